This design comes from an exercise in tuning for small area on the open sky130 flow, not from production work.
Only simulation tests tie the RTL to the original design; equivalence was not proved.
Runs are listed by start time; runs that overlapped did not see each other's results, and the first one shown may already differ from the original design.
Not every run is shown, and edits may drop behaviour that the tests do not exercise.
Power is estimated from default activity; no workload was simulated. No driver is modelled on the clock port, so clocking that relies on it looks cheaper here than on a real chip.

==> design.v <==
package mac_pkg;
    localparam logic [47:0] local_mac     = 48'h02_00_00_00_00_01;
    localparam logic [47:0] broadcast_mac = 48'hFFFF_FFFF_FFFF;
    localparam logic [15:0] ether_type_ip = 16'h0800;
    localparam logic [7:0]  preamble_byte = 8'h55;
    localparam logic [7:0]  sfd_byte      = 8'hD5;
    localparam int preamble_len = 7;
    localparam int header_len   = 14;
    localparam int fcs_len      = 4;
    localparam int gap_len      = 12;    
    localparam int max_payload  = 64;
    localparam int buf_words    = 16;
    localparam logic [31:0] crc_poly_refl = 32'hEDB8_8320;
    localparam logic [31:0] crc_residue   = 32'hDEBB_20E3;
    localparam logic [2:0] tx_st_collect  = 3'd0;
    localparam logic [2:0] tx_st_preamble = 3'd1;
    localparam logic [2:0] tx_st_sfd      = 3'd2;
    localparam logic [2:0] tx_st_header   = 3'd3;
    localparam logic [2:0] tx_st_payload  = 3'd4;
    localparam logic [2:0] tx_st_fcs      = 3'd5;
    localparam logic [2:0] tx_st_gap      = 3'd6;
    localparam logic [2:0] rx_st_idle     = 3'd0;
    localparam logic [2:0] rx_st_preamble = 3'd1;
    localparam logic [2:0] rx_st_header   = 3'd2;
    localparam logic [2:0] rx_st_body     = 3'd3;
    localparam logic [2:0] rx_st_skip     = 3'd4;    
    typedef logic [6:0] payload_len_t;   
    typedef union packed {
        logic [0:header_len-1][7:0] bytes;
        struct packed {
            logic [47:0] dst;
            logic [47:0] src;
            logic [15:0] ether_type;
        } fields;
    } mac_header_u;
endpackage
import mac_pkg::*;
module crc32_engine
(
    input  logic        clk,
    input  logic        rst_n,
    input  logic        init,
    input  logic        en,
    input  logic [7:0]  data_byte,
    output logic [31:0] crc
);
    logic [31:0] crc_next;
    always_comb begin
        crc_next = crc;
        for (int i = 0; i < 8; i++) begin
            if (crc_next[0] ^ data_byte[i]) begin
                crc_next = (crc_next >> 1) ^ crc_poly_refl;
            end else begin
                crc_next = crc_next >> 1;
            end
        end
    end
    always_ff @(posedge clk or negedge rst_n) begin
        if (!rst_n) begin
            crc <= '1;
        end else if (init) begin
            crc <= '1;
        end else if (en) begin
            crc <= crc_next;
        end
    end
endmodule
import mac_pkg::*;
module tx_framer
(
    input  logic         clk,
    input  logic         rst_n,
    input  logic [31:0]  tx_data,
    input  logic [6:0] tx_len,
    input  logic         tx_req,
    output logic         tx_ack,
    output logic [7:0]   gmii_tx_d,
    output logic         gmii_tx_en,
    output logic [31:0]  tx_frame_count
);
    logic [2:0]      state;
    logic [6:0]      cnt;            
    logic [3:0]      word_idx;
    logic [6:0]    len_q;
    logic [6:0]    len_m1;
    logic [3:0][7:0] payload_mem [buf_words];
    mac_pkg::mac_header_u     hdr;
    logic [7:0]      next_byte;
    logic [31:0]     crc;
    logic [3:0][7:0] fcs;
    assign hdr.fields = {broadcast_mac, local_mac, ether_type_ip};
    assign len_m1     = tx_len - 7'd1;
    assign fcs        = ~crc;    
    always_comb begin
        case (state)
            tx_st_preamble: next_byte = preamble_byte;
            tx_st_sfd:      next_byte = sfd_byte;
            tx_st_header:   next_byte = hdr.bytes[cnt[3:0]];
            tx_st_payload:  next_byte = payload_mem[cnt[5:2]][cnt[1:0]];
            tx_st_fcs:      next_byte = fcs[cnt[1:0]];
            default:        next_byte = 8'h00;
        endcase
    end
    crc32_engine u_crc (
        .clk       (clk),
        .rst_n     (rst_n),
        .init      (state == tx_st_collect),
        .en        (state == tx_st_header || state == tx_st_payload),
        .data_byte (next_byte),
        .crc       (crc)
    );
    always_ff @(posedge clk) begin
        if (state == tx_st_collect && tx_req && !tx_ack) begin
            payload_mem[word_idx] <= tx_data;
        end
    end
    always_ff @(posedge clk or negedge rst_n) begin
        if (!rst_n) begin
            state          <= tx_st_collect;
            cnt            <= '0;
            word_idx       <= '0;
            len_q          <= '0;
            tx_ack         <= 1'b0;
            gmii_tx_d      <= '0;
            gmii_tx_en     <= 1'b0;
            tx_frame_count <= '0;
        end else begin
            gmii_tx_d  <= next_byte;
            gmii_tx_en <= state != tx_st_collect && state != tx_st_gap;
            cnt        <= cnt + 7'd1;
            case (state)
                tx_st_collect: begin
                    cnt <= '0;
                    if (tx_req && !tx_ack) begin
                        tx_ack <= 1'b1;
                    end else if (!tx_req && tx_ack) begin
                        tx_ack   <= 1'b0;
                        word_idx <= word_idx + 4'd1;
                        if (word_idx == len_m1[5:2]) begin     
                            word_idx <= '0;
                            len_q    <= tx_len;
                            state    <= tx_st_preamble;
                        end
                    end
                end
                tx_st_preamble: begin
                    if (cnt == 7'(preamble_len - 1)) begin
                        state <= tx_st_sfd;
                    end
                end
                tx_st_sfd: begin
                    cnt   <= '0;
                    state <= tx_st_header;
                end
                tx_st_header: begin
                    if (cnt == 7'(header_len - 1)) begin
                        cnt   <= '0;
                        state <= tx_st_payload;
                    end
                end
                tx_st_payload: begin
                    if (cnt == len_q - 7'd1) begin
                        cnt   <= '0;
                        state <= tx_st_fcs;
                    end
                end
                tx_st_fcs: begin
                    if (cnt == 7'(fcs_len - 1)) begin
                        cnt   <= '0;
                        state <= tx_st_gap;
                    end
                end
                default: begin   
                    if (cnt == 7'd0) begin
                        tx_frame_count <= tx_frame_count + 32'd1;
                    end
                    if (cnt == 7'(gap_len - 1)) begin
                        state <= tx_st_collect;
                    end
                end
            endcase
        end
    end
endmodule
import mac_pkg::*;
module rx_parser
(
    input  logic        clk,
    input  logic        rst_n,
    input  logic [7:0]  gmii_rx_d,
    input  logic        gmii_rx_dv,
    input  logic        gmii_rx_er,
    output logic        store_wr_en,
    output logic [6:0]  store_wr_index,
    output logic [7:0]  store_wr_byte,
    output logic        store_commit,
    output logic [6:0] store_commit_len,
    output logic        store_abort,
    input  logic        store_busy,
    output logic [31:0] rx_drop_count
);
    logic [2:0]  state;
    logic [7:0]  cnt;           
    logic        accept;        
    logic        err_seen;
    mac_pkg::mac_header_u hdr;
    logic [31:0] crc;
    logic        addr_ok;
    logic        len_ok;
    logic        frame_good;
    assign addr_ok    = hdr.fields.dst == local_mac || hdr.fields.dst == broadcast_mac;
    assign len_ok     = cnt >= 8'(fcs_len + 1) && cnt <= 8'(max_payload + fcs_len);
    assign frame_good = accept && !err_seen && addr_ok && len_ok && crc == crc_residue;
    assign store_wr_en    = state == rx_st_body && gmii_rx_dv && accept &&
                            cnt < 8'(max_payload + fcs_len);
    assign store_wr_index = cnt[6:0];
    assign store_wr_byte  = gmii_rx_d;
    crc32_engine u_crc (
        .clk       (clk),
        .rst_n     (rst_n),
        .init      (state == rx_st_idle || state == rx_st_preamble),
        .en        (gmii_rx_dv && (state == rx_st_header || state == rx_st_body)),
        .data_byte (gmii_rx_d),
        .crc       (crc)
    );
    always_ff @(posedge clk) begin
        if (state == rx_st_header && gmii_rx_dv) begin
            hdr.bytes[cnt[3:0]] <= gmii_rx_d;
        end
    end
    always_ff @(posedge clk or negedge rst_n) begin
        if (!rst_n) begin
            state            <= rx_st_idle;
            cnt              <= '0;
            accept           <= 1'b0;
            err_seen         <= 1'b0;
            store_commit     <= 1'b0;
            store_commit_len <= '0;
            store_abort      <= 1'b0;
            rx_drop_count    <= '0;
        end else begin
            store_commit <= 1'b0;
            store_abort  <= 1'b0;
            if (store_abort) begin
                rx_drop_count <= rx_drop_count + 32'd1;
            end
            case (state)
                rx_st_idle: begin
                    if (gmii_rx_dv) begin
                        state <= (gmii_rx_d == preamble_byte) ? rx_st_preamble : rx_st_skip;
                    end
                end
                rx_st_preamble: begin
                    if (!gmii_rx_dv) begin
                        state <= rx_st_idle;
                    end else if (gmii_rx_d == sfd_byte) begin
                        state    <= rx_st_header;
                        cnt      <= '0;
                        accept   <= !store_busy;
                        err_seen <= gmii_rx_er;
                    end else if (gmii_rx_d != preamble_byte) begin
                        state <= rx_st_skip;
                    end
                end
                rx_st_header: begin
                    if (!gmii_rx_dv) begin
                        store_abort <= 1'b1;     
                        state       <= rx_st_idle;
                    end else begin
                        cnt      <= cnt + 8'd1;
                        err_seen <= err_seen | gmii_rx_er;
                        if (cnt == 8'(header_len - 1)) begin
                            cnt   <= '0;
                            state <= rx_st_body;
                        end
                    end
                end
                rx_st_body: begin
                    if (gmii_rx_dv) begin
                        if (cnt != 8'hFF) begin
                            cnt <= cnt + 8'd1;
                        end
                        err_seen <= err_seen | gmii_rx_er;
                    end else begin
                        store_commit     <= frame_good;
                        store_commit_len <= 7'(cnt - 8'(fcs_len));
                        store_abort      <= !frame_good;
                        state            <= rx_st_idle;
                    end
                end
                default: begin
                    if (!gmii_rx_dv) begin
                        state <= rx_st_idle;
                    end
                end
            endcase
        end
    end
endmodule
import mac_pkg::*;
module rx_frame_buffer
(
    input  logic         clk,
    input  logic         rst_n,
    input  logic         store_wr_en,
    input  logic [6:0]   store_wr_index,
    input  logic [7:0]   store_wr_byte,
    input  logic         store_commit,
    input  logic [6:0] store_commit_len,
    input  logic         store_abort,
    output logic         store_busy,
    output logic [31:0]  rx_data,
    output logic [6:0] rx_len,
    output logic         rx_last,
    output logic         rx_req,
    input  logic         rx_ack
);
    logic [3:0][7:0] mem [buf_words];
    logic [3:0]      rd_idx;
    logic            busy;
    logic [6:0]    len_m1;
    logic [3:0][7:0] word;
    assign store_busy = busy;
    assign len_m1     = rx_len - 7'd1;
    assign rx_last    = rd_idx == len_m1[5:2];
    assign rx_data    = word;
    always_comb begin
        word = mem[rd_idx];
        for (int b = 0; b < 4; b++) begin
            if ({1'b0, rd_idx, 2'(b)} >= rx_len) begin
                word[b] = 8'h00;
            end
        end
    end
    always_ff @(posedge clk) begin
        if (store_wr_en && store_wr_index < 7'(max_payload)) begin
            mem[store_wr_index[5:2]][store_wr_index[1:0]] <= store_wr_byte;
        end
    end
    always_ff @(posedge clk or negedge rst_n) begin
        if (!rst_n) begin
            busy   <= 1'b0;
            rx_req <= 1'b0;
            rd_idx <= '0;
            rx_len <= '0;
        end else if (store_commit) begin
            busy   <= 1'b1;
            rx_req <= 1'b1;
            rd_idx <= '0;
            rx_len <= store_commit_len;
        end else if (rx_req && rx_ack) begin
            rx_req <= 1'b0;
        end else if (busy && !rx_req && !rx_ack) begin
            if (rx_last) begin
                busy <= 1'b0;
            end else begin
                rd_idx <= rd_idx + 4'd1;
                rx_req <= 1'b1;
            end
        end
    end
endmodule
import mac_pkg::*;
module ethernet_mac
(
    input  logic         clk,
    input  logic         rst_n,
    input  logic [31:0]  tx_data,
    input  logic [6:0] tx_len,
    input  logic         tx_req,
    output logic         tx_ack,
    output logic [31:0]  rx_data,
    output logic [6:0] rx_len,
    output logic         rx_last,
    output logic         rx_req,
    input  logic         rx_ack,
    output logic [7:0]   gmii_tx_d,
    output logic         gmii_tx_en,
    input  logic [7:0]   gmii_rx_d,
    input  logic         gmii_rx_dv,
    input  logic         gmii_rx_er,
    output logic [31:0]  tx_frame_count,
    output logic [31:0]  rx_drop_count
);
    logic         store_wr_en;
    logic [6:0]   store_wr_index;
    logic [7:0]   store_wr_byte;
    logic         store_commit;
    logic [6:0] store_commit_len;
    logic         store_abort;
    logic         store_busy;
    tx_framer u_tx_framer (
        .clk            (clk),
        .rst_n          (rst_n),
        .tx_data        (tx_data),
        .tx_len         (tx_len),
        .tx_req         (tx_req),
        .tx_ack         (tx_ack),
        .gmii_tx_d      (gmii_tx_d),
        .gmii_tx_en     (gmii_tx_en),
        .tx_frame_count (tx_frame_count)
    );
    rx_parser u_rx_parser (
        .clk           (clk),
        .rst_n         (rst_n),
        .gmii_rx_d     (gmii_rx_d),
        .gmii_rx_dv    (gmii_rx_dv),
        .gmii_rx_er    (gmii_rx_er),
        .store_wr_en      (store_wr_en),
        .store_wr_index   (store_wr_index),
        .store_wr_byte    (store_wr_byte),
        .store_commit     (store_commit),
        .store_commit_len (store_commit_len),
        .store_abort      (store_abort),
        .store_busy       (store_busy),
        .rx_drop_count (rx_drop_count)
    );
    rx_frame_buffer u_rx_buffer (
        .clk     (clk),
        .rst_n   (rst_n),
        .store_wr_en      (store_wr_en),
        .store_wr_index   (store_wr_index),
        .store_wr_byte    (store_wr_byte),
        .store_commit     (store_commit),
        .store_commit_len (store_commit_len),
        .store_abort      (store_abort),
        .store_busy       (store_busy),
        .rx_data (rx_data),
        .rx_len  (rx_len),
        .rx_last (rx_last),
        .rx_req  (rx_req),
        .rx_ack  (rx_ack)
    );
endmodule
==> run.sh <==
#!/bin/bash
# synth_recipe.tcl (not shown) runs the flow's synth.tcl, then flattens the netlist and writes it again
# the make line also repeats each setting of config.mk as NAME=value (left out here)
make -C /OpenROAD-flow-scripts/flow DESIGN_CONFIG=/design/flow/config.mk WORK_HOME=/design/flow/orfs CLKGATE_MAP_FILE= SYNTH_SCRIPT=/design/flow/synth_recipe.tcl finish
==> config.mk <==
export PLATFORM = sky130hd
export DESIGN_NAME = ethernet_mac
export DESIGN_NICKNAME = ethernet_mac
export VERILOG_FILES = /design/flow/design.v
export SDC_FILE = /design/flow/constraint.sdc
export NUM_CORES = 4
export LEC_CHECK = 0
export CAP_MARGIN = 20
export CORE_MARGIN = 2
export CORE_UTILIZATION = 40
export SLEW_MARGIN = 20
==> constraint.sdc <==
create_clock -name core_clock -period 8.0 [get_ports {clk}]
set_input_delay 1.6000 -clock core_clock [delete_from_list [all_inputs] [get_ports {clk}]]
set_output_delay 1.6000 -clock core_clock [all_outputs]
set_load 0.01 [all_outputs]
==> key figures, run 1 <==
Synthesis
  – Mapped cell area: 0.05360 mm²
  – Post-synthesis sequential area ratio: 0.6926
  – Synth warn: 4
  – Post-synthesis net count: 3,181
  – Post-synth cell types: 95
  – Syn avg cell area: 17.37 µm²
  – Synth Register Bits: 1,266
  – EDFF count, synth: 1,072
  – Ys async rst share: 0.1532
  – Post-synthesis cell count: 3,086
  – Synth Flop Type: edfxtp_1

Timing
  – Fin. Hold Viols: 0
  – Fmax: 161.5 MHz
  – Setup ws final: 1807 ps
  – Worst slew margin: 0.2555
  – Final Setup Violations: 0
  – RSZ-0062 raised after global routing: false
  – Skew final: 24.37 ps
  – Setup TNS: 0 ps
  – Final min period: 6193 ps
  – Slew Viols, Final: 0
  – Tcrit/Tclk final: 0.7742
  – Worst slew pin tran: 1117 ps

GRT
  – First-pass GRT wire length: 199.0 mm
  – Grt ovf: 0
  – Vias in the first global route: 28,830
  – GRT Util Overall: 0.1984
  – Largest net degree at the start of global routing: 105
  – Initial antenna violation count: 8

Layout
  – Area Growth Syn to Fin: 15.06%
  – Fillers: 11,370
  – Most frequent cells in the layout: 1,072 x edfxtp_1, 226 x mux4_2, 167 x nand2_1
  – Share of layout cells above drive strength 1: 0.1952
  – Commonest non-fill, non-tap cell in the layout: edfxtp_1
  – Total Nets Final: 3,389

Routing
  – Post-route ant nets: 0
  – Avg WL per Cell: 26.27 µm
  – Routed WL: 135.8 mm
  – Initial drt markers: 2,860
  – Initial DRT Pass Iterations: 5
  – Detail-routed via count per cell: 5.570
  – Residual DRC: 0
  – Via count: 28,800

Worst setup path
  – Critical Path RT: 6400 ps
  – CP Capture Type: output pin
  – CP Capture Point: rx_data[27]
  – Worst reg2reg path depth: 11
  – Worst path top cell family by delay: buffers and inverters
  – Worst reg2reg startpoint: u_tx_framer.cnt[2]
  – CP Class: register to output pin
  – Critical path origin: u_rx_buffer.rd_idx[1]
  – Critical-path cell list: buf_4, buf_4, mux4_2, mux4_2, nor2b_1, clkdlybuf4s50_1
  – R2R setup slack: 2990 ps
  – CP Buf/Inv Count: 3
  – Critical Path Stages: 6
  – Crit-path max FO: 47
  – Startpoint class of the critical path: register
  – CP max stage cell: dfrtp_4
  – Slowest stage delay, CP: 870 ps
  – Worst reg2reg endpoint: u_tx_framer.u_crc.crc[19]
  – WP data arrival: 4590 ps

Min path
  – Hold Path Class: register to register

Floorplan
  – Die ar.: 0.1369 mm²
  – Die height: 370.1 µm
  – Initial Utilization: 0.4021
  – Die W: 370.1 µm
  – # IOs: 168
  – Core area: 0.1333 mm²
  – Rows: 134

Placement
  – Routability cong.: 0.8361
  – Pre-CTS setup slack: 2612 ps
  – Port Buf Inserts: 167
  – HPWL after DPL: 82.81 mm

Pwr
  – Peak supply drop: 0.2938 mV
  – PD cells: 292.4 mW/mm²
  – Static Leak: 19.47 nW

Clocking
  – Clock Pin Slew Worst Setup and Hold Paths: 60 ps
  – CTS Buf Count: 137
  – Clock Tree Root: clkbuf_16
  – Post-CTS setup buffer count: 0
  – Clock Sink Count: 1,266
  – Post-CTS Hold Fix Bufs: 0
  – PostCTS Resize Cnt: 0
  – Clk buf depth: 3
  – H-tree depth: 4
  – Clk latency of the worst-skew pair: 790 ps
  – TritonCTS clock tree: built

Run
  – Max-capacitance violation count: 0

Run status
  – Outcome: no timing/DRC/antenna violations
==> through the flow <==
stage	power, W	hold WS [ps]	utilization	instances	instance area [µm²]
after floorplan	0.01093	444.4	-	3086	53600
after global placement	0.01182	459.7	0.4293	4923	57220
after detailed placement	0.01184	465.1	0.4293	4923	57220
after CTS	0.01816	476.9	0.4627	5169	61670
after global routing	0.01874	484.5	0.4627	5170	61670
final	0.01803	472.9	0.4627	5171	61670
==> worst min-delay path by stage <==
stage,from,endpoint,slack (ps),depth (start not counted)
after floorplan,u_rx_parser.store_commit_len[6],u_rx_parser.store_commit_len[6],440,2
after global placement,u_tx_framer.tx_frame_count[31],u_tx_framer.tx_frame_count[31],460,1
after CTS,u_rx_parser.rx_drop_count[31],u_rx_parser.rx_drop_count[31],480,1
after global routing,u_rx_parser.rx_drop_count[31],u_rx_parser.rx_drop_count[31],480,1
after detailed placement,u_rx_parser.rx_drop_count[31],u_rx_parser.rx_drop_count[31],470,1
final,u_rx_parser.rx_drop_count[31],u_rx_parser.rx_drop_count[31],470,1
==> where the power goes <==
part | switching [W] | total [W] | internal, W
combinational | 0.00216 | 0.00406 | 0.00190
sequential | 0.000256 | 0.00767 | 0.00741
clock | 0.00268 | 0.00631 | 0.00363
total | 0.00509 | 0.0180 | 0.0129
==> sequential cells by signal, indices dropped and copies added, names as in the netlist, 7 cells and up <==
| register | cells |
|---|---|
| u_rx_parser.store_commit_len | 7 |
| u_rx_parser.hdr | 48 |
| u_tx_framer.gmii_tx_d | 8 |
| u_rx_parser.rx_drop_count | 32 |
| u_rx_parser.u_crc.crc | 32 |
| u_tx_framer.len_q | 7 |
| u_tx_framer.payload_mem | 512 |
| u_rx_buffer.rx_len | 7 |
| u_tx_framer.tx_frame_count | 32 |
| u_rx_parser.cnt | 8 |
| u_rx_buffer.mem | 512 |
| u_tx_framer.cnt | 7 |
| u_tx_framer.u_crc.crc | 32 |
==> final cells by class <==
class,instances,area [µm²],area share
sequential,1266,37140,0.6023
tap,1768,2212,0.03587
timing repair buffer,226,2145,0.03477
clock inverter,84,843.3,0.01367
clock buffer,162,3605,0.05845
antenna,2,5.005,0.00008115
multi-input combinational,1625,15580,0.2526
inverter,38,142.6,0.002313
==> layer usage <==
metal | GRT usage | wire, µm | up-vias | part of all wire
met3 | 0.03188 | 7766 | 192 | 0.057
met5 | 0 | 49 | - | 0.00036
met1 | 0.2719 | 57720 | 15100 | 0.42
li1 | - | - | 12560 | -
met2 | 0.3191 | 66110 | 948 | 0.49
met4 | 0.07559 | 4194 | 8 | 0.031
==> cells by family (layout without fill, tap and decap cells) <==
family | count (synthesis) | in the layout | share of synthesized area
AO/OA/AOI/OAI | 318 | 318 | 0.04223
AND/OR/NAND/NOR | 636 | 636 | 0.05805
buffers and inverters | 195 | 510 | 0.01919
multiplexers | 394 | 394 | 0.1346
other | 0 | 2 | 0
adder cells (fa/ha/maj) | 42 | 42 | 0.009804
XOR/XNOR | 235 | 235 | 0.04349
flip-flops | 1266 | 1266 | 0.6926
==> cells in the mapped netlist (9+ instances only) <==
master,count,area share
nand2_1,167,0.012
mux2i_1,89,0.017
a31oi_1,12,0.0014
a22o_1,19,0.0031
nor2b_1,54,0.0063
a211oi_1,12,0.0017
a22oi_1,23,0.0032
and3_1,48,0.0056
inv_1,37,0.0026
nor4_1,25,0.0029
xnor2_1,153,0.025
buf_8,12,0.0034
o22ai_1,19,0.0022
a21oi_1,67,0.0063
clkbuf_1,96,0.0067
dfrtp_1,130,0.061
buf_1,12,0.00084
o31ai_1,9,0.0013
nand4_1,32,0.0037
o21ai_0,50,0.0047
nor2_1,170,0.012
xor2_1,61,0.010
o22a_1,38,0.0062
nand3_1,40,0.0037
and2_1,14,0.0016
nor3_1,32,0.0030
mux4_1,23,0.011
mux4_2,226,0.095
buf_2,18,0.0017
edfxtp_1,1072,0.60
dfstp_2,64,0.031
mux2_2,53,0.011
nand2b_1,12,0.0014
ha_1,42,0.0098
==> run 2: changes to the inputs <==
==> design.v (replaced) <==
package mac_pkg;
    localparam logic [47:0] local_mac     = 48'h02_00_00_00_00_01;
    localparam logic [7:0]  preamble_byte = 8'h55;
    localparam logic [7:0]  sfd_byte      = 8'hD5;
    localparam logic [31:0] crc_poly_refl = 32'hEDB8_8320;
    localparam logic [31:0] crc_residue   = 32'hDEBB_20E3;
    localparam logic [31:0] crc_after_hdr = 32'h2336_3C1D;
endpackage
import mac_pkg::*;
module crc32_engine
(
    input  logic [31:0] crc,
    input  logic [7:0]  x,
    output logic [31:0] crc_next
);
    function automatic logic [31:0] crc_table(input logic [7:0] x);
        logic [31:0] c;
        c = {24'h0, x};
        for (int i = 0; i < 8; i++) begin
            c = c[0] ? ((c >> 1) ^ crc_poly_refl) : (c >> 1);
        end
        crc_table = c;
    endfunction
    assign crc_next = {8'h00, crc[31:8]} ^ crc_table(x);
endmodule
import mac_pkg::*;
module tx_framer
(
    input  logic         clk,
    input  logic         rst_n,
    input  logic [31:0]  tx_data,
    input  logic [6:0]   tx_len,
    input  logic         tx_req,
    output logic         tx_ack,
    output logic [7:0]   gmii_tx_d,
    output logic         gmii_tx_en,
    output logic [31:0]  tx_frame_count
);
    localparam logic [1:0] st_collect = 2'd0;
    localparam logic [1:0] st_pre     = 2'd1;    
    localparam logic [1:0] st_payload = 2'd2;
    localparam logic [1:0] st_tail    = 2'd3;    
    logic [1:0]  state;
    logic [5:0]  cnt;
    logic [3:0]  wcnt;           
    logic [5:0]  lenm1;
    logic [31:0] words [16];
    logic        shift;
    logic        take;
    logic [7:0]  pre_byte;
    logic [7:0]  pay_byte;
    logic [7:0]  next_byte;
    logic [31:0] crc;
    logic [31:0] crc_next;
    logic [7:0]  crc_x;
    assign take  = state == st_collect && tx_req && !tx_ack;
    assign shift = take || (state == st_pre && wcnt != 4'd0) ||
                   (state == st_payload && cnt[1:0] == 2'd3);
    always_ff @(posedge clk) begin
        if (shift) begin
            for (int k = 0; k < 15; k++) words[k] <= words[k + 1];
            words[15] <= tx_data;
        end
    end
    always_comb begin
        case (cnt[4:0])
            5'd7:                     pre_byte = sfd_byte;
            5'd8,  5'd9,  5'd10,
            5'd11, 5'd12, 5'd13:      pre_byte = 8'hFF;
            5'd14:                    pre_byte = 8'h02;
            5'd15, 5'd16, 5'd17,
            5'd18, 5'd21:             pre_byte = 8'h00;
            5'd19:                    pre_byte = 8'h01;
            5'd20:                    pre_byte = 8'h08;
            default:                  pre_byte = preamble_byte;
        endcase
    end
    assign pay_byte = words[0][8 * cnt[1:0] +: 8];
    always_comb begin
        case (state)
            st_pre:     next_byte = pre_byte;
            st_payload: next_byte = pay_byte;
            default:    next_byte = ~crc[7:0];
        endcase
    end
    assign crc_x = (state == st_payload) ? (crc[7:0] ^ pay_byte) : 8'h00;
    crc32_engine u_crc (
        .crc      (crc),
        .x        (crc_x),
        .crc_next (crc_next)
    );
    always_ff @(posedge clk) begin
        crc       <= state[1] ? crc_next : crc_after_hdr;
        gmii_tx_d <= next_byte;
    end
    always_ff @(posedge clk) begin
        if (state == st_collect && !tx_req && tx_ack) begin
            lenm1 <= 6'(tx_len - 7'd1);
        end
    end
    always_ff @(posedge clk or negedge rst_n) begin
        if (!rst_n) begin
            state          <= st_collect;
            cnt            <= '0;
            wcnt           <= '0;
            tx_ack         <= 1'b0;
            gmii_tx_en     <= 1'b0;
            tx_frame_count <= '0;
        end else begin
            gmii_tx_en <= state == st_pre || state == st_payload ||
                          (state == st_tail && cnt[5:2] == 4'd0);
            cnt        <= cnt + 6'd1;
            case (state)
                st_collect: begin
                    cnt <= '0;
                    if (take) begin
                        tx_ack <= 1'b1;
                        wcnt   <= wcnt + 4'd1;
                    end else if (!tx_req && tx_ack) begin
                        tx_ack <= 1'b0;
                        if (wcnt == 4'((tx_len + 7'd3) >> 2)) begin    
                            state <= st_pre;
                        end
                    end
                end
                st_pre: begin
                    if (wcnt != 4'd0) begin
                        wcnt <= wcnt + 4'd1;
                    end
                    if (cnt == 6'd21) begin
                        cnt   <= '0;
                        state <= st_payload;
                    end
                end
                st_payload: begin
                    if (cnt == lenm1) begin
                        cnt   <= '0;
                        state <= st_tail;
                    end
                end
                default: begin
                    if (cnt == 6'd4) begin
                        tx_frame_count <= tx_frame_count + 32'd1;
                    end
                    if (cnt == 6'd15) begin
                        state <= st_collect;
                    end
                end
            endcase
        end
    end
endmodule
import mac_pkg::*;
module rx_parser
(
    input  logic        clk,
    input  logic        rst_n,
    input  logic [7:0]  gmii_rx_d,
    input  logic        gmii_rx_dv,
    input  logic        gmii_rx_er,
    output logic        store_wr_en,      
    output logic        store_start,      
    output logic [1:0]  store_lane,
    output logic        store_commit,
    output logic [6:0]  store_commit_len,
    input  logic        store_busy,
    output logic [31:0] rx_drop_count
);
    localparam logic [2:0] st_idle     = 3'd0;
    localparam logic [2:0] st_preamble = 3'd1;
    localparam logic [2:0] st_header   = 3'd2;
    localparam logic [2:0] st_body     = 3'd3;
    localparam logic [2:0] st_skip     = 3'd4;    
    logic [2:0]  state;
    logic [6:0]  cnt;           
    logic        accept;        
    logic        err_seen;
    logic        is_local;      
    logic        is_bcast;      
    logic        store_abort;
    logic [31:0] crc;
    logic [31:0] crc_next;
    logic        len_ok;
    logic        frame_good;
    logic [7:0]  local_byte;
    assign len_ok     = cnt >= 7'd5 && cnt <= 7'd68;
    assign frame_good = accept && !err_seen && (is_local || is_bcast) && len_ok &&
                        crc == crc_residue;
    assign store_wr_en      = state == st_body && accept && gmii_rx_dv;
    assign store_start      = store_wr_en && cnt == 7'd0;
    assign store_lane       = cnt[1:0];
    assign store_commit_len = cnt - 7'd4;
    crc32_engine u_crc (
        .crc      (crc),
        .x        (crc[7:0] ^ gmii_rx_d),
        .crc_next (crc_next)
    );
    always_ff @(posedge clk) begin
        crc <= (state == st_header || state == st_body) ? crc_next : '1;
    end
    always_comb begin
        case (cnt[2:0])
            3'd0:    local_byte = 8'h02;
            3'd5:    local_byte = 8'h01;
            default: local_byte = 8'h00;
        endcase
    end
    always_ff @(posedge clk) begin
        if (state == st_preamble) begin
            accept   <= !store_busy;
            err_seen <= gmii_rx_er;
            is_local <= 1'b1;
            is_bcast <= 1'b1;
        end else if ((state == st_header || state == st_body) && gmii_rx_dv) begin
            err_seen <= err_seen | gmii_rx_er;
            if (state == st_header && cnt < 7'd6) begin
                is_local <= is_local && gmii_rx_d == local_byte;
                is_bcast <= is_bcast && gmii_rx_d == 8'hFF;
            end
        end
    end
    always_ff @(posedge clk or negedge rst_n) begin
        if (!rst_n) begin
            state         <= st_idle;
            cnt           <= '0;
            store_commit  <= 1'b0;
            store_abort   <= 1'b0;
            rx_drop_count <= '0;
        end else begin
            store_commit <= 1'b0;
            store_abort  <= 1'b0;
            if (store_abort) begin
                rx_drop_count <= rx_drop_count + 32'd1;
            end
            case (state)
                st_idle: begin
                    if (gmii_rx_dv) begin
                        state <= (gmii_rx_d == preamble_byte) ? st_preamble : st_skip;
                    end
                end
                st_preamble: begin
                    cnt <= '0;
                    if (!gmii_rx_dv) begin
                        state <= st_idle;
                    end else if (gmii_rx_d == sfd_byte) begin
                        state <= st_header;
                    end else if (gmii_rx_d != preamble_byte) begin
                        state <= st_skip;
                    end
                end
                st_header: begin
                    if (!gmii_rx_dv) begin
                        store_abort <= 1'b1;     
                        state       <= st_idle;
                    end else begin
                        cnt <= cnt + 7'd1;
                        if (cnt == 7'd13) begin
                            cnt   <= '0;
                            state <= st_body;
                        end
                    end
                end
                st_body: begin
                    if (gmii_rx_dv) begin
                        if (cnt != 7'h7F) begin
                            cnt <= cnt + 7'd1;
                        end
                    end else begin
                        store_commit <= frame_good;
                        store_abort  <= !frame_good;
                        state        <= st_idle;
                    end
                end
                default: begin
                    if (!gmii_rx_dv) begin
                        state <= st_idle;
                    end
                end
            endcase
        end
    end
endmodule
import mac_pkg::*;
module rx_frame_buffer
(
    input  logic         clk,
    input  logic         rst_n,
    input  logic         store_wr_en,
    input  logic         store_start,
    input  logic [1:0]   store_lane,
    input  logic [7:0]   store_wr_byte,
    input  logic         store_commit,
    input  logic [6:0]   store_commit_len,
    output logic         store_busy,
    output logic [31:0]  rx_data,
    output logic [6:0]   rx_len,
    output logic         rx_last,
    output logic         rx_req,
    input  logic         rx_ack
);
    localparam int ring_len = 17;
    logic [3:0][7:0] ring [ring_len];
    logic [4:0]      rd_pos;         
    logic [4:0]      pos_inc;
    logic [3:0]      rd_idx;
    logic            busy;
    logic            advance;
    logic [6:0]      len_m1;
    logic [3:0][7:0] word;
    assign store_busy = busy;
    assign len_m1     = rx_len - 7'd1;
    assign rx_last    = rd_idx == len_m1[5:2];
    assign advance    = busy && !store_commit && !rx_req && !rx_ack && !rx_last;
    always_ff @(posedge clk) begin
        for (int p = 0; p < ring_len; p++) begin
            for (int j = 0; j < 4; j++) begin
                if (p == j && store_wr_en && store_lane == 2'(j)) begin
                    ring[p][j] <= store_wr_byte;
                end else begin
                    ring[p][j] <= ring[(p + ring_len - 1) % ring_len][j];
                end
            end
        end
    end
    assign pos_inc = (rd_pos == 5'd16) ? 5'd0 : rd_pos + 5'd1;
    always_ff @(posedge clk) begin
        if (store_start) begin
            rd_pos <= 5'd0;
        end else if (advance) begin
            rd_pos <= (rd_pos >= 5'd3) ? rd_pos - 5'd3 : rd_pos + 5'd14;
        end else begin
            rd_pos <= pos_inc;
        end
    end
    always_comb begin
        word = ring[rd_pos];
        for (int b = 0; b < 4; b++) begin
            if (rx_last && 2'(b) > len_m1[1:0]) begin
                word[b] = 8'h00;
            end
        end
    end
    assign rx_data = word;
    always_ff @(posedge clk) begin
        if (store_commit) begin
            rd_idx <= '0;
            rx_len <= store_commit_len;
        end else if (advance) begin
            rd_idx <= rd_idx + 4'd1;
        end
    end
    always_ff @(posedge clk or negedge rst_n) begin
        if (!rst_n) begin
            busy   <= 1'b0;
            rx_req <= 1'b0;
        end else if (store_commit) begin
            busy   <= 1'b1;
            rx_req <= 1'b1;
        end else if (rx_req && rx_ack) begin
            rx_req <= 1'b0;
        end else if (busy && !rx_req && !rx_ack) begin
            if (rx_last) begin
                busy <= 1'b0;
            end else begin
                rx_req <= 1'b1;
            end
        end
    end
endmodule
import mac_pkg::*;
module ethernet_mac
(
    input  logic         clk,
    input  logic         rst_n,
    input  logic [31:0]  tx_data,
    input  logic [6:0]   tx_len,
    input  logic         tx_req,
    output logic         tx_ack,
    output logic [31:0]  rx_data,
    output logic [6:0]   rx_len,
    output logic         rx_last,
    output logic         rx_req,
    input  logic         rx_ack,
    output logic [7:0]   gmii_tx_d,
    output logic         gmii_tx_en,
    input  logic [7:0]   gmii_rx_d,
    input  logic         gmii_rx_dv,
    input  logic         gmii_rx_er,
    output logic [31:0]  tx_frame_count,
    output logic [31:0]  rx_drop_count
);
    logic         store_wr_en;
    logic         store_start;
    logic [1:0]   store_lane;
    logic         store_commit;
    logic [6:0]   store_commit_len;
    logic         store_busy;
    tx_framer u_tx_framer (
        .clk            (clk),
        .rst_n          (rst_n),
        .tx_data        (tx_data),
        .tx_len         (tx_len),
        .tx_req         (tx_req),
        .tx_ack         (tx_ack),
        .gmii_tx_d      (gmii_tx_d),
        .gmii_tx_en     (gmii_tx_en),
        .tx_frame_count (tx_frame_count)
    );
    rx_parser u_rx_parser (
        .clk              (clk),
        .rst_n            (rst_n),
        .gmii_rx_d        (gmii_rx_d),
        .gmii_rx_dv       (gmii_rx_dv),
        .gmii_rx_er       (gmii_rx_er),
        .store_wr_en      (store_wr_en),
        .store_start      (store_start),
        .store_lane       (store_lane),
        .store_commit     (store_commit),
        .store_commit_len (store_commit_len),
        .store_busy       (store_busy),
        .rx_drop_count    (rx_drop_count)
    );
    rx_frame_buffer u_rx_buffer (
        .clk              (clk),
        .rst_n            (rst_n),
        .store_wr_en      (store_wr_en),
        .store_start      (store_start),
        .store_lane       (store_lane),
        .store_wr_byte    (gmii_rx_d),
        .store_commit     (store_commit),
        .store_commit_len (store_commit_len),
        .store_busy       (store_busy),
        .rx_data          (rx_data),
        .rx_len           (rx_len),
        .rx_last          (rx_last),
        .rx_req           (rx_req),
        .rx_ack           (rx_ack)
    );
endmodule
==> run 2 against run 1 <==
Still clean on timing, DRC and antenna; combinational power is about 20% higher; maximum frequency decreased by 4.0%; first-iteration DRC count decreased by 31%; synthesized cell count is 15% lower; sequential share of layout area is 3.9 points higher; core utilization increased by 1.6 points; non-clock buffer count decreased by 15; power up 10%; clock skew is 8.6 ps higher; largest power group unchanged.
==> key figures, run 2 <==
Worst setup path
  – Startpoint class of the critical path: register
  – CP Class: register to output pin
  – Crit-path max FO: 21
  – CP Capture Type: output pin
  – Critical Path RT: 6400 ps
  – WP data arrival: 4850 ps

GRT
  – Initial antenna violation count: 5
  – First-pass GRT wire length: 130.3 mm
  – Largest net degree at the start of global routing: 181
  – Vias in the first global route: 22,310
  – Grt ovf: 0
  – GRT Util Overall: 0.1624

Clocking
  – Clk buf depth: 3
  – Clock Tree Root: clkbuf_16
  – PostCTS Resize Cnt: 0
  – Clk latency of the worst-skew pair: 690 ps
  – Post-CTS Hold Fix Bufs: 0
  – Post-CTS setup buffer count: 0
  – Clock Pin Slew Worst Setup and Hold Paths: 60 ps
  – TritonCTS clock tree: built
  – H-tree depth: 3
  – CTS Buf Count: 119
  – Clock Sink Count: 1,246

Layout
  – Area Growth Syn to Fin: 18.53%
  – Max reg flops: 544
  – Most frequent cells in the layout: 625 x dfxtp_1, 527 x edfxtp_1, 165 x clkdlybuf4s50_1
  – Commonest non-fill, non-tap cell in the layout: dfxtp_1
  – Total Nets Final: 2,927
  – Share of layout cells above drive strength 1: 0.1206
  – Top reg by flops: u_rx_buffer.ring
  – Antenna cells: 0

Synthesis
  – Synth warn: 6
  – Area leader, netlist: edfxtp_1
  – Mapped cell area: 0.04037 mm²
  – Synth Flop Type: dfxtp_1
  – Post-synthesis net count: 2,699
  – Largest cells by area after synthesis: edfxtp_1 39%, dfxtp_1 31%, dfrtp_1 5.7%, xnor2_1 2.9%, mux2_2 1.9%
  – Post-synthesis sequential area ratio: 0.7600
  – Count leader, synth: dfxtp_1
  – Syn avg cell area: 15.46 µm²
  – Synth Register Bits: 1,246
  – Post-synth top area share: 0.3920
  – EDFF count, synth: 527
  – Post-synth cell types: 79
  – Post-synthesis cell count: 2,612
  – Most frequent cells after synthesis: 627 x dfxtp_1, 527 x edfxtp_1, 133 x xnor2_1, 123 x nor2_1, 121 x nand2_1
  – Ys async rst share: 0.07384

Routing
  – Via count: 21,910
  – Detail-routed via count per cell: 5.167
  – Routed WL: 84.95 mm
  – Avg WL per Cell: 20.03 µm
  – Post-route ant nets: 0
  – Initial drt markers: 1,984
  – Initial DRT Pass Iterations: 6
  – Residual DRC: 0

Placement
  – HPWL after DPL: 51.49 mm
  – Port Buf Inserts: 166
  – Routability cong.: 0.8606

Floorplan
  – Die height: 321.7 µm
  – # IOs: 168
  – Die W: 321.7 µm
  – Die ar.: 0.1035 mm²
  – Rows: 116
  – Initial Utilization: 0.4037
  – Core area: 0.1000 mm²

Timing
  – Fin. Hold Viols: 0
  – Hold Slack: 327.2 ps
  – Final Setup Violations: 0
  – Tcrit/Tclk final: 0.8065
  – Worst slew margin: 0.1871
  – Fmax: 155.0 MHz
  – Worst slew pin tran: 1218 ps
  – Final min period: 6452 ps
  – RSZ-0062 raised after global routing: false
  – Setup TNS: 0 ps
  – Skew final: 32.98 ps
  – Slew Viols, Final: 0

Pwr
  – Static Leak: 17.24 nW
  – Peak supply drop: 0.3466 mV
  – PD cells: 414.9 mW/mm²

Run status
  – Outcome: no timing/DRC/antenna violations

Run
  – Max-capacitance violation count: 0

Min path
  – Hold Path Class: register to register
run 2: cell types whose count changed after synthesis, sizes merged, moves of 33 or more:
cell,previous run,this run
o22a,38,0
nor2,170,123
dfxtp,0,627
a222oi,0,33
dfrtp,130,92
mux4,249,8
mux2i,89,16
nand2,168,122
edfxtp,1072,527
dfstp,64,0
buf,57,23
a22oi,23,93
run 2: logic make-up (layout without fill, tap and decap cells):
family,count (synthesis),count (layout),synth area share
DFF,1246,1246,0.7600
xor gates and xnor gates,215,215,0.05418
buffers and inverters,141,472,0.01364
and+or+nand+nor,496,496,0.06143
muxes,91,91,0.02721
AOI/OAI and AO/OA,389,389,0.07302
adders and majority gates,34,34,0.01054
run 2: worst max-delay path: stages (launching register included):
cell and delay [ps]:
dfxtp_2 320, buf_4 250, nor2_2 810, and3_2 550
buf_4 470, a222oi_1 130, o21ai_0 140, nor2_1 80
a311oi_1 690, clkdlybuf4s50_1 690
run 2: cell type report:
cell class | instances | area, µm²
clock buffers | 161 | 3318
clock inverters | 63 | 753.2
fillers | 8401 | 52150
inverters | 37 | 138.9
multi-input cells | 1225 | 9296
flip-flops and latches | 1246 | 30680
well taps | 1298 | 1624
repair buffers | 211 | 2038
run 2: stage by stage:
| step | utilization | std cells | setup WS (ps) | total power [W] | instance area [µm²] |
|---|---|---|---|---|---|
| after floorplan | - | 2612 | 2193 | 0.01253 | 40380 |
| final | 0.4785 | 4241 | 1548 | 0.01985 | 47850 |
| after CTS | 0.4785 | 4241 | 1606 | 0.02005 | 47850 |
| after global placement | 0.4377 | 4017 | 2381 | 0.01412 | 43770 |
| after detailed placement | 0.4378 | 4017 | 2386 | 0.01430 | 43780 |
| after global routing | 0.4785 | 4241 | 1377 | 0.02080 | 47850 |
run 2: path summary, 6_finish.rpt:
path,end,startpoint,slack [ps],depth (start not counted)
hold / removal,u_rx_buffer.ring[16][19],u_rx_buffer.ring[15][19],330,0
setup reg to reg,u_tx_framer.words[9][25],u_tx_framer.state[1],4180,4
max in group asynchronous,u_rx_parser.rx_drop_count[23],rst_n,6260,2
min in group asynchronous,u_tx_framer.wcnt[0],rst_n,770,1
hold reg to reg,u_rx_buffer.ring[16][19],u_rx_buffer.ring[15][19],330,0
setup / recovery,rx_data[16],u_rx_buffer.rd_pos[2],1550,9
run 2: where the power goes:
part / total [W] / internal [W] / switching [W]
clock network: 0.00573 / 0.00337 / 0.00237
registers: 0.00923 / 0.00877 / 0.000462
logic: 0.00489 / 0.00183 / 0.00306
run 2: per-layer routing:
| metal | GRT usage | wire (µm) |
|---|---|---|
| met1 | 0.2203 | 37700 |
| met2 | 0.2486 | 38120 |
| met3 | 0.03666 | 5970 |
| met4 | 0.07404 | 3136 |
| met5 | 0 | 24 |
==> run 3: changes to the inputs <==
--- a/config.mk
+++ b/config.mk
@@ -8,4 +8,7 @@
 export CAP_MARGIN = 20
 export CORE_MARGIN = 2
 export CORE_UTILIZATION = 40
+export CTS_BUF_LIST = sky130_fd_sc_hd__clkbuf_8
+export CTS_CLUSTER_DIAMETER = 40
+export CTS_CLUSTER_SIZE = 18
 export SLEW_MARGIN = 20
==> run 3 against run 2 <==
Core utilization is 0.76 points lower; routed wire length is 0.18% lower; setup slack worse by 160 ps; sequential share of layout area rose by 1.0 points; power down 4.6%; largest cell class unchanged; synthesized cell count did not move; largest power group unchanged; via count up 0.11%; critical endpoint unchanged; highest routed layer unchanged; flip-flop and latch count did not move; area after synthesis unchanged; clock skew grew 14 ps.
==> key figures, run 3 <==
Routing
  – Initial drt markers: 1,945
  – Routed WL: 84.80 mm
  – Residual DRC: 0
  – Initial DRT Pass Iterations: 6
  – Post-route ant nets: 0
  – Avg WL per Cell: 19.82 µm
  – Detail-routed via count per cell: 5.126
  – Via count: 21,940

Worst setup path
  – CP Capture Type: output pin
  – Worst reg2reg endpoint: u_tx_framer.words[13][14]
  – Cell mode on critical path: buf_4
  – Critical-path cell list: buf_4, nor2_2, and3_2, buf_4, a222oi_1, o21ai_0, nor2_1, a311oi_1, clkdlybuf4s50_1
  – Crit-path max FO: 21
  – Slowest stage delay, CP: 780 ps
  – Worst path top cell family by delay: buffers and inverters
  – CP max stage cell: nor2_2
  – Worst reg2reg path depth: 4
  – WP data arrival: 5020 ps
  – CP Class: register to output pin
  – CP Buf/Inv Count: 3
  – Startpoint class of the critical path: register
  – R2R setup slack: 4220 ps
  – Critical Path Stages: 9
  – Critical Path RT: 6400 ps
  – Worst reg2reg startpoint: u_tx_framer.state[1]

Timing
  – Final min period: 6617 ps
  – Hold Slack: 325.4 ps
  – Tcrit/Tclk final: 0.8271
  – Final Setup Violations: 0
  – Setup TNS: 0 ps
  – RSZ-0062 raised after global routing: false
  – Fin. Hold Viols: 0
  – Worst slew margin: 0.1972
  – Worst slew pin tran: 1202 ps
  – Slew Viols, Final: 0
  – Skew final: 46.64 ps
  – Fmax: 151.1 MHz

Clocking
  – PostCTS Resize Cnt: 0
  – Post-CTS setup buffer count: 0
  – CTS Buf Count: 142
  – TritonCTS clock tree: built
  – Clock Tree Root: clkbuf_8
  – Clock Pin Slew Worst Setup and Hold Paths: 80 ps
  – Post-CTS Hold Fix Bufs: 0
  – Clock Sink Count: 1,246
  – Clk latency of the worst-skew pair: 820 ps
  – H-tree depth: 4
  – Clk buf depth: 3

Synthesis
  – Post-synthesis sequential area ratio: 0.7600
  – Synth Register Bits: 1,246
  – EDFF count, synth: 527
  – Post-synthesis net count: 2,699
  – Area leader, netlist: edfxtp_1
  – Synth Flop Type: dfxtp_1
  – Post-synthesis cell count: 2,612
  – Mapped cell area: 0.04037 mm²
  – Synth warn: 6
  – Post-synth cell types: 79
  – Largest cells by area after synthesis: edfxtp_1 39%, dfxtp_1 31%, dfrtp_1 5.7%, xnor2_1 2.9%, mux2_2 1.9%
  – Syn avg cell area: 15.46 µm²
  – Post-synth top area share: 0.3920
  – Count leader, synth: dfxtp_1
  – Ys async rst share: 0.07384
  – Most frequent cells after synthesis: 627 x dfxtp_1, 527 x edfxtp_1, 133 x xnor2_1, 123 x nor2_1, 121 x nand2_1

GRT
  – Grt ovf: 0
  – GRT Util Overall: 0.1635
  – Vias in the first global route: 22,470
  – Largest net degree at the start of global routing: 181
  – Initial antenna violation count: 5
  – First-pass GRT wire length: 130.3 mm

Placement
  – Port Buf Inserts: 166
  – Placed inst area: 0.04378 mm²
  – Routability cong.: 0.8606
  – HPWL after DPL: 51.49 mm
  – DP Cell Count: 4,017

Layout
  – Commonest non-fill, non-tap cell in the layout: dfxtp_1
  – Most frequent cells in the layout: 625 x dfxtp_1, 527 x edfxtp_1, 165 x clkdlybuf4s50_1
  – Area Growth Syn to Fin: 16.65%
  – Total Nets Final: 2,950
  – Post-route cell area: 0.04709 mm²
  – Max reg flops: 544
  – Top reg by flops: u_rx_buffer.ring
  – Non-filler instance count after layout: 4,279
  – Share of layout cells above drive strength 1: 0.1409

Pwr
  – Static Leak: 16.96 nW
  – PD cells: 402.4 mW/mm²
  – Total chip power: 0.01895 W
  – Peak supply drop: 0.3418 mV

Min path
  – Worst hold path endpoint: u_rx_buffer.ring[0][27]
  – Hold path depth: 0
  – Hold Path Class: register to register
  – Min-delay src: u_rx_buffer.ring[16][27]

Floorplan
  – # IOs: 168
  – Die W: 321.7 µm
  – Rows: 116
  – Die ar.: 0.1035 mm²
  – Die height: 321.7 µm
  – Initial Utilization: 0.4037
  – Core area: 0.1000 mm²

Run
  – Max-capacitance violation count: 0

Run status
  – Outcome: no timing/DRC/antenna violations
## run 3: stage by stage
step           setup slack, ps    util
2_1_floorplan             2193       -
3_3_place_gp              2381  0.4377
3_5_place_dp              2386  0.4378
4_1_cts                   1460  0.4708
5_1_grt                   1337  0.4709
6_report                  1383  0.4709
## run 3: worst register-to-register path, cell delays in order (launching register included)
cell and delay, ps:
dfrtp_1 640, inv_1 580, ha_1 550, a221o_4 740, buf_12 710
## run 3: cell type report
cell class                      count  area, µm²
Timing Repair Buffer              211       2038
Multi-Input combinational cell   1225       9296
Clock inverter                    110       1229
Inverter                           37      138.9
Antenna cell                        1      2.502
Clock buffer                      151       2078
Tap cell                         1298       1624
Fill cell                        8499      52910
Sequential cell                  1246      30680
## run 3: worst max path at each step
| stage | start | end | slack (ps) |
|---|---|---|---|
| 2_1_floorplan | tx_req | u_tx_framer.words[0][0] | 2190 |
| 3_3_place_gp | u_rx_buffer.rd_pos[2] | rx_data[16] | 2380 |
| 3_5_place_dp | u_rx_buffer.rd_pos[2] | rx_data[16] | 2390 |
| 4_1_cts | u_rx_buffer.rd_pos[2] | rx_data[16] | 1460 |
| 5_1_grt | u_rx_buffer.rd_pos[3] | rx_data[16] | 1340 |
| 6_report | u_rx_buffer.rd_pos[2] | rx_data[16] | 1380 |
## run 3: power breakdown
group          switching (W)  internal [W]
clock network        0.00247       0.00236
logic                0.00307       0.00183
registers           0.000461       0.00875
total                0.00601        0.0129
## run 3: cells by family after synthesis
kind of cell | count (synthesis) | share of synthesized area
buffers and inverters | 141 | 0.01364
muxes | 91 | 0.02721
AOI/OAI and AO/OA | 389 | 0.07302
DFF | 1246 | 0.7600
xor gates and xnor gates | 215 | 0.05418
adders and majority gates | 34 | 0.01054
and+or+nand+nor | 496 | 0.06143
## run 3: layer usage
| layer | vias up | global-route usage | share of wire |
|---|---|---|---|
| met5 | - | 0 | 0.00015 |
| met4 | 2 | 0.07695 | 0.039 |
| met3 | 199 | 0.04175 | 0.072 |
| met2 | 770 | 0.2481 | 0.45 |
| met1 | 10790 | 0.2197 | 0.44 |
| li1 | 10180 | - | - |
==> run 4: changes to the inputs <==
--- a/config.mk
+++ b/config.mk
@@ -8,7 +8,7 @@
 export CAP_MARGIN = 20
 export CORE_MARGIN = 2
 export CORE_UTILIZATION = 40
-export CTS_BUF_LIST = sky130_fd_sc_hd__clkbuf_8
-export CTS_CLUSTER_DIAMETER = 40
-export CTS_CLUSTER_SIZE = 18
+export CTS_BUF_LIST = sky130_fd_sc_hd__clkbuf_16
+export CTS_CLUSTER_DIAMETER = 60
+export CTS_CLUSTER_SIZE = 30
 export SLEW_MARGIN = 20
==> run 4 against run 3 <==
Sequential share of layout area rose by 0.078 points; clock power rose by 1%; routed wire length fell by 0.81%; via count fell by 0.90%; sequential power barely moved; flip-flop and latch count did not move; largest power group unchanged; non-clock buffer count did not move; combinational power barely moved; global-route usage fell by 0.22 points; first-iteration DRC count rose by 1.9%; die area did not move; largest cell class unchanged.
==> key figures, run 4 <==
Run status
  – Outcome: no timing/DRC/antenna violations

Clocking
  – Clk buf depth: 3
  – CTS Buf Count: 88
  – H-tree depth: 3
  – Clock Pin Slew Worst Setup and Hold Paths: 100 ps
  – Clock Tree Root: clkbuf_16
  – Post-CTS setup buffer count: 0
  – PostCTS Resize Cnt: 0
  – TritonCTS clock tree: built
  – Clock Sink Count: 1,246
  – Clk latency of the worst-skew pair: 690 ps
  – Post-CTS Hold Fix Bufs: 0

Floorplan
  – Die ar.: 0.1035 mm²
  – # IOs: 168
  – Core area: 0.1000 mm²
  – Initial Utilization: 0.4037
  – Rows: 116
  – Die height: 321.7 µm
  – Die W: 321.7 µm

Worst setup path
  – Startpoint class of the critical path: register
  – Slowest stage delay, CP: 730 ps
  – CP max stage cell: a311oi_1
  – Worst path top cell family by delay: adder cells
  – CP Buf/Inv Count: 2
  – Critical Path RT: 6400 ps
  – CP Class: register to output pin
  – WP data arrival: 4840 ps
  – Critical-path cell list: ha_1, and3_1, ha_2, buf_4, a221o_1, a221oi_1, a311oi_1, clkdlybuf4s50_1
  – Crit-path max FO: 22
  – CP Capture Type: output pin

Routing
  – Initial drt markers: 1,981
  – Routed WL: 84.11 mm
  – Detail-routed via count per cell: 5.199
  – Post-route ant nets: 0
  – Initial DRT Pass Iterations: 8
  – Residual DRC: 0
  – Avg WL per Cell: 20.12 µm
  – Via count: 21,740

GRT
  – Vias in the first global route: 22,090
  – Largest net degree at the start of global routing: 181
  – Grt ovf: 0
  – Initial antenna violation count: 5
  – First-pass GRT wire length: 129.3 mm
  – GRT Util Overall: 0.1613

Layout
  – Total Nets Final: 2,896
  – Top reg by flops: u_rx_buffer.ring
  – Multi-input gate area: 0.009296 mm²
  – Share of layout cells above drive strength 1: 0.1134
  – Commonest non-fill, non-tap cell in the layout: dfxtp_1
  – FF+latch area: 0.03068 mm²
  – Area Growth Syn to Fin: 16.51%
  – Fillers: 8,489
  – Antenna cells: 0
  – Max reg flops: 544
  – Most frequent cells in the layout: 625 x dfxtp_1, 527 x edfxtp_1, 165 x clkdlybuf4s50_1

Synthesis
  – Synth Register Bits: 1,246
  – Post-synth cell types: 79
  – Post-synthesis net count: 2,699
  – Largest cells by area after synthesis: edfxtp_1 39%, dfxtp_1 31%, dfrtp_1 5.7%, xnor2_1 2.9%, mux2_2 1.9%
  – Post-synth top area share: 0.3920
  – Most frequent cells after synthesis: 627 x dfxtp_1, 527 x edfxtp_1, 133 x xnor2_1, 123 x nor2_1, 121 x nand2_1
  – Post-synthesis cell count: 2,612
  – Synth warn: 6
  – Mapped cell area: 0.04037 mm²
  – Ys async rst share: 0.07384
  – Synth Flop Type: dfxtp_1
  – Area leader, netlist: edfxtp_1
  – Count leader, synth: dfxtp_1
  – EDFF count, synth: 527
  – Syn avg cell area: 15.46 µm²
  – Post-synthesis sequential area ratio: 0.7600

Placement
  – Routability cong.: 0.8606
  – Port Buf Inserts: 166
  – HPWL after DPL: 51.49 mm
  – Pre-CTS setup slack: 2386 ps

Timing
  – Hold Slack: 322.1 ps
  – Worst slew margin: 0.1847
  – Setup ws final: 1561 ps
  – Slew Viols, Final: 0
  – Skew final: 42.79 ps
  – Tcrit/Tclk final: 0.8049
  – Worst slew pin tran: 1221 ps
  – RSZ-0062 raised after global routing: false
  – Fin. Hold Viols: 0
  – Setup TNS: 0 ps
  – Fmax: 155.3 MHz
  – Final Setup Violations: 0
  – Final min period: 6439 ps

Pwr
  – PD cells: 403.9 mW/mm²
  – Reg power frac: 0.485
  – Internal: 0.01291 W
  – Switching power: 0.006087 W
  – Logic gate share of total power: 0.258
  – Peak supply drop: 0.3440 mV
  – Static Leak: 16.84 nW
  – Clock power share: 0.257
  – Sw frac: 0.3204

Min path
  – Hold Path Class: register to register

Run
  – Max-capacitance violation count: 0
[run 4: cell families after synthesis]
kind of cell    share of synthesized area
simple gates                      0.06143
xor+xnor                          0.05418
fa+ha+maj                         0.01054
buf+inv                           0.01364
mux                               0.02721
compound gates                    0.07302
flops                              0.7600
[run 4: worst paths after layout]
kind,start,to,slack [ps],cells after the start
min,u_rx_buffer.ring[4][16],u_rx_buffer.ring[5][16],320,0
min reg2reg,u_rx_buffer.ring[4][16],u_rx_buffer.ring[5][16],320,0
max in group asynchronous,rst_n,u_rx_buffer.rx_req,6210,2
min in group asynchronous,rst_n,u_tx_framer.wcnt[3],770,1
max reg2reg,u_tx_framer.state[1],u_tx_framer.words[11][3],4210,4
max,u_rx_buffer.rd_pos[0],rx_data[26],1560,8
[run 4: metal layers]
| metal | part of all wire | wire (µm) | track usage | up-vias |
|---|---|---|---|---|
| met3 | 0.074 | 6206 | 0.03622 | 172 |
| li1 | - | - | - | 10060 |
| met4 | 0.035 | 2936 | 0.07072 | 4 |
| met1 | 0.44 | 36980 | 0.2186 | 10750 |
| met2 | 0.45 | 37960 | 0.2489 | 746 |
| met5 | 0.00029 | 24 | 0 | - |
[run 4: layout make-up]
cell class	count	share of cell area
inverter	37	0.002953
sequential	1246	0.6524
clock buffer	88	0.04682
clock inverter	76	0.02235
multi-input combinational	1225	0.1977
timing repair buffer	211	0.04334
tap	1298	0.03453
[run 4: power groups by stage]
stage	Clock (W)	Combinational, W	Sequential [W]
final	0.00489	0.00489	0.00921
after detailed placement	0	0.00491	0.00938
after global routing	0.00527	0.00529	0.00938
after CTS	0.00502	0.00494	0.00924
after global placement	0	0.00482	0.00930
after floorplan	0	0.00317	0.00936
[run 4: through the flow]
stage               utilization  instance area, µm²  cells  power, W
floorplan                     -               40380   2612   0.01253
global placement         0.4377               43770   4017   0.01412
detailed placement       0.4378               43780   4017   0.01430
CTS                      0.4703               47030   4181   0.01920
global route             0.4703               47030   4181   0.01994
finish                   0.4703               47030   4181   0.01899
==> run 5: changes to the inputs <==
--- a/design.v
+++ b/design.v
@@ -49,7 +49,6 @@
     logic        take;
     logic [7:0]  pre_byte;
     logic [7:0]  pay_byte;
-    logic [7:0]  next_byte;
     logic [31:0] crc;
     logic [31:0] crc_next;
     logic [7:0]  crc_x;
@@ -64,23 +63,23 @@
     end
     always_comb begin
         case (cnt[4:0])
-            5'd7:                     pre_byte = sfd_byte;
-            5'd8,  5'd9,  5'd10,
-            5'd11, 5'd12, 5'd13:      pre_byte = 8'hFF;
-            5'd14:                    pre_byte = 8'h02;
-            5'd15, 5'd16, 5'd17,
-            5'd18, 5'd21:             pre_byte = 8'h00;
-            5'd19:                    pre_byte = 8'h01;
-            5'd20:                    pre_byte = 8'h08;
+            5'd8:                     pre_byte = sfd_byte;
+            5'd9,  5'd10, 5'd11,
+            5'd12, 5'd13, 5'd14:      pre_byte = 8'hFF;
+            5'd15:                    pre_byte = 8'h02;
+            5'd16, 5'd17, 5'd18,
+            5'd19, 5'd22:             pre_byte = 8'h00;
+            5'd20:                    pre_byte = 8'h01;
+            5'd21:                    pre_byte = 8'h08;
             default:                  pre_byte = preamble_byte;
         endcase
     end
     assign pay_byte = words[0][8 * cnt[1:0] +: 8];
     always_comb begin
         case (state)
-            st_pre:     next_byte = pre_byte;
-            st_payload: next_byte = pay_byte;
-            default:    next_byte = ~crc[7:0];
+            st_pre:     gmii_tx_d = pre_byte;
+            st_payload: gmii_tx_d = pay_byte;
+            default:    gmii_tx_d = ~crc[7:0];
         endcase
     end
     assign crc_x = (state == st_payload) ? (crc[7:0] ^ pay_byte) : 8'h00;
@@ -90,29 +89,32 @@
         .crc_next (crc_next)
     );
     always_ff @(posedge clk) begin
-        crc       <= state[1] ? crc_next : crc_after_hdr;
-        gmii_tx_d <= next_byte;
+        crc <= state[1] ? crc_next : crc_after_hdr;
     end
+    assign gmii_tx_en = (state == st_pre && cnt != 6'd0) || state == st_payload ||
+                        (state == st_tail && cnt[5:2] == 4'd0);
     always_ff @(posedge clk) begin
         if (state == st_collect && !tx_req && tx_ack) begin
             lenm1 <= 6'(tx_len - 7'd1);
         end
     end
+    always_ff @(posedge clk) begin
+        if (state == st_collect || (state == st_pre && cnt == 6'd22) ||
+            (state == st_payload && cnt == lenm1)) begin
+            cnt <= '0;
+        end else begin
+            cnt <= cnt + 6'd1;
+        end
+    end
     always_ff @(posedge clk or negedge rst_n) begin
         if (!rst_n) begin
             state          <= st_collect;
-            cnt            <= '0;
             wcnt           <= '0;
             tx_ack         <= 1'b0;
-            gmii_tx_en     <= 1'b0;
             tx_frame_count <= '0;
         end else begin
-            gmii_tx_en <= state == st_pre || state == st_payload ||
-                          (state == st_tail && cnt[5:2] == 4'd0);
-            cnt        <= cnt + 6'd1;
             case (state)
                 st_collect: begin
-                    cnt <= '0;
                     if (take) begin
                         tx_ack <= 1'b1;
                         wcnt   <= wcnt + 4'd1;
@@ -127,22 +129,20 @@
                     if (wcnt != 4'd0) begin
                         wcnt <= wcnt + 4'd1;
                     end
-                    if (cnt == 6'd21) begin
-                        cnt   <= '0;
+                    if (cnt == 6'd22) begin
                         state <= st_payload;
                     end
                 end
                 st_payload: begin
                     if (cnt == lenm1) begin
-                        cnt   <= '0;
                         state <= st_tail;
                     end
                 end
                 default: begin
-                    if (cnt == 6'd4) begin
+                    if (cnt == 6'd3) begin
                         tx_frame_count <= tx_frame_count + 32'd1;
                     end
-                    if (cnt == 6'd15) begin
+                    if (cnt == 6'd14) begin
                         state <= st_collect;
                     end
                 end
@@ -166,37 +166,38 @@
     input  logic        store_busy,
     output logic [31:0] rx_drop_count
 );
-    localparam logic [2:0] st_idle     = 3'd0;
-    localparam logic [2:0] st_preamble = 3'd1;
-    localparam logic [2:0] st_header   = 3'd2;
-    localparam logic [2:0] st_body     = 3'd3;
-    localparam logic [2:0] st_skip     = 3'd4;    
-    logic [2:0]  state;
+    localparam logic [1:0] st_idle     = 2'd0;
+    localparam logic [1:0] st_preamble = 2'd1;
+    localparam logic [1:0] st_frame    = 2'd2;    
+    localparam logic [1:0] st_skip     = 2'd3;    
+    logic [1:0]  state;
     logic [6:0]  cnt;           
     logic        accept;        
     logic        err_seen;
     logic        is_local;      
     logic        is_bcast;      
     logic        store_abort;
+    logic        in_body;
     logic [31:0] crc;
     logic [31:0] crc_next;
     logic        len_ok;
     logic        frame_good;
     logic [7:0]  local_byte;
-    assign len_ok     = cnt >= 7'd5 && cnt <= 7'd68;
+    assign in_body    = cnt >= 7'd14;
+    assign len_ok     = cnt >= 7'd19 && cnt <= 7'd82;
     assign frame_good = accept && !err_seen && (is_local || is_bcast) && len_ok &&
                         crc == crc_residue;
-    assign store_wr_en      = state == st_body && accept && gmii_rx_dv;
-    assign store_start      = store_wr_en && cnt == 7'd0;
-    assign store_lane       = cnt[1:0];
-    assign store_commit_len = cnt - 7'd4;
+    assign store_wr_en      = state == st_frame && in_body && accept && gmii_rx_dv;
+    assign store_start      = store_wr_en && cnt == 7'd14;
+    assign store_lane       = 2'(cnt + 7'd2);
+    assign store_commit_len = cnt - 7'd18;
     crc32_engine u_crc (
         .crc      (crc),
         .x        (crc[7:0] ^ gmii_rx_d),
         .crc_next (crc_next)
     );
     always_ff @(posedge clk) begin
-        crc <= (state == st_header || state == st_body) ? crc_next : '1;
+        crc <= (state == st_frame) ? crc_next : '1;
     end
     always_comb begin
         case (cnt[2:0])
@@ -207,13 +208,17 @@
     end
     always_ff @(posedge clk) begin
         if (state == st_preamble) begin
+            cnt      <= '0;
             accept   <= !store_busy;
             err_seen <= gmii_rx_er;
             is_local <= 1'b1;
             is_bcast <= 1'b1;
-        end else if ((state == st_header || state == st_body) && gmii_rx_dv) begin
+        end else if (state == st_frame && gmii_rx_dv) begin
+            if (cnt != 7'h7F) begin
+                cnt <= cnt + 7'd1;
+            end
             err_seen <= err_seen | gmii_rx_er;
-            if (state == st_header && cnt < 7'd6) begin
+            if (cnt < 7'd6) begin
                 is_local <= is_local && gmii_rx_d == local_byte;
                 is_bcast <= is_bcast && gmii_rx_d == 8'hFF;
             end
@@ -222,7 +227,6 @@
     always_ff @(posedge clk or negedge rst_n) begin
         if (!rst_n) begin
             state         <= st_idle;
-            cnt           <= '0;
             store_commit  <= 1'b0;
             store_abort   <= 1'b0;
             rx_drop_count <= '0;
@@ -239,35 +243,18 @@
                     end
                 end
                 st_preamble: begin
-                    cnt <= '0;
                     if (!gmii_rx_dv) begin
                         state <= st_idle;
                     end else if (gmii_rx_d == sfd_byte) begin
-                        state <= st_header;
+                        state <= st_frame;
                     end else if (gmii_rx_d != preamble_byte) begin
                         state <= st_skip;
                     end
                 end
-                st_header: begin
+                st_frame: begin
                     if (!gmii_rx_dv) begin
-                        store_abort <= 1'b1;     
-                        state       <= st_idle;
-                    end else begin
-                        cnt <= cnt + 7'd1;
-                        if (cnt == 7'd13) begin
-                            cnt   <= '0;
-                            state <= st_body;
-                        end
-                    end
-                end
-                st_body: begin
-                    if (gmii_rx_dv) begin
-                        if (cnt != 7'h7F) begin
-                            cnt <= cnt + 7'd1;
-                        end
-                    end else begin
-                        store_commit <= frame_good;
-                        store_abort  <= !frame_good;
+                        store_commit <= in_body && frame_good;
+                        store_abort  <= !(in_body && frame_good);
                         state        <= st_idle;
                     end
                 end
@@ -302,14 +289,14 @@
     logic [3:0][7:0] ring [ring_len];
     logic [4:0]      rd_pos;         
     logic [4:0]      pos_inc;
-    logic [3:0]      rd_idx;
+    logic [3:0]      words_left;     
     logic            busy;
     logic            advance;
-    logic [6:0]      len_m1;
+    logic [1:0]      last_lane;
     logic [3:0][7:0] word;
     assign store_busy = busy;
-    assign len_m1     = rx_len - 7'd1;
-    assign rx_last    = rd_idx == len_m1[5:2];
+    assign last_lane  = rx_len[1:0] - 2'd1;
+    assign rx_last    = words_left == 4'd0;
     assign advance    = busy && !store_commit && !rx_req && !rx_ack && !rx_last;
     always_ff @(posedge clk) begin
         for (int p = 0; p < ring_len; p++) begin
@@ -335,7 +322,7 @@
     always_comb begin
         word = ring[rd_pos];
         for (int b = 0; b < 4; b++) begin
-            if (rx_last && 2'(b) > len_m1[1:0]) begin
+            if (rx_last && 2'(b) > last_lane) begin
                 word[b] = 8'h00;
             end
         end
@@ -343,10 +330,10 @@
     assign rx_data = word;
     always_ff @(posedge clk) begin
         if (store_commit) begin
-            rd_idx <= '0;
-            rx_len <= store_commit_len;
+            words_left <= 4'((store_commit_len - 7'd1) >> 2);
+            rx_len     <= store_commit_len;
         end else if (advance) begin
-            rd_idx <= rd_idx + 4'd1;
+            words_left <= words_left - 4'd1;
         end
     end
     always_ff @(posedge clk or negedge rst_n) begin
==> run 5 against run 4 <==
Still clean on timing, DRC and antenna; cell count down 1.2%; die area down 0.53%; power down 24%; routed wire length down 2.9%; clock skew down 1.6 ps; sequential power down 26%; setup slack better by 130 ps; area after synthesis down 0.54%; maximum frequency up 2.1%; flip-flop and latch count down 4; sequential share of layout area up 0.17 points; largest cell class unchanged.
==> key figures, run 5 <==
Run status
  – Outcome: no timing/DRC/antenna violations

Floorplan
  – Die W: 320.8 µm
  – Initial Utilization: 0.4021
  – Rows: 116
  – Core area: 0.09986 mm²
  – Die ar.: 0.1029 mm²
  – Die height: 320.8 µm
  – # IOs: 168

Timing
  – Setup TNS: 0 ps
  – Slew Viols, Final: 0
  – Skew final: 41.23 ps
  – Worst slew margin: 0.2534
  – Hold Slack: 329.7 ps
  – Fmax: 158.6 MHz
  – Tcrit/Tclk final: 0.7884
  – Final min period: 6307 ps
  – Final Setup Violations: 0
  – Fin. Hold Viols: 0
  – RSZ-0062 raised after global routing: false
  – Worst slew pin tran: 1118 ps

Routing
  – Post-route ant nets: 0
  – Via count: 21,410
  – Initial DRT Pass Iterations: 6
  – Routed WL: 81.64 mm
  – Detail-routed via count per cell: 5.182
  – Initial drt markers: 2,337
  – Residual DRC: 0
  – Avg WL per Cell: 19.76 µm

GRT
  – Grt ovf: 0
  – Largest net degree at the start of global routing: 173
  – First-pass GRT wire length: 126.0 mm
  – Busiest grt layer: met2
  – Initial antenna violation count: 5
  – M3 GR Usage: 0.03243
  – Vias in the first global route: 21,410
  – Met2 Use GR: 0.2432
  – Grt met1 use: 0.2152
  – GRT Util Overall: 0.1571

Clocking
  – TritonCTS clock tree: built
  – Clk buf depth: 3
  – Post-CTS Hold Fix Bufs: 0
  – Clock Tree Root: clkbuf_16
  – Clock Pin Slew Worst Setup and Hold Paths: 110 ps
  – Clk latency of the worst-skew pair: 690 ps
  – PostCTS Resize Cnt: 0
  – CTS Buf Count: 86
  – Clock Sink Count: 1,242
  – H-tree depth: 3
  – Post-CTS setup buffer count: 0

Worst setup path
  – CP Class: register to output pin
  – Critical Path RT: 6400 ps
  – Startpoint class of the critical path: register
  – CP Capture Type: output pin
  – WP data arrival: 4710 ps
  – Crit-path max FO: 31

Layout
  – Total Nets Final: 2,847
  – Max reg flops: 544
  – Share of layout cells above drive strength 1: 0.1055
  – Most frequent cells in the layout: 632 x dfxtp_1, 531 x edfxtp_1, 165 x clkdlybuf4s50_1
  – Commonest non-fill, non-tap cell in the layout: dfxtp_1
  – Area Growth Syn to Fin: 16.40%
  – Top reg by flops: u_rx_buffer.ring

Placement
  – HPWL after DPL: 48.86 mm
  – Routability cong.: 0.8426
  – Port Buf Inserts: 166

Min path
  – Hold Path Class: register to register

Synthesis
  – Post-synthesis sequential area ratio: 0.7613
  – Post-synthesis cell count: 2,582
  – Post-synthesis net count: 2,669
  – Syn avg cell area: 15.55 µm²
  – Area leader, netlist: edfxtp_1
  – Largest cells by area after synthesis: edfxtp_1 40%, dfxtp_1 32%, dfrtp_1 4.8%, xnor2_1 2.7%, xor2_1 1.5%
  – Synth warn: 6
  – Count leader, synth: dfxtp_1
  – Synth Flop Type: dfxtp_1
  – EDFF count, synth: 531
  – Post-synth top area share: 0.3971
  – Most frequent cells after synthesis: 634 x dfxtp_1, 531 x edfxtp_1, 126 x xnor2_1, 116 x nand2_1, 113 x nor2_1
  – Post-synth cell types: 81
  – Mapped cell area: 0.04015 mm²
  – Synth Register Bits: 1,242
  – Ys async rst share: 0.06200

Pwr
  – PD cells: 309.7 mW/mm²
  – Peak supply drop: 0.2353 mV
  – Static Leak: 16.76 nW

Run
  – Max-capacitance violation count: 0
-- run 5: cell count changes in the layout (fill, tap and decap cells not counted), sizes merged, moves of 11 or more --
cell	change
nor3	+19
buf	-17
a22oi	-15
dfrtp	-15
xor2	+14
a211oi	-13
mux2	-13
a32oi	-12
nor2b	-12
a222oi	+11
-- run 5: cell families (layout without fill, tap and decap cells) --
group | after synthesis | after routing | synth area share
multiplexers | 74 | 74 | 0.02312
buffers and inverters | 149 | 400 | 0.01527
AO/OA/AOI/OAI | 365 | 365 | 0.06868
flip-flops | 1242 | 1242 | 0.7613
XOR/XNOR | 225 | 225 | 0.05843
adder cells (fa/ha/maj) | 34 | 34 | 0.01060
AND/OR/NAND/NOR | 493 | 493 | 0.06264
other | 0 | 1 | 0
-- run 5: stage by stage --
step / utilization / area (µm²) / power (W) / setup WS, ps / cells
final: 0.4680 / 46740 / 0.01447 / 1693 / 4132
after global routing: 0.4680 / 46740 / 0.01505 / 1499 / 4132
after CTS: 0.4679 / 46730 / 0.01462 / 1299 / 4131
after detailed placement: 0.4345 / 43380 / 0.009664 / 2049 / 3970
after global placement: 0.4345 / 43380 / 0.009641 / 2091 / 3970
after floorplan: - / 40160 / 0.008382 / 2143 / 2582
-- run 5: power by group --
part | internal [W] | switching (W)
logic | 0.00106 | 0.00164
registers | 0.00667 | 0.000175
clock network | 0.00231 | 0.00262
total | 0.0100 | 0.00443
-- run 5: final timing paths --
check,from,endpoint,slack (ps),depth (start not counted)
min in group asynchronous,rst_n,u_rx_parser.rx_drop_count[24],960,1
hold / removal,u_rx_buffer.ring[3][26],u_rx_buffer.ring[4][26],330,0
max in group asynchronous,rst_n,u_tx_framer.state[1],6530,1
setup reg to reg,u_tx_framer.state[1],u_tx_framer.pre_byte[3],3720,10
setup / recovery,u_rx_buffer.rd_pos[2],rx_data[23],1690,9
hold reg to reg,u_rx_buffer.ring[3][26],u_rx_buffer.ring[4][26],330,0
-- run 5: worst max-delay path, stage by stage, from the launching register on --
cell and delay, ps:
dfxtp_2 730, buf_4 550, and3_1 240, ha_2 420
buf_4 480, a222oi_1 180, nand3_1 100, a2111oi_0 70
a211oi_1 580, clkdlybuf4s50_1 650
-- run 5: cell type report --
cell class,count,area [µm²]
repair buffers,194,1898
flip-flops and latches,1242,30570
fillers,8524,53120
inverters,45,168.9
clock inverters,73,1141
clock buffers,88,2202
diodes,1,2.502
well taps,1298,1624
multi-input cells,1191,9130
-- run 5: per-layer routing --
| metal | share of wire | up-vias |
|---|---|---|
| li1 | - | 9894 |
| met1 | 0.44 | 10540 |
| met2 | 0.45 | 810 |
| met3 | 0.076 | 172 |
| met4 | 0.032 | 0 |
| met5 | 0 | - |
==> run 6: changes to the inputs <==
==> flow/run.sh (new file) <==
#!/bin/bash
# Standard layout with two changes: ports buffered with the smallest buffer,
# and clock tree synthesis without dummy loads.
set -euo pipefail
bash standard.sh \
  "BUFFER_PORTS_ARGS=-buffer_cell sky130_fd_sc_hd__buf_1" \
  "CTS_ARGS=-sink_clustering_enable -repair_clock_nets -dont_use_dummy_load -buf_list sky130_fd_sc_hd__clkbuf_16 -sink_clustering_size 30 -sink_clustering_max_diameter 60" \
  finish > flow.log 2>&1
==> standard.sh (new file) <==
#!/bin/bash
# synth_recipe.tcl (not shown) runs the flow's synth.tcl, then flattens the netlist and writes it again
# the make line also repeats each setting of config.mk as NAME=value (left out here)
make -C /OpenROAD-flow-scripts/flow DESIGN_CONFIG=/design/flow/config.mk WORK_HOME=/design/flow/orfs CLKGATE_MAP_FILE= SYNTH_SCRIPT=/design/flow/synth_recipe.tcl "${@:-finish}"
removed: run.sh
==> run 6 against run 5 <==
Non-clock buffer count is 10 higher; sequential power is essentially flat; synthesized cell count is the same; critical path type unchanged.
==> key figures, run 6 <==
Run status
  – Outcome: no timing/DRC/antenna violations

Synthesis
  – Post-synth top area share: 0.3971
  – EDFF count, synth: 531
  – Count leader, synth: dfxtp_1
  – Largest cells by area after synthesis: edfxtp_1 40%, dfxtp_1 32%, dfrtp_1 4.8%, xnor2_1 2.7%, xor2_1 1.5%
  – Post-synthesis sequential area ratio: 0.7613
  – Synth Flop Type: dfxtp_1
  – Ys async rst share: 0.06200
  – Area leader, netlist: edfxtp_1
  – Synth warn: 6
  – Post-synth cell types: 81
  – Mapped cell area: 0.04015 mm²
  – Synth Register Bits: 1,242
  – Syn avg cell area: 15.55 µm²
  – Most frequent cells after synthesis: 634 x dfxtp_1, 531 x edfxtp_1, 126 x xnor2_1, 116 x nand2_1, 113 x nor2_1
  – Post-synthesis net count: 2,669
  – Post-synthesis cell count: 2,582

Min path
  – Hold Path Class: register to register
  – Min-delay src: u_rx_buffer.ring[13][25]

Clocking
  – CTS Buf Count: 84
  – Clock Pin Slew Worst Setup and Hold Paths: 90 ps
  – TritonCTS clock tree: built
  – Clock Sink Count: 1,242
  – Post-CTS Hold Fix Bufs: 0
  – Clock Tree Root: clkbuf_16
  – Clk latency of the worst-skew pair: 670 ps
  – Post-CTS setup buffer count: 0
  – PostCTS Resize Cnt: 0
  – H-tree depth: 3
  – Clk buf depth: 3

Floorplan
  – Core area: 0.09986 mm²
  – Rows: 116
  – # IOs: 168
  – Die W: 320.8 µm
  – Die height: 320.8 µm
  – Die ar.: 0.1029 mm²
  – Initial Utilization: 0.4021

Timing
  – Setup TNS: 0 ps
  – Worst slew margin: 0.2052
  – Final Setup Violations: 0
  – Tcrit/Tclk final: 0.7605
  – Setup ws final: 1916 ps
  – Fmax: 164.4 MHz
  – Final min period: 6084 ps
  – Fin. Hold Viols: 0
  – Worst slew pin tran: 1190 ps
  – RSZ-0062 raised after global routing: false
  – Slew Viols, Final: 0
  – Skew final: 82.48 ps

Layout
  – Area Growth Syn to Fin: 10.94%
  – Commonest non-fill, non-tap cell in the layout: dfxtp_1
  – Max reg flops: 544
  – Share of layout cells above drive strength 1: 0.08424
  – Multi-input gate area: 0.009124 mm²
  – Fillers: 8,629
  – Most frequent cells in the layout: 632 x dfxtp_1, 531 x edfxtp_1, 165 x buf_1
  – FF+latch area: 0.03057 mm²
  – Total Nets Final: 2,855
  – Top reg by flops: u_rx_buffer.ring

Pwr
  – Static Leak: 15.85 nW
  – PD cells: 292.7 mW/mm²
  – Peak supply drop: 0.4339 mV

Worst setup path
  – Cell mode on critical path: buf_4
  – Worst reg2reg startpoint: u_tx_framer.state[1]
  – Slowest stage delay, CP: 1030 ps
  – Startpoint class of the critical path: register
  – CP Capture Type: output pin
  – CP max stage cell: nor4bb_4
  – Critical Path RT: 6400 ps
  – CP Class: register to output pin
  – Crit-path max FO: 29
  – Critical path origin: u_rx_buffer.rd_pos[3]
  – Critical-path cell list: buf_4, nor4bb_4, buf_4, a22oi_1, o211ai_1, nor2_1, and3_1, nor3_1, buf_1
  – WP data arrival: 4480 ps

GRT
  – Grt ovf: 0
  – GRT Util Overall: 0.1559
  – Largest net degree at the start of global routing: 213
  – First-pass GRT wire length: 124.6 mm
  – Vias in the first global route: 21,380
  – Initial antenna violation count: 3

Routing
  – Detail-routed via count per cell: 5.227
  – Via count: 21,250
  – Avg WL per Cell: 20.01 µm
  – Routed WL: 81.34 mm
  – Post-route ant nets: 0
  – Initial drt markers: 1,907
  – Initial DRT Pass Iterations: 8
  – Residual DRC: 0

Placement
  – HPWL after DPL: 49.43 mm
  – Pre-CTS setup slack: 2632 ps
  – Routability cong.: 0.8294
  – Port Buf Inserts: 166

Run
  – Max-capacitance violation count: 0
-- run 6: per-stage QoR --
step	power, W	std cells	area (µm²)	utilization	hold slack (ps)
5_1_grt	0.01355	4064	44540	0.4460	306.4
4_1_cts	0.01315	4063	44510	0.4457	314.1
2_1_floorplan	0.008382	2582	40160	-	325.7
6_report	0.01304	4065	44540	0.4461	307.7
3_3_place_gp	0.009368	3978	42390	0.4245	329.3
3_5_place_dp	0.009384	3979	42400	0.4246	335.5
-- run 6: critical path, delay by kind of cell, from the launching register on --
| kind | cells | cell delay, ps |
|---|---|---|
| buf+inv | 3 | 1240 |
| flops | 1 | 620 |
| simple gates | 4 | 1740 |
| compound gates | 2 | 250 |
-- run 6: final cells by class --
class	instances	share of cell area
antenna	1	0.00005618
timing repair buffer	204	0.02138
clock buffer	84	0.04719
sequential	1242	0.6863
multi-input combinational	1191	0.2048
tap	1298	0.03646
inverter	45	0.003792
-- run 6: path summary, 6_finish.rpt --
kind	slack [ps]	end	depth (start not counted)
max	1920	rx_data[26]	9
min	310	u_rx_buffer.ring[14][25]	0
max reg2reg	3710	u_tx_framer.pre_byte[3]	10
min reg2reg	310	u_rx_buffer.ring[14][25]	0
max in group asynchronous	6470	u_tx_framer.state[1]	1
min in group asynchronous	1000	u_rx_parser.rx_drop_count[22]	1
-- run 6: kinds of logic after synthesis --
| family | Yosys count | share of synthesized area |
|---|---|---|
| simple gates | 493 | 0.06264 |
| compound gates | 365 | 0.06868 |
| mux | 74 | 0.02312 |
| xor+xnor | 225 | 0.05843 |
| buf+inv | 149 | 0.01527 |
| fa+ha+maj | 34 | 0.01060 |
| flops | 1242 | 0.7613 |
-- run 6: layer usage --
metal  vias up  global-route usage  routed length, µm
met4         0             0.06179               2470
met2       742              0.2443              36990
met1     10550              0.2139              36260
met3       151             0.03066               5620
met5         -                   0                  0
li1       9807                   -                  -
-- run 6: power breakdown --
part / internal (W) / switching, W
logic: 0.000789 / 0.00166
clock network: 0.00185 / 0.00191
registers: 0.00667 / 0.000152
total: 0.00932 / 0.00372
==> run 7: changes to the inputs <==
==> flow/run.sh (replaced) <==
#!/bin/bash
# Standard layout with two changes: ports buffered with the smallest buffer,
# and clock tree synthesis without dummy loads.
set -euo pipefail
bash standard.sh \
  "BUFFER_PORTS_ARGS=-buffer_cell sky130_fd_sc_hd__buf_1" \
  "CTS_ARGS=-sink_clustering_enable -repair_clock_nets -dont_use_dummy_load -buf_list sky130_fd_sc_hd__clkbuf_16 -sink_clustering_size 40 -sink_clustering_max_diameter 45" \
  finish > flow.log 2>&1
==> run 7 against run 6 <==
Power grew 6.4%; flip-flop and latch count stayed put; first-iteration DRC count decreased by 2.5%; core utilization increased by 0.81 points; cell count grew 0.76%; via count grew 1.1%; global-route usage increased by 0.14 points; clock-buffer cell count increased by 33; synthesized cell count unchanged; area after synthesis is the same; critical path depth is the same; highest routed layer unchanged.
==> key figures, run 7 <==
Run status
  – Outcome: no timing/DRC/antenna violations

Pwr
  – PD cells: 305.8 mW/mm²
  – Static Leak: 16.24 nW
  – Peak supply drop: 0.4282 mV
  – Total chip power: 0.01387 W

Clocking
  – Post-CTS Hold Fix Bufs: 0
  – Post-CTS setup buffer count: 0
  – Clk latency of the worst-skew pair: 700 ps
  – Clock Tree Root: clkbuf_16
  – Clock Sink Count: 1,242
  – H-tree depth: 3
  – Clock Pin Slew Worst Setup and Hold Paths: 60 ps
  – PostCTS Resize Cnt: 0
  – Clk buf depth: 3
  – CTS Buf Count: 117
  – TritonCTS clock tree: built

Floorplan
  – Die W: 320.8 µm
  – Die ar.: 0.1029 mm²
  – Initial Utilization: 0.4021
  – # IOs: 168
  – Core area: 0.09986 mm²
  – Rows: 116
  – Die height: 320.8 µm

Worst setup path
  – CP Capture Type: output pin
  – Worst reg2reg endpoint: u_tx_framer.pre_byte[3]
  – R2R setup slack: 3700 ps
  – Worst reg2reg startpoint: u_tx_framer.state[1]
  – Cell mode on critical path: buf_4
  – Slowest stage delay, CP: 1030 ps
  – CP Class: register to output pin
  – WP data arrival: 4530 ps
  – Crit-path max FO: 29
  – Critical-path cell list: buf_4, nor4bb_4, buf_4, a22oi_1, o211ai_1, nor2_1, and3_1, nor3_1, buf_1
  – Critical Path RT: 6400 ps
  – CP max stage cell: nor4bb_4
  – Worst reg2reg path depth: 10
  – Startpoint class of the critical path: register

GRT
  – Largest net degree at the start of global routing: 213
  – Vias in the first global route: 21,830
  – GRT Util Overall: 0.1573
  – First-pass GRT wire length: 125.8 mm
  – Initial antenna violation count: 3
  – Grt ovf: 0

Synthesis
  – Syn avg cell area: 15.55 µm²
  – Most frequent cells after synthesis: 634 x dfxtp_1, 531 x edfxtp_1, 126 x xnor2_1, 116 x nand2_1, 113 x nor2_1
  – Synth Register Bits: 1,242
  – Post-synth cell types: 81
  – Post-synthesis sequential area ratio: 0.7613
  – EDFF count, synth: 531
  – Count leader, synth: dfxtp_1
  – Synth Flop Type: dfxtp_1
  – Post-synthesis cell count: 2,582
  – Post-synthesis net count: 2,669
  – Largest cells by area after synthesis: edfxtp_1 40%, dfxtp_1 32%, dfrtp_1 4.8%, xnor2_1 2.7%, xor2_1 1.5%
  – Area leader, netlist: edfxtp_1
  – Mapped cell area: 0.04015 mm²
  – Ys async rst share: 0.06200
  – Post-synth top area share: 0.3971
  – Synth warn: 6

Placement
  – Placed inst area: 0.04240 mm²
  – HPWL after DPL: 49.43 mm
  – Routability cong.: 0.8294
  – Port Buf Inserts: 166

Routing
  – Routed WL: 82.04 mm
  – Initial DRT Pass Iterations: 6
  – Residual DRC: 0
  – Via count: 21,490
  – Avg WL per Cell: 20.03 µm
  – Detail-routed via count per cell: 5.247
  – Initial drt markers: 1,859
  – Post-route ant nets: 0

Timing
  – Final min period: 6128 ps
  – Hold Slack: 317.3 ps
  – Fin. Hold Viols: 0
  – Slew Viols, Final: 0
  – Setup TNS: 0 ps
  – Worst slew pin tran: 1188 ps
  – RSZ-0062 raised after global routing: false
  – Final Setup Violations: 0
  – Fmax: 163.2 MHz
  – Tcrit/Tclk final: 0.7660
  – Worst slew margin: 0.2065
  – Skew final: 68.00 ps

Layout
  – Fillers: 8,577
  – FF+latch area: 0.03057 mm²
  – Top reg by flops: u_rx_buffer.ring
  – Multi-input gate area: 0.009134 mm²
  – Max reg flops: 544
  – Post-route cell area: 0.04535 mm²
  – Most frequent cells in the layout: 632 x dfxtp_1, 531 x edfxtp_1, 165 x buf_1
  – Area Growth Syn to Fin: 12.95%
  – Commonest non-fill, non-tap cell in the layout: dfxtp_1
  – Share of layout cells above drive strength 1: 0.09471
  – Antenna cells: 0
  – Total Nets Final: 2,887

Run
  – Max-capacitance violation count: 0

Min path
  – Hold path depth: 0
  – Hold Path Class: register to register
  – Worst hold path endpoint: u_rx_buffer.ring[13][8]
  – Min-delay src: u_rx_buffer.ring[12][8]
==> run 7: final cells by class <==
type | count | share of cell area
Timing Repair Buffer | 203 | 0.02039
Multi-Input combinational cell | 1191 | 0.2014
Tap cell | 1298 | 0.03581
Inverter | 45 | 0.003725
Clock buffer | 117 | 0.06456
Sequential cell | 1242 | 0.6741
==> run 7: critical path: cells and delay by family (launching register included) <==
kind | cells | cell delay [ps]
AND/OR/NAND/NOR | 4 | 1750
buffers and inverters | 3 | 1250
flip-flops | 1 | 600
AO/OA/AOI/OAI | 2 | 250
==> run 7: how the worst max path moves through the flow <==
| stage | startpoint | to |
|---|---|---|
| after global placement | u_rx_buffer.rd_pos[3] | rx_data[26] |
| after floorplan | tx_req | u_tx_framer.words[0][0] |
| after CTS | u_rx_buffer.rd_pos[3] | rx_data[26] |
| after detailed placement | u_rx_buffer.rd_pos[3] | rx_data[26] |
| final | u_rx_buffer.rd_pos[3] | rx_data[26] |
| after global routing | u_rx_buffer.rd_pos[3] | rx_data[26] |
==> run 7: logic make-up after synthesis <==
kind of cell | after synthesis | synth area share
flops | 1242 | 0.7613
fa+ha+maj | 34 | 0.01060
simple gates | 493 | 0.06264
xor+xnor | 225 | 0.05843
buf+inv | 149 | 0.01527
mux | 74 | 0.02312
compound gates | 365 | 0.06868
==> run 7: stage by stage <==
stage | instances | setup WS, ps | utilization
floorplan | 2582 | 2143 | -
global placement | 3978 | 2570 | 0.4245
detailed placement | 3979 | 2632 | 0.4246
CTS | 4096 | 1885 | 0.4540
global route | 4096 | 1797 | 0.4541
finish | 4096 | 1872 | 0.4541
==> run 7: where the power goes <==
part           internal [W]  switching, W
clock               0.00254       0.00205
combinational      0.000788       0.00166
sequential          0.00668      0.000152
==> run 7: metal layers <==
layer / GRT usage / share of wire / vias up
li1: - / - / 9888
met1: 0.2130 / 0.44 / 10650
met2: 0.2448 / 0.45 / 765
met3: 0.03488 / 0.075 / 184
met4: 0.06615 / 0.034 / 0
met5: 0 / 0 / -
==> run 8: changes to the inputs <==
==> flow/run.sh (replaced) <==
#!/bin/bash
# Standard layout with two changes: ports buffered with the smallest buffer,
# and clock tree synthesis without dummy loads.
set -euo pipefail
bash standard.sh \
  "BUFFER_PORTS_ARGS=-buffer_cell sky130_fd_sc_hd__buf_1" \
  "CTS_ARGS=-sink_clustering_enable -repair_clock_nets -dont_use_dummy_load -buf_list sky130_fd_sc_hd__clkbuf_8 -sink_clustering_size 16 -sink_clustering_max_diameter 35" \
  finish > flow.log 2>&1
==> run 8 against run 7 <==
Combinational power is essentially flat; power shrank 5.7%; critical endpoint unchanged; routed wire length grew 0.38%; die area is the same; global-route usage grew 0.18 points; critical path depth is the same; flip-flop and latch count is the same.
==> key figures, run 8 <==
Run
  – Max-capacitance violation count: 0

Synthesis
  – Post-synthesis sequential area ratio: 0.7613
  – Ys async rst share: 0.06200
  – Count leader, synth: dfxtp_1
  – Synth Register Bits: 1,242
  – EDFF count, synth: 531
  – Area leader, netlist: edfxtp_1
  – Synth warn: 6
  – Synth Flop Type: dfxtp_1
  – Post-synthesis net count: 2,669
  – Syn avg cell area: 15.55 µm²
  – Most frequent cells after synthesis: 634 x dfxtp_1, 531 x edfxtp_1, 126 x xnor2_1, 116 x nand2_1, 113 x nor2_1
  – Mapped cell area: 0.04015 mm²
  – Largest cells by area after synthesis: edfxtp_1 40%, dfxtp_1 32%, dfrtp_1 4.8%, xnor2_1 2.7%, xor2_1 1.5%
  – Post-synthesis cell count: 2,582
  – Post-synth top area share: 0.3971
  – Post-synth cell types: 81

GRT
  – GRT Util Overall: 0.1591
  – Initial antenna violation count: 4
  – Grt ovf: 0
  – Vias in the first global route: 22,120
  – Largest net degree at the start of global routing: 213
  – First-pass GRT wire length: 126.2 mm

Routing
  – Met2 WL: 36.53 mm
  – Residual DRC: 0
  – Met3 wire len: 6.886 mm
  – Avg WL per Cell: 19.87 µm
  – Initial drt markers: 1,925
  – Routed WL: 82.35 mm
  – Initial DRT Pass Iterations: 7
  – Via count: 21,660
  – M1 wire length: 35.62 mm
  – Detail-routed via count per cell: 5.227
  – Max layer used: met5
  – Post-route ant nets: 0

Clocking
  – CTS Buf Count: 165
  – Clock Sink Count: 1,242
  – H-tree depth: 4
  – Clk buf depth: 3
  – PostCTS Resize Cnt: 0
  – TritonCTS clock tree: built
  – Clk latency of the worst-skew pair: 820 ps
  – Clock Pin Slew Worst Setup and Hold Paths: 80 ps
  – Post-CTS setup buffer count: 0
  – Post-CTS Hold Fix Bufs: 0
  – Clock Tree Root: clkbuf_8

Floorplan
  – # IOs: 168
  – Core area: 0.09986 mm²
  – Rows: 116
  – Die height: 320.8 µm
  – Die ar.: 0.1029 mm²
  – Die W: 320.8 µm
  – Initial Utilization: 0.4021

Placement
  – HPWL after DPL: 49.43 mm
  – Port Buf Inserts: 166
  – Routability cong.: 0.8294
  – Pre-CTS setup slack: 2632 ps

Pwr
  – Static Leak: 15.99 nW
  – PD cells: 292.6 mW/mm²
  – Peak supply drop: 0.4448 mV

Worst setup path
  – Startpoint class of the critical path: register
  – Crit-path max FO: 29
  – WP data arrival: 4570 ps
  – Critical Path RT: 6400 ps
  – CP Class: register to output pin
  – CP Capture Type: output pin
  – Worst reg2reg path depth: 10

Timing
  – Fmax: 162.1 MHz
  – Skew final: 100.6 ps
  – Worst slew margin: 0.1927
  – Final min period: 6168 ps
  – Setup ws final: 1832 ps
  – Slew Viols, Final: 0
  – Tcrit/Tclk final: 0.7710
  – Final Setup Violations: 0
  – RSZ-0062 raised after global routing: false
  – Worst slew pin tran: 1211 ps
  – Fin. Hold Viols: 0
  – Setup TNS: 0 ps

Layout
  – Total Nets Final: 2,935
  – Share of layout cells above drive strength 1: 0.1100
  – Commonest non-fill, non-tap cell in the layout: dfxtp_1
  – Top reg by flops: u_rx_buffer.ring
  – Area Growth Syn to Fin: 11.29%
  – Max reg flops: 544
  – Most frequent cells in the layout: 632 x dfxtp_1, 531 x edfxtp_1, 165 x clkbuf_8, 165 x buf_1, 126 x xnor2_1

Run status
  – Outcome: no timing/DRC/antenna violations

Min path
  – Hold Path Class: register to register
  – Hold path depth: 0
[run 8: cell counts after synthesis]
No cell type changed its count.
[run 8: per-layer routing]
layer / vias up / track usage
met2: 879 / 0.2402
li1: 9965 / -
met3: 230 / 0.04653
met4: 2 / 0.07892
met1: 10590 / 0.2098
met5: - / 0
[run 8: worst max-delay path: stages (launching register included)]
cell and delay [ps]:
dfxtp_4 610, buf_4 520, nor4bb_4 1010, buf_4 500
a22oi_1 150, o211ai_1 100, nor2_1 80, and3_1 180
nor3_1 420, buf_1 210
[run 8: power by group]
part	internal, W	total [W]	switching, W
clock	0.00181	0.00380	0.00199
sequential	0.00668	0.00683	0.000152
combinational	0.000786	0.00244	0.00166
total	0.00928	0.0131	0.00380
[run 8: final cells by class]
class                   instances  area, µm²
flip-flops and latches       1242      30570
fillers                      8629      55170
clock buffers                 165       2271
repair buffers                203      924.6
inverters                      45      168.9
diodes                          1      2.502
multi-input cells            1191       9124
well taps                    1298       1624
[run 8: per-stage QoR]
stage / total power [W] / hold slack, ps / cells / cell area, µm² / util
floorplan: 0.008382 / 325.7 / 2582 / 40160 / -
global placement: 0.009368 / 329.3 / 3978 / 42390 / 0.4245
detailed placement: 0.009384 / 335.5 / 3979 / 42400 / 0.4246
CTS: 0.01322 / 291.4 / 4144 / 44670 / 0.4474
global route: 0.01365 / 292.8 / 4145 / 44680 / 0.4475
finish: 0.01307 / 286.9 / 4145 / 44680 / 0.4475
[run 8: cells by family after synthesis]
family                   after synthesis  synth area share
buffers and inverters                149           0.01527
flip-flops                          1242            0.7613
AND/OR/NAND/NOR                      493           0.06264
adder cells (fa/ha/maj)               34           0.01060
XOR/XNOR                             225           0.05843
multiplexers                          74           0.02312
AO/OA/AOI/OAI                        365           0.06868
[run 8: worst paths after layout]
kind                                               from                       endpoint  slack, ps
worst max register to register     u_tx_framer.state[1]        u_tx_framer.pre_byte[3]       3730
worst max-delay path              u_rx_buffer.rd_pos[3]                    rx_data[26]       1830
worst min-delay path            u_rx_buffer.ring[7][15]        u_rx_buffer.ring[8][15]        290
min in group asynchronous                         rst_n  u_rx_parser.rx_drop_count[22]        820
worst min register to register  u_rx_buffer.ring[7][15]        u_rx_buffer.ring[8][15]        290
max in group asynchronous                         rst_n  u_rx_parser.rx_drop_count[25]       6630
==> run 9: changes to the inputs <==
--- a/design.v
+++ b/design.v
@@ -287,17 +287,18 @@
 );
     localparam int ring_len = 17;
     logic [3:0][7:0] ring [ring_len];
-    logic [4:0]      rd_pos;         
-    logic [4:0]      pos_inc;
+    logic [3:0][7:0] tap [9];        
+    logic [3:0][7:0] word;           
+    logic [4:0]      next_pos;       
     logic [3:0]      words_left;     
     logic            busy;
     logic            advance;
+    logic            load;
     logic [1:0]      last_lane;
-    logic [3:0][7:0] word;
     assign store_busy = busy;
     assign last_lane  = rx_len[1:0] - 2'd1;
     assign rx_last    = words_left == 4'd0;
-    assign advance    = busy && !store_commit && !rx_req && !rx_ack && !rx_last;
+    assign advance    = busy && !rx_req && !rx_ack && !rx_last;
     always_ff @(posedge clk) begin
         for (int p = 0; p < ring_len; p++) begin
             for (int j = 0; j < 4; j++) begin
@@ -309,25 +310,32 @@
             end
         end
     end
-    assign pos_inc = (rd_pos == 5'd16) ? 5'd0 : rd_pos + 5'd1;
     always_ff @(posedge clk) begin
         if (store_start) begin
-            rd_pos <= 5'd0;
-        end else if (advance) begin
-            rd_pos <= (rd_pos >= 5'd3) ? rd_pos - 5'd3 : rd_pos + 5'd14;
+            next_pos <= 5'd0;
+        end else if (store_commit || advance) begin
+            next_pos <= (next_pos >= 5'd3) ? next_pos - 5'd3 : next_pos + 5'd14;
         end else begin
-            rd_pos <= pos_inc;
+            next_pos <= (next_pos == 5'd16) ? 5'd0 : next_pos + 5'd1;
+        end
+    end
+    for (genvar t = 0; t < 9; t++) begin : g_tap
+        assign tap[t] = ring[2 * t];
+    end
+    assign load = !next_pos[0] && (!busy || !rx_req || rx_ack);
+    always_ff @(posedge clk) begin
+        if (load) begin
+            word <= tap[next_pos[4:1]];
         end
     end
     always_comb begin
-        word = ring[rd_pos];
+        rx_data = word;
         for (int b = 0; b < 4; b++) begin
             if (rx_last && 2'(b) > last_lane) begin
-                word[b] = 8'h00;
+                rx_data[8 * b +: 8] = 8'h00;
             end
         end
     end
-    assign rx_data = word;
     always_ff @(posedge clk) begin
         if (store_commit) begin
             words_left <= 4'((store_commit_len - 7'd1) >> 2);
==> flow/run.sh (replaced) <==
#!/bin/bash
# Standard layout with two changes: ports buffered with the smallest buffer,
# and clock tree synthesis without dummy loads.
set -euo pipefail
bash standard.sh \
  "BUFFER_PORTS_ARGS=-buffer_cell sky130_fd_sc_hd__buf_1" \
  "CTS_ARGS=-sink_clustering_enable -repair_clock_nets -dont_use_dummy_load -buf_list sky130_fd_sc_hd__clkbuf_16 -sink_clustering_size 30 -sink_clustering_max_diameter 60" \
  finish > flow.log 2>&1
==> run 9 against run 8 <==
Cell count is 7.3% lower; routed wire length is 19% lower; critical path type unchanged; synthesized cell count shrank 8.3%; global-route usage down 2.7 points; sequential share of layout area rose by 4.1 points.
==> key figures, run 9 <==
Run status
  – Outcome: no timing/DRC/antenna violations

Synthesis
  – Synth Flop Type: dfxtp_1
  – Mux contribution to synthesized area: 0.01614
  – Area leader, netlist: edfxtp_1
  – Synth warn: 7
  – Adder-cell area share of the yosys netlist: 0.01054
  – Mapped cell area: 0.03916 mm²
  – Compound-Gate Fraction of Synth Area: 0.04183
  – Synth Register Bits: 1,274
  – Post-synthesis net count: 2,453
  – Post-synth top area share: 0.4317
  – Post-synthesis cell count: 2,367
  – Simple-gate share of the synthesized area: 0.05732
  – Post-synthesis sequential area ratio: 0.8051
  – Syn avg cell area: 16.54 µm²
  – Post-synth cell types: 69
  – Ys async rst share: 0.06044
  – XOR/XNOR share of the synthesized area: 0.05605
  – EDFF count, synth: 563
  – Count leader, synth: dfxtp_1
  – Largest cells by area after synthesis: edfxtp_1 43%, dfxtp_1 32%, dfrtp_1 4.9%, xnor2_1 2.8%, xor2_1 1.6%
  – Most frequent cells after synthesis: 634 x dfxtp_1, 563 x edfxtp_1, 138 x nand2_1, 127 x xnor2_1, 77 x dfrtp_1
  – Largest family of logic cells by synthesized area: simple AND/OR/NAND/NOR gates

GRT
  – Largest net degree at the start of global routing: 198
  – Initial antenna violation count: 2
  – Grt ovf: 0
  – GRT Util Overall: 0.1322
  – First-pass GRT wire length: 104.4 mm
  – Vias in the first global route: 18,780

Worst setup path
  – Critical Path RT: 6400 ps
  – Cell mode on critical path: inv_1
  – Critical-path cell list: inv_1, ha_1, inv_1, a221oi_1, a21oi_1, buf_1
  – Slowest stage delay, CP: 830 ps
  – CP Capture Type: output pin
  – CP max stage cell: dfrtp_1
  – CP Class: register to output pin
  – Crit-path max FO: 24
  – WP data arrival: 3260 ps
  – Startpoint class of the critical path: register

Clocking
  – H-tree depth: 3
  – PostCTS Resize Cnt: 0
  – TritonCTS clock tree: built
  – Post-CTS setup buffer count: 0
  – Post-CTS Hold Fix Bufs: 0
  – Clk buf depth: 3
  – Clock Sink Count: 1,274
  – Clock Tree Root: clkbuf_16
  – Clk latency of the worst-skew pair: 680 ps
  – Clock Pin Slew Worst Setup and Hold Paths: 100 ps
  – CTS Buf Count: 87

Layout
  – Non-filler instance count after layout: 3,842
  – Most frequent cells in the layout: 634 x dfxtp_1, 563 x edfxtp_1, 165 x buf_1
  – Fillers: 8,372
  – Total Nets Final: 2,652
  – Area Growth Syn to Fin: 10.99%
  – Commonest non-fill, non-tap cell in the layout: dfxtp_1
  – Share of layout cells above drive strength 1: 0.07410
  – Top reg by flops: u_rx_buffer.ring
  – Max reg flops: 544

Routing
  – Routed WL: 66.45 mm
  – Post-route ant nets: 0
  – Avg WL per Cell: 17.29 µm
  – Via count: 18,430
  – Residual DRC: 0
  – Detail-routed via count per cell: 4.798
  – Initial DRT Pass Iterations: 5
  – Initial drt markers: 1,184

Timing
  – Worst slew pin tran: 1127 ps
  – Final Setup Violations: 0
  – Slew Viols, Final: 0
  – Fmax: 205.7 MHz
  – Final min period: 4861 ps
  – Worst slew margin: 0.2485
  – Setup TNS: 0 ps
  – Fin. Hold Viols: 0
  – Skew final: 95.48 ps
  – Tcrit/Tclk final: 0.6076
  – RSZ-0062 raised after global routing: false

Placement
  – Routability cong.: 0.8460
  – DP Cell Count: 3,752
  – HPWL after DPL: 39.38 mm
  – Port Buf Inserts: 166

Floorplan
  – # IOs: 168
  – Initial Utilization: 0.4043
  – Die height: 316.9 µm
  – Die ar.: 0.1004 mm²
  – Core area: 0.09685 mm²
  – Die W: 316.9 µm
  – Rows: 114

Pwr
  – PD cells: 406.6 mW/mm²
  – Static Leak: 15.75 nW
  – Total chip power: 0.01767 W
  – Peak supply drop: 0.4398 mV

Min path
  – Hold Path Class: register to register

Run
  – Max-capacitance violation count: 0
run 9: cell count changes in the layout (fill, tap and decap cells not counted), moves of 32 or more:
cell / previous run / this run
clkbuf_8: 165 / 0
nor2_1: 113 / 74
a222oi_1: 44 / 0
clkbuf_16: 0 / 87
edfxtp_1: 531 / 563
run 9: per-layer routing:
metal,routed length [µm],track usage,vias to the layer above,part of all wire
li1,-,-,8779,-
met1,30930,0.1851,9111,0.47
met2,30090,0.2048,432,0.45
met3,3681,0.02491,110,0.055
met4,1740,0.05081,0,0.026
met5,0,0,-,0
run 9: cells by family after synthesis:
kind of cell | Yosys count
AO/OA/AOI/OAI | 226
XOR/XNOR | 222
adder cells (fa/ha/maj) | 33
buffers and inverters | 122
flip-flops | 1274
multiplexers | 47
AND/OR/NAND/NOR | 443
run 9: stage by stage:
step           hold WS, ps    util  setup slack [ps]  instance area (µm²)
2_1_floorplan        309.6       -              2145                39170
3_3_place_gp         309.8  0.4261              3698                41270
3_5_place_dp         312.1  0.4261              3745                41270
4_1_cts              293.5  0.4486              3041                43450
5_1_grt              292.8  0.4487              2863                43460
6_report             294.9  0.4488              3139                43460
run 9: cell type report:
| cell class | instances | area [µm²] | share of cell area |
|---|---|---|---|
| sequential | 1274 | 31530 | 0.7253 |
| multi-input combinational | 971 | 7168 | 0.1649 |
| clock buffer | 87 | 2177 | 0.05009 |
| tap | 1276 | 1597 | 0.03673 |
| timing repair buffer | 186 | 818.3 | 0.01883 |
| inverter | 46 | 172.7 | 0.003973 |
| antenna | 2 | 5.005 | 0.0001152 |
run 9: critical path: cells and delay by family (launching register included):
kind | cells | cell delay, ps
buffers and inverters | 3 | 1020
DFF | 1 | 830
adders and majority gates | 1 | 470
AOI/OAI and AO/OA | 2 | 340
run 9: final timing paths:
check / start / endpoint / slack, ps / depth (start not counted)
min in group asynchronous: rst_n / u_tx_framer.tx_frame_count[25] / 1120 / 2
min: u_rx_buffer.ring[15][27] / u_rx_buffer.ring[16][27] / 290 / 0
min reg2reg: u_rx_buffer.ring[15][27] / u_rx_buffer.ring[16][27] / 290 / 0
max in group asynchronous: rst_n / u_rx_parser.rx_drop_count[27] / 6320 / 2
max reg2reg: u_tx_framer.state[1] / u_tx_framer.words[13][22] / 3990 / 4
max: u_tx_framer.state[1] / gmii_tx_d[3] / 3140 / 6
run 9: where the power goes:
part	switching [W]	internal (W)	total (W)
logic	0.00252	0.00137	0.00389
registers	0.000572	0.00936	0.00993
clock network	0.00193	0.00192	0.00385
total	0.00503	0.0126	0.0177
==> run 10: changes to the inputs <==
==> flow/run.sh (replaced) <==
#!/bin/bash
# Standard layout with two changes: ports buffered with the smallest buffer,
# and clock tree synthesis without dummy loads.
set -euo pipefail
bash standard.sh \
  "BUFFER_PORTS_ARGS=-buffer_cell sky130_fd_sc_hd__buf_1" \
  "CTS_ARGS=-sink_clustering_enable -repair_clock_nets -dont_use_dummy_load -buf_list sky130_fd_sc_hd__clkbuf_16 -sink_clustering_size 36 -sink_clustering_max_diameter 70" \
  finish > flow.log 2>&1
--- a/config.mk
+++ b/config.mk
@@ -8,7 +8,4 @@
 export CAP_MARGIN = 20
 export CORE_MARGIN = 2
 export CORE_UTILIZATION = 40
-export CTS_BUF_LIST = sky130_fd_sc_hd__clkbuf_16
-export CTS_CLUSTER_DIAMETER = 60
-export CTS_CLUSTER_SIZE = 30
 export SLEW_MARGIN = 20
==> run 10 against run 9 <==
Flip-flop and latch count unchanged; sequential share of layout area up 1.4 points; combinational power hardly changed; register-to-register slack improved by 20 ps; setup slack lost 18 ps; largest power group unchanged; critical endpoint unchanged; die area did not move; core utilization is 0.83 points lower; clock power is 21% lower; still clean; clock skew is 29 ps higher; critical path type unchanged.
==> key figures, run 10 <==
Floorplan
  – Die height: 316.9 µm
  – Initial Utilization: 0.4043
  – Core area: 0.09685 mm²
  – Die W: 316.9 µm
  – # IOs: 168
  – Rows: 114
  – Die ar.: 0.1004 mm²

Synthesis
  – Post-synthesis cell count: 2,367
  – Synth warn: 7
  – Area leader, netlist: edfxtp_1
  – Post-synth top area share: 0.4317
  – Largest cells by area after synthesis: edfxtp_1 43%, dfxtp_1 32%, dfrtp_1 4.9%, xnor2_1 2.8%, xor2_1 1.6%
  – EDFF count, synth: 563
  – Post-synth cell types: 69
  – Mapped cell area: 0.03916 mm²
  – Most frequent cells after synthesis: 634 x dfxtp_1, 563 x edfxtp_1, 138 x nand2_1, 127 x xnor2_1, 77 x dfrtp_1
  – Synth Register Bits: 1,274
  – Syn avg cell area: 16.54 µm²
  – Post-synthesis net count: 2,453
  – Synth Flop Type: dfxtp_1
  – Count leader, synth: dfxtp_1
  – Ys async rst share: 0.06044
  – Post-synthesis sequential area ratio: 0.8051

Clocking
  – TritonCTS clock tree: built
  – Clk buf depth: 3
  – Post-CTS Hold Fix Bufs: 0
  – CTS Buf Count: 55
  – Clock Pin Slew Worst Setup and Hold Paths: 120 ps
  – Clock Sink Count: 1,274
  – PostCTS Resize Cnt: 0
  – Clk latency of the worst-skew pair: 710 ps
  – Post-CTS setup buffer count: 0
  – H-tree depth: 2
  – Clock Tree Root: clkbuf_16

Placement
  – Port Buf Inserts: 166
  – Pre-CTS setup slack: 3745 ps
  – HPWL after DPL: 39.38 mm
  – Routability cong.: 0.8460

Layout
  – Most frequent cells in the layout: 634 x dfxtp_1, 563 x edfxtp_1, 165 x buf_1
  – Top reg by flops: u_rx_buffer.ring
  – Area Growth Syn to Fin: 8.950%
  – Share of layout cells above drive strength 1: 0.06240
  – Max reg flops: 544
  – Commonest non-fill, non-tap cell in the layout: dfxtp_1
  – Total Nets Final: 2,620

Routing
  – Residual DRC: 0
  – Avg WL per Cell: 17.30 µm
  – Routed WL: 65.91 mm
  – Detail-routed via count per cell: 4.796
  – Via count: 18,270
  – Initial drt markers: 1,264
  – Post-route ant nets: 0
  – Initial DRT Pass Iterations: 5

Timing
  – RSZ-0062 raised after global routing: false
  – Setup ws final: 3121 ps
  – Fmax: 205.0 MHz
  – Setup TNS: 0 ps
  – Slew Viols, Final: 0
  – Worst slew margin: 0.2546
  – Fin. Hold Viols: 0
  – Final min period: 4879 ps
  – Skew final: 124.5 ps
  – Worst slew pin tran: 1118 ps
  – Final Setup Violations: 0
  – Tcrit/Tclk final: 0.6099
  – Hold Slack: 289.3 ps

GRT
  – Grt ovf: 0
  – Initial antenna violation count: 2
  – GRT Util Overall: 0.1302
  – Largest net degree at the start of global routing: 198
  – First-pass GRT wire length: 103.2 mm
  – Vias in the first global route: 18,380

Worst setup path
  – Startpoint class of the critical path: register
  – WP data arrival: 3280 ps
  – CP Class: register to output pin
  – CP Capture Type: output pin
  – Critical Path RT: 6400 ps
  – Crit-path max FO: 24

Min path
  – Hold Path Class: register to register

Pwr
  – PD cells: 394.6 mW/mm²
  – Peak supply drop: 0.4434 mV
  – Static Leak: 15.36 nW

Run status
  – Outcome: no timing/DRC/antenna violations

Run
  – Max-capacitance violation count: 0
-- run 10: cell counts after synthesis --
No cell type changed its count.
-- run 10: cells by family after synthesis --
family | share of synthesized area
xor+xnor | 0.05605
buf+inv | 0.01304
flops | 0.8051
mux | 0.01614
compound gates | 0.04183
fa+ha+maj | 0.01054
simple gates | 0.05732
-- run 10: per-stage QoR --
step | utilization | std cells | area [µm²] | power, W
finish | 0.4405 | 3810 | 42660 | 0.01683
CTS | 0.4403 | 3807 | 42650 | 0.01704
detailed placement | 0.4261 | 3752 | 41270 | 0.01402
global route | 0.4404 | 3808 | 42660 | 0.01780
global placement | 0.4261 | 3752 | 41270 | 0.01383
floorplan | - | 2367 | 39170 | 0.01302
-- run 10: final cells by class --
cell class,instances,area (µm²)
fill,8457,54190
sequential,1274,31530
multi-input combinational,971,7168
tap,1276,1597
clock buffer,55,1376
timing repair buffer,186,818.3
inverter,46,172.7
antenna,2,5.005
-- run 10: worst paths after layout --
| path | start | depth (start not counted) | endpoint | slack (ps) |
|---|---|---|---|---|
| worst max-delay path | u_tx_framer.state[1] | 6 | gmii_tx_d[3] | 3120 |
| worst min-delay path | u_rx_buffer.ring[7][6] | 0 | u_rx_buffer.ring[8][6] | 290 |
| worst max register to register | u_tx_framer.state[1] | 4 | u_tx_framer.words[14][13] | 4010 |
| worst min register to register | u_rx_buffer.ring[7][6] | 0 | u_rx_buffer.ring[8][6] | 290 |
| max in group asynchronous | rst_n | 2 | u_rx_parser.rx_drop_count[24] | 6330 |
| min in group asynchronous | rst_n | 2 | u_tx_framer.tx_frame_count[26] | 1120 |
-- run 10: critical path, stage by stage, from the launching register on --
cell	delay, ps
dfrtp_1	840
inv_1	500
ha_1	470
inv_1	330
a221oi_1	90
a21oi_1	250
buf_1	180
-- run 10: power by group --
group          switching [W]  internal (W)
clock                0.00180       0.00123
combinational        0.00252       0.00137
sequential          0.000573       0.00935
-- run 10: routing by layer --
metal  routed length, µm  vias to the layer above  GRT usage
met5                   0                        -          0
met4                1576                        0    0.03902
met3                3540                      102    0.02485
met2               29860                      386     0.2039
met1               30930                     9081     0.1846
li1                    -                     8705          -
==> run 11: changes to the inputs <==
==> flow/run.sh (replaced) <==
#!/bin/bash
# Standard layout with two changes: ports buffered with the smallest buffer,
# and clock tree synthesis without dummy loads.
set -euo pipefail
bash standard.sh \
  "BUFFER_PORTS_ARGS=-buffer_cell sky130_fd_sc_hd__buf_1" \
  "CTS_ARGS=-sink_clustering_enable -repair_clock_nets -dont_use_dummy_load -buf_list sky130_fd_sc_hd__clkbuf_16 -sink_clustering_size 36 -sink_clustering_max_diameter 60" \
  finish > flow.log 2>&1
==> run 11 against run 10 <==
Via count increased by 0.70%; register-to-register slack lost 20 ps; non-clock buffer count stayed put; routed wire length rose by 0.84%; clock power is 26% higher; still clean on timing, DRC and antenna; die area is the same; area after synthesis unchanged; core utilization rose by 0.80 points; critical endpoint unchanged; sequential share of layout area is 1.3 points lower.
==> key figures, run 11 <==
Layout
  – FF+latch area: 0.03153 mm²
  – Top reg by flops: u_rx_buffer.ring
  – Multi-input gate area: 0.007168 mm²
  – Post-route cell area: 0.04344 mm²
  – Area Growth Syn to Fin: 10.94%
  – Commonest non-fill, non-tap cell in the layout: dfxtp_1
  – Most frequent cells in the layout: 634 x dfxtp_1, 563 x edfxtp_1, 165 x buf_1
  – Total Nets Final: 2,651
  – Fillers: 8,371
  – Share of layout cells above drive strength 1: 0.07374
  – Max reg flops: 544

Timing
  – Final Setup Violations: 0
  – RSZ-0062 raised after global routing: false
  – Fin. Hold Viols: 0
  – Worst slew margin: 0.2471
  – Slew Viols, Final: 0
  – Final min period: 4855 ps
  – Hold Slack: 295.5 ps
  – Setup TNS: 0 ps
  – Tcrit/Tclk final: 0.6069
  – Fmax: 206.0 MHz
  – Setup ws final: 3145 ps
  – Skew final: 104.0 ps
  – Worst slew pin tran: 1129 ps

Synthesis
  – Synth Register Bits: 1,274
  – Largest cells by area after synthesis: edfxtp_1 43%, dfxtp_1 32%, dfrtp_1 4.9%, xnor2_1 2.8%, xor2_1 1.6%
  – Count leader, synth: dfxtp_1
  – Post-synth top area share: 0.4317
  – Post-synth cell types: 69
  – Post-synthesis sequential area ratio: 0.8051
  – Most frequent cells after synthesis: 634 x dfxtp_1, 563 x edfxtp_1, 138 x nand2_1, 127 x xnor2_1, 77 x dfrtp_1
  – EDFF count, synth: 563
  – Syn avg cell area: 16.54 µm²
  – Post-synthesis net count: 2,453
  – Area leader, netlist: edfxtp_1
  – Mapped cell area: 0.03916 mm²
  – Post-synthesis cell count: 2,367
  – Synth warn: 7
  – Synth Flop Type: dfxtp_1
  – Ys async rst share: 0.06044

Clocking
  – Clk buf depth: 3
  – H-tree depth: 3
  – Clock Sink Count: 1,274
  – Clock Tree Root: clkbuf_16
  – Post-CTS Hold Fix Bufs: 0
  – PostCTS Resize Cnt: 0
  – CTS Buf Count: 86
  – Clk latency of the worst-skew pair: 690 ps
  – TritonCTS clock tree: built
  – Clock Pin Slew Worst Setup and Hold Paths: 70 ps
  – Post-CTS setup buffer count: 0

GRT
  – Largest net degree at the start of global routing: 198
  – First-pass GRT wire length: 104.4 mm
  – M3 GR Usage: 0.02511
  – Met2 Use GR: 0.2051
  – Initial antenna violation count: 2
  – Grt ovf: 0
  – Busiest grt layer: met2
  – Grt met1 use: 0.1852
  – Vias in the first global route: 18,810
  – GRT Util Overall: 0.1322

Floorplan
  – Core area: 0.09685 mm²
  – Initial Utilization: 0.4043
  – Die W: 316.9 µm
  – Die ar.: 0.1004 mm²
  – # IOs: 168
  – Rows: 114
  – Die height: 316.9 µm

Routing
  – Post-route ant nets: 0
  – Avg WL per Cell: 17.30 µm
  – Residual DRC: 0
  – Initial drt markers: 1,199
  – Initial DRT Pass Iterations: 5
  – Detail-routed via count per cell: 4.790
  – Routed WL: 66.46 mm
  – Via count: 18,400

Run status
  – Outcome: no timing/DRC/antenna violations

Placement
  – Placed inst area: 0.04127 mm²
  – Pre-CTS setup slack: 3745 ps
  – Routability cong.: 0.8460
  – Port Buf Inserts: 166
  – HPWL after DPL: 39.38 mm

Worst setup path
  – Critical Path RT: 6400 ps
  – Startpoint class of the critical path: register
  – CP Capture Type: output pin
  – WP data arrival: 3260 ps
  – CP Class: register to output pin
  – Crit-path max FO: 24
  – R2R setup slack: 3990 ps

Pwr
  – PD cells: 406.1 mW/mm²
  – Peak supply drop: 0.4396 mV
  – Static Leak: 15.74 nW

Run
  – Max-capacitance violation count: 0

Min path
  – Hold Path Class: register to register
[run 11: per-stage QoR]
step / instances / power (W) / utilization
2_1_floorplan: 2367 / 0.01302 / -
3_3_place_gp: 3752 / 0.01383 / 0.4261
3_5_place_dp: 3752 / 0.01402 / 0.4261
4_1_cts: 3838 / 0.01787 / 0.4483
5_1_grt: 3839 / 0.01864 / 0.4485
6_report: 3842 / 0.01764 / 0.4485
[run 11: layout make-up]
class                      count  area share
antenna                        3   0.0001728
timing repair buffer         186     0.01884
multi-input combinational    971      0.1650
clock buffer                  86     0.04954
tap                         1276     0.03675
sequential                  1274      0.7257
inverter                      46    0.003975
[run 11: power breakdown]
part / total (W) / internal [W] / switching, W
Clock: 0.00382 / 0.00190 / 0.00193
Combinational: 0.00389 / 0.00137 / 0.00252
Sequential: 0.00993 / 0.00936 / 0.000572
[run 11: worst paths after layout]
kind | from | depth (start not counted) | to
setup / recovery | u_tx_framer.state[1] | 6 | gmii_tx_d[3]
hold / removal | u_rx_buffer.ring[13][31] | 0 | u_rx_buffer.ring[14][31]
setup reg to reg | u_tx_framer.state[1] | 4 | u_tx_framer.words[13][6]
hold reg to reg | u_rx_buffer.ring[13][31] | 0 | u_rx_buffer.ring[14][31]
max in group asynchronous | rst_n | 2 | u_rx_parser.rx_drop_count[29]
min in group asynchronous | rst_n | 2 | u_tx_framer.tx_frame_count[25]
[run 11: kinds of logic (layout without fill, tap and decap cells)]
family	after synthesis	after routing	share of synthesized area
AOI/OAI and AO/OA	226	226	0.04183
xor gates and xnor gates	222	222	0.05605
adders and majority gates	33	33	0.01054
buffers and inverters	122	318	0.01304
DFF	1274	1274	0.8051
muxes	47	47	0.01614
other	0	3	0
and+or+nand+nor	443	443	0.05732
[run 11: layer usage]
layer	part of all wire	vias to the layer above
met5	0	-
met4	0.024	0
met3	0.056	105
met2	0.45	443
met1	0.47	9089
li1	-	8765
[run 11: critical path: stages, from the launching register on]
cell and delay (ps):
dfrtp_1 830, inv_1 500, ha_1 470, inv_1 330, a221oi_1 90, a21oi_1 250, buf_1 190
==> run 12: changes to the inputs <==
==> flow/run.sh (replaced) <==
#!/bin/bash
# Standard layout with two changes: ports buffered with the smallest buffer,
# and clock tree synthesis without dummy loads.
set -euo pipefail
bash standard.sh \
  "BUFFER_PORTS_ARGS=-buffer_cell sky130_fd_sc_hd__buf_1" \
  "CTS_ARGS=-sink_clustering_enable -repair_clock_nets -dont_use_dummy_load -buf_list sky130_fd_sc_hd__clkbuf_16 -sink_clustering_size 30 -sink_clustering_max_diameter 60" \
  finish > flow.log 2>&1
--- a/config.mk
+++ b/config.mk
@@ -7,5 +7,6 @@
 export LEC_CHECK = 0
 export CAP_MARGIN = 20
 export CORE_MARGIN = 2
-export CORE_UTILIZATION = 40
+export CORE_UTILIZATION = 60
+export PLACE_DENSITY = 0.7
 export SLEW_MARGIN = 20
==> run 12 against run 11 <==
Sequential power hardly changed; via count decreased by 1.7%; sequential share of layout area increased by 2.3 points; synthesized cell count unchanged; critical path type unchanged; flip-flop and latch count is the same; still clean on timing, DRC and antenna; non-clock buffer count decreased by 10; core utilization grew 20 points.
==> key figures, run 12 <==
Pwr
  – PD cells: 397.6 mW/mm²
  – Peak supply drop: 0.3970 mV
  – Total chip power: 0.01673 W
  – Static Leak: 15.33 nW

Synthesis
  – Synth Flop Type: dfxtp_1
  – Post-synthesis sequential area ratio: 0.8051
  – Syn avg cell area: 16.54 µm²
  – Synth warn: 7
  – Ys async rst share: 0.06044
  – Most frequent cells after synthesis: 634 x dfxtp_1, 563 x edfxtp_1, 138 x nand2_1, 127 x xnor2_1, 77 x dfrtp_1
  – EDFF count, synth: 563
  – Mapped cell area: 0.03916 mm²
  – Synth Register Bits: 1,274
  – Area leader, netlist: edfxtp_1
  – Count leader, synth: dfxtp_1
  – Post-synthesis net count: 2,453
  – Post-synthesis cell count: 2,367
  – Post-synth cell types: 69
  – Post-synth top area share: 0.4317
  – Largest cells by area after synthesis: edfxtp_1 43%, dfxtp_1 32%, dfrtp_1 4.9%, xnor2_1 2.8%, xor2_1 1.6%

Worst setup path
  – Cell mode on critical path: inv_1
  – Slowest stage delay, CP: 910 ps
  – CP Class: register to output pin
  – WP data arrival: 3180 ps
  – Crit-path max FO: 8
  – Worst path top cell family by delay: simple AND/OR/NAND/NOR gates
  – Critical Path Stages: 7
  – R2R setup slack: 4060 ps
  – Startpoint class of the critical path: register
  – Critical-path cell list: inv_1, ha_1, or3b_2, inv_1, and2_0, nor2b_1, buf_1
  – CP Buf/Inv Count: 3
  – Worst reg2reg endpoint: u_tx_framer.words[14][21]
  – CP max stage cell: and2_0
  – Critical Path RT: 6400 ps
  – CP Capture Type: output pin
  – Worst reg2reg startpoint: u_tx_framer.state[1]
  – Worst reg2reg path depth: 4

Layout
  – Top reg by flops: u_rx_buffer.ring
  – Max reg flops: 544
  – Fillers: 4,559
  – Most frequent cells in the layout: 634 x dfxtp_1, 563 x edfxtp_1, 165 x buf_1
  – FF+latch area: 0.03153 mm²
  – Area Growth Syn to Fin: 7.474%
  – Share of layout cells above drive strength 1: 0.05903
  – Total Nets Final: 2,612
  – Post-route cell area: 0.04208 mm²
  – Multi-input gate area: 0.007161 mm²
  – Commonest non-fill, non-tap cell in the layout: dfxtp_1

Placement
  – Port Buf Inserts: 166
  – Routability cong.: 0.8557
  – Placed inst area: 0.04066 mm²
  – HPWL after DPL: 35.67 mm

Routing
  – Avg WL per Cell: 17.84 µm
  – Post-route ant nets: 0
  – Detail-routed via count per cell: 5.353
  – Initial DRT Pass Iterations: 5
  – Routed WL: 60.31 mm
  – Via count: 18,090
  – Residual DRC: 0
  – Initial drt markers: 1,376

Timing
  – Final Setup Violations: 0
  – Fin. Hold Viols: 0
  – Fmax: 209.1 MHz
  – Final min period: 4783 ps
  – Worst slew pin tran: 1169 ps
  – Setup TNS: 0 ps
  – Tcrit/Tclk final: 0.5978
  – RSZ-0062 raised after global routing: false
  – Slew Viols, Final: 0
  – Skew final: 83.50 ps
  – Worst slew margin: 0.2200

Clocking
  – PostCTS Resize Cnt: 0
  – Post-CTS Hold Fix Bufs: 0
  – Clock Sink Count: 1,274
  – Clk latency of the worst-skew pair: 670 ps
  – H-tree depth: 2
  – CTS Buf Count: 57
  – Clock Pin Slew Worst Setup and Hold Paths: 100 ps
  – Clock Tree Root: clkbuf_16
  – Clk buf depth: 3
  – TritonCTS clock tree: built
  – Post-CTS setup buffer count: 0

Floorplan
  – Core area: 0.06446 mm²
  – Rows: 93
  – Die ar.: 0.06732 mm²
  – Initial Utilization: 0.6074
  – # IOs: 168
  – Die height: 259.5 µm
  – Die W: 259.5 µm

GRT
  – Grt ovf: 0
  – First-pass GRT wire length: 95.46 mm
  – Initial antenna violation count: 2
  – Vias in the first global route: 17,880
  – Largest net degree at the start of global routing: 205
  – GRT Util Overall: 0.1794

Min path
  – Hold Path Class: register to register
  – Min-delay src: u_rx_buffer.ring[11][16]
  – Worst hold path endpoint: u_rx_buffer.ring[12][16]
  – Hold path depth: 0

Run status
  – Outcome: no timing/DRC/antenna violations

Run
  – Max-capacitance violation count: 0
## run 12: cell counts after synthesis
No cell type changed its count.
## run 12: how the worst max path moves through the flow
stage	start	to	slack, ps
global placement	u_tx_framer.state[1]	gmii_tx_d[3]	3840
floorplan	tx_req	u_tx_framer.words[0][0]	2140
global route	u_tx_framer.state[1]	gmii_tx_d[3]	2960
CTS	u_tx_framer.state[1]	gmii_tx_d[3]	3150
finish	u_rx_buffer.words_left[0]	rx_data[22]	3220
detailed placement	u_tx_framer.state[1]	gmii_tx_d[3]	3840
## run 12: layout make-up
type | instances | share of cell area
timing repair buffer | 176 | 0.01727
clock buffer | 57 | 0.03389
antenna | 1 | 0.00005946
tap | 855 | 0.02542
sequential | 1274 | 0.7491
inverter | 46 | 0.004103
multi-input combinational | 971 | 0.1702
## run 12: cell families (layout without fill, tap and decap cells)
kind of cell,count (synthesis),after routing,share of synthesized area
AO/OA/AOI/OAI,226,226,0.04183
XOR/XNOR,222,222,0.05605
flip-flops,1274,1274,0.8051
other,0,1,0
adder cells (fa/ha/maj),33,33,0.01054
AND/OR/NAND/NOR,443,443,0.05732
buffers and inverters,122,279,0.01304
multiplexers,47,47,0.01614
## run 12: layer usage
layer | vias to the layer above | share of wire | routed length [µm] | global-route usage
met3 | 102 | 0.049 | 2974 | 0.03085
li1 | 8696 | - | - | -
met1 | 8926 | 0.47 | 28130 | 0.2612
met4 | 0 | 0.024 | 1441 | 0.05316
met2 | 370 | 0.46 | 27760 | 0.2805
met5 | - | 0 | 0 | 0
## run 12: worst register-to-register path, cell delays in order, from the launching register on
cell and delay (ps):
dfrtp_1 660, inv_1 550, ha_1 600, a221o_4 810, buf_12 820
## run 12: power breakdown
part / switching [W] / internal, W
sequential: 0.000569 / 0.00935
combinational: 0.00244 / 0.00135
clock: 0.00175 / 0.00127
## run 12: metrics by stage
step | std cells | util | worst slack (ps) | hold slack (ps)
after floorplan | 2367 | - | 2145 | 309.6
after global placement | 3322 | 0.6307 | 3841 | 309.8
after detailed placement | 3322 | 0.6307 | 3839 | 312.1
after CTS | 3379 | 0.6528 | 3145 | 288.6
after global routing | 3379 | 0.6528 | 2961 | 295.1
final | 3380 | 0.6528 | 3217 | 275.8
==> run 13: changes to the inputs <==
--- a/config.mk
+++ b/config.mk
@@ -7,6 +7,6 @@
 export LEC_CHECK = 0
 export CAP_MARGIN = 20
 export CORE_MARGIN = 2
-export CORE_UTILIZATION = 60
-export PLACE_DENSITY = 0.7
+export CORE_UTILIZATION = 70
+export PLACE_DENSITY = 0.8
 export SLEW_MARGIN = 20
==> run 13 against run 12 <==
Flip-flop and latch count stayed put; register-to-register slack improved by 240 ps; critical path type unchanged; highest routed layer unchanged; clock skew fell by 14 ps; worst hold slack better by 53 ps; critical endpoint is now rx_data[13]; design area is 0.22% lower; core utilization is 11 points higher; critical path depth stayed put; routed wire length up 7.5%; non-clock buffer count rose by 2; sequential share of layout area up 0.17 points.
==> key figures, run 13 <==
Synthesis
  – Synth warn: 7
  – Synth Register Bits: 1,274
  – Mux contribution to synthesized area: 0.01614
  – Simple-gate share of the synthesized area: 0.05732
  – XOR/XNOR share of the synthesized area: 0.05605
  – Most frequent cells after synthesis: 634 x dfxtp_1, 563 x edfxtp_1, 138 x nand2_1, 127 x xnor2_1, 77 x dfrtp_1
  – Count leader, synth: dfxtp_1
  – Ys async rst share: 0.06044
  – Post-synthesis cell count: 2,367
  – Adder-cell area share of the yosys netlist: 0.01054
  – Area leader, netlist: edfxtp_1
  – Post-synthesis sequential area ratio: 0.8051
  – Post-synth cell types: 69
  – Largest family of logic cells by synthesized area: simple AND/OR/NAND/NOR gates
  – Synth Flop Type: dfxtp_1
  – EDFF count, synth: 563
  – Compound-Gate Fraction of Synth Area: 0.04183
  – Post-synth top area share: 0.4317
  – Syn avg cell area: 16.54 µm²
  – Largest cells by area after synthesis: edfxtp_1 43%, dfxtp_1 32%, dfrtp_1 4.9%, xnor2_1 2.8%, xor2_1 1.6%
  – Mapped cell area: 0.03916 mm²
  – Post-synthesis net count: 2,453

Layout
  – Area Growth Syn to Fin: 7.234%
  – Max reg flops: 544
  – Antenna cells: 0
  – Share of layout cells above drive strength 1: 0.06017
  – Util after Layout: 0.7607
  – Top reg by flops: u_rx_buffer.ring
  – Commonest non-fill, non-tap cell in the layout: dfxtp_1
  – Total Nets Final: 2,614
  – Most frequent cells in the layout: 634 x dfxtp_1, 563 x edfxtp_1, 165 x buf_1

Routing
  – Post-route ant nets: 0
  – Avg WL per Cell: 19.80 µm
  – Initial drt markers: 1,264
  – Residual DRC: 0
  – Routed WL: 64.83 mm
  – Initial DRT Pass Iterations: 5
  – Detail-routed via count per cell: 5.603
  – Via count: 18,340

Clocking
  – Clk buf depth: 3
  – H-tree depth: 2
  – Clk latency of the worst-skew pair: 650 ps
  – Post-CTS Hold Fix Bufs: 0
  – Clock Sink Count: 1,274
  – Clock Pin Slew Worst Setup and Hold Paths: 100 ps
  – CTS Buf Count: 57
  – TritonCTS clock tree: built
  – Post-CTS setup buffer count: 0
  – Clock Tree Root: clkbuf_16
  – PostCTS Resize Cnt: 0

Pwr
  – PD cells: 403.0 mW/mm²
  – Static Leak: 15.34 nW
  – Peak supply drop: 0.5139 mV

Worst setup path
  – Critical Path RT: 6400 ps
  – Crit-path max FO: 8
  – Critical path origin: u_rx_buffer.words_left[0]
  – Worst reg2reg startpoint: u_tx_framer.state[1]
  – CP Class: register to output pin
  – CP Capture Type: output pin
  – WP data arrival: 3270 ps
  – Startpoint class of the critical path: register
  – R2R setup slack: 4300 ps

Timing
  – Worst slew margin: 0.2584
  – Final Setup Violations: 0
  – Slew Viols, Final: 0
  – Fmax: 205.2 MHz
  – RSZ-0062 raised after global routing: false
  – Fin. Hold Viols: 0
  – Final min period: 4874 ps
  – Tcrit/Tclk final: 0.6093
  – Setup TNS: 0 ps
  – Worst slew pin tran: 1112 ps
  – Skew final: 69.63 ps

Placement
  – HPWL after DPL: 37.12 mm
  – Port Buf Inserts: 166
  – Routability cong.: 0.8503

GRT
  – GRT Util Overall: 0.2258
  – Largest net degree at the start of global routing: 225
  – Grt ovf: 0
  – Vias in the first global route: 18,370
  – First-pass GRT wire length: 100.8 mm
  – Initial antenna violation count: 1

Run
  – Max-capacitance violation count: 0

Floorplan
  – Core area: 0.05520 mm²
  – Die ar.: 0.05785 mm²
  – Rows: 86
  – Initial Utilization: 0.7094
  – Die W: 240.5 µm
  – Die height: 240.5 µm
  – # IOs: 168

Min path
  – Min-delay src: u_rx_buffer.ring[6][8]
  – Hold Path Class: register to register

Run status
  – Outcome: no timing/DRC/antenna violations
## run 13: worst paths after layout
check	to	cells after the start
min	u_rx_buffer.ring[7][8]	0
min in group asynchronous	u_rx_parser.rx_drop_count[6]	2
max	rx_data[13]	7
max reg2reg	u_tx_framer.words[14][13]	5
min reg2reg	u_rx_buffer.ring[7][8]	0
max in group asynchronous	u_tx_framer.wcnt[1]	2
## run 13: through the flow
stage / std cells / hold slack, ps / total power, W / cell area [µm²] / setup slack (ps)
after detailed placement: 3216 / 312.1 / 0.01394 / 40540 / 3857
after CTS: 3273 / 324.6 / 0.01702 / 41960 / 3133
after global placement: 3216 / 310.0 / 0.01364 / 40540 / 3903
final: 3274 / 328.7 / 0.01692 / 41990 / 3126
after floorplan: 2367 / 309.6 / 0.01302 / 39170 / 2145
after global routing: 3274 / 324.5 / 0.01774 / 41990 / 3005
## run 13: cell families (layout without fill, tap and decap cells)
| family | count (synthesis) | in the layout |
|---|---|---|
| xor gates and xnor gates | 222 | 222 |
| buffers and inverters | 122 | 281 |
| muxes | 47 | 47 |
| AOI/OAI and AO/OA | 226 | 226 |
| and+or+nand+nor | 443 | 443 |
| adders and majority gates | 33 | 33 |
| DFF | 1274 | 1274 |
## run 13: area by class of cell
cell class / count / area (µm²)
Sequential cell: 1274 / 31530
Inverter: 46 / 172.7
Multi-Input combinational cell: 971 / 7168
Clock buffer: 57 / 1426
Tap cell: 748 / 935.9
Fill cell: 3150 / 13210
Timing Repair Buffer: 178 / 762.0
## run 13: power breakdown
group / switching (W) / internal (W)
clock: 0.00180 / 0.00127
combinational: 0.00245 / 0.00137
sequential: 0.000669 / 0.00936
total: 0.00492 / 0.0120
## run 13: layer usage
metal | GRT usage | up-vias | part of all wire
met5 | 0 | - | 0
met4 | 0.07058 | 0 | 0.027
met3 | 0.02732 | 124 | 0.046
met2 | 0.3703 | 443 | 0.48
met1 | 0.3221 | 9096 | 0.44
li1 | - | 8681 | -
## run 13: worst max-delay path: stages (launching register included)
cell and delay, ps:
edfxtp_1 410, inv_1 80, ha_1 170, or3b_2 510, inv_1 170, and2_0 880
nor2b_1 240, buf_1 200
==> run 14: changes to the inputs <==
==> flow/run.sh (replaced) <==
#!/bin/bash
# Standard layout with two changes: ports buffered with the smallest buffer,
# and clock tree synthesis without dummy loads.
set -euo pipefail
bash standard.sh \
  "BUFFER_PORTS_ARGS=-buffer_cell sky130_fd_sc_hd__buf_1" \
  "CTS_ARGS=-sink_clustering_enable -repair_clock_nets -dont_use_dummy_load -buf_list sky130_fd_sc_hd__clkbuf_16 -sink_clustering_size 40 -sink_clustering_max_diameter 50" \
  finish > flow.log 2>&1
--- a/config.mk
+++ b/config.mk
@@ -7,6 +7,6 @@
 export LEC_CHECK = 0
 export CAP_MARGIN = 20
 export CORE_MARGIN = 2
-export CORE_UTILIZATION = 70
-export PLACE_DENSITY = 0.8
+export CORE_UTILIZATION = 60
+export PLACE_DENSITY = 0.7
 export SLEW_MARGIN = 20
==> run 14 against run 13 <==
Still clean on timing, DRC and antenna; global-route usage shrank 4.1 points; routed wire length down 5.2%; design area rose by 2.0%; critical endpoint is now rx_data[22]; largest cell class unchanged.
==> key figures, run 14 <==
Routing
  – Initial drt markers: 1,437
  – Residual DRC: 0
  – Avg WL per Cell: 18.02 µm
  – Via count: 18,300
  – Initial DRT Pass Iterations: 5
  – Post-route ant nets: 0
  – Detail-routed via count per cell: 5.368
  – Routed WL: 61.43 mm

Layout
  – FF+latch area: 0.03153 mm²
  – Commonest non-fill, non-tap cell in the layout: dfxtp_1
  – Multi-input gate area: 0.007161 mm²
  – Max reg flops: 544
  – Most frequent cells in the layout: 634 x dfxtp_1, 563 x edfxtp_1, 165 x buf_1
  – Fillers: 4,475
  – Area Growth Syn to Fin: 9.327%
  – Top reg by flops: u_rx_buffer.ring
  – Share of layout cells above drive strength 1: 0.06972
  – Total Nets Final: 2,641

Worst setup path
  – CP Class: register to output pin
  – Worst reg2reg path depth: 4
  – Crit-path max FO: 8
  – Worst reg2reg endpoint: u_tx_framer.words[15][6]
  – WP data arrival: 3150 ps
  – CP Capture Type: output pin
  – Critical Path RT: 6400 ps
  – Startpoint class of the critical path: register
  – Worst reg2reg startpoint: u_tx_framer.state[1]
  – R2R setup slack: 4100 ps

Synthesis
  – Post-synthesis cell count: 2,367
  – Most frequent cells after synthesis: 634 x dfxtp_1, 563 x edfxtp_1, 138 x nand2_1, 127 x xnor2_1, 77 x dfrtp_1
  – Synth Register Bits: 1,274
  – Area leader, netlist: edfxtp_1
  – Ys async rst share: 0.06044
  – Mapped cell area: 0.03916 mm²
  – Post-synthesis net count: 2,453
  – Post-synth top area share: 0.4317
  – Synth Flop Type: dfxtp_1
  – Largest cells by area after synthesis: edfxtp_1 43%, dfxtp_1 32%, dfrtp_1 4.9%, xnor2_1 2.8%, xor2_1 1.6%
  – Post-synthesis sequential area ratio: 0.8051
  – Count leader, synth: dfxtp_1
  – Post-synth cell types: 69
  – EDFF count, synth: 563
  – Synth warn: 7
  – Syn avg cell area: 16.54 µm²

Clocking
  – Post-CTS setup buffer count: 0
  – TritonCTS clock tree: built
  – Clk buf depth: 3
  – H-tree depth: 3
  – CTS Buf Count: 86
  – Clk latency of the worst-skew pair: 650 ps
  – PostCTS Resize Cnt: 0
  – Clock Tree Root: clkbuf_16
  – Clock Pin Slew Worst Setup and Hold Paths: 100 ps
  – Post-CTS Hold Fix Bufs: 0
  – Clock Sink Count: 1,274

Placement
  – Routability cong.: 0.8557
  – HPWL after DPL: 35.67 mm
  – Port Buf Inserts: 166

Timing
  – Hold Slack: 280.4 ps
  – Worst slew margin: 0.2107
  – Skew final: 85.65 ps
  – Worst slew pin tran: 1183 ps
  – Setup TNS: 0 ps
  – Tcrit/Tclk final: 0.5943
  – Slew Viols, Final: 0
  – RSZ-0062 raised after global routing: false
  – Fin. Hold Viols: 0
  – Final Setup Violations: 0
  – Final min period: 4755 ps
  – Fmax: 210.3 MHz

Min path
  – Hold Path Class: register to register
  – Worst hold path endpoint: u_rx_buffer.ring[12][6]
  – Min-delay src: u_rx_buffer.ring[11][6]
  – Hold path depth: 0

GRT
  – Met2 Use GR: 0.2850
  – M3 GR Usage: 0.03652
  – First-pass GRT wire length: 97.59 mm
  – Grt ovf: 0
  – Busiest grt layer: met2
  – Initial antenna violation count: 2
  – Grt met1 use: 0.2660
  – Vias in the first global route: 18,320
  – Largest net degree at the start of global routing: 205
  – GRT Util Overall: 0.1848

Floorplan
  – Initial Utilization: 0.6074
  – Die height: 259.5 µm
  – Die ar.: 0.06732 mm²
  – # IOs: 168
  – Die W: 259.5 µm
  – Rows: 93
  – Core area: 0.06446 mm²

Run status
  – Outcome: no timing/DRC/antenna violations

Pwr
  – PD cells: 409.3 mW/mm²
  – Peak supply drop: 0.4785 mV
  – Static Leak: 15.69 nW

Run
  – Max-capacitance violation count: 0
-- run 14: cell counts after synthesis --
No cell type changed its count.
-- run 14: layout make-up --
cell class	count	area share
antenna	1	0.00005845
clock buffer	86	0.05027
inverter	46	0.004033
multi-input combinational	971	0.1673
sequential	1274	0.7364
tap	855	0.02499
timing repair buffer	176	0.01698
-- run 14: report_power, final --
part	internal (W)	switching [W]	total [W]
Combinational	0.00135	0.00244	0.00379
Sequential	0.00936	0.000578	0.00994
Clock	0.00190	0.00189	0.00379
-- run 14: how the worst max path moves through the flow --
stage                                          from                       to  slack, ps  cells after the start
after CTS                      u_tx_framer.state[1]             gmii_tx_d[3]       3180                      6
final                     u_rx_buffer.words_left[0]              rx_data[22]       3250                      7
after global routing           u_tx_framer.state[1]             gmii_tx_d[3]       2980                      6
after floorplan                              tx_req  u_tx_framer.words[0][0]       2140                      3
after detailed placement       u_tx_framer.state[1]             gmii_tx_d[3]       3840                      6
after global placement         u_tx_framer.state[1]             gmii_tx_d[3]       3840                      6
-- run 14: metrics by stage --
step	cell area [µm²]	instances	power, W	setup WS (ps)	util
after CTS	42810	3408	0.01771	3180	0.6640
after detailed placement	40660	3322	0.01392	3839	0.6307
final	42810	3409	0.01752	3245	0.6641
after global routing	42810	3408	0.01845	2982	0.6640
after floorplan	39170	2367	0.01302	2145	-
after global placement	40660	3322	0.01371	3841	0.6307
-- run 14: cells by family after synthesis --
| group | synth area share |
|---|---|
| multiplexers | 0.01614 |
| AO/OA/AOI/OAI | 0.04183 |
| buffers and inverters | 0.01304 |
| AND/OR/NAND/NOR | 0.05732 |
| flip-flops | 0.8051 |
| XOR/XNOR | 0.05605 |
| adder cells (fa/ha/maj) | 0.01054 |
-- run 14: per-layer routing --
layer | share of wire | up-vias
met3 | 0.054 | 118
met1 | 0.46 | 8984
li1 | - | 8752
met5 | 0 | -
met2 | 0.46 | 445
met4 | 0.028 | 0
-- run 14: worst max-delay path: stages, from the launching register on --
cell      delay, ps
edfxtp_1        410
inv_1            80
ha_1            180
or3b_2          510
inv_1           140
and2_0          920
nor2b_1         130
buf_1           180
==> run 15: changes to the inputs <==
==> flow/run.sh (replaced) <==
#!/bin/bash
# Standard layout with three changes:
#  - technology mapping with an area-oriented abc script (flow/abc_map.script)
#    in place of ORFS's abc_speed.script; the rest of the synthesis is unchanged
#  - ports buffered with the smallest buffer
#  - clock tree synthesis without dummy loads, with larger sink clusters
set -euo pipefail
rm -rf scripts
cp -r "$FLOW_HOME/scripts" scripts
cp flow/abc_map.script scripts/abc_speed.script
bash standard.sh \
  "SCRIPTS_DIR=$PWD/scripts" \
  "BUFFER_PORTS_ARGS=-buffer_cell sky130_fd_sc_hd__buf_1" \
  "CTS_ARGS=-sink_clustering_enable -repair_clock_nets -dont_use_dummy_load -buf_list sky130_fd_sc_hd__clkbuf_16 -sink_clustering_size 30 -sink_clustering_max_diameter 60" \
  finish > flow.log 2>&1
==> flow/abc_map.script (new file) <==
&get -n
&st
&dch
&nf -a
&st
&dch
&nf -a
&put
topo
==> run 15 against run 14 <==
Via count down 0.35%; non-clock buffer count up 10; flip-flop and latch count unchanged; die area down 1.9%; critical path depth down 2; maximum frequency down 3.0%; global-route usage down 0.39 points; clock skew down 23 ps; register-to-register slack about the same; sequential share of layout area up 1.8 points.
==> key figures, run 15 <==
Routing
  – Via count: 18,240
  – Avg WL per Cell: 17.85 µm
  – Initial drt markers: 1,545
  – Post-route ant nets: 0
  – Residual DRC: 0
  – Detail-routed via count per cell: 5.406
  – Initial DRT Pass Iterations: 8
  – Routed WL: 60.22 mm

Min path
  – Hold Path Class: register to register
  – Hold path depth: 0
  – Worst hold path endpoint: u_rx_buffer.ring[7][12]
  – Min-delay src: u_rx_buffer.ring[6][12]

Layout
  – Fillers: 4,336
  – Max reg flops: 544
  – Most frequent cells in the layout: 634 x dfxtp_1, 563 x edfxtp_1, 165 x buf_1
  – Top reg by flops: u_rx_buffer.ring
  – Util after Layout: 0.6616
  – Post-route cell area: 0.04181 mm²
  – Total Nets Final: 2,613
  – Share of layout cells above drive strength 1: 0.03644
  – Area Growth Syn to Fin: 8.839%
  – Commonest non-fill, non-tap cell in the layout: dfxtp_1
  – Multi-input gate area: 0.006673 mm²
  – FF+latch area: 0.03153 mm²

Synthesis
  – EDFF count, synth: 563
  – Count leader, synth: dfxtp_1
  – Most frequent cells after synthesis: 634 x dfxtp_1, 563 x edfxtp_1, 107 x nand2_1, 93 x xnor2_1, 90 x a21oi_1
  – Syn avg cell area: 16.80 µm²
  – Post-synth cell types: 53
  – Synth Register Bits: 1,274
  – Synth Flop Type: dfxtp_1
  – Ys async rst share: 0.06044
  – Area leader, netlist: edfxtp_1
  – Post-synthesis cell count: 2,287
  – Synth warn: 7
  – Post-synth top area share: 0.4401
  – Largest cells by area after synthesis: edfxtp_1 44%, dfxtp_1 33%, dfrtp_1 5.0%, xnor2_1 2.1%, xor2_1 1.7%
  – Post-synthesis sequential area ratio: 0.8206
  – Mapped cell area: 0.03842 mm²
  – Post-synthesis net count: 2,373

Worst setup path
  – Critical Path RT: 6400 ps
  – Crit-path max FO: 23
  – Worst reg2reg endpoint: u_tx_framer.crc[20]
  – CP max stage cell: dfrtp_1
  – Worst reg2reg path depth: 7
  – CP Capture Type: output pin
  – Cell mode on critical path: clkinv_1
  – CP Class: register to output pin
  – Worst reg2reg startpoint: u_tx_framer.state[1]
  – Slowest stage delay, CP: 780 ps
  – Critical-path cell list: clkinv_1, ha_1, clkinv_1, a22oi_1, buf_1
  – Startpoint class of the critical path: register
  – WP data arrival: 3300 ps
  – R2R setup slack: 4090 ps

Clocking
  – CTS Buf Count: 60
  – TritonCTS clock tree: built
  – Post-CTS setup buffer count: 0
  – Clk latency of the worst-skew pair: 670 ps
  – PostCTS Resize Cnt: 0
  – Post-CTS Hold Fix Bufs: 0
  – Clk buf depth: 3
  – Clock Pin Slew Worst Setup and Hold Paths: 100 ps
  – Clock Sink Count: 1,274
  – Clock Tree Root: clkbuf_16
  – H-tree depth: 2

Placement
  – Placed inst area: 0.04022 mm²
  – Routability cong.: 0.8286
  – Port Buf Inserts: 166
  – HPWL after DPL: 35.94 mm

Timing
  – Fmax: 203.9 MHz
  – Skew final: 62.60 ps
  – Worst slew pin tran: 1042 ps
  – Worst slew margin: 0.3003
  – Final min period: 4904 ps
  – Slew Viols, Final: 0
  – RSZ-0062 raised after global routing: false
  – Setup TNS: 0 ps
  – Tcrit/Tclk final: 0.6130
  – Fin. Hold Viols: 0
  – Final Setup Violations: 0

Run
  – Max-capacitance violation count: 0

GRT
  – Vias in the first global route: 18,040
  – Busiest grt layer: met2
  – Grt met1 use: 0.2599
  – GRT Util Overall: 0.1809
  – Initial antenna violation count: 4
  – Largest net degree at the start of global routing: 231
  – First-pass GRT wire length: 95.57 mm
  – Grt ovf: 0
  – M3 GR Usage: 0.03152
  – Met2 Use GR: 0.2843

Floorplan
  – Die ar.: 0.06607 mm²
  – Initial Utilization: 0.6079
  – Rows: 92
  – # IOs: 168
  – Die W: 257.0 µm
  – Die height: 257.0 µm
  – Core area: 0.06320 mm²

Pwr
  – PD cells: 391.6 mW/mm²
  – Static Leak: 14.97 nW
  – Peak supply drop: 0.3305 mV

Run status
  – Outcome: no timing/DRC/antenna violations
[run 15: changes by cell type after synthesis, moves of 27 or more]
cell,delta
clkbuf_1,-56
nand4_1,-27
a222oi_1,+41
clkinv_1,+48
mux2_1,+36
xnor2_1,-34
a21oi_1,+53
mux2_2,-36
inv_1,-44
o21ai_0,+56
a22oi_1,-50
nand2_1,-31
[run 15: routing by layer]
layer,wire length (µm),vias up
li1,-,8820
met1,27370,8882
met2,27680,424
met3,3468,109
met4,1705,0
met5,0,-
[run 15: critical path: cells and delay by family (launching register included)]
kind / cells / cell delay [ps]
buffers and inverters: 3 / 1070
flip-flops: 1 / 780
adder cells (fa/ha/maj): 1 / 480
AO/OA/AOI/OAI: 1 / 370
[run 15: cell families (layout without fill, tap and decap cells)]
| logic type | count (synthesis) | after routing | share of synthesized area |
|---|---|---|---|
| buffers and inverters | 58 | 296 | 0.006449 |
| and+or+nand+nor | 366 | 366 | 0.04709 |
| DFF | 1274 | 1274 | 0.8206 |
| other | 0 | 2 | 0 |
| adders and majority gates | 33 | 33 | 0.01075 |
| xor gates and xnor gates | 168 | 168 | 0.03869 |
| muxes | 44 | 44 | 0.01524 |
| AOI/OAI and AO/OA | 344 | 344 | 0.06116 |
[run 15: through the flow]
stage	std cells	hold WS (ps)	total power [W]	worst slack, ps
final	3373	303.5	0.01637	3096
after floorplan	2287	309.6	0.01259	847.9
after detailed placement	3308	312.1	0.01343	3576
after CTS	3368	302.3	0.01651	3055
after global placement	3308	310.5	0.01323	3643
after global routing	3371	310.7	0.01726	2855
[run 15: worst max-delay path by stage]
stage | from | end | slack (ps) | depth (start not counted)
after detailed placement | gmii_rx_d[0] | u_rx_parser.crc[22] | 3580 | 7
after global routing | u_tx_framer.state[1] | gmii_tx_d[1] | 2850 | 5
after floorplan | tx_req | u_tx_framer.words[0][0] | 850 | 2
final | u_tx_framer.state[1] | gmii_tx_d[7] | 3100 | 5
after CTS | u_tx_framer.state[1] | gmii_tx_d[1] | 3050 | 5
after global placement | gmii_rx_d[0] | u_rx_parser.crc[19] | 3640 | 7
[run 15: area by class of cell]
class	count	share of cell area
sequential	1274	0.7540
multi-input combinational	955	0.1596
clock buffer	60	0.03591
tap	846	0.02532
timing repair buffer	186	0.02062
inverter	50	0.004489
antenna	2	0.0001197
[run 15: where the power goes]
| part | leakage (nW) | internal [W] | switching [W] |
|---|---|---|---|
| Sequential | 11.5 | 0.00936 | 0.000591 |
| Clock | 0.739 | 0.00133 | 0.00177 |
| Combinational | 2.70 | 0.00102 | 0.00230 |
| Total | 15.0 | 0.0117 | 0.00466 |
==> run 16: changes to the inputs <==
--- a/flow/run.sh
+++ b/flow/run.sh
@@ -11,5 +11,5 @@
 bash standard.sh \
   "SCRIPTS_DIR=$PWD/scripts" \
   "BUFFER_PORTS_ARGS=-buffer_cell sky130_fd_sc_hd__buf_1" \
-  "CTS_ARGS=-sink_clustering_enable -repair_clock_nets -dont_use_dummy_load -buf_list sky130_fd_sc_hd__clkbuf_16 -sink_clustering_size 30 -sink_clustering_max_diameter 60" \
+  "CTS_ARGS=-sink_clustering_enable -repair_clock_nets -dont_use_dummy_load -buf_list sky130_fd_sc_hd__clkbuf_16 -sink_clustering_size 30 -sink_clustering_max_diameter 75" \
   finish > flow.log 2>&1
==> run 16 against run 15 <==
Still clean on timing, DRC and antenna; combinational power about the same; via count increased by 0.24%; area after synthesis unchanged; clock-buffer cell count decreased by 8; worst hold slack got worse by 26 ps; sequential power about the same; setup slack got worse by 15 ps; critical path type unchanged.
==> key figures, run 16 <==
Synthesis
  – Ys async rst share: 0.06044
  – Largest cells by area after synthesis: edfxtp_1 44%, dfxtp_1 33%, dfrtp_1 5.0%, xnor2_1 2.1%, xor2_1 1.7%
  – Post-synthesis net count: 2,373
  – Synth Register Bits: 1,274
  – Mapped cell area: 0.03842 mm²
  – Most frequent cells after synthesis: 634 x dfxtp_1, 563 x edfxtp_1, 107 x nand2_1, 93 x xnor2_1, 90 x a21oi_1
  – Synth warn: 7
  – Post-synth top area share: 0.4401
  – EDFF count, synth: 563
  – Count leader, synth: dfxtp_1
  – Post-synthesis cell count: 2,287
  – Syn avg cell area: 16.80 µm²
  – Post-synth cell types: 53
  – Post-synthesis sequential area ratio: 0.8206
  – Synth Flop Type: dfxtp_1
  – Area leader, netlist: edfxtp_1

GRT
  – Grt ovf: 0
  – First-pass GRT wire length: 95.45 mm
  – Largest net degree at the start of global routing: 231
  – Vias in the first global route: 17,940
  – GRT Util Overall: 0.1805
  – Initial antenna violation count: 4

Worst setup path
  – Critical Path RT: 6400 ps
  – CP Capture Type: output pin
  – Cell mode on critical path: clkinv_1
  – CP Class: register to output pin
  – Critical path origin: u_tx_framer.state[1]
  – Slowest stage delay, CP: 770 ps
  – Startpoint class of the critical path: register
  – Crit-path max FO: 23
  – Worst reg2reg startpoint: u_tx_framer.state[1]
  – WP data arrival: 3320 ps
  – CP max stage cell: dfrtp_1
  – Critical-path cell list: clkinv_1, ha_1, clkinv_1, a22oi_1, buf_1

Placement
  – Port Buf Inserts: 166
  – HPWL after DPL: 35.94 mm
  – Routability cong.: 0.8286

Clocking
  – Clock Pin Slew Worst Setup and Hold Paths: 100 ps
  – Clk latency of the worst-skew pair: 660 ps
  – H-tree depth: 2
  – CTS Buf Count: 52
  – Clk buf depth: 3
  – Clock Tree Root: clkbuf_16
  – Post-CTS Hold Fix Bufs: 0
  – PostCTS Resize Cnt: 0
  – TritonCTS clock tree: built
  – Clock Sink Count: 1,274
  – Post-CTS setup buffer count: 0

Run status
  – Outcome: no timing/DRC/antenna violations

Routing
  – Detail-routed via count per cell: 5.434
  – Residual DRC: 0
  – Initial DRT Pass Iterations: 7
  – Post-route ant nets: 0
  – Avg WL per Cell: 17.78 µm
  – Routed WL: 59.83 mm
  – Initial drt markers: 1,661
  – Via count: 18,280

Timing
  – Fmax: 203.3 MHz
  – RSZ-0062 raised after global routing: false
  – Worst slew margin: 0.3150
  – Tcrit/Tclk final: 0.6149
  – Final min period: 4919 ps
  – Fin. Hold Viols: 0
  – Slew Viols, Final: 0
  – Setup TNS: 0 ps
  – Worst slew pin tran: 1020 ps
  – Final Setup Violations: 0
  – Skew final: 99.99 ps

Floorplan
  – Die ar.: 0.06607 mm²
  – Die W: 257.0 µm
  – # IOs: 168
  – Core area: 0.06320 mm²
  – Rows: 92
  – Die height: 257.0 µm
  – Initial Utilization: 0.6079

Layout
  – Fillers: 4,364
  – Max reg flops: 544
  – Total Nets Final: 2,605
  – Area Growth Syn to Fin: 8.312%
  – Most frequent cells in the layout: 634 x dfxtp_1, 563 x edfxtp_1, 165 x buf_1
  – Commonest non-fill, non-tap cell in the layout: dfxtp_1
  – Top reg by flops: u_rx_buffer.ring
  – Share of layout cells above drive strength 1: 0.03337

Pwr
  – Static Leak: 14.87 nW
  – Total chip power: 0.01617 W
  – PD cells: 388.6 mW/mm²
  – Peak supply drop: 0.3686 mV

Run
  – Max-capacitance violation count: 0

Min path
  – Hold Path Class: register to register
  – Min-delay src: u_rx_buffer.ring[3][9]
-- run 16: cell counts after synthesis --
Identical to the previous run, type by type.
-- run 16: power breakdown --
group / internal (W) / switching (W)
sequential: 0.00936 / 0.000587
clock: 0.00117 / 0.00173
combinational: 0.00102 / 0.00231
-- run 16: stage by stage --
step	instances	setup WS [ps]	hold WS (ps)	area, µm²	util
floorplan	2287	847.9	309.6	38430	-
global placement	3308	3643	310.5	40220	0.6365
detailed placement	3308	3576	312.1	40220	0.6365
CTS	3360	3026	283.1	41520	0.6571
global route	3363	2818	289.8	41610	0.6584
finish	3364	3081	278.0	41610	0.6584
-- run 16: final cells by class --
| type | count | area (µm²) | area share |
|---|---|---|---|
| repair buffers | 186 | 862.1 | 0.02072 |
| multi-input cells | 955 | 6673 | 0.1604 |
| clock buffers | 52 | 1301 | 0.03127 |
| diodes | 1 | 2.502 | 0.00006014 |
| flip-flops and latches | 1274 | 31530 | 0.7576 |
| inverters | 50 | 187.7 | 0.004510 |
| well taps | 846 | 1059 | 0.02544 |
-- run 16: layer usage --
layer | wire length (µm) | global-route usage | share of wire
met5 | 0 | 0 | 0
met4 | 1452 | 0.05168 | 0.024
met3 | 2753 | 0.02472 | 0.046
met2 | 27590 | 0.2859 | 0.46
met1 | 28030 | 0.2646 | 0.47
-- run 16: worst max-delay path: cells and delay by family, from the launching register on --
kind | cells | cell delay, ps
flops | 1 | 770
fa+ha+maj | 1 | 480
compound gates | 1 | 380
buf+inv | 3 | 1080
-- run 16: cell families after synthesis --
kind of cell / share of synthesized area
AOI/OAI and AO/OA: 0.06116
and+or+nand+nor: 0.04709
DFF: 0.8206
xor gates and xnor gates: 0.03869
muxes: 0.01524
adders and majority gates: 0.01075
buffers and inverters: 0.006449
-- run 16: worst paths after layout --
kind	end	slack, ps	cells after the start
worst min register to register	u_rx_buffer.ring[4][9]	280	0
worst max-delay path	gmii_tx_d[1]	3080	5
worst max register to register	u_tx_framer.crc[20]	4060	7
worst min-delay path	u_rx_buffer.ring[4][9]	280	0
min in group asynchronous	u_tx_framer.state[0]	1010	2
max in group asynchronous	u_rx_parser.rx_drop_count[14]	6390	3
==> run 17: changes to the inputs <==
--- a/flow/run.sh
+++ b/flow/run.sh
@@ -11,5 +11,5 @@
 bash standard.sh \
   "SCRIPTS_DIR=$PWD/scripts" \
   "BUFFER_PORTS_ARGS=-buffer_cell sky130_fd_sc_hd__buf_1" \
-  "CTS_ARGS=-sink_clustering_enable -repair_clock_nets -dont_use_dummy_load -buf_list sky130_fd_sc_hd__clkbuf_16 -sink_clustering_size 30 -sink_clustering_max_diameter 75" \
+  "CTS_ARGS=-sink_clustering_enable -repair_clock_nets -dont_use_dummy_load -buf_list sky130_fd_sc_hd__clkbuf_16 -sink_clustering_size 38 -sink_clustering_max_diameter 80" \
   finish > flow.log 2>&1
==> run 17 against run 16 <==
Maximum frequency is essentially flat; power down 1.2%; sequential share of layout area rose by 0.41 points; largest power group unchanged.
==> key figures, run 17 <==
Worst setup path
  – R2R setup slack: 4050 ps
  – Worst reg2reg endpoint: u_tx_framer.crc[20]
  – Cell mode on critical path: clkinv_1
  – CP max stage cell: dfrtp_1
  – CP Buf/Inv Count: 3
  – CP Capture Type: output pin
  – Worst reg2reg startpoint: u_tx_framer.state[1]
  – Worst path top cell family by delay: buffers and inverters
  – Critical-path cell list: clkinv_1, ha_1, clkinv_1, a22oi_1, buf_1
  – Slowest stage delay, CP: 780 ps
  – Startpoint class of the critical path: register
  – Critical Path RT: 6400 ps
  – Crit-path max FO: 23
  – Worst reg2reg path depth: 7
  – CP Class: register to output pin
  – WP data arrival: 3320 ps

Floorplan
  – Die height: 257.0 µm
  – Rows: 92
  – Die W: 257.0 µm
  – # IOs: 168
  – Core area: 0.06320 mm²
  – Initial Utilization: 0.6079
  – Die ar.: 0.06607 mm²

GRT
  – GRT Util Overall: 0.1791
  – Initial antenna violation count: 4
  – First-pass GRT wire length: 94.76 mm
  – Largest net degree at the start of global routing: 231
  – Vias in the first global route: 17,840
  – Grt ovf: 0

Min path
  – Worst hold path endpoint: u_rx_buffer.ring[4][9]
  – Min-delay src: u_rx_buffer.ring[3][9]
  – Hold path depth: 0
  – Hold Path Class: register to register

Timing
  – Worst slew margin: 0.2887
  – Fmax: 203.1 MHz
  – Worst slew pin tran: 1059 ps
  – Slew Viols, Final: 0
  – Skew final: 79.59 ps
  – Final min period: 4923 ps
  – Setup TNS: 0 ps
  – RSZ-0062 raised after global routing: false
  – Hold Slack: 303.7 ps
  – Tcrit/Tclk final: 0.6153
  – Fin. Hold Viols: 0
  – Final Setup Violations: 0

Clocking
  – Clock Sink Count: 1,274
  – Post-CTS Hold Fix Bufs: 0
  – Clock Tree Root: clkbuf_16
  – CTS Buf Count: 44
  – H-tree depth: 2
  – TritonCTS clock tree: built
  – Clk latency of the worst-skew pair: 640 ps
  – PostCTS Resize Cnt: 0
  – Clk buf depth: 3
  – Post-CTS setup buffer count: 0
  – Clock Pin Slew Worst Setup and Hold Paths: 120 ps

Pwr
  – Static Leak: 14.76 nW
  – PD cells: 385.9 mW/mm²
  – Peak supply drop: 0.2984 mV

Synthesis
  – Compound-Gate Fraction of Synth Area: 0.06116
  – Synth Register Bits: 1,274
  – Ys async rst share: 0.06044
  – Adder-cell area share of the yosys netlist: 0.01075
  – Post-synth top area share: 0.4401
  – Mux contribution to synthesized area: 0.01524
  – Synth Flop Type: dfxtp_1
  – Simple-gate share of the synthesized area: 0.04709
  – Mapped cell area: 0.03842 mm²
  – XOR/XNOR share of the synthesized area: 0.03869
  – EDFF count, synth: 563
  – Area leader, netlist: edfxtp_1
  – Post-synthesis cell count: 2,287
  – Most frequent cells after synthesis: 634 x dfxtp_1, 563 x edfxtp_1, 107 x nand2_1, 93 x xnor2_1, 90 x a21oi_1
  – Largest family of logic cells by synthesized area: compound AO/OA/AOI/OAI gates
  – Syn avg cell area: 16.80 µm²
  – Post-synth cell types: 53
  – Count leader, synth: dfxtp_1
  – Synth warn: 7
  – Largest cells by area after synthesis: edfxtp_1 44%, dfxtp_1 33%, dfrtp_1 5.0%, xnor2_1 2.1%, xor2_1 1.7%
  – Post-synthesis net count: 2,373
  – Post-synthesis sequential area ratio: 0.8206

Layout
  – Non-filler instance count after layout: 3,354
  – Top reg by flops: u_rx_buffer.ring
  – Most frequent cells in the layout: 634 x dfxtp_1, 563 x edfxtp_1, 165 x buf_1
  – Post-route cell area: 0.04138 mm²
  – Total Nets Final: 2,596
  – Max reg flops: 544
  – Antenna cells: 0
  – Share of layout cells above drive strength 1: 0.02990
  – Area Growth Syn to Fin: 7.722%
  – Commonest non-fill, non-tap cell in the layout: dfxtp_1

Routing
  – Avg WL per Cell: 17.82 µm
  – Initial DRT Pass Iterations: 5
  – Routed WL: 59.75 mm
  – Via count: 18,170
  – Post-route ant nets: 0
  – Residual DRC: 0
  – Met2 WL: 27.28 mm
  – Initial drt markers: 1,635
  – M1 wire length: 28.04 mm
  – Max layer used: met4
  – Met3 wire len: 2.847 mm
  – Detail-routed via count per cell: 5.418

Run
  – Max-capacitance violation count: 0

Placement
  – Port Buf Inserts: 166
  – Placed inst area: 0.04022 mm²
  – Routability cong.: 0.8286
  – HPWL after DPL: 35.94 mm
  – DP Cell Count: 3,308

Run status
  – Outcome: no timing/DRC/antenna violations
==> run 17: stage by stage <==
step,util,power (W),setup slack [ps]
5_1_grt,0.6548,0.01683,2865
3_5_place_dp,0.6365,0.01343,3576
3_3_place_gp,0.6365,0.01323,3643
2_1_floorplan,-,0.01259,847.9
6_report,0.6548,0.01597,3077
4_1_cts,0.6539,0.01609,3067
==> run 17: cells by family (layout without fill, tap and decap cells) <==
group,count (synthesis),count (layout)
flip-flops,1274,1274
AND/OR/NAND/NOR,366,366
AO/OA/AOI/OAI,344,344
XOR/XNOR,168,168
buffers and inverters,58,279
multiplexers,44,44
adder cells (fa/ha/maj),33,33
==> run 17: cell type report <==
type                    count  area, µm²
flip-flops and latches   1274      31530
clock buffers              44       1101
repair buffers            185      838.3
well taps                 846       1059
fillers                  4405      21810
inverters                  50      187.7
multi-input cells         955       6673
==> run 17: power by group <==
group	switching (W)	internal, W	total, W
registers	0.000585	0.00936	0.00994
logic	0.00231	0.00101	0.00333
clock network	0.00170	0.00100	0.00270
total	0.00460	0.0114	0.0160
==> run 17: worst max-delay path by stage <==
stage / start / endpoint / slack (ps) / cells past startpoint
2_1_floorplan: tx_req / u_tx_framer.words[0][0] / 850 / 2
3_3_place_gp: gmii_rx_d[0] / u_rx_parser.crc[19] / 3640 / 7
3_5_place_dp: gmii_rx_d[0] / u_rx_parser.crc[22] / 3580 / 7
4_1_cts: u_tx_framer.state[1] / gmii_tx_d[1] / 3070 / 5
5_1_grt: u_tx_framer.state[1] / gmii_tx_d[1] / 2860 / 5
6_report: u_tx_framer.state[1] / gmii_tx_d[1] / 3080 / 5
==> run 17: per-layer routing <==
layer | track usage | vias to the layer above
li1 | - | 8783
met1 | 0.2618 | 8879
met2 | 0.2814 | 413
met3 | 0.02394 | 96
met4 | 0.05959 | 0
met5 | 0 | -
==> run 17: worst register-to-register path: cells and delay by family, from the launching register on <==
family          cells  cell delay [ps]
flops               1              780
fa+ha+maj           1              750
xor+xnor            3             1650
simple gates        1              370
compound gates      2              260
==> run 18: changes to the inputs <==
--- a/flow/run.sh
+++ b/flow/run.sh
@@ -11,5 +11,5 @@
 bash standard.sh \
   "SCRIPTS_DIR=$PWD/scripts" \
   "BUFFER_PORTS_ARGS=-buffer_cell sky130_fd_sc_hd__buf_1" \
-  "CTS_ARGS=-sink_clustering_enable -repair_clock_nets -dont_use_dummy_load -buf_list sky130_fd_sc_hd__clkbuf_16 -sink_clustering_size 38 -sink_clustering_max_diameter 80" \
+  "CTS_ARGS=-sink_clustering_enable -repair_clock_nets -dont_use_dummy_load -buf_list sky130_fd_sc_hd__clkbuf_8 -sink_clustering_buffer sky130_fd_sc_hd__clkbuf_16 -sink_clustering_size 30 -sink_clustering_max_diameter 75" \
   finish > flow.log 2>&1
==> run 18 against run 17 <==
Synthesized cell count is the same; worst hold slack lost 58 ps; die area is the same; critical endpoint unchanged; via count grew 0.75%; area after synthesis is the same; first-iteration DRC count shrank 1.6%; cell count grew 0.39%; routed wire length grew 0.21%; sequential share of layout area shrank 0.33 points; core utilization grew 0.28 points; maximum frequency shrank 2.2%; flip-flop and latch count is the same.
==> key figures, run 18 <==
Run status
  – Outcome: no timing/DRC/antenna violations

Run
  – Max-capacitance violation count: 0

Synthesis
  – Ys async rst share: 0.06044
  – Post-synthesis cell count: 2,287
  – Mapped cell area: 0.03842 mm²
  – EDFF count, synth: 563
  – Most frequent cells after synthesis: 634 x dfxtp_1, 563 x edfxtp_1, 107 x nand2_1, 93 x xnor2_1, 90 x a21oi_1
  – Area leader, netlist: edfxtp_1
  – Post-synthesis sequential area ratio: 0.8206
  – Synth Flop Type: dfxtp_1
  – Post-synth top area share: 0.4401
  – Post-synthesis net count: 2,373
  – Largest cells by area after synthesis: edfxtp_1 44%, dfxtp_1 33%, dfrtp_1 5.0%, xnor2_1 2.1%, xor2_1 1.7%
  – Post-synth cell types: 53
  – Syn avg cell area: 16.80 µm²
  – Synth Register Bits: 1,274
  – Synth warn: 7
  – Count leader, synth: dfxtp_1

Worst setup path
  – Critical-path cell list: clkinv_1, ha_1, clkinv_1, a22oi_1, buf_1
  – Slowest stage delay, CP: 780 ps
  – Startpoint class of the critical path: register
  – CP max stage cell: dfrtp_1
  – Critical Path RT: 6400 ps
  – Worst path top cell family by delay: buffers and inverters
  – CP Capture Type: output pin
  – Cell mode on critical path: clkinv_1
  – Crit-path max FO: 23
  – CP Class: register to output pin
  – CP Buf/Inv Count: 3
  – WP data arrival: 3430 ps

Layout
  – Area Growth Syn to Fin: 8.185%
  – Fillers: 4,374
  – Commonest non-fill, non-tap cell in the layout: dfxtp_1
  – Share of layout cells above drive strength 1: 0.03337
  – Post-route cell area: 0.04156 mm²
  – Multi-input gate area: 0.006673 mm²
  – Max reg flops: 544
  – Total Nets Final: 2,605
  – FF+latch area: 0.03153 mm²
  – Top reg by flops: u_rx_buffer.ring
  – Most frequent cells in the layout: 634 x dfxtp_1, 563 x edfxtp_1, 165 x buf_1

Floorplan
  – Initial Utilization: 0.6079
  – Die ar.: 0.06607 mm²
  – Rows: 92
  – # IOs: 168
  – Die height: 257.0 µm
  – Core area: 0.06320 mm²
  – Die W: 257.0 µm

Routing
  – Routed WL: 59.88 mm
  – Detail-routed via count per cell: 5.437
  – Via count: 18,310
  – Avg WL per Cell: 17.78 µm
  – Residual DRC: 0
  – Post-route ant nets: 0
  – Initial DRT Pass Iterations: 8
  – Initial drt markers: 1,609

Clocking
  – CTS Buf Count: 52
  – Post-CTS Hold Fix Bufs: 0
  – Clock Tree Root: clkbuf_8
  – Clock Sink Count: 1,274
  – Clk latency of the worst-skew pair: 800 ps
  – PostCTS Resize Cnt: 0
  – Post-CTS setup buffer count: 0
  – Clock Pin Slew Worst Setup and Hold Paths: 110 ps
  – Clk buf depth: 3
  – TritonCTS clock tree: built
  – H-tree depth: 2

Timing
  – Skew final: 143.0 ps
  – Worst slew margin: 0.3069
  – Tcrit/Tclk final: 0.6292
  – RSZ-0062 raised after global routing: false
  – Worst slew pin tran: 1032 ps
  – Slew Viols, Final: 0
  – Fmax: 198.7 MHz
  – Setup ws final: 2966 ps
  – Setup TNS: 0 ps
  – Final Setup Violations: 0
  – Fin. Hold Viols: 0
  – Hold Slack: 245.5 ps
  – Final min period: 5034 ps

Placement
  – Pre-CTS setup slack: 3576 ps
  – Port Buf Inserts: 166
  – HPWL after DPL: 35.94 mm
  – Routability cong.: 0.8286
  – Placed inst area: 0.04022 mm²

GRT
  – GRT Util Overall: 0.1801
  – Grt ovf: 0
  – Vias in the first global route: 17,950
  – Largest net degree at the start of global routing: 231
  – First-pass GRT wire length: 95.39 mm
  – Initial antenna violation count: 6

Pwr
  – Static Leak: 14.85 nW
  – Peak supply drop: 0.3562 mV
  – PD cells: 387.3 mW/mm²

Min path
  – Hold Path Class: register to register
==> run 18: changes by cell type in the layout (fill, tap and decap cells not counted) <==
cell       previous run  this run
clkbuf_8              0         5
diode_2               0         4
clkbuf_16            44        47
buf_16                2         3
buf_4                14        15
buf_6                 1         0
==> run 18: report_power, final <==
| group | internal [W] | leakage [nW] | switching (W) | total [W] |
|---|---|---|---|---|
| Clock | 0.00110 | 0.615 | 0.00172 | 0.00282 |
| Sequential | 0.00936 | 11.5 | 0.000588 | 0.00995 |
| Combinational | 0.00102 | 2.70 | 0.00231 | 0.00333 |
| Total | 0.0115 | 14.8 | 0.00462 | 0.0161 |
==> run 18: cell families after synthesis <==
group / after synthesis / synth area share
adders and majority gates: 33 / 0.01075
xor gates and xnor gates: 168 / 0.03869
DFF: 1274 / 0.8206
muxes: 44 / 0.01524
and+or+nand+nor: 366 / 0.04709
buffers and inverters: 58 / 0.006449
AOI/OAI and AO/OA: 344 / 0.06116
==> run 18: worst paths after layout <==
check / startpoint / to / slack (ps) / depth (start not counted)
worst max-delay path: u_tx_framer.state[1] / gmii_tx_d[1] / 2970 / 5
worst min-delay path: u_rx_buffer.ring[3][9] / u_rx_buffer.ring[4][9] / 250 / 0
worst max register to register: u_tx_framer.state[1] / u_tx_framer.crc[20] / 4050 / 7
worst min register to register: u_rx_buffer.ring[3][9] / u_rx_buffer.ring[4][9] / 250 / 0
max in group asynchronous: rst_n / u_rx_parser.rx_drop_count[14] / 6490 / 3
min in group asynchronous: rst_n / u_tx_framer.tx_frame_count[23] / 900 / 2
==> run 18: metrics by stage <==
step / utilization / total power [W] / cells
2_1_floorplan: - / 0.01259 / 2287
3_3_place_gp: 0.6365 / 0.01323 / 3308
3_5_place_dp: 0.6365 / 0.01343 / 3308
4_1_cts: 0.6562 / 0.01623 / 3360
5_1_grt: 0.6576 / 0.01698 / 3366
6_report: 0.6577 / 0.01610 / 3367
==> run 18: layout make-up <==
| class | count | area share |
|---|---|---|
| antenna | 4 | 0.0002408 |
| clock buffer | 52 | 0.02995 |
| inverter | 50 | 0.004516 |
| multi-input combinational | 955 | 0.1606 |
| sequential | 1274 | 0.7585 |
| tap | 846 | 0.02547 |
| timing repair buffer | 186 | 0.02074 |
==> run 18: metal layers <==
metal / vias up / wire length, µm / global-route usage
li1: 8804 / - / -
met1: 9000 / 28180 / 0.2645
met5: - / 0 / 0
met3: 96 / 2813 / 0.02463
met2: 408 / 27490 / 0.2859
met4: 0 / 1396 / 0.04958
==> run 19: changes to the inputs <==
--- a/flow/run.sh
+++ b/flow/run.sh
@@ -11,5 +11,5 @@
 bash standard.sh \
   "SCRIPTS_DIR=$PWD/scripts" \
   "BUFFER_PORTS_ARGS=-buffer_cell sky130_fd_sc_hd__buf_1" \
-  "CTS_ARGS=-sink_clustering_enable -repair_clock_nets -dont_use_dummy_load -buf_list sky130_fd_sc_hd__clkbuf_8 -sink_clustering_buffer sky130_fd_sc_hd__clkbuf_16 -sink_clustering_size 30 -sink_clustering_max_diameter 75" \
+  "CTS_ARGS=-sink_clustering_enable -repair_clock_nets -dont_use_dummy_load -buf_list sky130_fd_sc_hd__clkbuf_16 -sink_clustering_size 30 -sink_clustering_max_diameter 75" \
   finish > flow.log 2>&1
==> flow/abc_map.script (replaced) <==
&get -n
&st
&dc2
&dch
&nf -a -R 1000
&st
&dc2
&dch
&nf -a -R 1000
&put
topo
==> run 19 against run 18 <==
Setup slack better by 120 ps; still clean; clock power increased by 3%; largest power group unchanged; cell count is 1.3% lower; clock-buffer cell count unchanged; non-clock buffer count is 3 lower; global-route usage increased by 0.11 points; largest cell class unchanged; sequential power is 0.7% lower; synthesized cell count shrank 1.7%.
==> key figures, run 19 <==
Synthesis
  – Mapped cell area: 0.03821 mm²
  – Post-synth cell types: 46
  – Area leader, netlist: edfxtp_1
  – Post-synthesis cell count: 2,247
  – Most frequent cells after synthesis: 634 x dfxtp_1, 563 x edfxtp_1, 92 x a21oi_1, 89 x xnor2_1, 83 x o21ai_0
  – Post-synthesis sequential area ratio: 0.8251
  – Synth Register Bits: 1,274
  – Post-synth top area share: 0.4425
  – EDFF count, synth: 563
  – Largest cells by area after synthesis: edfxtp_1 44%, dfxtp_1 33%, dfrtp_1 5.0%, xnor2_1 2.0%, xor2_1 1.5%
  – Synth Flop Type: dfxtp_1
  – Count leader, synth: dfxtp_1
  – Synth warn: 7
  – Syn avg cell area: 17.00 µm²
  – Post-synthesis net count: 2,333
  – Ys async rst share: 0.06044

Timing
  – Skew final: 101.8 ps
  – Final Setup Violations: 0
  – Setup TNS: 0 ps
  – Fin. Hold Viols: 0
  – Final min period: 4912 ps
  – Hold Slack: 287.1 ps
  – Tcrit/Tclk final: 0.6140
  – RSZ-0062 raised after global routing: false
  – Slew Viols, Final: 0
  – Worst slew margin: 0.2450
  – Worst slew pin tran: 1132 ps
  – Fmax: 203.6 MHz

Placement
  – Port Buf Inserts: 166
  – HPWL after DPL: 35.82 mm
  – Routability cong.: 0.8301

Floorplan
  – Die ar.: 0.06571 mm²
  – Rows: 92
  – Die W: 256.3 µm
  – # IOs: 168
  – Core area: 0.06297 mm²
  – Initial Utilization: 0.6068
  – Die height: 256.3 µm

Pwr
  – Peak supply drop: 0.3809 mV
  – Static Leak: 14.98 nW
  – PD cells: 379.4 mW/mm²
  – Total chip power: 0.01569 W

Worst setup path
  – Critical Path RT: 6400 ps
  – Crit-path max FO: 24
  – CP Class: register to output pin
  – Critical path origin: u_tx_framer.state[1]
  – CP Capture Type: output pin
  – Worst reg2reg path depth: 5
  – Worst reg2reg startpoint: u_tx_framer.state[1]
  – R2R setup slack: 4130 ps
  – WP data arrival: 3310 ps
  – Startpoint class of the critical path: register

GRT
  – Grt ovf: 0
  – Initial antenna violation count: 2
  – First-pass GRT wire length: 94.74 mm
  – Largest net degree at the start of global routing: 177
  – Vias in the first global route: 17,660
  – GRT Util Overall: 0.1812

Layout
  – Commonest non-fill, non-tap cell in the layout: dfxtp_1
  – Max reg flops: 544
  – Share of layout cells above drive strength 1: 0.03314
  – Total Nets Final: 2,562
  – Top reg by flops: u_rx_buffer.ring
  – Area Growth Syn to Fin: 8.230%
  – Most frequent cells in the layout: 634 x dfxtp_1, 563 x edfxtp_1, 165 x buf_1
  – Fillers: 4,392

Routing
  – Via count: 18,060
  – Residual DRC: 0
  – Avg WL per Cell: 17.98 µm
  – Initial DRT Pass Iterations: 7
  – Post-route ant nets: 0
  – M1 wire length: 27.74 mm
  – Met2 WL: 27.28 mm
  – Detail-routed via count per cell: 5.436
  – Routed WL: 59.74 mm
  – Initial drt markers: 1,472
  – Met3 wire len: 3.133 mm
  – Max layer used: met4

Min path
  – Min-delay src: u_rx_buffer.ring[1][9]
  – Hold Path Class: register to register
  – Hold path depth: 0

Clocking
  – TritonCTS clock tree: built
  – Clock Tree Root: clkbuf_16
  – PostCTS Resize Cnt: 0
  – CTS Buf Count: 52
  – Post-CTS setup buffer count: 0
  – Clk buf depth: 3
  – Clk latency of the worst-skew pair: 670 ps
  – Clock Sink Count: 1,274
  – Post-CTS Hold Fix Bufs: 0
  – H-tree depth: 2
  – Clock Pin Slew Worst Setup and Hold Paths: 100 ps

Run
  – Max-capacitance violation count: 0

Run status
  – Outcome: no timing/DRC/antenna violations
-- run 19: changes by cell type after synthesis, sizes merged, moves of 16 or more --
| cell | delta |
|---|---|
| a221o | +30 |
| a221oi | -28 |
| a22o | -21 |
| a22oi | +56 |
| a41oi | -16 |
| and3 | +16 |
| nand2 | -36 |
| nand3 | +22 |
| nor2 | -18 |
-- run 19: final cells by class --
class | instances | area [µm²] | share of cell area
Inverter | 50 | 187.7 | 0.004539
Sequential cell | 1274 | 31530 | 0.7624
Clock buffer | 52 | 1301 | 0.03147
Tap cell | 846 | 1059 | 0.02560
Multi-Input combinational cell | 915 | 6471 | 0.1565
Timing Repair Buffer | 183 | 799.5 | 0.01933
Antenna cell | 3 | 7.507 | 0.0001815
-- run 19: path summary, 6_finish.rpt --
kind,end
worst max-delay path,gmii_tx_d[7]
worst min-delay path,u_rx_buffer.ring[2][9]
worst max register to register,u_tx_framer.words[14][27]
worst min register to register,u_rx_buffer.ring[2][9]
max in group asynchronous,u_rx_parser.rx_drop_count[18]
min in group asynchronous,u_tx_framer.tx_frame_count[4]
-- run 19: kinds of logic after synthesis --
kind of cell    after synthesis  share of synthesized area
compound gates              363                    0.06373
xor+xnor                    153                    0.03507
fa+ha+maj                    33                    0.01081
buf+inv                      58                   0.006484
flops                      1274                     0.8251
mux                          44                    0.01533
simple gates                322                    0.04346
-- run 19: metal layers --
metal / vias to the layer above / track usage
met5: - / 0
met4: 0 / 0.05604
met3: 96 / 0.02649
met2: 416 / 0.2826
met1: 8868 / 0.2671
li1: 8684 / -
-- run 19: power by group --
part / internal [W] / leakage [nW] / switching (W)
Clock: 0.00117 / 0.641 / 0.00173
Combinational: 0.000803 / 2.80 / 0.00211
Sequential: 0.00930 / 11.5 / 0.000575
-- run 19: through the flow --
stage / cell area [µm²] / util / cells / worst slack [ps]
global placement: 40010 / 0.6355 / 3267 / 3559
global route: 41340 / 0.6566 / 3320 / 2803
CTS: 41320 / 0.6562 / 3319 / 3008
floorplan: 38210 / - / 2247 / 2276
detailed placement: 40010 / 0.6355 / 3267 / 3525
finish: 41350 / 0.6567 / 3323 / 3088
-- run 19: critical path: stages (launching register included) --
cell	delay (ps)
dfrtp_1	790
clkinv_1	600
ha_1	490
clkinv_1	320
a22oi_1	360
buf_1	190
==> run 20: changes to the inputs <==
--- a/config.mk
+++ b/config.mk
@@ -8,5 +8,6 @@
 export CAP_MARGIN = 20
 export CORE_MARGIN = 2
 export CORE_UTILIZATION = 60
+export GPL_TIMING_DRIVEN = 0
 export PLACE_DENSITY = 0.7
 export SLEW_MARGIN = 20
==> run 20 against run 19 <==
Synthesized cell count is the same; design area grew 0.80%; via count barely moved; register-to-register slack got worse by 210 ps; cell count rose by 0.30%; die area unchanged; still clean; first-iteration DRC count increased by 12%; clock power about the same; sequential share of layout area down 0.60 points; routed wire length increased by 2.6%.
==> key figures, run 20 <==
Routing
  – Routed WL: 61.27 mm
  – Avg WL per Cell: 18.38 µm
  – Post-route ant nets: 0
  – Detail-routed via count per cell: 5.423
  – Residual DRC: 0
  – Initial DRT Pass Iterations: 6
  – Initial drt markers: 1,644
  – Via count: 18,080

Min path
  – Hold Path Class: register to register
  – Min-delay src: u_rx_buffer.ring[10][14]

Synthesis
  – Post-synthesis net count: 2,333
  – EDFF count, synth: 563
  – Post-synth cell types: 46
  – Synth warn: 7
  – Count leader, synth: dfxtp_1
  – Synth Register Bits: 1,274
  – Ys async rst share: 0.06044
  – Post-synth top area share: 0.4425
  – Synth Flop Type: dfxtp_1
  – Post-synthesis cell count: 2,247
  – Mapped cell area: 0.03821 mm²
  – Largest cells by area after synthesis: edfxtp_1 44%, dfxtp_1 33%, dfrtp_1 5.0%, xnor2_1 2.0%, xor2_1 1.5%
  – Post-synthesis sequential area ratio: 0.8251
  – Syn avg cell area: 17.00 µm²
  – Area leader, netlist: edfxtp_1
  – Most frequent cells after synthesis: 634 x dfxtp_1, 563 x edfxtp_1, 92 x a21oi_1, 89 x xnor2_1, 83 x o21ai_0

Clocking
  – Clock Sink Count: 1,274
  – H-tree depth: 2
  – PostCTS Resize Cnt: 0
  – Clk buf depth: 3
  – Clk latency of the worst-skew pair: 650 ps
  – Post-CTS Hold Fix Bufs: 0
  – Post-CTS setup buffer count: 0
  – Clock Tree Root: clkbuf_16
  – TritonCTS clock tree: built
  – Clock Pin Slew Worst Setup and Hold Paths: 100 ps
  – CTS Buf Count: 52

Worst setup path
  – Crit-path max FO: 24
  – R2R setup slack: 3920 ps
  – Startpoint class of the critical path: register
  – CP Class: register to output pin
  – CP Capture Type: output pin
  – Critical Path RT: 6400 ps
  – Worst reg2reg startpoint: u_tx_framer.state[1]
  – Critical path origin: u_tx_framer.state[1]
  – Worst reg2reg endpoint: u_tx_framer.words[0][9]
  – CP Capture Point: gmii_tx_d[1]
  – WP data arrival: 3380 ps
  – Worst reg2reg path depth: 7

Timing
  – Skew final: 93.62 ps
  – Tcrit/Tclk final: 0.6226
  – Setup TNS: 0 ps
  – RSZ-0062 raised after global routing: false
  – Final Setup Violations: 0
  – Worst slew margin: 0.3294
  – Slew Viols, Final: 0
  – Worst slew pin tran: 1006 ps
  – Hold Slack: 309.3 ps
  – Setup ws final: 3019 ps
  – Fmax: 200.8 MHz
  – Final min period: 4981 ps
  – Fin. Hold Viols: 0

Pwr
  – Static Leak: 15.13 nW
  – PD cells: 381.6 mW/mm²
  – Peak supply drop: 0.3486 mV

Placement
  – Port Buf Inserts: 166
  – Pre-CTS setup slack: 3436 ps
  – Routability cong.: 0.8071
  – HPWL after DPL: 38.24 mm

Floorplan
  – Die W: 256.3 µm
  – Die ar.: 0.06571 mm²
  – Die height: 256.3 µm
  – Initial Utilization: 0.6068
  – Core area: 0.06297 mm²
  – # IOs: 168
  – Rows: 92

Layout
  – Total Nets Final: 2,574
  – Area Growth Syn to Fin: 9.091%
  – Max reg flops: 544
  – Share of layout cells above drive strength 1: 0.04063
  – Commonest non-fill, non-tap cell in the layout: dfxtp_1
  – Top reg by flops: u_rx_buffer.ring
  – Util after Layout: 0.6620
  – Most frequent cells in the layout: 634 x dfxtp_1, 563 x edfxtp_1, 165 x buf_1

GRT
  – GRT Util Overall: 0.1862
  – Initial antenna violation count: 2
  – Largest net degree at the start of global routing: 121
  – Grt ovf: 0
  – Vias in the first global route: 17,960
  – First-pass GRT wire length: 97.64 mm

Run
  – Max-capacitance violation count: 0

Run status
  – Outcome: no timing/DRC/antenna violations
run 20: how the worst min path moves through the flow:
stage,cells after the start,endpoint
after CTS,0,u_rx_buffer.ring[11][14]
after floorplan,0,u_rx_buffer.ring[10][0]
after global routing,0,u_rx_buffer.ring[11][14]
after global placement,0,u_rx_buffer.ring[16][2]
after detailed placement,0,u_rx_buffer.ring[4][16]
final,0,u_rx_buffer.ring[11][14]
run 20: logic make-up after synthesis:
logic type / share of synthesized area
flip-flops: 0.8251
AO/OA/AOI/OAI: 0.06373
AND/OR/NAND/NOR: 0.04346
XOR/XNOR: 0.03507
buffers and inverters: 0.006484
multiplexers: 0.01533
adder cells (fa/ha/maj): 0.01081
run 20: where the power goes:
group	leakage [nW]	internal, W	switching, W	total (W)
Combinational	2.95	0.000960	0.00219	0.00315
Clock	0.641	0.00117	0.00174	0.00291
Sequential	11.5	0.00928	0.000567	0.00985
run 20: critical path: stages, from the launching register on:
cell      delay (ps)
dfrtp_1          790
clkinv_1         630
ha_1             510
clkinv_1         320
a22oi_1          390
buf_1            190
run 20: cell type report:
| type | instances | area, µm² |
|---|---|---|
| inverters | 50 | 187.7 |
| flip-flops and latches | 1274 | 31530 |
| multi-input cells | 915 | 6480 |
| fillers | 4350 | 21290 |
| diodes | 1 | 2.502 |
| repair buffers | 187 | 1065 |
| clock buffers | 52 | 1301 |
| plain buffers | 8 | 60.06 |
| well taps | 846 | 1059 |
run 20: metal layers:
| layer | routed length [µm] | track usage | vias up |
|---|---|---|---|
| met1 | 28660 | 0.2720 | 8876 |
| met5 | 0 | 0 | - |
| met2 | 28340 | 0.2980 | 414 |
| li1 | - | - | 8697 |
| met4 | 1344 | 0.04906 | 0 |
| met3 | 2931 | 0.02580 | 89 |
run 20: metrics by stage:
step           area, µm²  power, W  std cells
6_report           41680   0.01591       3333
5_1_grt            41680   0.01674       3332
4_1_cts            41680   0.01606       3332
3_5_place_dp       40380   0.01319       3280
3_3_place_gp       39900   0.01308       3259
2_1_floorplan      38210   0.01211       2247
==> run 21: changes to the inputs <==
--- a/flow/run.sh
+++ b/flow/run.sh
@@ -11,5 +11,5 @@
 bash standard.sh \
   "SCRIPTS_DIR=$PWD/scripts" \
   "BUFFER_PORTS_ARGS=-buffer_cell sky130_fd_sc_hd__buf_1" \
-  "CTS_ARGS=-sink_clustering_enable -repair_clock_nets -dont_use_dummy_load -buf_list sky130_fd_sc_hd__clkbuf_16 -sink_clustering_size 30 -sink_clustering_max_diameter 75" \
+  "CTS_ARGS=-sink_clustering_enable -repair_clock_nets -dont_use_dummy_load -buf_list sky130_fd_sc_hd__clkbuf_8 -sink_clustering_buffer sky130_fd_sc_hd__clkbuf_16 -sink_clustering_size 34 -sink_clustering_max_diameter 75" \
   finish > flow.log 2>&1
--- a/config.mk
+++ b/config.mk
@@ -8,6 +8,5 @@
 export CAP_MARGIN = 20
 export CORE_MARGIN = 2
 export CORE_UTILIZATION = 60
-export GPL_TIMING_DRIVEN = 0
 export PLACE_DENSITY = 0.7
 export SLEW_MARGIN = 20
==> run 21 against run 20 <==
Clock power down 6%; sequential share of layout area increased by 0.94 points; clock skew grew 34 ps; setup slack got worse by 43 ps; combinational power is 7.3% lower; area after synthesis unchanged; highest routed layer unchanged; design area is 1.2% lower; routed wire length down 2.6%; still clean; largest power group unchanged; via count decreased by 0.28%; core utilization down 0.81 points.
==> key figures, run 21 <==
Run status
  – Outcome: no timing/DRC/antenna violations

GRT
  – Initial antenna violation count: 3
  – Vias in the first global route: 17,530
  – First-pass GRT wire length: 94.34 mm
  – GRT Util Overall: 0.1805
  – Grt ovf: 0
  – Largest net degree at the start of global routing: 177

Synthesis
  – Count leader, synth: dfxtp_1
  – Post-synth top area share: 0.4425
  – Synth Flop Type: dfxtp_1
  – Area leader, netlist: edfxtp_1
  – Syn avg cell area: 17.00 µm²
  – Post-synthesis sequential area ratio: 0.8251
  – EDFF count, synth: 563
  – Synth Register Bits: 1,274
  – Synth warn: 7
  – Ys async rst share: 0.06044
  – Post-synthesis cell count: 2,247
  – Mapped cell area: 0.03821 mm²
  – Post-synth cell types: 46
  – Largest cells by area after synthesis: edfxtp_1 44%, dfxtp_1 33%, dfrtp_1 5.0%, xnor2_1 2.0%, xor2_1 1.5%
  – Post-synthesis net count: 2,333
  – Most frequent cells after synthesis: 634 x dfxtp_1, 563 x edfxtp_1, 92 x a21oi_1, 89 x xnor2_1, 83 x o21ai_0

Placement
  – Routability cong.: 0.8301
  – Placed inst area: 0.04001 mm²
  – Port Buf Inserts: 166
  – DP Cell Count: 3,267
  – HPWL after DPL: 35.82 mm

Timing
  – Fmax: 199.1 MHz
  – Worst slew margin: 0.2252
  – Final min period: 5024 ps
  – Final Setup Violations: 0
  – Setup TNS: 0 ps
  – RSZ-0062 raised after global routing: false
  – Slew Viols, Final: 0
  – Skew final: 127.6 ps
  – Tcrit/Tclk final: 0.6280
  – Worst slew pin tran: 1162 ps
  – Fin. Hold Viols: 0

Layout
  – Most frequent cells in the layout: 634 x dfxtp_1, 563 x edfxtp_1, 165 x buf_1
  – Area Growth Syn to Fin: 7.751%
  – Top reg by flops: u_rx_buffer.ring
  – Non-filler instance count after layout: 3,317
  – Share of layout cells above drive strength 1: 0.03119
  – Post-route cell area: 0.04117 mm²
  – Max reg flops: 544
  – Commonest non-fill, non-tap cell in the layout: dfxtp_1
  – Total Nets Final: 2,557

Routing
  – M1 wire length: 27.58 mm
  – Avg WL per Cell: 18.00 µm
  – Initial DRT Pass Iterations: 9
  – Post-route ant nets: 0
  – Initial drt markers: 1,597
  – Residual DRC: 0
  – Detail-routed via count per cell: 5.434
  – Met3 wire len: 3.391 mm
  – Max layer used: met4
  – Routed WL: 59.71 mm
  – Via count: 18,030
  – Met2 WL: 27.19 mm

Clocking
  – Clk latency of the worst-skew pair: 790 ps
  – Clock Tree Root: clkbuf_8
  – PostCTS Resize Cnt: 0
  – TritonCTS clock tree: built
  – Clock Sink Count: 1,274
  – H-tree depth: 2
  – Post-CTS Hold Fix Bufs: 0
  – CTS Buf Count: 48
  – Clk buf depth: 3
  – Clock Pin Slew Worst Setup and Hold Paths: 120 ps
  – Post-CTS setup buffer count: 0

Pwr
  – Static Leak: 14.90 nW
  – Clock power share: 0.176
  – Peak supply drop: 0.3849 mV
  – PD cells: 377.0 mW/mm²
  – Reg power frac: 0.636
  – Sw frac: 0.2834
  – Logic gate share of total power: 0.188
  – Switching power: 0.004399 W
  – Internal: 0.01112 W

Floorplan
  – Initial Utilization: 0.6068
  – # IOs: 168
  – Core area: 0.06297 mm²
  – Die ar.: 0.06571 mm²
  – Die height: 256.3 µm
  – Rows: 92
  – Die W: 256.3 µm

Worst setup path
  – CP Class: register to output pin
  – Critical-path cell list: clkinv_1, ha_1, clkinv_1, a22oi_1, buf_1
  – Slowest stage delay, CP: 780 ps
  – CP max stage cell: dfrtp_1
  – Crit-path max FO: 24
  – WP data arrival: 3420 ps
  – Startpoint class of the critical path: register
  – Cell mode on critical path: clkinv_1
  – CP Capture Type: output pin
  – Worst path top cell family by delay: buffers and inverters
  – Critical Path RT: 6400 ps
  – CP Buf/Inv Count: 3

Min path
  – Hold Path Class: register to register

Run
  – Max-capacitance violation count: 0
run 21: final timing paths:
path                                     startpoint                             to  slack, ps  depth (start not counted)
setup / recovery               u_tx_framer.state[1]                   gmii_tx_d[7]       2980                          5
hold / removal             u_rx_buffer.ring[12][21]       u_rx_buffer.ring[13][21]        260                          0
setup reg to reg               u_tx_framer.state[1]      u_tx_framer.words[13][21]       4100                          5
hold reg to reg            u_rx_buffer.ring[12][21]       u_rx_buffer.ring[13][21]        260                          0
max in group asynchronous                     rst_n  u_rx_parser.rx_drop_count[18]       6520                          1
min in group asynchronous                     rst_n            u_tx_framer.wcnt[0]        910                          1
run 21: power by group through the flow:
| stage | registers (W) | logic (W) | clock network (W) |
|---|---|---|---|
| after floorplan | 0.0101 | 0.00204 | 0 |
| after global placement | 0.00993 | 0.00287 | 0 |
| after detailed placement | 0.0101 | 0.00294 | 0 |
| after CTS | 0.00990 | 0.00295 | 0.00282 |
| after global routing | 0.0101 | 0.00324 | 0.00304 |
| final | 0.00988 | 0.00292 | 0.00273 |
run 21: cell type report:
cell class / instances / area (µm²)
Inverter: 50 / 187.7
Antenna cell: 2 / 5.005
Fill cell: 4410 / 21800
Timing Repair Buffer: 182 / 775.7
Multi-Input combinational cell: 915 / 6471
Tap cell: 846 / 1059
Clock buffer: 48 / 1145
Sequential cell: 1274 / 31530
run 21: metrics by stage:
stage               power (W)  utilization  setup WS (ps)  hold WS, ps
CTS                   0.01568       0.6537           2851        254.7
detailed placement    0.01299       0.6355           3525        312.1
global route          0.01634       0.6538           2663        262.4
finish                0.01552       0.6538           2976        264.6
floorplan             0.01211            -           2276        309.6
global placement      0.01279       0.6355           3559        310.8
run 21: kinds of logic after synthesis:
kind of cell    share of synthesized area
compound gates                    0.06373
xor+xnor                          0.03507
fa+ha+maj                         0.01081
buf+inv                          0.006484
flops                              0.8251
mux                               0.01533
simple gates                      0.04346
run 21: metal layers:
metal  vias to the layer above  global-route usage
met4                         0             0.05312
met1                      8828              0.2672
met2                       443              0.2806
li1                       8666                   -
met5                         -                   0
met3                        88             0.02768
==> run 22: changes to the inputs <==
--- a/design.v
+++ b/design.v
@@ -208,13 +208,15 @@
     end
     always_ff @(posedge clk) begin
         if (state == st_preamble) begin
-            cnt      <= '0;
+            if (!store_busy) begin
+                cnt <= '0;
+            end
             accept   <= !store_busy;
             err_seen <= gmii_rx_er;
             is_local <= 1'b1;
             is_bcast <= 1'b1;
         end else if (state == st_frame && gmii_rx_dv) begin
-            if (cnt != 7'h7F) begin
+            if (accept && cnt != 7'h7F) begin
                 cnt <= cnt + 7'd1;
             end
             err_seen <= err_seen | gmii_rx_er;
@@ -336,10 +338,10 @@
             end
         end
     end
+    assign rx_len = store_commit_len;
     always_ff @(posedge clk) begin
         if (store_commit) begin
             words_left <= 4'((store_commit_len - 7'd1) >> 2);
-            rx_len     <= store_commit_len;
         end else if (advance) begin
             words_left <= words_left - 4'd1;
         end
==> run 22 against run 21 <==
Combinational power rose by 13%; worst hold slack gained 51 ps; critical endpoint is now gmii_tx_d[0]; cell count increased by 0.33%; clock skew shrank 52 ps; sequential share of layout area decreased by 0.12 points; still clean; clock power hardly changed; clock-buffer cell count unchanged; critical path depth unchanged; power increased by 4.7%; non-clock buffer count up 2; synthesized cell count is 0.49% higher.
==> key figures, run 22 <==
Run status
  – Outcome: no timing/DRC/antenna violations

Synthesis
  – Post-synth top area share: 0.4443
  – Mapped cell area: 0.03806 mm²
  – Synth warn: 7
  – Synth Flop Type: dfxtp_1
  – Ys async rst share: 0.06077
  – Post-synthesis net count: 2,341
  – Largest cells by area after synthesis: edfxtp_1 44%, dfxtp_1 33%, dfrtp_1 5.1%, xor2_1 1.7%, xnor2_1 1.7%
  – EDFF count, synth: 563
  – Synth Register Bits: 1,267
  – Most frequent cells after synthesis: 627 x dfxtp_1, 563 x edfxtp_1, 95 x nand2_1, 88 x a21oi_1, 85 x nor2_1
  – Syn avg cell area: 16.85 µm²
  – Area leader, netlist: edfxtp_1
  – Post-synthesis cell count: 2,258
  – Count leader, synth: dfxtp_1
  – Post-synth cell types: 50
  – Post-synthesis sequential area ratio: 0.8247

Min path
  – Hold Path Class: register to register
  – Hold path depth: 0

Floorplan
  – Die ar.: 0.06546 mm²
  – Core area: 0.06285 mm²
  – Die height: 255.8 µm
  – Die W: 255.8 µm
  – Rows: 92
  – # IOs: 168
  – Initial Utilization: 0.6055

Run
  – Max-capacitance violation count: 0

GRT
  – GRT Util Overall: 0.1820
  – Initial antenna violation count: 5
  – Grt ovf: 0
  – Vias in the first global route: 17,980
  – First-pass GRT wire length: 95.63 mm
  – Largest net degree at the start of global routing: 201

Clocking
  – Post-CTS setup buffer count: 0
  – Clock Tree Root: clkbuf_8
  – TritonCTS clock tree: built
  – Post-CTS Hold Fix Bufs: 0
  – CTS Buf Count: 48
  – Clock Pin Slew Worst Setup and Hold Paths: 110 ps
  – Clock Sink Count: 1,267
  – Clk latency of the worst-skew pair: 740 ps
  – Clk buf depth: 3
  – H-tree depth: 2
  – PostCTS Resize Cnt: 0

Routing
  – Residual DRC: 0
  – Routed WL: 59.84 mm
  – Detail-routed via count per cell: 5.435
  – Initial drt markers: 1,408
  – Initial DRT Pass Iterations: 8
  – Post-route ant nets: 0
  – Avg WL per Cell: 17.98 µm
  – Via count: 18,090

Worst setup path
  – Critical Path RT: 6400 ps
  – R2R setup slack: 3990 ps
  – Worst reg2reg path depth: 8
  – CP Capture Type: output pin
  – Startpoint class of the critical path: register
  – Crit-path max FO: 24
  – WP data arrival: 3380 ps
  – CP Class: register to output pin

Layout
  – Max reg flops: 544
  – Post-route cell area: 0.04105 mm²
  – Most frequent cells in the layout: 627 x dfxtp_1, 563 x edfxtp_1, 165 x buf_1
  – Area Growth Syn to Fin: 7.871%
  – Total Nets Final: 2,566
  – Top reg by flops: u_rx_buffer.ring
  – Share of layout cells above drive strength 1: 0.03345
  – Commonest non-fill, non-tap cell in the layout: dfxtp_1

Timing
  – Final min period: 4980 ps
  – Slew Viols, Final: 0
  – Final Setup Violations: 0
  – Fin. Hold Viols: 0
  – Skew final: 75.81 ps
  – RSZ-0062 raised after global routing: false
  – Worst slew pin tran: 1067 ps
  – Worst slew margin: 0.2863
  – Tcrit/Tclk final: 0.6225
  – Fmax: 200.8 MHz
  – Setup TNS: 0 ps

Placement
  – Port Buf Inserts: 166
  – Placed inst area: 0.03988 mm²
  – HPWL after DPL: 35.98 mm
  – Routability cong.: 0.8468

Pwr
  – Peak supply drop: 0.4451 mV
  – PD cells: 395.7 mW/mm²
  – Static Leak: 14.78 nW
run 22: through the flow:
step	total power, W	cells	util	worst slack (ps)	hold slack [ps]
2_1_floorplan	0.01264	2258	-	2145	309.6
3_3_place_gp	0.01347	3278	0.6345	3650	310.6
3_5_place_dp	0.01370	3278	0.6345	3633	312.1
4_1_cts	0.01638	3326	0.6527	2971	308.1
5_1_grt	0.01713	3328	0.6531	2758	311.3
6_report	0.01624	3328	0.6531	3020	316.1
run 22: path summary, 6_finish.rpt:
kind,startpoint,endpoint
max in group asynchronous,rst_n,u_rx_buffer.rx_req
worst max-delay path,u_tx_framer.state[1],gmii_tx_d[0]
worst min-delay path,u_rx_buffer.ring[14][11],u_rx_buffer.ring[15][11]
min in group asynchronous,rst_n,u_tx_framer.tx_frame_count[23]
worst max register to register,u_rx_buffer.next_pos[3],u_rx_buffer.word[5]
worst min register to register,u_rx_buffer.ring[14][11],u_rx_buffer.ring[15][11]
run 22: critical path, stage by stage (launching register included):
cell      delay, ps
dfrtp_1         770
clkinv_1        570
ha_1            480
clkinv_1        310
a22oi_1         390
buf_1           200
run 22: cells by family (layout without fill, tap and decap cells):
family	after synthesis	count (layout)	share of synthesized area
AOI/OAI and AO/OA	354	354	0.06326
xor gates and xnor gates	148	148	0.03406
adders and majority gates	30	30	0.009864
buffers and inverters	62	285	0.007003
DFF	1267	1267	0.8247
muxes	43	43	0.01506
other	0	1	0
and+or+nand+nor	354	354	0.04603
run 22: cell type report:
type | count | area (µm²)
fill | 4397 | 21800
antenna | 1 | 2.502
sequential | 1267 | 31390
timing repair buffer | 184 | 807.0
clock buffer | 48 | 1145
inverter | 53 | 198.9
multi-input combinational | 929 | 6454
tap | 846 | 1059
run 22: report_power, final:
| part | switching (W) | internal (W) | leakage (nW) | total (W) |
|---|---|---|---|---|
| registers | 0.000667 | 0.00955 | 11.6 | 0.0102 |
| logic | 0.00233 | 0.000976 | 2.65 | 0.00331 |
| clock network | 0.00170 | 0.00101 | 0.566 | 0.00272 |
run 22: layer usage:
metal | GRT usage | routed length [µm] | part of all wire
met1 | 0.2670 | 28190 | 0.47
met2 | 0.2918 | 27900 | 0.47
met3 | 0.02248 | 2608 | 0.044
met4 | 0.05019 | 1140 | 0.019
met5 | 0 | 0 | 0
==> run 23: changes to the inputs <==
--- a/config.mk
+++ b/config.mk
@@ -7,6 +7,6 @@
 export LEC_CHECK = 0
 export CAP_MARGIN = 20
 export CORE_MARGIN = 2
-export CORE_UTILIZATION = 60
-export PLACE_DENSITY = 0.7
+export CORE_UTILIZATION = 65
+export PLACE_DENSITY = 0.75
 export SLEW_MARGIN = 20
==> run 23 against run 22 <==
Routed wire length grew 0.48%; via count increased by 0.52%; clock skew rose by 18 ps; first-iteration DRC count up 7.7%; core utilization is 5.4 points higher; sequential power is essentially flat; highest routed layer unchanged; largest power group unchanged; register-to-register slack better by 130 ps; clock power is essentially flat; non-clock buffer count decreased by 4; maximum frequency down 1.0%.
==> key figures, run 23 <==
Run status
  – Outcome: no timing/DRC/antenna violations

Worst setup path
  – Critical Path RT: 6400 ps
  – Startpoint class of the critical path: register
  – R2R setup slack: 4120 ps
  – WP data arrival: 3430 ps
  – Crit-path max FO: 24
  – Worst reg2reg startpoint: u_tx_framer.state[1]
  – CP Capture Type: output pin
  – Worst reg2reg endpoint: u_tx_framer.words[13][9]
  – CP Class: register to output pin
  – Worst reg2reg path depth: 5

Synthesis
  – Mapped cell area: 0.03806 mm²
  – Ys async rst share: 0.06077
  – Area leader, netlist: edfxtp_1
  – Post-synthesis sequential area ratio: 0.8247
  – Most frequent cells after synthesis: 627 x dfxtp_1, 563 x edfxtp_1, 95 x nand2_1, 88 x a21oi_1, 85 x nor2_1
  – Post-synth cell types: 50
  – Count leader, synth: dfxtp_1
  – Largest cells by area after synthesis: edfxtp_1 44%, dfxtp_1 33%, dfrtp_1 5.1%, xor2_1 1.7%, xnor2_1 1.7%
  – Synth Flop Type: dfxtp_1
  – Synth Register Bits: 1,267
  – Post-synthesis net count: 2,341
  – Synth warn: 7
  – Syn avg cell area: 16.85 µm²
  – EDFF count, synth: 563
  – Post-synth top area share: 0.4443
  – Post-synthesis cell count: 2,258

Clocking
  – Post-CTS Hold Fix Bufs: 0
  – Clock Sink Count: 1,267
  – PostCTS Resize Cnt: 0
  – Clk buf depth: 3
  – Clk latency of the worst-skew pair: 770 ps
  – Clock Pin Slew Worst Setup and Hold Paths: 120 ps
  – H-tree depth: 2
  – Clock Tree Root: clkbuf_8
  – Post-CTS setup buffer count: 0
  – CTS Buf Count: 47
  – TritonCTS clock tree: built

Floorplan
  – Rows: 88
  – Die W: 246.0 µm
  – Die ar.: 0.06050 mm²
  – Core area: 0.05781 mm²
  – Initial Utilization: 0.6583
  – Die height: 246.0 µm
  – # IOs: 168

Routing
  – Detail-routed via count per cell: 5.610
  – Residual DRC: 0
  – Initial drt markers: 1,516
  – Initial DRT Pass Iterations: 6
  – Post-route ant nets: 0
  – Via count: 18,180
  – Avg WL per Cell: 18.55 µm
  – Routed WL: 60.13 mm

Min path
  – Min-delay src: u_rx_buffer.ring[11][22]
  – Hold path depth: 0
  – Worst hold path endpoint: u_rx_buffer.ring[12][22]
  – Hold Path Class: register to register

GRT
  – Vias in the first global route: 17,950
  – Initial antenna violation count: 4
  – First-pass GRT wire length: 95.08 mm
  – GRT Util Overall: 0.1996
  – Largest net degree at the start of global routing: 226
  – Grt ovf: 0

Timing
  – Final Setup Violations: 0
  – Setup TNS: 0 ps
  – Slew Viols, Final: 0
  – Final min period: 5030 ps
  – Tcrit/Tclk final: 0.6288
  – Setup ws final: 2970 ps
  – Skew final: 93.47 ps
  – Fin. Hold Viols: 0
  – Worst slew pin tran: 990.0 ps
  – Fmax: 198.8 MHz
  – Hold Slack: 273.3 ps
  – Worst slew margin: 0.3384
  – RSZ-0062 raised after global routing: false

Placement
  – HPWL after DPL: 35.33 mm
  – DP Cell Count: 3,193
  – Routability cong.: 0.8576
  – Port Buf Inserts: 166
  – Pre-CTS setup slack: 3493 ps
  – Placed inst area: 0.03974 mm²

Pwr
  – PD cells: 396.8 mW/mm²
  – Switching power: 0.004711 W
  – Peak supply drop: 0.3499 mV
  – Clock power share: 0.166
  – Sw frac: 0.2904
  – Static Leak: 14.74 nW
  – Internal: 0.01151 W
  – Reg power frac: 0.631
  – Logic gate share of total power: 0.203

Layout
  – Total Nets Final: 2,561
  – Area Growth Syn to Fin: 7.450%
  – Share of layout cells above drive strength 1: 0.03110
  – Non-filler instance count after layout: 3,241
  – Antenna cells: 0
  – Commonest non-fill, non-tap cell in the layout: dfxtp_1
  – Fillers: 3,703
  – Most frequent cells in the layout: 627 x dfxtp_1, 563 x edfxtp_1, 165 x buf_1
  – Post-route cell area: 0.04089 mm²
  – Top reg by flops: u_rx_buffer.ring
  – Max reg flops: 544

Run
  – Max-capacitance violation count: 0
[run 23: cell types whose count changed in the layout (fill, tap and decap cells not counted), sizes merged]
| cell | before | now |
|---|---|---|
| buf | 183 | 180 |
| clkbuf | 49 | 47 |
| diode | 1 | 0 |
[run 23: how the worst max path moves through the flow]
stage / start / endpoint
2_1_floorplan: tx_req / u_tx_framer.words[0][0]
3_3_place_gp: gmii_rx_d[0] / u_rx_parser.crc[19]
3_5_place_dp: gmii_rx_d[0] / u_rx_parser.crc[22]
4_1_cts: u_tx_framer.state[1] / gmii_tx_d[0]
5_1_grt: u_tx_framer.state[1] / gmii_tx_d[1]
6_report: u_tx_framer.state[1] / gmii_tx_d[0]
[run 23: final cells by class]
| type | count | area, µm² | area share |
|---|---|---|---|
| Multi-Input combinational cell | 929 | 6452 | 0.1578 |
| Clock buffer | 47 | 1120 | 0.02739 |
| Sequential cell | 1267 | 31390 | 0.7675 |
| Timing Repair Buffer | 180 | 777.0 | 0.01900 |
| Tap cell | 765 | 957.2 | 0.02341 |
| Inverter | 53 | 198.9 | 0.004865 |
[run 23: layer usage]
layer  global-route usage  vias up  routed length [µm]  share of wire
met5                    0        -                   0              0
met1               0.2940     8949               27580           0.46
met2               0.3163      442               27950           0.46
met4              0.05223        0                1330          0.022
met3              0.02979       88                3262          0.054
li1                     -     8703                   -              -
[run 23: worst max-delay path: stages (launching register included)]
cell and delay [ps]:
dfrtp_1 800, clkinv_1 590, ha_1 480, clkinv_1 300, a22oi_1 380, buf_1 190
[run 23: through the flow]
stage | power [W] | utilization
4_1_cts | 0.01634 | 0.7069
3_3_place_gp | 0.01341 | 0.6875
2_1_floorplan | 0.01264 | -
5_1_grt | 0.01709 | 0.7074
3_5_place_dp | 0.01367 | 0.6875
6_report | 0.01622 | 0.7074
[run 23: power by group through the flow]
stage	combinational, W	clock, W	sequential [W]
after CTS	0.00329	0.00278	0.0103
after global placement	0.00317	0	0.0102
after floorplan	0.00234	0	0.0103
final	0.00329	0.00269	0.0102
after global routing	0.00367	0.00298	0.0104
after detailed placement	0.00327	0	0.0104
[run 23: cells by family (layout without fill, tap and decap cells)]
logic type                 Yosys count  in the layout  synth area share
adders and majority gates           30             30          0.009864
DFF                               1267           1267            0.8247
muxes                               43             43           0.01506
xor gates and xnor gates           148            148           0.03406
and+or+nand+nor                    354            354           0.04603
AOI/OAI and AO/OA                  354            354           0.06326
buffers and inverters               62            280          0.007003
==> run 24: changes to the inputs <==
--- a/config.mk
+++ b/config.mk
@@ -7,6 +7,6 @@
 export LEC_CHECK = 0
 export CAP_MARGIN = 20
 export CORE_MARGIN = 2
-export CORE_UTILIZATION = 65
-export PLACE_DENSITY = 0.75
+export CORE_UTILIZATION = 70
+export PLACE_DENSITY = 0.8
 export SLEW_MARGIN = 20
==> run 24 against run 23 <==
Still clean on timing, DRC and antenna; global-route usage grew 2.6 points; area after synthesis is the same; critical path depth is the same; die area shrank 7.0%; highest routed layer unchanged.
==> key figures, run 24 <==
Run status
  – Outcome: no timing/DRC/antenna violations

Pwr
  – Logic gate share of total power: 0.202
  – Switching power: 0.004783 W
  – Clock power share: 0.164
  – Reg power frac: 0.634
  – Internal: 0.01150 W
  – PD cells: 399.2 mW/mm²
  – Sw frac: 0.2937
  – Peak supply drop: 0.3268 mV
  – Static Leak: 14.73 nW

Clocking
  – Clock Sink Count: 1,267
  – H-tree depth: 2
  – Clock Pin Slew Worst Setup and Hold Paths: 120 ps
  – Clk latency of the worst-skew pair: 790 ps
  – Post-CTS setup buffer count: 0
  – PostCTS Resize Cnt: 0
  – Clock Tree Root: clkbuf_8
  – Clk buf depth: 3
  – Post-CTS Hold Fix Bufs: 0
  – CTS Buf Count: 46
  – TritonCTS clock tree: built

Layout
  – Max reg flops: 544
  – Area Growth Syn to Fin: 7.184%
  – Top reg by flops: u_rx_buffer.ring
  – Util after Layout: 0.7580
  – Commonest non-fill, non-tap cell in the layout: dfxtp_1
  – Most frequent cells in the layout: 627 x dfxtp_1, 563 x edfxtp_1, 165 x buf_1
  – Total Nets Final: 2,561
  – Share of layout cells above drive strength 1: 0.03110

Worst setup path
  – R2R setup slack: 4140 ps
  – Crit-path max FO: 24
  – Startpoint class of the critical path: register
  – WP data arrival: 3360 ps
  – CP Capture Type: output pin
  – Critical Path RT: 6400 ps
  – CP Class: register to output pin

Synthesis
  – Post-synthesis sequential area ratio: 0.8247
  – Syn avg cell area: 16.85 µm²
  – Post-synth cell types: 50
  – Post-synthesis net count: 2,341
  – Synth Register Bits: 1,267
  – Count leader, synth: dfxtp_1
  – Mapped cell area: 0.03806 mm²
  – EDFF count, synth: 563
  – Area leader, netlist: edfxtp_1
  – Synth warn: 7
  – Post-synth top area share: 0.4443
  – Most frequent cells after synthesis: 627 x dfxtp_1, 563 x edfxtp_1, 95 x nand2_1, 88 x a21oi_1, 85 x nor2_1
  – Synth Flop Type: dfxtp_1
  – Post-synthesis cell count: 2,258
  – Ys async rst share: 0.06077
  – Largest cells by area after synthesis: edfxtp_1 44%, dfxtp_1 33%, dfrtp_1 5.1%, xor2_1 1.7%, xnor2_1 1.7%

GRT
  – Largest net degree at the start of global routing: 232
  – Grt ovf: 0
  – Vias in the first global route: 18,230
  – Initial antenna violation count: 4
  – First-pass GRT wire length: 99.02 mm
  – GRT Util Overall: 0.2259

Routing
  – Via count: 18,220
  – Residual DRC: 0
  – Avg WL per Cell: 19.83 µm
  – Post-route ant nets: 0
  – Initial drt markers: 1,560
  – Routed WL: 62.92 mm
  – Detail-routed via count per cell: 5.743
  – Initial DRT Pass Iterations: 6

Timing
  – RSZ-0062 raised after global routing: false
  – Slew Viols, Final: 0
  – Final Setup Violations: 0
  – Tcrit/Tclk final: 0.6196
  – Skew final: 140.4 ps
  – Setup TNS: 0 ps
  – Final min period: 4957 ps
  – Fin. Hold Viols: 0
  – Worst slew margin: 0.3154
  – Fmax: 201.7 MHz
  – Worst slew pin tran: 1023 ps

Run
  – Max-capacitance violation count: 0

Placement
  – HPWL after DPL: 36.66 mm
  – Port Buf Inserts: 166
  – Routability cong.: 0.8464

Floorplan
  – Die height: 237.2 µm
  – Rows: 85
  – Core area: 0.05381 mm²
  – # IOs: 168
  – Initial Utilization: 0.7072
  – Die ar.: 0.05624 mm²
  – Die W: 237.2 µm

Min path
  – Hold Path Class: register to register
run 24: per-layer routing:
metal	routed length [µm]	vias to the layer above	global-route usage
met5	0	-	0
met4	1492	0	0.06937
met3	3027	98	0.02543
met2	30790	491	0.3734
met1	27610	8947	0.3231
li1	-	8687	-
run 24: final cells by class:
cell class / count / area [µm²]
clock buffer: 46 / 1095
inverter: 53 / 198.9
multi-input combinational: 929 / 6452
timing repair buffer: 181 / 784.5
tap: 696 / 870.8
fill: 3075 / 13030
sequential: 1267 / 31390
antenna: 1 / 2.502
run 24: power groups by stage:
| stage | Combinational, W | Sequential [W] | Clock, W |
|---|---|---|---|
| floorplan | 0.00234 | 0.0103 | 0 |
| global placement | 0.00316 | 0.0102 | 0 |
| detailed placement | 0.00326 | 0.0104 | 0 |
| CTS | 0.00328 | 0.0104 | 0.00274 |
| global route | 0.00365 | 0.0105 | 0.00293 |
| finish | 0.00329 | 0.0103 | 0.00267 |
run 24: worst max-delay path, cell delays in order (launching register included):
cell and delay [ps]:
dfrtp_1 780, clkinv_1 590, ha_1 480, clkinv_1 290, a22oi_1 340, buf_1 200
run 24: kinds of logic (layout without fill, tap and decap cells):
| group | count (synthesis) | count (layout) | synth area share |
|---|---|---|---|
| multiplexers | 43 | 43 | 0.01506 |
| buffers and inverters | 62 | 280 | 0.007003 |
| flip-flops | 1267 | 1267 | 0.8247 |
| other | 0 | 1 | 0 |
| adder cells (fa/ha/maj) | 30 | 30 | 0.009864 |
| AND/OR/NAND/NOR | 354 | 354 | 0.04603 |
| XOR/XNOR | 148 | 148 | 0.03406 |
| AO/OA/AOI/OAI | 354 | 354 | 0.06326 |
run 24: path summary, 6_finish.rpt:
kind | startpoint | endpoint | cells past startpoint
max in group asynchronous | rst_n | u_rx_parser.rx_drop_count[12] | 1
hold / removal | u_rx_buffer.ring[13][13] | u_rx_buffer.ring[14][13] | 0
hold reg to reg | u_rx_buffer.ring[13][13] | u_rx_buffer.ring[14][13] | 0
setup reg to reg | u_tx_framer.cnt[0] | u_tx_framer.tx_frame_count[28] | 13
min in group asynchronous | rst_n | u_tx_framer.state[0] | 1
setup / recovery | u_tx_framer.state[1] | gmii_tx_d[0] | 5
run 24: stage by stage:
step	cells	hold WS, ps	worst slack [ps]	total power [W]	area (µm²)
detailed placement	3125	312.1	3498	0.01370	39660
global route	3172	250.9	2741	0.01711	40790
global placement	3125	310.0	3546	0.01340	39660
finish	3173	225.1	3043	0.01628	40790
floorplan	2258	309.6	2145	0.01264	38070
CTS	3171	224.3	2962	0.01637	40760
==> run 25: changes to the inputs <==
--- a/flow/run.sh
+++ b/flow/run.sh
@@ -11,5 +11,5 @@
 bash standard.sh \
   "SCRIPTS_DIR=$PWD/scripts" \
   "BUFFER_PORTS_ARGS=-buffer_cell sky130_fd_sc_hd__buf_1" \
-  "CTS_ARGS=-sink_clustering_enable -repair_clock_nets -dont_use_dummy_load -buf_list sky130_fd_sc_hd__clkbuf_8 -sink_clustering_buffer sky130_fd_sc_hd__clkbuf_16 -sink_clustering_size 34 -sink_clustering_max_diameter 75" \
+  "CTS_ARGS=-sink_clustering_enable -repair_clock_nets -dont_use_dummy_load -buf_list sky130_fd_sc_hd__clkbuf_8 -sink_clustering_buffer sky130_fd_sc_hd__clkbuf_16 -sink_clustering_size 36 -sink_clustering_max_diameter 65" \
   finish > flow.log 2>&1
==> run 25 against run 24 <==
Still clean; sequential power about the same; non-clock buffer count grew 1; cell count is 0.16% higher; area after synthesis stayed put; routed wire length is 0.71% lower; design area increased by 0.26%; maximum frequency increased by 0.46%; critical endpoint unchanged; largest power group unchanged.
==> key figures, run 25 <==
Synthesis
  – Simple-gate share of the synthesized area: 0.04603
  – Largest family of logic cells by synthesized area: compound AO/OA/AOI/OAI gates
  – Ys async rst share: 0.06077
  – Post-synthesis sequential area ratio: 0.8247
  – Post-synth cell types: 50
  – Compound-Gate Fraction of Synth Area: 0.06326
  – Post-synth top area share: 0.4443
  – Syn avg cell area: 16.85 µm²
  – Synth warn: 7
  – Count leader, synth: dfxtp_1
  – EDFF count, synth: 563
  – Mapped cell area: 0.03806 mm²
  – Post-synthesis net count: 2,341
  – Adder-cell area share of the yosys netlist: 0.009864
  – XOR/XNOR share of the synthesized area: 0.03406
  – Synth Flop Type: dfxtp_1
  – Mux contribution to synthesized area: 0.01506
  – Area leader, netlist: edfxtp_1
  – Most frequent cells after synthesis: 627 x dfxtp_1, 563 x edfxtp_1, 95 x nand2_1, 88 x a21oi_1, 85 x nor2_1
  – Largest cells by area after synthesis: edfxtp_1 44%, dfxtp_1 33%, dfrtp_1 5.1%, xor2_1 1.7%, xnor2_1 1.7%
  – Synth Register Bits: 1,267
  – Post-synthesis cell count: 2,258

Clocking
  – Post-CTS Hold Fix Bufs: 0
  – Clk buf depth: 3
  – H-tree depth: 2
  – Post-CTS setup buffer count: 0
  – TritonCTS clock tree: built
  – PostCTS Resize Cnt: 0
  – Clk latency of the worst-skew pair: 760 ps
  – Clock Sink Count: 1,267
  – CTS Buf Count: 49
  – Clock Tree Root: clkbuf_8
  – Clock Pin Slew Worst Setup and Hold Paths: 120 ps

Layout
  – Top reg by flops: u_rx_buffer.ring
  – Max reg flops: 544
  – Total Nets Final: 2,565
  – Commonest non-fill, non-tap cell in the layout: dfxtp_1
  – Fillers: 3,089
  – Share of layout cells above drive strength 1: 0.03266
  – Most frequent cells in the layout: 627 x dfxtp_1, 563 x edfxtp_1, 165 x buf_1
  – Non-filler instance count after layout: 3,178
  – Area Growth Syn to Fin: 7.460%

Min path
  – Hold Path Class: register to register

GRT
  – Largest net degree at the start of global routing: 232
  – Grt ovf: 0
  – First-pass GRT wire length: 97.97 mm
  – GRT Util Overall: 0.2234
  – Vias in the first global route: 18,300
  – Initial antenna violation count: 4

Worst setup path
  – CP Class: register to output pin
  – CP Capture Type: output pin
  – Startpoint class of the critical path: register
  – Critical Path RT: 6400 ps
  – Crit-path max FO: 24
  – WP data arrival: 3330 ps

Timing
  – Setup ws final: 3066 ps
  – Fmax: 202.7 MHz
  – Worst slew pin tran: 1080 ps
  – Final Setup Violations: 0
  – Final min period: 4934 ps
  – Fin. Hold Viols: 0
  – Hold Slack: 281.8 ps
  – Tcrit/Tclk final: 0.6168
  – Setup TNS: 0 ps
  – RSZ-0062 raised after global routing: false
  – Skew final: 89.40 ps
  – Slew Viols, Final: 0
  – Worst slew margin: 0.2771

Floorplan
  – # IOs: 168
  – Die height: 237.2 µm
  – Die W: 237.2 µm
  – Core area: 0.05381 mm²
  – Die ar.: 0.05624 mm²
  – Rows: 85
  – Initial Utilization: 0.7072

Routing
  – Avg WL per Cell: 19.66 µm
  – Detail-routed via count per cell: 5.744
  – Initial DRT Pass Iterations: 6
  – Initial drt markers: 1,632
  – Routed WL: 62.47 mm
  – Post-route ant nets: 0
  – Via count: 18,260
  – Residual DRC: 0

Pwr
  – Clock power share: 0.168
  – Static Leak: 14.78 nW
  – Internal: 0.01156 W
  – PD cells: 399.5 mW/mm²
  – Total chip power: 0.01634 W
  – Reg power frac: 0.631
  – Sw frac: 0.2922
  – Logic gate share of total power: 0.201
  – Switching power: 0.004774 W
  – Peak supply drop: 0.3140 mV

Run status
  – Outcome: no timing/DRC/antenna violations

Placement
  – Port Buf Inserts: 166
  – DP Cell Count: 3,125
  – Routability cong.: 0.8464
  – Pre-CTS setup slack: 3498 ps
  – HPWL after DPL: 36.66 mm

Run
  – Max-capacitance violation count: 0
-- run 25: final timing paths --
path,from,to,slack (ps),cells past startpoint
setup / recovery,u_tx_framer.state[1],gmii_tx_d[0],3070,5
hold / removal,u_rx_buffer.ring[5][29],u_rx_buffer.ring[6][29],280,0
setup reg to reg,u_tx_framer.cnt[0],u_tx_framer.tx_frame_count[28],4080,13
hold reg to reg,u_rx_buffer.ring[5][29],u_rx_buffer.ring[6][29],280,0
max in group asynchronous,rst_n,u_rx_buffer.busy,6620,2
min in group asynchronous,rst_n,u_tx_framer.state[1],780,1
-- run 25: cell families after synthesis --
| family | Yosys count |
|---|---|
| adder cells (fa/ha/maj) | 30 |
| buffers and inverters | 62 |
| AND/OR/NAND/NOR | 354 |
| flip-flops | 1267 |
| multiplexers | 43 |
| AO/OA/AOI/OAI | 354 |
| XOR/XNOR | 148 |
-- run 25: metal layers --
metal	vias up	wire length [µm]	track usage
li1	8702	-	-
met4	0	1792	0.07585
met1	8922	26960	0.3129
met5	-	0	0
met3	116	3360	0.03101
met2	516	30360	0.3685
-- run 25: critical path, cell delays in order (launching register included) --
cell      delay, ps
dfrtp_1         750
clkinv_1        580
ha_1            480
clkinv_1        290
a22oi_1         340
buf_1           200
-- run 25: through the flow --
stage	area [µm²]	util
5_1_grt	40890	0.7599
3_5_place_dp	39660	0.7371
4_1_cts	40830	0.7588
2_1_floorplan	38070	-
3_3_place_gp	39660	0.7371
6_report	40890	0.7599
-- run 25: final cells by class --
cell class	instances	area [µm²]	area share
diodes	2	5.005	0.0001224
clock buffers	49	1170	0.02861
inverters	53	198.9	0.004865
multi-input cells	929	6452	0.1578
flip-flops and latches	1267	31390	0.7675
well taps	696	870.8	0.02129
repair buffers	182	812.0	0.01986
-- run 25: power by group through the flow --
stage	logic (W)	clock network, W	registers (W)
after detailed placement	0.00326	0	0.0104
final	0.00329	0.00274	0.0103
after global routing	0.00366	0.00300	0.0105
after global placement	0.00316	0	0.0102
after floorplan	0.00234	0	0.0103
after CTS	0.00328	0.00281	0.0103

## what the ideal ports hide
Ports are ideal in the flow. The routed layouts listed here were re-timed in OpenROAD. Step 1 sets driving cells, clkbuf_16 on the clock port and buf_2 on the other inputs (assumed; they add their load-dependent delay and slew). Step 2 also shifts input and output timing later by t, the mid clock arrival at the registers, as if the neighbouring blocks saw the same clock. Three values: ideal ports, drivers, drivers and shift; two values: the first two.
run | t, ns | setup WS [ns] | latest minus earliest clock arrival (ns)
run 1 | 0.843 | 1.807 / 1.735 / 2.578 | 0.030 / 0.030
run 2 | 0.740 | 1.548 / 1.488 / 2.229 | 0.044 / 0.043
run 3 | 0.867 | 1.383 / 1.326 / 2.193 | 0.075 / 0.074
run 4 | 0.727 | 1.561 / 1.501 / 2.228 | 0.046 / 0.046
run 5 | 0.736 | 1.693 / 1.631 / 2.367 | 0.042 / 0.041
run 6 | 0.684 | 1.916 / 1.855 / 2.539 | 0.104 / 0.104
run 7 | 0.725 | 1.872 / 1.811 / 2.536 | 0.084 / 0.084
run 8 | 0.835 | 1.832 / 1.770 / 2.605 | 0.123 / 0.123
run 9 | 0.691 | 3.139 / 3.079 / 3.770 | 0.097 / 0.097
run 10 | 0.709 | 3.121 / 3.062 / 3.771 | 0.129 / 0.130
run 11 | 0.694 | 3.145 / 3.084 / 3.778 | 0.106 / 0.106
run 12 | 0.693 | 3.217 / 3.151 / 3.843 | 0.093 / 0.093
run 13 | 0.681 | 3.126 / 3.063 / 3.744 | 0.076 / 0.076
run 14 | 0.673 | 3.245 / 3.183 / 3.856 | 0.088 / 0.088
run 15 | 0.695 | 3.096 / 3.030 / 3.573 | 0.084 / 0.084
run 16 | 0.675 | 3.081 / 3.014 / 3.528 | 0.104 / 0.104
run 17 | 0.662 | 3.077 / 3.011 / 3.596 | 0.095 / 0.095
run 18 | 0.781 | 2.966 / 2.913 / 3.519 | 0.146 / 0.146
run 19 | 0.684 | 3.088 / 3.021 / 3.464 | 0.107 / 0.108
run 20 | 0.671 | 3.019 / 2.953 / 3.344 | 0.100 / 0.100
run 21 | 0.773 | 2.976 / 2.924 / 3.394 | 0.130 / 0.129
run 22 | 0.772 | 3.020 / 2.959 / 3.539 | 0.102 / 0.101
run 23 | 0.771 | 2.970 / 2.913 / 3.482 | 0.106 / 0.106
run 24 | 0.770 | 3.043 / 2.987 / 3.363 | 0.151 / 0.150
run 25 | 0.775 | 3.066 / 3.005 / 3.368 | 0.093 / 0.094
After both steps setup and hold are still met in every run listed.
